What follows belongs to an exercise in optimizing a design on an open flow for a short achievable clock period and few clock cycles; a production flow would make more cautious choices.
RTL that was checked went through simulation tests only; none was proved equivalent to the original.
The runs stand in the order in which they began. Some may have run side by side, so a run need not build on the results above it, and the first need not be the original design.
Some runs may be left out. An edit can pass the tests and still lose a function that they never use.
For runs 4, 5, 9 to 11, 13 and 14, only the layout was checked, not whether the RTL still works.
Power and IR drop assume default switching activity.

==> config.mk <==
export PLATFORM = sky130hd
export DESIGN_NAME = pipeCpu
export DESIGN_NICKNAME = pipeCpu
export VERILOG_FILES = /design/flow/design.v
export SDC_FILE = /design/flow/constraint.sdc
export NUM_CORES = 4
export LEC_CHECK = 0
export CAP_MARGIN = 20
export CORE_MARGIN = 2
export CORE_UTILIZATION = 40
export PLACE_DENSITY = 0.6
export SLEW_MARGIN = 20
==> constraint.sdc <==
create_clock -name core_clock -period 7.0 [get_ports {clk}]
set_input_delay 1.4000 -clock core_clock [delete_from_list [all_inputs] [get_ports {clk}]]
set_output_delay 1.4000 -clock core_clock [all_outputs]
set_load 0.01 [all_outputs]
==> design.v <==
package mipsIsaPkg;
    localparam int WORD_W = 32;
    localparam int REG_W = 5;
    localparam logic [WORD_W-1:0] RESET_PC = '0;
    typedef enum logic [5:0] {
        OP_RTYPE = 6'h00,
        OP_J     = 6'h02,
        OP_BEQ   = 6'h04,
        OP_BNE   = 6'h05,
        OP_ADDIU = 6'h09,
        OP_ORI   = 6'h0d,
        OP_LUI   = 6'h0f,
        OP_LW    = 6'h23,
        OP_SW    = 6'h2b
    } opcodeE;
    typedef enum logic [5:0] {
        FN_ADDU = 6'h21,
        FN_SUBU = 6'h23,
        FN_AND  = 6'h24,
        FN_OR   = 6'h25,
        FN_SLT  = 6'h2a
    } functE;
    typedef struct packed {
        opcodeE           opcode;
        logic [REG_W-1:0] rs;
        logic [REG_W-1:0] rt;
        logic [REG_W-1:0] rd;
        logic [4:0]       shamt;
        functE            funct;
    } instT;
endpackage
package pipeCtrlPkg;
    typedef enum logic [2:0] {
        ALU_ADD,
        ALU_SUB,
        ALU_AND,
        ALU_OR,
        ALU_SLT,
        ALU_LUI
    } aluOpE;
    typedef enum logic [1:0] {
        FWD_NONE,
        FWD_FROM_MEM,
        FWD_FROM_WB
    } fwdSelE;
    typedef struct packed {
        logic              valid;
        logic [31:0] pcPlus4;
        logic [4:0]  rs;
        logic [4:0]  rt;
        logic [31:0] rsData;
        logic [31:0] rtData;
        logic [31:0] imm;
        logic [31:0] jumpTarget;
        aluOpE             aluOp;
        logic              useImm;
        logic              memRead;
        logic              memWrite;
        logic              isBranch;
        logic              branchNe;
        logic              isJump;
        logic [4:0]  writeReg;
        logic              regWrite;
    } decodeT;
    typedef struct packed {
        logic              valid;
        logic [31:0] aluOut;
        logic [31:0] storeData;
        logic [4:0]  writeReg;
        logic              regWrite;
        logic              memRead;
        logic              memWrite;
    } memT;
    typedef struct packed {
        logic              valid;
        logic [31:0] aluOut;
        logic [31:0] loadData;
        logic              memRead;
        logic [4:0]  writeReg;
        logic              regWrite;
    } wbT;
endpackage
`timescale 1ns/1ps
import mipsIsaPkg::*;
module registerFile (
    input  logic                          clk,
    input  logic                          rstN,
    input  logic [mipsIsaPkg::REG_W-1:0]  readReg1,
    input  logic [mipsIsaPkg::REG_W-1:0]  readReg2,
    input  logic [mipsIsaPkg::REG_W-1:0]  writeReg,
    input  logic [mipsIsaPkg::WORD_W-1:0] writeData,
    input  logic                          regWrite,
    output logic [mipsIsaPkg::WORD_W-1:0] readData1,
    output logic [mipsIsaPkg::WORD_W-1:0] readData2
);
    logic [WORD_W-1:0] regs [32];
    always_ff @(posedge clk) begin
        if (regWrite && writeReg != '0) begin
            regs[writeReg] <= writeData;
        end
    end
    function automatic logic [WORD_W-1:0] readPort(logic [REG_W-1:0] idx,
                                                   logic [WORD_W-1:0] stored);
        if (idx == '0) begin
            readPort = '0;
        end else begin
            readPort = (regWrite && writeReg == idx) ? writeData : stored;
        end
    endfunction
    always_comb begin
        readData1 = readPort(readReg1, regs[readReg1]);
    end
    always_comb begin
        readData2 = readPort(readReg2, regs[readReg2]);
    end
endmodule
`timescale 1ns/1ps
import mipsIsaPkg::*;
import pipeCtrlPkg::*;
module instDecode (
    input  logic                          clk,
    input  logic                          rstN,
    input  mipsIsaPkg::instT              inst,
    input  logic [mipsIsaPkg::WORD_W-1:0] pcPlus4,
    input  logic                          stall,
    input  logic                          flush,
    output logic [mipsIsaPkg::REG_W-1:0]  readReg1,
    output logic [mipsIsaPkg::REG_W-1:0]  readReg2,
    input  logic [mipsIsaPkg::WORD_W-1:0] readData1,
    input  logic [mipsIsaPkg::WORD_W-1:0] readData2,
    output logic [mipsIsaPkg::REG_W-1:0]  idRs,
    output logic [mipsIsaPkg::REG_W-1:0]  idRt,
    output logic                          idLoadUse,
    output pipeCtrlPkg::decodeT           decoded
);
    mipsIsaPkg::instT              ifInst;
    logic [WORD_W-1:0] ifPcPlus4;
    logic              ifValid;
    pipeCtrlPkg::decodeT            dec;
    logic              known;
    logic              readsRs;
    logic              readsRt;
    always_ff @(posedge clk or negedge rstN) begin
        if (!rstN) begin
            ifValid   <= 1'b0;
            ifInst    <= '0;
            ifPcPlus4 <= '0;
        end else if (flush) begin
            ifValid <= 1'b0;
        end else if (!stall) begin
            ifValid   <= 1'b1;
            ifInst    <= inst;
            ifPcPlus4 <= pcPlus4;
        end
    end
    assign readReg1 = ifInst.rs;
    assign readReg2 = ifInst.rt;
    always_comb begin
        dec          = '0;
        known        = 1'b1;
        readsRs      = 1'b1;
        readsRt      = 1'b0;
        dec.aluOp    = ALU_ADD;
        dec.writeReg = ifInst.rt;
        dec.imm      = {{(WORD_W-16){ifInst[15]}}, ifInst[15:0]};
        case (ifInst.opcode)
            OP_RTYPE: begin
                readsRt      = 1'b1;
                dec.regWrite = 1'b1;
                dec.writeReg = ifInst.rd;
                case (ifInst.funct)
                    FN_ADDU: dec.aluOp = ALU_ADD;
                    FN_SUBU: dec.aluOp = ALU_SUB;
                    FN_AND:  dec.aluOp = ALU_AND;
                    FN_OR:   dec.aluOp = ALU_OR;
                    FN_SLT:  dec.aluOp = ALU_SLT;
                    default: known = 1'b0;
                endcase
            end
            OP_ADDIU: begin
                dec.useImm   = 1'b1;
                dec.regWrite = 1'b1;
            end
            OP_ORI: begin
                dec.aluOp    = ALU_OR;
                dec.useImm   = 1'b1;
                dec.regWrite = 1'b1;
                dec.imm      = {{(WORD_W-16){1'b0}}, ifInst[15:0]};
            end
            OP_LUI: begin
                readsRs      = 1'b0;
                dec.aluOp    = ALU_LUI;
                dec.useImm   = 1'b1;
                dec.regWrite = 1'b1;
            end
            OP_LW: begin
                dec.useImm   = 1'b1;
                dec.memRead  = 1'b1;
                dec.regWrite = 1'b1;
            end
            OP_SW: begin
                readsRt      = 1'b1;
                dec.useImm   = 1'b1;
                dec.memWrite = 1'b1;
            end
            OP_BEQ, OP_BNE: begin
                readsRt      = 1'b1;
                dec.isBranch = 1'b1;
                dec.branchNe = (ifInst.opcode == OP_BNE);
            end
            OP_J: begin
                readsRs    = 1'b0;
                dec.isJump = 1'b1;
            end
            default: known = 1'b0;
        endcase
        idRs = (ifValid && known && readsRs) ? ifInst.rs : '0;
        idRt = (ifValid && known && readsRt) ? ifInst.rt : '0;
        dec.valid      = ifValid && known;
        dec.regWrite   = dec.regWrite && (dec.writeReg != '0);
        dec.pcPlus4    = ifPcPlus4;
        dec.rs         = idRs;
        dec.rt         = idRt;
        dec.rsData     = readData1;
        dec.rtData     = readData2;
        dec.jumpTarget = {ifPcPlus4[WORD_W-1:28], ifInst[25:0], 2'b00};
        if (!dec.valid) begin
            dec = '0;
        end
    end
    always_ff @(posedge clk or negedge rstN) begin
        if (!rstN) begin
            decoded <= '0;
        end else if (stall || flush) begin
            decoded <= '0;
        end else begin
            decoded <= dec;
        end
    end
    assign idLoadUse = decoded.valid && decoded.memRead;
endmodule
`timescale 1ns/1ps
import mipsIsaPkg::*;
import pipeCtrlPkg::*;
module hazardUnit (
    input  pipeCtrlPkg::decodeT          decoded,
    input  logic [mipsIsaPkg::REG_W-1:0] idRs,
    input  logic [mipsIsaPkg::REG_W-1:0] idRt,
    input  pipeCtrlPkg::memT             memStage,
    input  pipeCtrlPkg::wbT              wbStage,
    output pipeCtrlPkg::fwdSelE          rsSel,
    output pipeCtrlPkg::fwdSelE          rtSel,
    output logic                         stall
);
    logic loadInEx;
    function automatic pipeCtrlPkg::fwdSelE pickSource(logic [REG_W-1:0] src, pipeCtrlPkg::memT m, pipeCtrlPkg::wbT w);
        pipeCtrlPkg::fwdSelE sel;
        sel = FWD_NONE;
        if (src != '0 && w.valid && w.regWrite && w.writeReg == src) begin
            sel = FWD_FROM_WB;
        end
        if (src != '0 && m.valid && m.regWrite && m.writeReg == src) begin
            sel = FWD_FROM_MEM;
        end
        pickSource = sel;
    endfunction
    assign rsSel = pickSource(decoded.rs, memStage, wbStage);
    assign rtSel = pickSource(decoded.rt, memStage, wbStage);
    assign loadInEx = decoded.valid && decoded.memRead && decoded.regWrite;
    assign stall = loadInEx && decoded.writeReg != '0
                   && (decoded.writeReg == idRs || decoded.writeReg == idRt);
endmodule
`timescale 1ns/1ps
import mipsIsaPkg::*;
import pipeCtrlPkg::*;
module execute (
    input  logic                          clk,
    input  logic                          rstN,
    input  pipeCtrlPkg::decodeT           decoded,
    input  pipeCtrlPkg::fwdSelE           rsSel,
    input  pipeCtrlPkg::fwdSelE           rtSel,
    input  logic [mipsIsaPkg::WORD_W-1:0] memFwd,
    input  logic [mipsIsaPkg::WORD_W-1:0] wbFwd,
    output logic                          taken,
    output logic [mipsIsaPkg::WORD_W-1:0] target,
    output pipeCtrlPkg::memT              memStage
);
    logic [WORD_W-1:0] rsVal;
    logic [WORD_W-1:0] rtVal;
    logic [WORD_W-1:0] opB;
    logic [WORD_W-1:0] aluOut;
    logic              equal;
    function automatic logic [WORD_W-1:0] pickOperand(pipeCtrlPkg::fwdSelE sel,
                                                      logic [WORD_W-1:0] regVal,
                                                      logic [WORD_W-1:0] memVal,
                                                      logic [WORD_W-1:0] wbVal);
        case (sel)
            FWD_FROM_MEM: pickOperand = memVal;
            FWD_FROM_WB:  pickOperand = wbVal;
            default:      pickOperand = regVal;
        endcase
    endfunction
    assign rsVal = pickOperand(rsSel, decoded.rsData, memFwd, wbFwd);
    assign rtVal = pickOperand(rtSel, decoded.rtData, memFwd, wbFwd);
    assign opB   = decoded.useImm ? decoded.imm : rtVal;
    always_comb begin
        case (decoded.aluOp)
            ALU_SUB: aluOut = rsVal - opB;
            ALU_AND: aluOut = rsVal & opB;
            ALU_OR:  aluOut = rsVal | opB;
            ALU_SLT: aluOut = {{(WORD_W-1){1'b0}}, $signed(rsVal) < $signed(opB)};
            ALU_LUI: aluOut = {opB[15:0], {(WORD_W-16){1'b0}}};
            default: aluOut = rsVal + opB;
        endcase
    end
    assign equal  = (rsVal == rtVal);
    assign taken  = decoded.valid
                    && (decoded.isJump || (decoded.isBranch && (equal ^ decoded.branchNe)));
    assign target = decoded.isJump ? decoded.jumpTarget
                    : decoded.pcPlus4 + {decoded.imm[WORD_W-3:0], 2'b00};
    always_ff @(posedge clk or negedge rstN) begin
        if (!rstN) begin
            memStage <= '0;
        end else begin
            memStage.valid     <= decoded.valid;
            memStage.aluOut    <= aluOut;
            memStage.storeData <= rtVal;
            memStage.writeReg  <= decoded.writeReg;
            memStage.regWrite  <= decoded.valid && decoded.regWrite;
            memStage.memRead   <= decoded.valid && decoded.memRead;
            memStage.memWrite  <= decoded.valid && decoded.memWrite;
        end
    end
endmodule
`timescale 1ns/1ps
import pipeCtrlPkg::*;
module resultStage (
    input  logic                          clk,
    input  logic                          rstN,
    input  pipeCtrlPkg::memT              memStage,
    input  logic [mipsIsaPkg::WORD_W-1:0] readMemData,
    output logic [mipsIsaPkg::REG_W-1:0]  writeReg,
    output logic [mipsIsaPkg::WORD_W-1:0] writeData,
    output logic                          regWrite
);
    pipeCtrlPkg::wbT wbStage;
    always_ff @(posedge clk or negedge rstN) begin
        if (!rstN) begin
            wbStage <= '0;
        end else begin
            wbStage.valid    <= memStage.valid;
            wbStage.aluOut   <= memStage.aluOut;
            wbStage.loadData <= readMemData;
            wbStage.memRead  <= memStage.memRead;
            wbStage.writeReg <= memStage.writeReg;
            wbStage.regWrite <= memStage.regWrite;
        end
    end
    assign writeData = wbStage.memRead ? wbStage.loadData : wbStage.aluOut;
    assign writeReg  = wbStage.writeReg;
    assign regWrite  = wbStage.valid && wbStage.regWrite;
endmodule
`timescale 1ns/1ps
import mipsIsaPkg::*;
import pipeCtrlPkg::*;
module pipeCpu (
    input  logic                          clk,
    input  logic                          rstN,
    output logic [mipsIsaPkg::WORD_W-1:0] pc,
    input  logic [mipsIsaPkg::WORD_W-1:0] inst,
    output logic [mipsIsaPkg::WORD_W-1:0] dataAddress,
    output logic [mipsIsaPkg::WORD_W-1:0] writeMemData,
    output logic                          memRead,
    output logic                          memWrite,
    input  logic [mipsIsaPkg::WORD_W-1:0] readMemData
);
    logic [WORD_W-1:0] pcPlus4;
    logic [WORD_W-1:0] target;
    logic              taken;
    logic              stall;
    logic [REG_W-1:0]  readReg1;
    logic [REG_W-1:0]  readReg2;
    logic [WORD_W-1:0] readData1;
    logic [WORD_W-1:0] readData2;
    logic [REG_W-1:0]  idRs;
    logic [REG_W-1:0]  idRt;
    logic              idLoadUse;
    pipeCtrlPkg::decodeT            decoded;
    pipeCtrlPkg::fwdSelE            rsSel;
    pipeCtrlPkg::fwdSelE            rtSel;
    pipeCtrlPkg::memT               memStage;
    pipeCtrlPkg::wbT                wbView;
    logic [REG_W-1:0]  wbWriteReg;
    logic [WORD_W-1:0] wbWriteData;
    logic              wbRegWrite;
    assign pcPlus4 = pc + 32'd4;
    always_ff @(posedge clk or negedge rstN) begin
        if (!rstN) begin
            pc <= RESET_PC;
        end else if (taken) begin
            pc <= target;
        end else if (!stall) begin
            pc <= pcPlus4;
        end
    end
    registerFile u_registerFile (
        .clk       (clk),
        .rstN      (rstN),
        .readReg1  (readReg1),
        .readReg2  (readReg2),
        .writeReg  (wbWriteReg),
        .writeData (wbWriteData),
        .regWrite  (wbRegWrite),
        .readData1 (readData1),
        .readData2 (readData2)
    );
    instDecode u_instDecode (
        .clk       (clk),
        .rstN      (rstN),
        .inst      (inst),
        .pcPlus4   (pcPlus4),
        .stall     (stall),
        .flush     (taken),
        .readReg1  (readReg1),
        .readReg2  (readReg2),
        .readData1 (readData1),
        .readData2 (readData2),
        .idRs      (idRs),
        .idRt      (idRt),
        .idLoadUse (idLoadUse),
        .decoded   (decoded)
    );
    assign wbView.valid    = wbRegWrite;
    assign wbView.aluOut   = wbWriteData;
    assign wbView.loadData = wbWriteData;
    assign wbView.memRead  = 1'b0;
    assign wbView.writeReg = wbWriteReg;
    assign wbView.regWrite = wbRegWrite;
    hazardUnit u_hazardUnit (
        .decoded  (decoded),
        .idRs     (idRs),
        .idRt     (idRt),
        .memStage (memStage),
        .wbStage  (wbView),
        .rsSel    (rsSel),
        .rtSel    (rtSel),
        .stall    (stall)
    );
    execute u_execute (
        .clk      (clk),
        .rstN     (rstN),
        .decoded  (decoded),
        .rsSel    (rsSel),
        .rtSel    (rtSel),
        .memFwd   (memStage.aluOut),
        .wbFwd    (wbWriteData),
        .taken    (taken),
        .target   (target),
        .memStage (memStage)
    );
    assign dataAddress  = memStage.aluOut;
    assign writeMemData = memStage.storeData;
    assign memRead      = memStage.memRead;
    assign memWrite     = memStage.memWrite;
    resultStage u_resultStage (
        .clk         (clk),
        .rstN        (rstN),
        .memStage    (memStage),
        .readMemData (readMemData),
        .writeReg    (wbWriteReg),
        .writeData   (wbWriteData),
        .regWrite    (wbRegWrite)
    );
endmodule
==> run.sh <==
#!/bin/bash
# synth_recipe.tcl (not shown) runs the flow's synth.tcl, then flattens the netlist and writes it again
# the make line also repeats each setting of config.mk as NAME=value (left out here)
make -C /OpenROAD-flow-scripts/flow DESIGN_CONFIG=/design/flow/config.mk WORK_HOME=/design/flow/orfs CLKGATE_MAP_FILE= SYNTH_SCRIPT=/design/flow/synth_recipe.tcl finish
==> notes.md, run 1 <==
* Num rows at 155
* Status: timing/DRC/antenna clean
* Count of unique library cells instantiated by Yosys at slightly above 90
* Netlist area before placement at 71620 sq um
* Pin count of the biggest net entering global routing at between 150 and 200
* CP Capture Type: flip-flop
* First-pass GRT wire length at 316.7 mm
* Setup TNS at 0 ns
* GR Layer Usage met2 at 37.84%
* Library cell with the largest summed area after synthesis: edfxtp_1
* Filler cell count at 15.47k
* I/O Pins at 164
* CTS clk-pin slew, worst paths at around 0.060 ns
* Internal reg-to-reg setup slack at a little under 0.5 ns
* Met1 routing resource usage after global routing at 33.36%
* Area taken by flip-flops and latches at between 40000 and 50000 sq um
* Maximum level of the CTS H-tree at 4
* Initial DRC Count at 5825
* Final Critical Period at around 6.5 ns
* Worst hold margin at roughly 0.44 ns
* Fraction of synthesis flops using an asynchronous set or reset pin at about 28%
* Overall die width at ~430 microns
* DRC at 0
* DRT antenna net count at 0
* Worst setup path class: flip-flop to flip-flop
* Largest voltage drop on the vdd net at approximately 270 uV
* Flop and latch count out of synthesis at approximately 1.4k
* Number of hold buffers added after CTS at 0
* Initial core utilization at roughly 40%
* Setup repair after global routing missed its margin: no
* GR Layer Usage met3 at ~4.6%
* Leakage at ~28 nW
* Number of cells on the worst reg-to-reg path at 19
* Cells along the critical path: inv_2, a221oi_4, and4_2, mux2i_1, o21ai_0, mux2_2, inv_1, ha_1, or4_1, o2111ai_1, nand2_1, o311ai_1, nand2_1, a211oi_2, a2111oi_1, o41ai_1, nor4_1, o31a_1, o22a_1
* Post-synth EDFFs at between 1k and 1.5k
* Final WL at around 220 mm
* Critical-path cell with the highest stage delay: o41ai_1
* Final Cycle Share at 93.12%
* Number of gates resized after cts at 0
* Slew @ Worst Pin at ~1.1 ns
* Area of the die at approximately 180000 sq um
* Dpl hpwl at ~130 mm
* Buffers added on ports at about 160
* Cells taking the most area after synthesis: edfxtp_1 43%, mux4_2 19%, dfrtp_1 14%, mux2i_1 2.4%, ha_1 2.1%
* Fraction of final layout cells sized beyond drive strength 1 at 21.96%
* Number of max-cap violations at 0
* Postcts setup bufs at 0
* Worst-case clock skew at around 0.029 ns
* Required time worst endpoint at 7.70 ns
* Area fraction of the dominant cell type after synthesis at around 43%
* Setup violations, final at 0
* Endpoint of the most critical register-to-register path: u_execute.memStage[65]$_DFF_PN0_
* Fraction of the yosys area taken by sequential cells at between 50% and 60%
* Maximum operating frequency at roughly 150 MHz
* CTS tree: built
* Max-Slew Margin vs Limit at about a quarter
* Diode insertion count for antenna repair at 0
* NumNets Final at around 5.1k
* Power per standard cell area at around 240 nW/um^2
* Most common flop cell mapped by yosys: edfxtp_1
* Area overhead of the layout relative to synthesis at 12.74%
* Worst hold path class: flip-flop to flip-flop
* Die height at between 400 and 500 microns
* GRT overflow at 0
* Final hold vios at 0
* Delay contributed by the slowest stage of the critical path at about 0.59 ns
* CP Launch Point: u_resultStage.wbStage[2]$_DFF_PN0_
* Worst skew pair latency at 0.81 ns
* CTS max path bufs at 3
* Clock Sinks at between 1k and 1.5k
* Number of max-slew violations in the final report at 0
* Arrival time of the worst setup path at approximately 7.2 ns
* Worst path most repeated cell: nand2_1
* Highest-utilization routing layer at the global route stage: met2
* Pre-Repair DR Iteration Count at 6
* Via count of the first global-routing pass at 44.63k
* Post-Synthesis Cells at around 4.8k
* Routed wirelength normalized by instance count at 30.13 microns
* Crit start category: flip-flop
* Drt via density at between 6 and 7
* Weighted congestion at the end of routability-driven global placement at 0.9074
* GRT Util Overall at roughly a quarter
* Worst-path maximum fanout at 10
* Mean instance size in the synthesized netlist at around 15 sq um
* Number of vias in the routed layout at ~45k
* Combined area of the multi-input logic cells at 29180 sq um
* Initial antenna violation count at 6
* Critical register-to-register path startpoint: u_resultStage.wbStage[2]$_DFF_PN0_
* Core Box Area at between 150000 and 200000 sq um
* Yosys warns at 6
* CTS Root Cell: clkbuf_16
* Endpoint of the most critical setup path: u_execute.memStage[65]$_DFF_PN0_
* Clock buffers created by TritonCTS at around 150
sequential cells by signal (all words and copies together), names as in the netlist:
| register | cells |
|---|---|
| u_registerFile.regs | 1024 |
| u_instDecode.decoded | 149 |
| u_execute.memStage | 73 |
| u_resultStage.wbStage | 72 |
| pc | 32 |
| u_instDecode.ifInst | 32 |
| u_instDecode.ifPcPlus4 | 32 |
| u_instDecode.ifValid | 1 |
worst max-delay path: cells and delay by family (launching register included):
family / cells / cell delay [ns]
compound gates: 9 / 3.35
fa+ha+maj: 1 / 0.22
buf+inv: 2 / 0.18
flops: 1 / 0.54
mux: 2 / 0.49
simple gates: 5 / 1.62
report_power, final:
part | leakage [nW] | switching (mW) | internal, mW
combinational | 11.5 | 1.12 | 0.807
sequential | 14.6 | 0.195 | 9.22
clock | 2.40 | 3.47 | 4.59
total | 28.4 | 4.79 | 14.6
logic make-up (layout without fill, tap and decap cells):
kind of cell             count (synthesis)  in the layout  synth area share [%]
AO/OA/AOI/OAI                          836            836                 7.561
XOR/XNOR                               155            155                 1.906
multiplexers                           852            852                 22.46
other                                    1             32              0.005236
flip-flops                            1415           1415                 56.59
adder cells (fa/ha/maj)                123            123                 2.159
AND/OR/NAND/NOR                        911            911                 6.064
buffers and inverters                  522            666                 3.248
synth_stat cells, drive strengths merged, types with 14 or more instances:
master / number
o31ai: 14
nor3: 97
and3: 33
o22a: 14
buf: 180
o221ai: 30
mux2: 82
a211oi: 73
or3: 17
nand2: 321
nor2: 184
xor2: 58
nand3: 39
o21ai: 244
ha: 122
nand2b: 20
mux2i: 174
nor2b: 56
clkbuf: 222
nor4: 18
a21oi: 178
a221o: 27
o22ai: 38
a21o: 24
edfxtp: 1024
o21bai: 14
mux4: 596
o21a: 26
xnor2: 97
dfrtp: 391
a22oi: 32
inv: 117
and2: 73
a31oi: 29
nand4: 18
how the worst min path moves through the flow:
stage / from / to / cells past startpoint
after global placement: u_execute.memStage[7]$_DFF_PN0_ / u_resultStage.wbStage[5]$_DFF_PN0_ / 0
after global routing: u_execute.memStage[2]$_DFF_PN0_ / u_resultStage.wbStage[0]$_DFF_PN0_ / 0
final: u_execute.memStage[2]$_DFF_PN0_ / u_resultStage.wbStage[0]$_DFF_PN0_ / 0
after CTS: u_execute.memStage[2]$_DFF_PN0_ / u_resultStage.wbStage[0]$_DFF_PN0_ / 0
after floorplan: u_execute.memStage[72]$_DFF_PN0_ / u_resultStage.wbStage[71]$_DFF_PN0_ / 0
after detailed placement: u_execute.memStage[2]$_DFF_PN0_ / u_resultStage.wbStage[0]$_DFF_PN0_ / 0
cell type report:
type / instances / share of cell area (%)
sequential: 1415 / 50.24
multi-input combinational: 2909 / 36.13
clock buffer: 194 / 5.084
tap: 2355 / 3.649
timing repair buffer: 271 / 3.279
clock inverter: 81 / 1.051
inverter: 120 / 0.5625
routing by layer:
layer,part of all wire [%],vias to the layer above
met4,3.6,0
met3,8.5,344
li1,-,19020
met2,47,2194
met5,0,-
met1,41,23770
cells in the final DEF (no fill, tap or decap), types with 27 or more instances in the layout:
master,n
a211oi_1,72
a21oi_1,178
a221o_1,27
a22oi_1,32
a31oi_1,29
and2_1,72
and3_1,29
buf_4,92
clkbuf_1,31
clkbuf_16,155
clkdlybuf4s50_1,162
conb_1,32
dfrtp_1,379
edfxtp_1,1024
ha_1,122
inv_1,113
mux2_2,82
mux2i_1,174
mux4_2,596
nand2_1,321
nand3_1,37
nor2_1,154
nor2_4,29
nor2b_1,56
nor3_1,94
o21ai_0,243
o221ai_1,30
o22ai_1,38
xnor2_1,96
xor2_1,58
through the flow:
step | std cells | utilization, % | area (sq um) | setup slack (ns) | total power, mW
finish | 7345 | 45.31 | 80750 | 0.4813 | 19.41
floorplan | 4846 | - | 71740 | 1.185 | 10.75
CTS | 7345 | 45.30 | 80740 | 0.1810 | 19.53
global placement | 7070 | 42.52 | 75790 | 0.4452 | 11.48
detailed placement | 7070 | 42.52 | 75790 | 0.2004 | 11.49
global route | 7345 | 45.31 | 80750 | 0.06960 | 20.03
Testbench counts, summed over its fixed seeds: cycles 16,977.
==> inputs of run 2 (changes only) <==
==> design.v (replaced) <==
package mipsIsaPkg;
    localparam int WORD_W = 32;
    localparam int REG_W = 5;
    localparam logic [5:0] OP_RTYPE = 6'h00;
    localparam logic [5:0] OP_J     = 6'h02;
    localparam logic [5:0] OP_BEQ   = 6'h04;
    localparam logic [5:0] OP_BNE   = 6'h05;
    localparam logic [5:0] OP_ADDIU = 6'h09;
    localparam logic [5:0] OP_ORI   = 6'h0d;
    localparam logic [5:0] OP_LUI   = 6'h0f;
    localparam logic [5:0] OP_LW    = 6'h23;
    localparam logic [5:0] OP_SW    = 6'h2b;
    localparam logic [5:0] FN_ADDU = 6'h21;
    localparam logic [5:0] FN_SUBU = 6'h23;
    localparam logic [5:0] FN_AND  = 6'h24;
    localparam logic [5:0] FN_OR   = 6'h25;
    localparam logic [5:0] FN_SLT  = 6'h2a;
endpackage
`timescale 1ns/1ps
module registerFile (
    input  logic        clk,
    input  logic [4:0]  readReg1,
    input  logic [4:0]  readReg2,
    input  logic [4:0]  writeReg,
    input  logic [31:0] writeData,
    input  logic        regWrite,
    output logic [31:0] readData1,
    output logic [31:0] readData2
);
    logic [31:0] regs [1:31];
    always_ff @(posedge clk) begin
        if (regWrite && writeReg != 5'd0) begin
            regs[writeReg] <= writeData;
        end
    end
    assign readData1 = (readReg1 == 5'd0) ? 32'd0 : regs[readReg1];
    assign readData2 = (readReg2 == 5'd0) ? 32'd0 : regs[readReg2];
endmodule
`timescale 1ns/1ps
import mipsIsaPkg::*;
module pipeCpu (
    input  logic        clk,
    input  logic        rstN,
    output logic [31:0] pc,
    input  logic [31:0] inst,
    output logic [31:0] dataAddress,
    output logic [31:0] writeMemData,
    output logic        memRead,
    output logic        memWrite,
    input  logic [31:0] readMemData
);
    localparam bit PRED_FWD_BNE = 1'b1;
    logic [31:0] pcPlus4F;
    logic [5:0]  opF;
    logic        isJF;
    logic        isBrF;
    logic        predF;
    logic [31:0] jTargetF;
    logic [31:0] brTargetF;
    logic [16:0] brLoF;
    logic [13:0] brHiF;
    logic [31:0] fetchNext;
    logic        validD;
    logic [31:0] instD;
    logic [31:0] pcPlus4D;
    logic        predD;
    logic        regWriteE;
    logic        memReadE;
    logic        memWriteE;
    logic        isBrE;
    logic        isBneE;
    logic        predE;
    logic [4:0]  writeRegE;
    logic [31:0] aE;
    logic [31:0] bE;
    logic [31:0] immE;
    logic        useImmE;
    logic        subE;
    logic        andE;
    logic        orE;
    logic        sltE;
    logic        fwdMemAE;
    logic        fwdWbAE;
    logic        fwdMemBE;
    logic        fwdWbBE;
    logic [31:0] altPcE;
    logic        regWriteM;
    logic        memReadM;
    logic        memWriteM;
    logic [4:0]  writeRegM;
    logic [31:0] aluM;
    logic [31:0] storeM;
    logic [31:0] wbData;
    logic        redirect;
    logic        stall;
    assign pcPlus4F = pc + 32'd4;
    assign opF      = inst[31:26];
    assign isJF     = (opF == OP_J);
    assign isBrF    = (opF == OP_BEQ) || (opF == OP_BNE);
    assign predF    = isBrF && ((inst[25:21] == inst[20:16]) ? !opF[0]
                                : (inst[15] || (PRED_FWD_BNE && opF[0])));
    assign jTargetF = {pcPlus4F[31:28], inst[25:0], 2'b00};
    assign brLoF = {1'b0, pcPlus4F[17:2]} + {1'b0, inst[15:0]};
    always_comb begin
        case ({brLoF[16], inst[15]})
            2'b10:   brHiF = pcPlus4F[31:18] + 14'd1;
            2'b01:   brHiF = pcPlus4F[31:18] - 14'd1;
            default: brHiF = pcPlus4F[31:18];
        endcase
    end
    assign brTargetF = {brHiF, brLoF[15:0], 2'b00};
    assign fetchNext = isJF ? jTargetF : predF ? brTargetF : pcPlus4F;
    always_ff @(posedge clk or negedge rstN) begin
        if (!rstN) begin
            pc <= 32'd0;
        end else if (redirect) begin
            pc <= altPcE;
        end else if (!stall) begin
            pc <= fetchNext;
        end
    end
    always_ff @(posedge clk or negedge rstN) begin
        if (!rstN) begin
            validD <= 1'b0;
        end else if (redirect) begin
            validD <= 1'b0;
        end else if (!stall) begin
            validD <= 1'b1;
        end
    end
    always_ff @(posedge clk) begin
        if (!stall) begin
            instD    <= inst;
            pcPlus4D <= pcPlus4F;
            predD    <= predF;
        end
    end
    logic [5:0]  opD;
    logic [5:0]  fnD;
    logic [4:0]  rsD;
    logic [4:0]  rtD;
    logic        known;
    logic        usesRs;
    logic        usesRt;
    logic        useImm;
    logic        writes;
    logic        writeRd;
    logic        memReadD;
    logic        memWriteD;
    logic        isBrD;
    logic        subD;
    logic        andD;
    logic        orD;
    logic        sltD;
    logic [31:0] immD;
    logic [4:0]  srcA;
    logic [4:0]  srcB;
    logic [4:0]  writeRegD;
    logic        regWriteD;
    logic [31:0] rf1;
    logic [31:0] rf2;
    logic [31:0] wbNext;
    assign opD = instD[31:26];
    assign fnD = instD[5:0];
    assign rsD = instD[25:21];
    assign rtD = instD[20:16];
    always_comb begin
        known     = 1'b1;
        usesRs    = 1'b1;
        usesRt    = 1'b0;
        useImm    = 1'b0;
        writes    = 1'b0;
        writeRd   = 1'b0;
        memReadD  = 1'b0;
        memWriteD = 1'b0;
        isBrD     = 1'b0;
        subD      = 1'b0;
        andD      = 1'b0;
        orD       = 1'b0;
        sltD      = 1'b0;
        immD      = {{16{instD[15]}}, instD[15:0]};
        case (opD)
            OP_RTYPE: begin
                usesRt  = 1'b1;
                writes  = 1'b1;
                writeRd = 1'b1;
                case (fnD)
                    FN_ADDU: ;
                    FN_SUBU: subD = 1'b1;
                    FN_AND:  andD = 1'b1;
                    FN_OR:   orD  = 1'b1;
                    FN_SLT: begin
                        subD = 1'b1;
                        sltD = 1'b1;
                    end
                    default: known = 1'b0;
                endcase
            end
            OP_ADDIU: begin
                useImm = 1'b1;
                writes = 1'b1;
            end
            OP_ORI: begin
                useImm = 1'b1;
                writes = 1'b1;
                orD    = 1'b1;
                immD   = {16'd0, instD[15:0]};
            end
            OP_LUI: begin
                usesRs = 1'b0;
                useImm = 1'b1;
                writes = 1'b1;
                immD   = {instD[15:0], 16'd0};
            end
            OP_LW: begin
                useImm   = 1'b1;
                writes   = 1'b1;
                memReadD = 1'b1;
            end
            OP_SW: begin
                usesRt    = 1'b1;
                useImm    = 1'b1;
                memWriteD = 1'b1;
            end
            OP_BEQ, OP_BNE: begin
                usesRt = 1'b1;
                isBrD  = 1'b1;
            end
            default: known = 1'b0;
        endcase
        if (!validD || !known) begin
            usesRs    = 1'b0;
            usesRt    = 1'b0;
            writes    = 1'b0;
            memReadD  = 1'b0;
            memWriteD = 1'b0;
            isBrD     = 1'b0;
        end
    end
    assign srcA      = usesRs ? rsD : 5'd0;
    assign srcB      = usesRt ? rtD : 5'd0;
    assign writeRegD = writeRd ? instD[15:11] : rtD;
    assign regWriteD = writes && (writeRegD != 5'd0);
    assign wbNext = memReadM ? readMemData : aluM;
    registerFile u_registerFile (
        .clk       (clk),
        .readReg1  (srcA),
        .readReg2  (srcB),
        .writeReg  (writeRegM),
        .writeData (wbNext),
        .regWrite  (regWriteM),
        .readData1 (rf1),
        .readData2 (rf2)
    );
    assign stall = memReadE && regWriteE
                   && ((srcA != 5'd0 && srcA == writeRegE) || (srcB != 5'd0 && srcB == writeRegE));
    always_ff @(posedge clk or negedge rstN) begin
        if (!rstN) begin
            regWriteE <= 1'b0;
            memReadE  <= 1'b0;
            memWriteE <= 1'b0;
            isBrE     <= 1'b0;
        end else if (redirect || stall) begin
            regWriteE <= 1'b0;
            memReadE  <= 1'b0;
            memWriteE <= 1'b0;
            isBrE     <= 1'b0;
        end else begin
            regWriteE <= regWriteD;
            memReadE  <= memReadD;
            memWriteE <= memWriteD;
            isBrE     <= isBrD;
        end
    end
    always_ff @(posedge clk) begin
        isBneE    <= opD[0];
        predE     <= predD;
        writeRegE <= writeRegD;
        aE        <= rf1;
        bE        <= rf2;
        immE      <= immD;
        useImmE   <= useImm;
        subE      <= subD;
        andE      <= andD;
        orE       <= orD;
        sltE      <= sltD;
        fwdMemAE  <= (srcA != 5'd0) && regWriteE && (writeRegE == srcA);
        fwdWbAE   <= (srcA != 5'd0) && regWriteM && (writeRegM == srcA);
        fwdMemBE  <= (srcB != 5'd0) && regWriteE && (writeRegE == srcB);
        fwdWbBE   <= (srcB != 5'd0) && regWriteM && (writeRegM == srcB);
        altPcE    <= predD ? pcPlus4D : pcPlus4D + {immD[29:0], 2'b00};
    end
    logic [31:0] aV;
    logic [31:0] rtV;
    logic [31:0] opB;
    logic [31:0] sum;
    logic        lt;
    logic [31:0] aluOut;
    logic        taken;
    assign aV  = fwdMemAE ? aluM : fwdWbAE ? wbData : aE;
    assign rtV = fwdMemBE ? aluM : fwdWbBE ? wbData : bE;
    assign opB = useImmE ? immE : rtV;
    assign sum = aV + (subE ? ~opB : opB) + {31'd0, subE};
    assign lt  = (aV[31] != opB[31]) ? aV[31] : sum[31];
    always_comb begin
        if (andE)      aluOut = aV & opB;
        else if (orE)  aluOut = aV | opB;
        else if (sltE) aluOut = {31'd0, lt};
        else           aluOut = sum;
    end
    assign taken    = (aV == rtV) ^ isBneE;
    assign redirect = isBrE && (taken != predE);
    always_ff @(posedge clk or negedge rstN) begin
        if (!rstN) begin
            regWriteM <= 1'b0;
            memReadM  <= 1'b0;
            memWriteM <= 1'b0;
        end else begin
            regWriteM <= regWriteE;
            memReadM  <= memReadE;
            memWriteM <= memWriteE;
        end
    end
    always_ff @(posedge clk) begin
        writeRegM <= writeRegE;
        aluM      <= aluOut;
        storeM    <= rtV;
        wbData    <= wbNext;
    end
    assign dataAddress  = aluM;
    assign writeMemData = storeM;
    assign memRead      = memReadM;
    assign memWrite     = memWriteM;
endmodule
==> run 2 against run 1 <==
Still clean on timing, DRC and antenna. Register-to-register slack about the same. Critical path depth up 8. Design area down 4.2%. Synthesized area down 4.7%. Flip-flop and latch count down 73. Critical endpoint is now pc[29]$_DFFE_PN0P_. Largest cell class unchanged.
==> notes.md, run 2 <==
* Status: timing/DRC/antenna clean
* Sequential fraction of design power at a little under half
* Max FFs per register at between 900 and 1k
* Final Critical Period at ~6.5 ns
* Pin count of the biggest net entering global routing at 109
* Post-placement worst setup slack at -0.4329 ns
* Number of cells on the worst reg-to-reg path at 27
* Required time worst endpoint at just under 8 ns
* Netlist area before placement at about 68000 sq um
* CP Launch Point: pc[5]$_DFFE_PN0P_
* Finished Layout Cells at between 8k and 9k
* Num rows at between 150 and 200
* Initial DRC Count at between 6k and 7k
* Setup repair after global routing missed its margin: no
* Register name with the most flops: u_registerFile.regs
* Leakage at about 27 nW
* Hold Crit Depth at 0
* Number of max-cap violations at 0
* Summed area of non-filler cells in the final layout at 77330 sq um
* Most common cell after layout, fill and taps aside: edfxtp_1
* Postcts setup bufs at 0
* Number of hold buffers added after CTS at 0
* Area fraction of the dominant cell type after synthesis at 46.51%
* I/O Pins at 164
* Drt via density at between 6 and 7
* Library cell with the largest summed area after synthesis: edfxtp_1
* Post-synth EDFFs at around 1.1k
* Final total power at 20.85 mW
* CTS max path bufs at 3
* Largest voltage drop on the vdd net at around 260 uV
* Via count of the first global-routing pass at between 40k and 50k
* Crit start category: flip-flop
* DRC at 0
* NumNets Final at ~6k
* Overall die width at 417.1 microns
* Slew @ Worst Pin at 1.157 ns
* Core Box Area at around 170000 sq um
* Worst hold margin at around 0.34 ns
* Power per standard cell area at approximately 270 nW/um^2
* Internal power of the cells at 14.97 mW
* Final hold vios at 0
* Most common flop cell mapped by yosys: edfxtp_1
* First-pass GRT wire length at 343.3 mm
* Final WL at 239.7 mm
* Number of placed instances with taps included at ~8k
* Routed wirelength normalized by instance count at roughly 29 microns
* Number of vias in the routed layout at approximately 51k
* Post-Synthesis Cells at 5909
* Initial core utilization at 40.27%
* Final worst-path setup slack at between 0.4 and 0.5 ns
* Maximum operating frequency at about 150 MHz
* Maximum level of the CTS H-tree at 4
* Worst hold path class: flip-flop to flip-flop
* Area overhead of the layout relative to synthesis at 13.31%
* Count of unique library cells instantiated by Yosys at 110
* Core occupancy in the finished layout at between 40% and 50%
* Max-Slew Margin vs Limit at around 23%
* Area taken by flip-flops and latches at about 38000 sq um
* CTS clk-pin slew, worst paths at ~0.060 ns
* CTS tree: built
* Fraction of the yosys area taken by sequential cells at a little under three fifths
* Yosys warns at 2
* Number of max-slew violations in the final report at 0
* Arrival time of the worst setup path at between 7 and 8 ns
* Commonest cells after routing, fill and taps aside: 1057 x edfxtp_1, 800 x nand2_1, 394 x a21oi_1
* Final Cycle Share at slightly above 90%
* Switching pwr at 5.880 mW
* Clock Sinks at about 1.3k
* Buffers added on ports at between 150 and 200
* CP Capture Type: flip-flop
* Area of placed instances at 72500 sq um
* Critical register-to-register path startpoint: pc[5]$_DFFE_PN0P_
* Most used standard cells in the synthesized netlist: 1057 x edfxtp_1, 807 x nand2_1, 396 x a21oi_1
* Area of the die at 173900 sq um
* Die height at 417.1 microns
* Endpoint of the most critical register-to-register path: pc[29]$_DFFE_PN0P_
* Number of gates resized after cts at 0
* Relative contribution of the clock network to total power at a little under two fifths
* Setup violations, final at 0
* Internal reg-to-reg setup slack at between 0.4 and 0.5 ns
* DRT antenna net count at 0
* Filler cell count at around 15k
* Dpl hpwl at between 150 and 200 mm
* Combinational cell fraction of total power at 17.3%
* Worst skew pair latency at 0.82 ns
* GRT overflow at 0
* Switching fraction of total power at between 20% and 30%
* Library cell with the highest instance count after synthesis: edfxtp_1
* Fraction of final layout cells sized beyond drive strength 1 at 14.36%
* GRT Util Overall at a little over a quarter
* Combined area of the multi-input logic cells at around 29000 sq um
* Weighted congestion at the end of routability-driven global placement at just over 0.9
* Fraction of synthesis flops using an asynchronous set or reset pin at under 10%
* Clock buffers created by TritonCTS at 148
* Initial antenna violation count at 17
* Setup TNS at 0 ns
* Pre-Repair DR Iteration Count at 6
* Flop and latch count out of synthesis at about 1.3k
* Worst-case clock skew at 0.03339 ns
* Sink of the worst hold path: altPcE[1]$_DFF_P_
* Cells taking the most area after synthesis: edfxtp_1 47%, dfxtp_1 7.2%, mux4_2 6.3%, nand2_1 4.4%, mux2i_1 4.2%
* Mean instance size in the synthesized netlist at around 12 sq um
* CTS Root Cell: clkbuf_16
* Worst-path maximum fanout at 7
* Startpoint of the worst hold path: pcPlus4D[1]$_DFFE_PN_
* Worst setup path class: flip-flop to flip-flop
[run 2: logic make-up after synthesis]
logic type	count (synthesis)	share of synthesized area [%]
simple gates	1747	11.46
compound gates	1353	12.25
flops	1342	55.16
mux	666	13.66
buf+inv	536	3.513
xor+xnor	177	2.294
fa+ha+maj	88	1.657
[run 2: layout make-up]
class | count | area share (%)
antenna | 5 | 0.01618
clock buffer | 190 | 5.127
clock inverter | 82 | 1.089
inverter | 104 | 0.5064
multi-input combinational | 4031 | 36.97
sequential | 1342 | 48.69
tap | 2218 | 3.589
timing repair buffer | 331 | 4.009
[run 2: worst max path at each step]
| stage | to | slack [ns] | cells after the start |
|---|---|---|---|
| after floorplan | pc[29]$_DFFE_PN0P_ | 0.60 | 25 |
| after global placement | pc[29]$_DFFE_PN0P_ | -0.51 | 27 |
| after detailed placement | pc[29]$_DFFE_PN0P_ | -0.43 | 27 |
| after CTS | pc[31]$_DFFE_PN0P_ | 0.25 | 27 |
| after global routing | pc[31]$_DFFE_PN0P_ | 0.04 | 28 |
| final | pc[29]$_DFFE_PN0P_ | 0.48 | 27 |
[run 2: worst max-delay path: stages (launching register included)]
cell and delay (ns):
dfrtp_1 0.49, and4_1 0.42, nand2_1 0.22, nor2_2 0.29
nand2_1 0.11, xnor2_1 0.33, ha_1 0.36, nand2_1 0.12
nand2b_1 0.06, a31oi_1 0.25, o21ai_1 0.15, buf_4 0.16
a31oi_1 0.22, o21bai_1 0.09, a21oi_1 0.26, ha_1 0.22
ha_1 0.24, nand2_1 0.09, buf_4 0.12, a41oi_4 0.03
a2111oi_4 0.45, nor3_1 0.13, a41oi_2 0.25, o211ai_1 0.18
a311o_2 0.49, o311a_1 0.30, o311ai_1 0.22, a21boi_1 0.18
[run 2: routing by layer]
metal,part of all wire [%],track usage [%],vias up,routed length (microns)
met5,0.026,0,-,63
met4,5.7,14.40,10,13740
met3,8.6,4.242,577,20660
met2,46,43.00,2672,110400
met1,40,35.42,25690,94900
li1,-,-,22270,-
[run 2: power groups by stage]
stage	clock network [mW]	logic, mW	registers (mW)
floorplan	0	2.28	9.44
global placement	0	3.51	9.59
detailed placement	0	3.51	9.59
CTS	7.87	3.54	9.43
global route	8.18	3.91	9.46
finish	7.80	3.61	9.44
Testbench counts for the RTL of run 2, summed over its fixed seeds: cycles 14,105.
==> inputs of run 3 (changes only) <==
--- a/config.mk
+++ b/config.mk
@@ -5,8 +5,11 @@
 export SDC_FILE = /design/flow/constraint.sdc
 export NUM_CORES = 4
 export LEC_CHECK = 0
+export ABC_CLOCK_PERIOD_IN_PS = 2500
 export CAP_MARGIN = 20
 export CORE_MARGIN = 2
 export CORE_UTILIZATION = 40
 export PLACE_DENSITY = 0.6
+export SETUP_SLACK_MARGIN = 4.0
 export SLEW_MARGIN = 20
+export TNS_END_PERCENT = 100
==> run 3 against run 2 <==
Highest routed layer unchanged. Non-clock buffer count grew 565. Combinational power grew 42%. Worst hold slack gained 0.0028 ns. Global-route usage grew 4.1 points. Count of clock-buffer cells in the layout grew 10. Sequential power is essentially flat. Core utilization grew 7.5 points. Synthesized cell count is the same. Fmax grew 16%. Synthesized area is the same. Critical endpoint unchanged. Largest cell class unchanged. Sequential share of layout area shrank 6.7 points. Critical path type unchanged. Critical path depth shrank 2.
==> notes.md, run 3 <==
* Status: timing/DRC/antenna clean
* Core Box Area at approximately 170000 sq um
* Pin count of the biggest net entering global routing at ~150
* Delay contributed by the slowest stage of the critical path at approximately 0.47 ns
* Combinational cell fraction of total power at between 20% and 30%
* Drt via density at around 6.4
* Worst skew pair latency at between 0.8 and 0.9 ns
* Most common cell after layout, fill and taps aside: edfxtp_1
* Dpl hpwl at between 100 and 150 mm
* Sequential fraction of design power at a little over two fifths
* Number of cells on the worst reg-to-reg path at 25
* Number of hold buffers added after CTS at 0
* DRC at 0
* Crit-path leading delay family: compound AO/OA/AOI/OAI gates
* Most common flop cell mapped by yosys: edfxtp_1
* GRT overflow at 0
* Slew @ Worst Pin at about 1.1 ns
* Setup repair after global routing missed its margin: yes
* Weighted congestion at the end of routability-driven global placement at 0.9248
* Initial DRC Count at 8616
* Worst-case clock skew at between 0.03 and 0.04 ns
* Buffers added on ports at 163
* Pre-Repair DR Iteration Count at 8
* Setup violations, final at 0
* Largest voltage drop on the vdd net at between 300 and 400 uV
* Library cell with the highest instance count after synthesis: edfxtp_1
* Die height at 417.1 microns
* Endpoint of the most critical setup path: pc[29]$_DFFE_PN0P_
* Arrival time of the worst setup path at between 6 and 7 ns
* Logic depth of the worst path, buffers included at 25
* Area fraction of the dominant cell type after synthesis at a little under half
* Number of max-slew violations in the final report at 0
* Worst setup path class: flip-flop to flip-flop
* Worst hold path class: flip-flop to flip-flop
* Fraction of the yosys area taken by sequential cells at between 50% and 60%
* Max FFs per register at ~990
* Number of vias in the routed layout at approximately 57k
* Endpoint of the most critical register-to-register path: pc[29]$_DFFE_PN0P_
* Overall die width at approximately 420 microns
* Post-synth EDFFs at 1057
* Buf+Inv Stages, Crit Path at 0
* Count of unique library cells instantiated by Yosys at 110
* Initial antenna violation count at 8
* Maximum level of the CTS H-tree at 4
* Final Critical Period at 5.643 ns
* Critical-path cell with the highest stage delay: dfrtp_2
* Required time worst endpoint at 7.74 ns
* Mean instance size in the synthesized netlist at 11.55 sq um
* First-pass GRT wire length at approximately 390 mm
* Final hold vios at 0
* DRT antenna net count at 0
* CTS max path bufs at 3
* Area overhead of the layout relative to synthesis at 31.89%
* CTS tree: built
* Max-Slew Margin vs Limit at 26.78%
* Relative contribution of the clock network to total power at roughly a third
* Clock Sinks at 1342
* Setup TNS at 0 ns
* Final total power at 22.38 mW
* Internal reg-to-reg setup slack at 1.36 ns
* NumNets Final at 6695
* CTS clk-pin slew, worst paths at ~0.060 ns
* Num rows at approximately 150
* Routed wirelength normalized by instance count at 31.90 microns
* Leakage at between 30 and 40 nW
* CP Capture Type: flip-flop
* Internal power of the cells at between 15 and 20 mW
* CP Launch Point: pc[2]$_DFFE_PN0P_
* Post-Synthesis Cells at about 5.9k
* Switching pwr at 6.592 mW
* Flop and latch count out of synthesis at 1342
* Final WL at between 200 and 300 mm
* Most used standard cells in the synthesized netlist: 1057 x edfxtp_1, 807 x nand2_1, 396 x a21oi_1
* Critical register-to-register path startpoint: pc[2]$_DFFE_PN0P_
* Netlist area before placement at 68250 sq um
* Library cell with the largest summed area after synthesis: edfxtp_1
* I/O Pins at ~160
* Register name with the most flops: u_registerFile.regs
* Yosys warns at 2
* Final Cycle Share at between 80% and 90%
* Clock buffers created by TritonCTS at between 100 and 150
* Crit start category: flip-flop
* CTS Root Cell: clkbuf_16
* Switching fraction of total power at approximately 29%
* Commonest cells after routing, fill and taps aside: 1057 x edfxtp_1, 713 x nand2_1, 402 x buf_4
* Initial core utilization at ~40%
* Power per standard cell area at 248.6 nW/um^2
* Cells taking the most area after synthesis: edfxtp_1 47%, dfxtp_1 7.2%, mux4_2 6.3%, nand2_1 4.4%, mux2i_1 4.2%
* Maximum operating frequency at 177.2 MHz
* Worst-path maximum fanout at 6
* Number of max-cap violations at 0
* Fraction of final layout cells sized beyond drive strength 1 at between 30% and 40%
* Fraction of synthesis flops using an asynchronous set or reset pin at under 10%
* GRT Util Overall at between 30% and 40%
* Area of the die at about 170000 sq um
* Via count of the first global-routing pass at 53.85k
## run 3: layout make-up
cell class              instances  area, sq um
repair buffers                896        10570
diodes                         12        30.03
well taps                    2218         2775
inverters                     104        394.1
clock buffers                 200         4178
multi-input cells            4048        33720
flip-flops and latches       1342        37750
clock inverters                70        589.3
fillers                     13930        79460
## run 3: worst min-delay path by stage
stage | start | endpoint | slack (ns) | depth (start not counted)
after floorplan | pcPlus4D[0]$_DFFE_PN_ | altPcE[0]$_DFF_P_ | 0.32 | 0
after global placement | pcPlus4D[1]$_DFFE_PN_ | altPcE[1]$_DFF_P_ | 0.33 | 0
after detailed placement | pcPlus4D[0]$_DFFE_PN_ | altPcE[0]$_DFF_P_ | 0.33 | 0
after CTS | pcPlus4D[0]$_DFFE_PN_ | altPcE[0]$_DFF_P_ | 0.34 | 0
after global routing | pcPlus4D[1]$_DFFE_PN_ | altPcE[1]$_DFF_P_ | 0.36 | 0
final | pcPlus4D[0]$_DFFE_PN_ | altPcE[0]$_DFF_P_ | 0.34 | 0
## run 3: per-layer routing
layer / part of all wire, % / track usage [%] / wire length (microns)
met1: 37 / 40.30 / 104500
met2: 44 / 47.25 / 124700
met3: 11 / 6.429 / 32200
met4: 7.8 / 20.17 / 22110
met5: 0.010 / 0 / 29
## run 3: through the flow
step           instances  hold WS, ns  util (%)  cell area, sq um  setup WS (ns)
2_1_floorplan       5909       0.3233         -             69020          1.186
4_1_cts             8728       0.3419     51.12             86640          1.492
3_5_place_dp        7991       0.3342     42.96             72810      -0.005282
3_3_place_gp        7990       0.3300     42.95             72780        0.03909
6_report            8890       0.3423     53.11             90010          1.357
5_1_grt             8879       0.3637     53.10             89980          1.142
## run 3: power by group through the flow
stage               registers (mW)  clock network, mW  logic [mW]
floorplan                     9.45                  0        2.46
global placement              9.60                  0        3.57
detailed placement            9.60                  0        3.59
CTS                           9.41               7.80        4.53
global route                  9.46               8.14        5.39
finish                        9.44               7.82        5.12
## run 3: cell families after synthesis
logic type / count (synthesis) / share of synthesized area, %
fa+ha+maj: 88 / 1.657
mux: 666 / 13.66
buf+inv: 536 / 3.513
compound gates: 1353 / 12.25
xor+xnor: 177 / 2.294
simple gates: 1747 / 11.46
flops: 1342 / 55.16
## run 3: what timing repair did
action                                  4_1_cts  5_1_grt
cloned                                       79       13
setup buffers                               388      137
pin swaps                                   261      257
gates resized for setup                    1145      472
endpoints found under the setup margin      321      231
==> inputs of run 4 (changes only) <==
--- a/design.v
+++ b/design.v
@@ -37,6 +37,46 @@
     assign readData2 = (readReg2 == 5'd0) ? 32'd0 : regs[readReg2];
 endmodule
 `timescale 1ns/1ps
+module ksAdd #(
+    parameter int W = 32
+) (
+    input  logic [W-1:0] a,
+    input  logic [W-1:0] b,
+    input  logic         cin,
+    output logic [W-1:0] sum,
+    output logic         cout
+);
+    localparam int LV = $clog2(W);
+    logic [(LV+1)*W-1:0] g;
+    logic [(LV+1)*W-1:0] p;
+    logic [W-1:0]        hp;
+    assign hp = a ^ b;
+    genvar l, j;
+    generate
+        for (j = 0; j < W; j++) begin : gInit
+            if (j == 0) begin : gLsb
+                assign g[j] = (a[0] & b[0]) | (hp[0] & cin);
+            end else begin : gBit
+                assign g[j] = a[j] & b[j];
+            end
+            assign p[j] = hp[j];
+        end
+        for (l = 0; l < LV; l++) begin : gLvl
+            for (j = 0; j < W; j++) begin : gCell
+                if (j >= (1 << l)) begin : gMerge
+                    assign g[(l+1)*W + j] = g[l*W + j] | (p[l*W + j] & g[l*W + j - (1 << l)]);
+                    assign p[(l+1)*W + j] = p[l*W + j] & p[l*W + j - (1 << l)];
+                end else begin : gPass
+                    assign g[(l+1)*W + j] = g[l*W + j];
+                    assign p[(l+1)*W + j] = p[l*W + j];
+                end
+            end
+        end
+    endgenerate
+    assign sum  = hp ^ {g[LV*W +: W-1], cin};
+    assign cout = g[LV*W + W-1];
+endmodule
+`timescale 1ns/1ps
 import mipsIsaPkg::*;
 module pipeCpu (
     input  logic        clk,
@@ -50,20 +90,10 @@
     input  logic [31:0] readMemData
 );
     localparam bit PRED_FWD_BNE = 1'b1;
-    logic [31:0] pcPlus4F;
-    logic [5:0]  opF;
-    logic        isJF;
-    logic        isBrF;
-    logic        predF;
-    logic [31:0] jTargetF;
-    logic [31:0] brTargetF;
-    logic [16:0] brLoF;
-    logic [13:0] brHiF;
-    logic [31:0] fetchNext;
     logic        validD;
     logic [31:0] instD;
-    logic [31:0] pcPlus4D;
     logic        predD;
+    logic [31:0] pcPlus4D;
     logic        regWriteE;
     logic        memReadE;
     logic        memWriteE;
@@ -73,8 +103,7 @@
     logic [4:0]  writeRegE;
     logic [31:0] aE;
     logic [31:0] bE;
-    logic [31:0] immE;
-    logic        useImmE;
+    logic [31:0] tE;
     logic        subE;
     logic        andE;
     logic        orE;
@@ -83,6 +112,8 @@
     logic        fwdWbAE;
     logic        fwdMemBE;
     logic        fwdWbBE;
+    logic        fwdMemTE;
+    logic        fwdWbTE;
     logic [31:0] altPcE;
     logic        regWriteM;
     logic        memReadM;
@@ -90,25 +121,73 @@
     logic [4:0]  writeRegM;
     logic [31:0] aluM;
     logic [31:0] storeM;
+    logic        regWriteW;
+    logic [4:0]  writeRegW;
     logic [31:0] wbData;
     logic        redirect;
     logic        stall;
-    assign pcPlus4F = pc + 32'd4;
+    logic [31:0] pcPlus4F;
+    logic        pcIncCo;
+    logic [5:0]  opF;
+    logic        isJF;
+    logic        isBrF;
+    logic        predF;
+    logic [31:0] jTargetF;
+    logic        shortF;
+    logic [6:0]  brLoF;
+    logic        brLoCo;
+    logic [22:0] hiP1F;
+    logic [22:0] hiM1F;
+    logic        hiP1Co;
+    logic        hiM1Co;
+    logic [22:0] brHiF;
+    logic [31:0] brTargetF;
+    logic [31:0] fetchNext;
+    ksAdd #(.W(30)) u_pcInc (
+        .a    (pc[31:2]),
+        .b    (30'd0),
+        .cin  (1'b1),
+        .sum  (pcPlus4F[31:2]),
+        .cout (pcIncCo)
+    );
+    assign pcPlus4F[1:0] = pc[1:0];
     assign opF      = inst[31:26];
     assign isJF     = (opF == OP_J);
     assign isBrF    = (opF == OP_BEQ) || (opF == OP_BNE);
-    assign predF    = isBrF && ((inst[25:21] == inst[20:16]) ? !opF[0]
-                                : (inst[15] || (PRED_FWD_BNE && opF[0])));
+    assign shortF   = (inst[15:6] == 10'h000) || (inst[15:6] == 10'h3ff);
+    assign predF    = isBrF && shortF
+                      && ((inst[25:21] == inst[20:16]) ? !opF[0]
+                          : (inst[15] || (PRED_FWD_BNE && opF[0])));
     assign jTargetF = {pcPlus4F[31:28], inst[25:0], 2'b00};
-    assign brLoF = {1'b0, pcPlus4F[17:2]} + {1'b0, inst[15:0]};
+    ksAdd #(.W(7)) u_brLo (
+        .a    (pc[8:2]),
+        .b    (inst[6:0]),
+        .cin  (1'b1),
+        .sum  (brLoF),
+        .cout (brLoCo)
+    );
+    ksAdd #(.W(23)) u_hiP1 (
+        .a    (pc[31:9]),
+        .b    (23'd0),
+        .cin  (1'b1),
+        .sum  (hiP1F),
+        .cout (hiP1Co)
+    );
+    ksAdd #(.W(23)) u_hiM1 (
+        .a    (pc[31:9]),
+        .b    ({23{1'b1}}),
+        .cin  (1'b0),
+        .sum  (hiM1F),
+        .cout (hiM1Co)
+    );
     always_comb begin
-        case ({brLoF[16], inst[15]})
-            2'b10:   brHiF = pcPlus4F[31:18] + 14'd1;
-            2'b01:   brHiF = pcPlus4F[31:18] - 14'd1;
-            default: brHiF = pcPlus4F[31:18];
+        case ({brLoCo, inst[6]})
+            2'b10:   brHiF = hiP1F;
+            2'b01:   brHiF = hiM1F;
+            default: brHiF = pc[31:9];
         endcase
     end
-    assign brTargetF = {brHiF, brLoF[15:0], 2'b00};
+    assign brTargetF = {brHiF, brLoF, 2'b00};
     assign fetchNext = isJF ? jTargetF : predF ? brTargetF : pcPlus4F;
     always_ff @(posedge clk or negedge rstN) begin
         if (!rstN) begin
@@ -131,8 +210,8 @@
     always_ff @(posedge clk) begin
         if (!stall) begin
             instD    <= inst;
-            pcPlus4D <= pcPlus4F;
             predD    <= predF;
+            pcPlus4D <= pcPlus4F;
         end
     end
     logic [5:0]  opD;
@@ -154,12 +233,17 @@
     logic        sltD;
     logic [31:0] immD;
     logic [4:0]  srcA;
+    logic [4:0]  srcT;
     logic [4:0]  srcB;
     logic [4:0]  writeRegD;
     logic        regWriteD;
     logic [31:0] rf1;
     logic [31:0] rf2;
+    logic [31:0] rsValD;
+    logic [31:0] rtValD;
     logic [31:0] wbNext;
+    logic [29:0] brTargetD;
+    logic        brTargetCo;
     assign opD = instD[31:26];
     assign fnD = instD[5:0];
     assign rsD = instD[25:21];
@@ -237,23 +321,32 @@
             isBrD     = 1'b0;
         end
     end
+    ksAdd #(.W(30)) u_brFull (
+        .a    (pcPlus4D[31:2]),
+        .b    ({{14{instD[15]}}, instD[15:0]}),
+        .cin  (1'b0),
+        .sum  (brTargetD),
+        .cout (brTargetCo)
+    );
     assign srcA      = usesRs ? rsD : 5'd0;
-    assign srcB      = usesRt ? rtD : 5'd0;
+    assign srcT      = usesRt ? rtD : 5'd0;
+    assign srcB      = useImm ? 5'd0 : srcT;
     assign writeRegD = writeRd ? instD[15:11] : rtD;
     assign regWriteD = writes && (writeRegD != 5'd0);
-    assign wbNext = memReadM ? readMemData : aluM;
     registerFile u_registerFile (
         .clk       (clk),
-        .readReg1  (srcA),
-        .readReg2  (srcB),
-        .writeReg  (writeRegM),
-        .writeData (wbNext),
-        .regWrite  (regWriteM),
+        .readReg1  (rsD),
+        .readReg2  (rtD),
+        .writeReg  (writeRegW),
+        .writeData (wbData),
+        .regWrite  (regWriteW),
         .readData1 (rf1),
         .readData2 (rf2)
     );
+    assign rsValD = (regWriteW && writeRegW == rsD) ? wbData : rf1;
+    assign rtValD = (regWriteW && writeRegW == rtD) ? wbData : rf2;
     assign stall = memReadE && regWriteE
-                   && ((srcA != 5'd0 && srcA == writeRegE) || (srcB != 5'd0 && srcB == writeRegE));
+                   && ((srcA != 5'd0 && srcA == writeRegE) || (srcT != 5'd0 && srcT == writeRegE));
     always_ff @(posedge clk or negedge rstN) begin
         if (!rstN) begin
             regWriteE <= 1'b0;
@@ -276,10 +369,9 @@
         isBneE    <= opD[0];
         predE     <= predD;
         writeRegE <= writeRegD;
-        aE        <= rf1;
-        bE        <= rf2;
-        immE      <= immD;
-        useImmE   <= useImm;
+        aE        <= (opD == OP_LUI) ? 32'd0 : rsValD;
+        bE        <= useImm ? immD : rtValD;
+        tE        <= rtValD;
         subE      <= subD;
         andE      <= andD;
         orE       <= orD;
@@ -288,27 +380,36 @@
         fwdWbAE   <= (srcA != 5'd0) && regWriteM && (writeRegM == srcA);
         fwdMemBE  <= (srcB != 5'd0) && regWriteE && (writeRegE == srcB);
         fwdWbBE   <= (srcB != 5'd0) && regWriteM && (writeRegM == srcB);
-        altPcE    <= predD ? pcPlus4D : pcPlus4D + {immD[29:0], 2'b00};
+        fwdMemTE  <= (srcT != 5'd0) && regWriteE && (writeRegE == srcT);
+        fwdWbTE   <= (srcT != 5'd0) && regWriteM && (writeRegM == srcT);
+        altPcE    <= predD ? pcPlus4D : {brTargetD, 2'b00};
     end
     logic [31:0] aV;
-    logic [31:0] rtV;
-    logic [31:0] opB;
+    logic [31:0] bV;
+    logic [31:0] tV;
     logic [31:0] sum;
+    logic        sumCo;
     logic        lt;
     logic [31:0] aluOut;
     logic        taken;
-    assign aV  = fwdMemAE ? aluM : fwdWbAE ? wbData : aE;
-    assign rtV = fwdMemBE ? aluM : fwdWbBE ? wbData : bE;
-    assign opB = useImmE ? immE : rtV;
-    assign sum = aV + (subE ? ~opB : opB) + {31'd0, subE};
-    assign lt  = (aV[31] != opB[31]) ? aV[31] : sum[31];
+    assign aV = fwdMemAE ? aluM : fwdWbAE ? wbData : aE;
+    assign bV = fwdMemBE ? aluM : fwdWbBE ? wbData : bE;
+    assign tV = fwdMemTE ? aluM : fwdWbTE ? wbData : tE;
+    ksAdd #(.W(32)) u_alu (
+        .a    (aV),
+        .b    (bV ^ {32{subE}}),
+        .cin  (subE),
+        .sum  (sum),
+        .cout (sumCo)
+    );
+    assign lt = (aV[31] != bV[31]) ? aV[31] : sum[31];
     always_comb begin
-        if (andE)      aluOut = aV & opB;
-        else if (orE)  aluOut = aV | opB;
+        if (andE)      aluOut = aV & bV;
+        else if (orE)  aluOut = aV | bV;
         else if (sltE) aluOut = {31'd0, lt};
         else           aluOut = sum;
     end
-    assign taken    = (aV == rtV) ^ isBneE;
+    assign taken    = (aV == bV) ^ isBneE;
     assign redirect = isBrE && (taken != predE);
     always_ff @(posedge clk or negedge rstN) begin
         if (!rstN) begin
@@ -324,11 +425,22 @@
     always_ff @(posedge clk) begin
         writeRegM <= writeRegE;
         aluM      <= aluOut;
-        storeM    <= rtV;
-        wbData    <= wbNext;
+        storeM    <= tV;
     end
     assign dataAddress  = aluM;
     assign writeMemData = storeM;
     assign memRead      = memReadM;
     assign memWrite     = memWriteM;
+    assign wbNext = memReadM ? readMemData : aluM;
+    always_ff @(posedge clk or negedge rstN) begin
+        if (!rstN) begin
+            regWriteW <= 1'b0;
+        end else begin
+            regWriteW <= regWriteM;
+        end
+    end
+    always_ff @(posedge clk) begin
+        writeRegW <= writeRegM;
+        wbData    <= wbNext;
+    end
 endmodule
--- a/config.mk
+++ b/config.mk
@@ -10,6 +10,6 @@
 export CORE_MARGIN = 2
 export CORE_UTILIZATION = 40
 export PLACE_DENSITY = 0.6
-export SETUP_SLACK_MARGIN = 4.0
+export SETUP_SLACK_MARGIN = 4.2
 export SLEW_MARGIN = 20
 export TNS_END_PERCENT = 100
==> run 4 against run 3 <==
Non-clock buffer count decreased by 268. Still clean. Sequential share of layout area increased by 4.3 points. Setup slack improved by 1.9 ns. Final cell count decreased by 18%. Flip-flop and latch count increased by 17. Critical path depth decreased by 8. Largest cell class unchanged. Fmax increased by 49%.
==> notes.md, run 4 <==
* Status: timing/DRC/antenna clean
* Internal reg-to-reg setup slack at around 3.2 ns
* GRT overflow at 0
* Critical register-to-register path startpoint: fwdWbBE$_DFF_P_
* Internal power of the cells at 17.34 mW
* Number of cells on the worst reg-to-reg path at 17
* Drt via density at ~6
* Post-placement worst setup slack at approximately 2.1 ns
* Clock buffers created by TritonCTS at 150
* Largest voltage drop on the vdd net at 252.7 uV
* GRT Util Overall at around a quarter
* Worst-path maximum fanout at 6
* Die height at around 410 microns
* Combinational cell fraction of total power at 22.1%
* Fraction of synthesis flops using an asynchronous set or reset pin at 3.017%
* Yosys warns at 2
* Fraction of final layout cells sized beyond drive strength 1 at between 30% and 40%
* NumNets Final at around 5.2k
* Leakage at 28.48 nW
* Final Cycle Share at between 50% and 60%
* Diode insertion count for antenna repair at 0
* Buffers added on ports at roughly 160
* Switching pwr at 7.633 mW
* Maximum operating frequency at 264.8 MHz
* Switching fraction of total power at a little under a third
* Number of vias in the routed layout at around 45k
* Number of max-slew violations in the final report at 0
* Slew @ Worst Pin at roughly 1.2 ns
* Initial DRC Count at around 6.1k
* Relative contribution of the clock network to total power at between 30% and 40%
* Endpoint of the most critical setup path: aluM[28]$_DFF_P_
* Netlist area before placement at about 67000 sq um
* Via count of the first global-routing pass at about 44k
* Number of max-cap violations at 0
* First-pass GRT wire length at ~320 mm
* Endpoint of the most critical register-to-register path: aluM[28]$_DFF_P_
* Number of hold buffers added after CTS at 0
* Post-Synthesis Cells at roughly 4.5k
* Pre-Repair DR Iteration Count at 6
* Most common cell after layout, fill and taps aside: edfxtp_1
* CP Capture Type: flip-flop
* Setup TNS at 0 ns
* CTS tree: built
* Post-synth EDFFs at roughly 1.1k
* DRC at 0
* Max-Slew Margin vs Limit at 20.89%
* CP Launch Point: fwdWbBE$_DFF_P_
* Mean instance size in the synthesized netlist at roughly 15 sq um
* Required time worst endpoint at between 7 and 8 ns
* Initial antenna violation count at 3
* Routed wirelength normalized by instance count at between 30 and 40 microns
* Final hold vios at 0
* Final Critical Period at 3.776 ns
* Most used standard cells in the synthesized netlist: 1057 x edfxtp_1, 557 x mux4_2, 315 x nor2_1
* CTS Root Cell: clkbuf_16
* Overall die width at 413.3 microns
* Number of placed instances with taps included at 6681
* Area of the die at 170800 sq um
* Max FFs per register at between 900 and 1k
* Core Box Area at between 150000 and 200000 sq um
* Setup repair after global routing missed its margin: yes
* Pin count of the biggest net entering global routing at ~100
* Weighted congestion at the end of routability-driven global placement at between 0.9 and 1
* Arrival time of the worst setup path at roughly 4.4 ns
* Clock Sinks at approximately 1.4k
* Final WL at around 230 mm
* Library cell with the largest summed area after synthesis: edfxtp_1
* Most common flop cell mapped by yosys: edfxtp_1
* Worst setup path class: flip-flop to flip-flop
* Worst-case clock skew at about 0.043 ns
* DRT antenna net count at 0
* Flop and latch count out of synthesis at approximately 1.4k
* Fraction of the yosys area taken by sequential cells at 56.70%
* Initial core utilization at between 40 and 50%
* Worst hold path class: flip-flop to flip-flop
* Count of unique library cells instantiated by Yosys at 100
* CTS max path bufs at 3
* Area overhead of the layout relative to synthesis at 23.56%
* I/O Pins at around 160
* Register name with the most flops: u_registerFile.regs
* Worst skew pair latency at 0.81 ns
* Library cell with the highest instance count after synthesis: edfxtp_1
* Cells taking the most area after synthesis: edfxtp_1 47%, mux4_2 19%, dfxtp_1 7.8%, mux2i_1 3.4%, ha_1 2.5%
* Finished Layout Cells at 7321
* Num rows at 150
* Dpl hpwl at 128.7 mm
* Sequential fraction of design power at a little under half
* Commonest cells after routing, fill and taps aside: 1057 x edfxtp_1, 557 x mux4_2, 285 x buf_4
* Setup violations, final at 0
* Maximum level of the CTS H-tree at 4
* Area fraction of the dominant cell type after synthesis at 47.37%
* CTS clk-pin slew, worst paths at approximately 0.06 ns
* Final worst-path setup slack at between 3 and 4 ns
* Crit start category: flip-flop
* Power per standard cell area at around 300 nW/um^2
[run 4: changes by cell type after synthesis, sizes merged, moves of 102 or more]
cell,change
a21oi,-124
a31oi,-102
mux2,-140
mux4,+366
nand2,-551
nand3,-108
o21ai,-209
[run 4: through the flow]
step	area [sq um]	total power, mW	hold slack, ns	utilization [%]
finish	82790	24.97	0.3617	49.62
global route	82790	25.76	0.3854	49.62
CTS	80670	24.60	0.3673	48.35
detailed placement	71440	15.78	0.3544	42.82
global placement	71420	15.73	0.3419	42.81
floorplan	67440	13.72	0.3290	-
[run 4: worst min path at each step]
stage	slack (ns)	to	start	depth (start not counted)
floorplan	0.33	writeRegW[3]$_DFF_P_	writeRegM[3]$_DFF_P_	0
global placement	0.34	memWriteM$_DFF_PN0_	memWriteE$_DFF_PN0_	0
detailed placement	0.35	memWriteM$_DFF_PN0_	memWriteE$_DFF_PN0_	0
CTS	0.37	memWriteM$_DFF_PN0_	memWriteE$_DFF_PN0_	0
global route	0.39	memWriteM$_DFF_PN0_	memWriteE$_DFF_PN0_	0
finish	0.36	memWriteM$_DFF_PN0_	memWriteE$_DFF_PN0_	0
[run 4: cell families (layout without fill, tap and decap cells)]
logic type / Yosys count / count (layout) / synth area share, %
and+or+nand+nor: 854 / 856 / 5.816
buffers and inverters: 445 / 1025 / 2.881
adders and majority gates: 136 / 136 / 2.573
muxes: 829 / 829 / 22.90
xor gates and xnor gates: 161 / 161 / 2.104
AOI/OAI and AO/OA: 750 / 751 / 7.030
DFF: 1359 / 1359 / 56.70
[run 4: layout make-up]
cell class              count  area [sq um]
repair inverters            2         16.27
multi-input cells        2733         29380
flip-flops and latches   1359         38310
clock buffers             197          4160
clock inverters            75         653.1
inverters                 123         494.2
well taps                2204          2758
fillers                 13780         84050
repair buffers            628          7019
[run 4: worst max-delay path, stage by stage, from the launching register on]
cell	delay, ns
dfxtp_4	0.43
buf_12	0.14
buf_16	0.13
mux2i_1	0.21
nor2_1	0.07
a21oi_2	0.18
xnor2_1	0.10
ha_1	0.39
a21oi_1	0.30
nand3b_1	0.21
a2bb2oi_4	0.26
a21boi_4	0.11
o21ai_2	0.21
nor3_2	0.08
o41ai_2	0.34
xnor2_1	0.14
a221oi_2	0.25
a21oi_1	0.07
[run 4: timing repair]
item | 4_1_cts | 5_1_grt
setup endpoints to repair | 552 | 338
setup buffers | 232 | 95
cloned | 23 | 18
resized for setup | 903 | 237
pin swaps | 75 | 77
[run 4: layer usage]
metal | vias up | part of all wire (%) | GRT usage [%]
met5 | - | 0.015 | 0
met4 | 6 | 5.0 | 11.67
met3 | 496 | 9.1 | 5.142
met2 | 2447 | 47 | 41.75
met1 | 23490 | 38 | 34.54
li1 | 18800 | - | -
[run 4: power by group through the flow]
stage,combinational [mW],clock [mW],sequential (mW)
3_3_place_gp,3.80,0,11.9
6_report,5.52,7.83,11.6
5_1_grt,5.84,8.23,11.7
2_1_floorplan,2.56,0,11.2
3_5_place_dp,3.82,0,12.0
4_1_cts,5.12,7.90,11.6
==> inputs of run 5 (changes only) <==
--- a/design.v
+++ b/design.v
@@ -110,10 +110,14 @@
     logic        sltE;
     logic        fwdMemAE;
     logic        fwdWbAE;
+    logic        fwdRegAE;
     logic        fwdMemBE;
     logic        fwdWbBE;
+    logic        fwdRegBE;
     logic        fwdMemTE;
     logic        fwdWbTE;
+    logic        fwdRegTE;
+    logic        addE;
     logic [31:0] altPcE;
     logic        regWriteM;
     logic        memReadM;
@@ -365,6 +369,13 @@
             isBrE     <= isBrD;
         end
     end
+    logic fMemA, fWbA, fMemB, fWbB, fMemT, fWbT;
+    assign fMemA = (srcA != 5'd0) && regWriteE && (writeRegE == srcA);
+    assign fWbA  = (srcA != 5'd0) && regWriteM && (writeRegM == srcA);
+    assign fMemB = (srcB != 5'd0) && regWriteE && (writeRegE == srcB);
+    assign fWbB  = (srcB != 5'd0) && regWriteM && (writeRegM == srcB);
+    assign fMemT = (srcT != 5'd0) && regWriteE && (writeRegE == srcT);
+    assign fWbT  = (srcT != 5'd0) && regWriteM && (writeRegM == srcT);
     always_ff @(posedge clk) begin
         isBneE    <= opD[0];
         predE     <= predD;
@@ -376,12 +387,16 @@
         andE      <= andD;
         orE       <= orD;
         sltE      <= sltD;
-        fwdMemAE  <= (srcA != 5'd0) && regWriteE && (writeRegE == srcA);
-        fwdWbAE   <= (srcA != 5'd0) && regWriteM && (writeRegM == srcA);
-        fwdMemBE  <= (srcB != 5'd0) && regWriteE && (writeRegE == srcB);
-        fwdWbBE   <= (srcB != 5'd0) && regWriteM && (writeRegM == srcB);
-        fwdMemTE  <= (srcT != 5'd0) && regWriteE && (writeRegE == srcT);
-        fwdWbTE   <= (srcT != 5'd0) && regWriteM && (writeRegM == srcT);
+        fwdMemAE  <= fMemA;
+        fwdWbAE   <= fWbA && !fMemA;
+        fwdRegAE  <= !fMemA && !fWbA;
+        fwdMemBE  <= fMemB;
+        fwdWbBE   <= fWbB && !fMemB;
+        fwdRegBE  <= !fMemB && !fWbB;
+        fwdMemTE  <= fMemT;
+        fwdWbTE   <= fWbT && !fMemT;
+        fwdRegTE  <= !fMemT && !fWbT;
+        addE      <= !andD && !orD && !sltD;
         altPcE    <= predD ? pcPlus4D : {brTargetD, 2'b00};
     end
     logic [31:0] aV;
@@ -392,9 +407,9 @@
     logic        lt;
     logic [31:0] aluOut;
     logic        taken;
-    assign aV = fwdMemAE ? aluM : fwdWbAE ? wbData : aE;
-    assign bV = fwdMemBE ? aluM : fwdWbBE ? wbData : bE;
-    assign tV = fwdMemTE ? aluM : fwdWbTE ? wbData : tE;
+    assign aV = ({32{fwdMemAE}} & aluM) | ({32{fwdWbAE}} & wbData) | ({32{fwdRegAE}} & aE);
+    assign bV = ({32{fwdMemBE}} & aluM) | ({32{fwdWbBE}} & wbData) | ({32{fwdRegBE}} & bE);
+    assign tV = ({32{fwdMemTE}} & aluM) | ({32{fwdWbTE}} & wbData) | ({32{fwdRegTE}} & tE);
     ksAdd #(.W(32)) u_alu (
         .a    (aV),
         .b    (bV ^ {32{subE}}),
@@ -403,12 +418,8 @@
         .cout (sumCo)
     );
     assign lt = (aV[31] != bV[31]) ? aV[31] : sum[31];
-    always_comb begin
-        if (andE)      aluOut = aV & bV;
-        else if (orE)  aluOut = aV | bV;
-        else if (sltE) aluOut = {31'd0, lt};
-        else           aluOut = sum;
-    end
+    assign aluOut = ({32{andE}} & (aV & bV)) | ({32{orE}} & (aV | bV))
+                    | ({32{addE}} & sum) | {31'd0, sltE & lt};
     assign taken    = (aV == bV) ^ isBneE;
     assign redirect = isBrE && (taken != predE);
     always_ff @(posedge clk or negedge rstN) begin
==> run 5 against run 4 <==
Count of clock-buffer cells in the layout increased by 1. Clock skew decreased by 0.011 ns. Design area decreased by 0.86%. Setup slack improved by 0.034 ns. Sequential power about the same. Total power decreased by 2.0%. Non-clock buffer count increased by 42. Flip-flop and latch count increased by 4. Final cell count decreased by 2.5%. Clock power decreased by 2%. Critical endpoint is now pc[18]$_DFFE_PN0P_. Largest cell class unchanged. Highest routed layer unchanged.
==> notes.md, run 5 <==
* Routed wirelength normalized by instance count at roughly 33 microns
* Hold Crit Depth at 0
* Crit start category: flip-flop
* Largest voltage drop on the vdd net at about 270 uV
* Netlist area before placement at between 60000 and 70000 sq um
* Buffers added on ports at around 160
* CP Capture Type: flip-flop
* Area fraction of the dominant cell type after synthesis at slightly below 50%
* Clock buffers created by TritonCTS at between 100 and 150
* Initial core utilization at 40.35%
* Core Box Area at around 160000 sq um
* Cells taking the most area after synthesis: edfxtp_1 48%, mux4_2 19%, dfxtp_1 8.1%, ha_1 2.5%, mux2i_1 2.2%
* Power per standard cell area at 298.1 nW/um^2
* Final WL at about 230 mm
* Worst path most repeated cell: buf_12
* CTS max path bufs at 3
* Max-Slew Margin vs Limit at between 10% and 20%
* Most common cell after layout, fill and taps aside: edfxtp_1
* Post-Synthesis Cells at about 4.3k
* Via count of the first global-routing pass at between 40k and 50k
* Worst skew pair latency at 0.81 ns
* Area of the die at about 170000 sq um
* CTS Root Cell: clkbuf_16
* Area overhead of the layout relative to synthesis at 24.68%
* Critical register-to-register path startpoint: fwdMemAE$_DFF_P_
* Number of max-cap violations at 0
* Crit-path leading delay family: simple AND/OR/NAND/NOR gates
* Mean instance size in the synthesized netlist at 15.20 sq um
* Drt via density at about 6.4
* Sink of the worst hold path: memWriteM$_DFF_PN0_
* Worst setup path class: flip-flop to flip-flop
* Maximum level of the CTS H-tree at 4
* Flop and latch count out of synthesis at 1363
* Critical-path cell with the highest stage delay: a222oi_1
* Setup violations, final at 0
* Finished Layout Cells at between 7k and 8k
* Required time worst endpoint at between 7 and 8 ns
* Status: timing/DRC/antenna clean
* Max FFs per register at around 990
* Number of vias in the routed layout at 45.49k
* Endpoint of the most critical register-to-register path: pc[18]$_DFFE_PN0P_
* Overall die width at 409.7 microns
* Worst hold path class: flip-flop to flip-flop
* Most used standard cells in the synthesized netlist: 1057 x edfxtp_1, 556 x mux4_2, 279 x nor2_1
* Num rows at between 100 and 150
* Internal reg-to-reg setup slack at 3.26 ns
* Maximum operating frequency at 267.2 MHz
* Buf+Inv Stages, Crit Path at 6
* Setup repair after global routing missed its margin: yes
* Most common flop cell mapped by yosys: edfxtp_1
* Worst-case clock skew at roughly 0.032 ns
* Initial antenna violation count at 4
* I/O Pins at around 160
* NumNets Final at between 5k and 6k
* Pin count of the biggest net entering global routing at ~70
* Die height at ~400 microns
* Fraction of the yosys area taken by sequential cells at approximately 58%
* DRC at 0
* Final Cycle Share at a little over half
* Library cell with the largest summed area after synthesis: edfxtp_1
* Register name with the most flops: u_registerFile.regs
* GRT overflow at 0
* Delay contributed by the slowest stage of the critical path at around 0.42 ns
* Arrival time of the worst setup path at 4.47 ns
* Cells along the critical path: buf_12, buf_16, a222oi_1, inv_1, ha_4, nor4_4, nand4_1, nor2_2, xnor2_1, and2_4, buf_12, clkinvlp_4, buf_8, a2111oi_4, o21ai_1, nand2_1
* Leakage at around 29 nW
* Number of cells on the worst reg-to-reg path at 16
* DRT antenna net count at 0
* Fraction of final layout cells sized beyond drive strength 1 at 37.74%
* Clock Sinks at about 1.4k
* Pre-Repair DR Iteration Count at 9
* Dpl hpwl at between 100 and 150 mm
* GRT Util Overall at 26.46%
* Number of placed instances with taps included at approximately 6.4k
* CTS tree: built
* Slew @ Worst Pin at approximately 1.3 ns
* Weighted congestion at the end of routability-driven global placement at roughly 0.92
* Final total power at between 20 and 25 mW
* Count of unique library cells instantiated by Yosys at 90
* CP Launch Point: fwdMemAE$_DFF_P_
* Filler cell count at ~13k
* Startpoint of the worst hold path: memWriteE$_DFF_PN0_
* First-pass GRT wire length at roughly 320 mm
* Worst-path maximum fanout at 8
* CTS clk-pin slew, worst paths at ~0.06 ns
* Number of max-slew violations in the final report at 0
* Fraction of synthesis flops using an asynchronous set or reset pin at roughly 3.0%
* Final hold vios at 0
* Post-synth EDFFs at 1057
* Yosys warns at 2
* Initial DRC Count at between 6k and 7k
* Final Critical Period at around 3.7 ns
* Commonest cells after routing, fill and taps aside: 1057 x edfxtp_1, 556 x mux4_2, 360 x buf_4
* Setup TNS at 0 ns
* Library cell with the highest instance count after synthesis: edfxtp_1
-- run 5: layer usage --
| metal | share of wire, % | global-route usage (%) |
|---|---|---|
| met2 | 46 | 41.76 |
| met5 | 0.019 | 0 |
| met3 | 10 | 5.065 |
| met1 | 38 | 35.15 |
| met4 | 5.9 | 12.94 |
-- run 5: where the power goes --
part	leakage, nW	total [mW]	internal [mW]	switching [mW]
logic	14.1	5.18	2.47	2.71
registers	12.3	11.6	10.3	1.33
clock network	2.32	7.71	4.34	3.37
-- run 5: how the worst max path moves through the flow --
stage	slack, ns	endpoint	cells past startpoint
finish	3.26	pc[18]$_DFFE_PN0P_	16
CTS	3.50	pc[14]$_DFFE_PN0P_	14
floorplan	3.52	u_registerFile.regs[10][0]$_DFFE_PP_	3
detailed placement	2.02	pc[16]$_DFFE_PN0P_	10
global placement	2.02	pc[16]$_DFFE_PN0P_	10
global route	3.16	pc[18]$_DFFE_PN0P_	15
-- run 5: kinds of logic (layout without fill, tap and decap cells) --
group | count (synthesis) | in the layout | share of synthesized area [%]
buf+inv | 447 | 1078 | 2.670
mux | 738 | 738 | 21.86
fa+ha+maj | 136 | 136 | 2.619
compound gates | 707 | 707 | 7.414
simple gates | 780 | 784 | 5.487
xor+xnor | 159 | 159 | 2.115
flops | 1363 | 1363 | 57.83
other cells | 0 | 1 | 0
-- run 5: repair_timing --
action / in CTS / in global routing
resized for setup: 805 / 247
hold buffers: 0 / 0
cloned: 22 / 15
setup buffers: 282 / 105
endpoints found under the hold margin: 0 / 0
pin swaps: 117 / 105
endpoints found under the setup margin: 589 / 218
-- run 5: layout make-up --
class                           instances  area, sq um  area share, %
Antenna cell                            1        2.502       0.003049
Timing Repair Buffer                  670         7224          8.802
Timing Repair inverter                  3        21.27        0.02591
Clock inverter                         71        698.2         0.8506
Multi-Input combinational cell       2524        28470          34.69
Sequential cell                      1363        38370          46.75
Inverter                              136        551.8         0.6722
Tap cell                             2175         2721          3.315
Clock buffer                          198         4018          4.895
-- run 5: stage by stage --
step	util (%)	hold slack (ns)	cell area, sq um	worst slack (ns)
detailed placement	43.12	0.3381	70350	2.015
floorplan	-	0.3312	66320	3.517
finish	50.31	0.3480	82080	3.257
CTS	48.91	0.3516	79790	3.495
global placement	43.11	0.3407	70320	2.019
global route	50.31	0.3696	82080	3.163
==> inputs of run 6 (changes only) <==
--- a/design.v
+++ b/design.v
@@ -46,7 +46,7 @@
     output logic [W-1:0] sum,
     output logic         cout
 );
-    localparam int LV = $clog2(W);
+    localparam int LV = (W <= 2) ? 1 : (W <= 4) ? 2 : (W <= 8) ? 3 : (W <= 16) ? 4 : (W <= 32) ? 5 : 6;
     logic [(LV+1)*W-1:0] g;
     logic [(LV+1)*W-1:0] p;
     logic [W-1:0]        hp;
@@ -110,14 +110,10 @@
     logic        sltE;
     logic        fwdMemAE;
     logic        fwdWbAE;
-    logic        fwdRegAE;
     logic        fwdMemBE;
     logic        fwdWbBE;
-    logic        fwdRegBE;
     logic        fwdMemTE;
     logic        fwdWbTE;
-    logic        fwdRegTE;
-    logic        addE;
     logic [31:0] altPcE;
     logic        regWriteM;
     logic        memReadM;
@@ -369,13 +365,6 @@
             isBrE     <= isBrD;
         end
     end
-    logic fMemA, fWbA, fMemB, fWbB, fMemT, fWbT;
-    assign fMemA = (srcA != 5'd0) && regWriteE && (writeRegE == srcA);
-    assign fWbA  = (srcA != 5'd0) && regWriteM && (writeRegM == srcA);
-    assign fMemB = (srcB != 5'd0) && regWriteE && (writeRegE == srcB);
-    assign fWbB  = (srcB != 5'd0) && regWriteM && (writeRegM == srcB);
-    assign fMemT = (srcT != 5'd0) && regWriteE && (writeRegE == srcT);
-    assign fWbT  = (srcT != 5'd0) && regWriteM && (writeRegM == srcT);
     always_ff @(posedge clk) begin
         isBneE    <= opD[0];
         predE     <= predD;
@@ -387,16 +376,12 @@
         andE      <= andD;
         orE       <= orD;
         sltE      <= sltD;
-        fwdMemAE  <= fMemA;
-        fwdWbAE   <= fWbA && !fMemA;
-        fwdRegAE  <= !fMemA && !fWbA;
-        fwdMemBE  <= fMemB;
-        fwdWbBE   <= fWbB && !fMemB;
-        fwdRegBE  <= !fMemB && !fWbB;
-        fwdMemTE  <= fMemT;
-        fwdWbTE   <= fWbT && !fMemT;
-        fwdRegTE  <= !fMemT && !fWbT;
-        addE      <= !andD && !orD && !sltD;
+        fwdMemAE  <= (srcA != 5'd0) && regWriteE && (writeRegE == srcA);
+        fwdWbAE   <= (srcA != 5'd0) && regWriteM && (writeRegM == srcA);
+        fwdMemBE  <= (srcB != 5'd0) && regWriteE && (writeRegE == srcB);
+        fwdWbBE   <= (srcB != 5'd0) && regWriteM && (writeRegM == srcB);
+        fwdMemTE  <= (srcT != 5'd0) && regWriteE && (writeRegE == srcT);
+        fwdWbTE   <= (srcT != 5'd0) && regWriteM && (writeRegM == srcT);
         altPcE    <= predD ? pcPlus4D : {brTargetD, 2'b00};
     end
     logic [31:0] aV;
@@ -407,9 +392,9 @@
     logic        lt;
     logic [31:0] aluOut;
     logic        taken;
-    assign aV = ({32{fwdMemAE}} & aluM) | ({32{fwdWbAE}} & wbData) | ({32{fwdRegAE}} & aE);
-    assign bV = ({32{fwdMemBE}} & aluM) | ({32{fwdWbBE}} & wbData) | ({32{fwdRegBE}} & bE);
-    assign tV = ({32{fwdMemTE}} & aluM) | ({32{fwdWbTE}} & wbData) | ({32{fwdRegTE}} & tE);
+    assign aV = fwdMemAE ? aluM : fwdWbAE ? wbData : aE;
+    assign bV = fwdMemBE ? aluM : fwdWbBE ? wbData : bE;
+    assign tV = fwdMemTE ? aluM : fwdWbTE ? wbData : tE;
     ksAdd #(.W(32)) u_alu (
         .a    (aV),
         .b    (bV ^ {32{subE}}),
@@ -418,8 +403,12 @@
         .cout (sumCo)
     );
     assign lt = (aV[31] != bV[31]) ? aV[31] : sum[31];
-    assign aluOut = ({32{andE}} & (aV & bV)) | ({32{orE}} & (aV | bV))
-                    | ({32{addE}} & sum) | {31'd0, sltE & lt};
+    always_comb begin
+        if (andE)      aluOut = aV & bV;
+        else if (orE)  aluOut = aV | bV;
+        else if (sltE) aluOut = {31'd0, lt};
+        else           aluOut = sum;
+    end
     assign taken    = (aV == bV) ^ isBneE;
     assign redirect = isBrE && (taken != predE);
     always_ff @(posedge clk or negedge rstN) begin
==> run 6 against run 5 <==
Core utilization is 0.69 points lower. Global-route usage down 0.36 points. Synthesized area rose by 1.8%. Critical endpoint is now aluM[28]$_DFF_P_. Largest cell class unchanged.
==> notes.md, run 6 <==
* Number of vias in the routed layout at between 40k and 50k
* Setup TNS at 0 ns
* Switching pwr at between 7 and 8 mW
* Area fraction of the dominant cell type after synthesis at around 47%
* Register name with the most flops: u_registerFile.regs
* Final Cycle Share at between 50% and 60%
* Final hold vios at 0
* Library cell with the highest instance count after synthesis: edfxtp_1
* CTS tree: built
* Overall die width at 413.3 microns
* Fraction of the mapped netlist area in adder cells at between 2 and 3%
* Slew @ Worst Pin at 1.186 ns
* Buffers added on ports at 163
* Pre-Repair DR Iteration Count at 6
* Most used standard cells in the synthesized netlist: 1057 x edfxtp_1, 557 x mux4_2, 315 x nor2_1
* Flop and latch count out of synthesis at approximately 1.4k
* Area share of and/or/nand/nor cells after synthesis at between 5 and 6%
* Initial antenna violation count at 3
* Drt via density at 6.180
* Worst hold margin at around 0.36 ns
* Netlist area before placement at between 60000 and 70000 sq um
* Routed wirelength normalized by instance count at approximately 31 microns
* GRT overflow at 0
* Synthesized-area fraction occupied by ao, oa, aoi and oai cells at 7.030%
* Post-Synthesis Cells at 4534
* Internal power of the cells at ~17 mW
* Library cell with the largest summed area after synthesis: edfxtp_1
* Commonest cells after routing, fill and taps aside: 1057 x edfxtp_1, 557 x mux4_2, 285 x buf_4
* GRT Util Overall at about a quarter
* Final WL at 229.9 mm
* Setup repair after global routing missed its margin: yes
* Fraction of synthesis flops using an asynchronous set or reset pin at 3.017%
* Final worst-path setup slack at about 3.2 ns
* Fraction of final layout cells sized beyond drive strength 1 at roughly 36%
* Post-synth EDFFs at 1057
* Clock Sinks at ~1.4k
* Number of hold buffers added after CTS at 0
* Hold Crit Depth at 0
* Mean instance size in the synthesized netlist at approximately 15 sq um
* Most common cell after layout, fill and taps aside: edfxtp_1
* Area overhead of the layout relative to synthesis at 23.56%
* Core Box Area at about 170000 sq um
* Number of max-slew violations in the final report at 0
* Mux cell area share after synthesis at between 20% and 30%
* Num rows at 150
* Worst-case clock skew at 0.04311 ns
* Post-placement worst setup slack at between 2 and 2.5 ns
* Status: timing/DRC/antenna clean
* Worst hold path class: flip-flop to flip-flop
* Clock buffers created by TritonCTS at 150
* Leakage at 28.48 nW
* Die height at just over 400 microns
* DRT antenna net count at 0
* Max-Slew Margin vs Limit at around a fifth
* Yosys warns at 2
* CTS Root Cell: clkbuf_16
* Pin count of the biggest net entering global routing at 101
* Worst skew pair latency at just over 0.8 ns
* Crit start category: flip-flop
* CP Capture Type: flip-flop
* CTS max path bufs at 3
* Number of max-cap violations at 0
* Maximum level of the CTS H-tree at 4
* Arrival time of the worst setup path at about 4.4 ns
* Cells taking the most area after synthesis: edfxtp_1 47%, mux4_2 19%, dfxtp_1 7.8%, mux2i_1 3.4%, ha_1 2.5%
* Count of unique library cells instantiated by Yosys at 100
* Largest voltage drop on the vdd net at approximately 250 uV
* Area share of xor/xnor cells in the synthesized design at roughly 2.1%
* I/O Pins at between 150 and 200
* Weighted congestion at the end of routability-driven global placement at approximately 0.90
* Max FFs per register at between 900 and 1k
* Combinational cell fraction of total power at 22.1%
* DRC at 0
* NumNets Final at a little over 5k
* Initial DRC Count at 6134
* Summed area of non-filler cells in the final layout at ~83000 sq um
* Combinational family with the most area after synthesis: multiplexers
* Fraction of the yosys area taken by sequential cells at between 50% and 60%
* Required time worst endpoint at about 7.6 ns
* Via count of the first global-routing pass at 44.01k
* Worst-path maximum fanout at 6
* Maximum operating frequency at about 260 MHz
* Number of cells on the worst reg-to-reg path at 17
* Most common flop cell mapped by yosys: edfxtp_1
* Final Critical Period at around 3.8 ns
* CTS clk-pin slew, worst paths at 0.06 ns
* Initial core utilization at between 40 and 50%
* Worst setup path class: flip-flop to flip-flop
* Relative contribution of the clock network to total power at approximately 31%
* First-pass GRT wire length at around 320 mm
* Sequential fraction of design power at between 40 and 50%
* Area of the die at around 170000 sq um
* Diode insertion count for antenna repair at 0
* Switching fraction of total power at just over 30%
* Power per standard cell area at 301.6 nW/um^2
* Dpl hpwl at 128.7 mm
* Filler cell count at ~14k
* Setup violations, final at 0
* Area of placed instances at slightly above 70000 sq um
==> run 6: changes by cell type after synthesis, sizes merged, moves of 12 or more <==
cell,previous run,this run
a222oi,95,0
o21a,14,41
mux2i,142,227
inv,135,123
a21oi,214,274
nor2b,10,24
nand2,236,257
nor2,280,315
o21ai,107,169
o221ai,31,0
buf,110,127
==> run 6: power by group through the flow <==
stage                     sequential (mW)  combinational (mW)  clock (mW)
final                                11.6                5.52        7.83
after global routing                 11.7                5.84        8.23
after CTS                            11.6                5.12        7.90
after detailed placement             12.0                3.82           0
after global placement               11.9                3.80           0
after floorplan                      11.2                2.56           0
==> run 6: repair_timing <==
action                                  in CTS  in global routing
pin swaps                                   75                 77
gates resized for setup                    903                237
setup buffers                              232                 95
endpoints found under the setup margin     552                338
cloned                                      23                 18
==> run 6: area by class of cell <==
class | instances | area (sq um) | share of cell area [%]
clock buffers | 197 | 4160 | 5.025
clock inverters | 75 | 653.1 | 0.7889
inverters | 123 | 494.2 | 0.5969
multi-input cells | 2733 | 29380 | 35.49
flip-flops and latches | 1359 | 38310 | 46.27
well taps | 2204 | 2758 | 3.331
repair buffers | 628 | 7019 | 8.478
repair inverters | 2 | 16.27 | 0.01965
==> run 6: routing by layer <==
metal / vias to the layer above / routed length (microns) / global-route usage, %
li1: 18800 / - / -
met1: 23490 / 88420 / 34.54
met2: 2447 / 109100 / 41.75
met3: 496 / 20810 / 5.142
met4: 6 / 11500 / 11.67
met5: - / 34 / 0
==> run 6: per-stage QoR <==
step / total power, mW / util, % / std cells
after floorplan: 13.72 / - / 4534
after global placement: 15.73 / 42.81 / 6679
after detailed placement: 15.78 / 42.82 / 6681
after CTS: 24.60 / 48.35 / 7208
after global routing: 25.76 / 49.62 / 7321
final: 24.97 / 49.62 / 7321
==> run 6: worst max-delay path: stages (launching register included) <==
cell and delay [ns]:
dfxtp_4 0.43, buf_12 0.14, buf_16 0.13, mux2i_1 0.21, nor2_1 0.07, a21oi_2 0.18, xnor2_1 0.10, ha_1 0.39
a21oi_1 0.30, nand3b_1 0.21, a2bb2oi_4 0.26, a21boi_4 0.11, o21ai_2 0.21, nor3_2 0.08, o41ai_2 0.34, xnor2_1 0.14
a221oi_2 0.25, a21oi_1 0.07
==> run 6: kinds of logic after synthesis <==
kind of cell	after synthesis
flops	1359
fa+ha+maj	136
compound gates	750
mux	829
xor+xnor	161
simple gates	854
buf+inv	445
==> run 6: path summary, 6_finish.rpt <==
kind                                startpoint                  end  slack (ns)
max reg2reg                    fwdWbBE$_DFF_P_     aluM[28]$_DFF_P_        3.22
min reg2reg                memWriteE$_DFF_PN0_  memWriteM$_DFF_PN0_        0.36
max in group asynchronous                 rstN   memReadM$_DFF_PN0_        5.80
min in group asynchronous                 rstN  memWriteE$_DFF_PN0_        0.71
max                            fwdWbBE$_DFF_P_     aluM[28]$_DFF_P_        3.22
min                        memWriteE$_DFF_PN0_  memWriteM$_DFF_PN0_        0.36
Testbench counts for the RTL of run 6, summed over its fixed seeds: cycles 14,105.
==> inputs of run 7 (changes only) <==
--- a/design.v
+++ b/design.v
@@ -98,8 +98,8 @@
     logic        memReadE;
     logic        memWriteE;
     logic        isBrE;
-    logic        isBneE;
-    logic        predE;
+    logic        flipE;
+    logic [7:0]  eqSelE;
     logic [4:0]  writeRegE;
     logic [31:0] aE;
     logic [31:0] bE;
@@ -110,10 +110,14 @@
     logic        sltE;
     logic        fwdMemAE;
     logic        fwdWbAE;
+    logic        fwdRegAE;
     logic        fwdMemBE;
     logic        fwdWbBE;
+    logic        fwdRegBE;
     logic        fwdMemTE;
     logic        fwdWbTE;
+    logic        fwdRegTE;
+    logic        addE;
     logic [31:0] altPcE;
     logic        regWriteM;
     logic        memReadM;
@@ -365,9 +369,28 @@
             isBrE     <= isBrD;
         end
     end
+    logic fMemA, fWbA, fMemB, fWbB, fMemT, fWbT;
+    assign fMemA = (srcA != 5'd0) && regWriteE && (writeRegE == srcA);
+    assign fWbA  = (srcA != 5'd0) && regWriteM && (writeRegM == srcA);
+    assign fMemB = (srcB != 5'd0) && regWriteE && (writeRegE == srcB);
+    assign fWbB  = (srcB != 5'd0) && regWriteM && (writeRegM == srcB);
+    assign fMemT = (srcT != 5'd0) && regWriteE && (writeRegE == srcT);
+    assign fWbT  = (srcT != 5'd0) && regWriteM && (writeRegM == srcT);
+    logic fwA, frA, fwB, frB;
+    assign fwA = fWbA && !fMemA;
+    assign frA = !fMemA && !fWbA;
+    assign fwB = fWbB && !fMemB;
+    assign frB = !fMemB && !fWbB;
     always_ff @(posedge clk) begin
-        isBneE    <= opD[0];
-        predE     <= predD;
+        flipE     <= opD[0] ^ predD;
+        eqSelE[0] <= (fMemA && fMemB) || (fwA && fwB);
+        eqSelE[1] <= (fMemA && fwB) || (fwA && fMemB);
+        eqSelE[2] <= fMemA && frB;
+        eqSelE[3] <= fwA && frB;
+        eqSelE[4] <= frA && fMemB;
+        eqSelE[5] <= frA && fwB;
+        eqSelE[6] <= frA && frB;
+        eqSelE[7] <= 1'b0;
         writeRegE <= writeRegD;
         aE        <= (opD == OP_LUI) ? 32'd0 : rsValD;
         bE        <= useImm ? immD : rtValD;
@@ -376,12 +399,16 @@
         andE      <= andD;
         orE       <= orD;
         sltE      <= sltD;
-        fwdMemAE  <= (srcA != 5'd0) && regWriteE && (writeRegE == srcA);
-        fwdWbAE   <= (srcA != 5'd0) && regWriteM && (writeRegM == srcA);
-        fwdMemBE  <= (srcB != 5'd0) && regWriteE && (writeRegE == srcB);
-        fwdWbBE   <= (srcB != 5'd0) && regWriteM && (writeRegM == srcB);
-        fwdMemTE  <= (srcT != 5'd0) && regWriteE && (writeRegE == srcT);
-        fwdWbTE   <= (srcT != 5'd0) && regWriteM && (writeRegM == srcT);
+        fwdMemAE  <= fMemA;
+        fwdWbAE   <= fWbA && !fMemA;
+        fwdRegAE  <= !fMemA && !fWbA;
+        fwdMemBE  <= fMemB;
+        fwdWbBE   <= fWbB && !fMemB;
+        fwdRegBE  <= !fMemB && !fWbB;
+        fwdMemTE  <= fMemT;
+        fwdWbTE   <= fWbT && !fMemT;
+        fwdRegTE  <= !fMemT && !fWbT;
+        addE      <= !andD && !orD && !sltD;
         altPcE    <= predD ? pcPlus4D : {brTargetD, 2'b00};
     end
     logic [31:0] aV;
@@ -392,9 +419,9 @@
     logic        lt;
     logic [31:0] aluOut;
     logic        taken;
-    assign aV = fwdMemAE ? aluM : fwdWbAE ? wbData : aE;
-    assign bV = fwdMemBE ? aluM : fwdWbBE ? wbData : bE;
-    assign tV = fwdMemTE ? aluM : fwdWbTE ? wbData : tE;
+    assign aV = ({32{fwdMemAE}} & aluM) | ({32{fwdWbAE}} & wbData) | ({32{fwdRegAE}} & aE);
+    assign bV = ({32{fwdMemBE}} & aluM) | ({32{fwdWbBE}} & wbData) | ({32{fwdRegBE}} & bE);
+    assign tV = ({32{fwdMemTE}} & aluM) | ({32{fwdWbTE}} & wbData) | ({32{fwdRegTE}} & tE);
     ksAdd #(.W(32)) u_alu (
         .a    (aV),
         .b    (bV ^ {32{subE}}),
@@ -403,14 +430,19 @@
         .cout (sumCo)
     );
     assign lt = (aV[31] != bV[31]) ? aV[31] : sum[31];
-    always_comb begin
-        if (andE)      aluOut = aV & bV;
-        else if (orE)  aluOut = aV | bV;
-        else if (sltE) aluOut = {31'd0, lt};
-        else           aluOut = sum;
-    end
-    assign taken    = (aV == bV) ^ isBneE;
-    assign redirect = isBrE && (taken != predE);
+    assign aluOut = ({32{andE}} & (aV & bV)) | ({32{orE}} & (aV | bV))
+                    | ({32{addE}} & sum) | {31'd0, sltE & lt};
+    logic [7:0] eqPair;
+    assign eqPair[0] = 1'b1;
+    assign eqPair[1] = (aluM == wbData);
+    assign eqPair[2] = (aluM == bE);
+    assign eqPair[3] = (wbData == bE);
+    assign eqPair[4] = (aE == aluM);
+    assign eqPair[5] = (aE == wbData);
+    assign eqPair[6] = (aE == bE);
+    assign eqPair[7] = 1'b0;
+    assign taken    = |(eqSelE & eqPair);
+    assign redirect = isBrE && (taken != flipE);
     always_ff @(posedge clk or negedge rstN) begin
         if (!rstN) begin
             regWriteM <= 1'b0;
==> run 7 against run 6 <==
Total power rose by 8.2%. Sequential share of layout area fell by 1.1 points. Sequential power barely moved. Setup slack improved by 0.27 ns. Global-route usage rose by 2.5 points. Flip-flop and latch count rose by 10. Design area rose by 3.0%.
==> notes.md, run 7 <==
* Yosys warns at 2
* Area overhead of the layout relative to synthesis at 25.38%
* Worst setup path class: flip-flop to flip-flop
* Fraction of the yosys area taken by sequential cells at between 50 and 60%
* DRT antenna net count at 0
* Finished Layout Cells at 7563
* Arrival time of the worst setup path at around 4.2 ns
* Count of unique library cells instantiated by Yosys at 93
* GRT Util Overall at between 20 and 30%
* Post-Synthesis Cells at around 4.7k
* CTS Root Cell: clkbuf_16
* Final WL at 254.9 mm
* First-pass GRT wire length at 352.6 mm
* Maximum level of the CTS H-tree at 4
* Number of hold buffers added after CTS at 0
* Clock Sinks at around 1.4k
* Critical register-to-register path startpoint: fwdRegBE$_DFF_P_
* Number of cells on the worst reg-to-reg path at 15
* Startpoint of the worst hold path: memWriteE$_DFF_PN0_
* Required time worst endpoint at 7.68 ns
* I/O Pins at approximately 160
* Initial core utilization at between 40% and 50%
* Final worst-path setup slack at roughly 3.5 ns
* Mean instance size in the synthesized netlist at approximately 15 sq um
* Library cell with the highest instance count after synthesis: edfxtp_1
* CTS clk-pin slew, worst paths at 0.06 ns
* Netlist area before placement at 68010 sq um
* CTS tree: built
* Final Critical Period at ~3.5 ns
* Critical-path cell with the highest stage delay: dfxtp_2
* Leakage at roughly 30 nW
* Final hold vios at 0
* Fraction of final layout cells sized beyond drive strength 1 at 37.31%
* Internal power of the cells at around 18 mW
* Buf+Inv Stages, Crit Path at 4
* Crit-path leading delay family: compound AO/OA/AOI/OAI gates
* Drt via density at about 6.4
* Flop and latch count out of synthesis at approximately 1.4k
* Delay contributed by the slowest stage of the critical path at 0.35 ns
* GRT overflow at 0
* Switching fraction of total power at between 30% and 40%
* Most common flop cell mapped by yosys: edfxtp_1
* Most used standard cells in the synthesized netlist: 1057 x edfxtp_1, 559 x mux4_2, 313 x nor2_1
* Setup repair after global routing missed its margin: yes
* Endpoint of the most critical register-to-register path: aluM[23]$_DFF_P_
* Combinational cell fraction of total power at around 29%
* CP Capture Type: flip-flop
* Post-synth EDFFs at 1057
* Setup violations, final at 0
* Overall die width at around 420 microns
* Cells along the critical path: buf_12, a222oi_1, buf_4, xnor2_1, ha_2, and3_4, a221o_1, a21o_1, a22o_1, o21ai_4, a21oi_4, buf_4, xor2_1, a222oi_1, inv_1
* Largest voltage drop on the vdd net at 234.3 uV
* Initial antenna violation count at 14
* Internal reg-to-reg setup slack at about 3.5 ns
* Weighted congestion at the end of routability-driven global placement at roughly 1
* Worst-path maximum fanout at 16
* Fraction of synthesis flops using an asynchronous set or reset pin at 2.995%
* Area of the die at 173300 sq um
* DRC at 0
* Setup TNS at 0 ns
* Pre-Repair DR Iteration Count at 9
* Worst-case clock skew at 0.03521 ns
* Relative contribution of the clock network to total power at about 30%
* Sequential fraction of design power at a little over two fifths
* Library cell with the largest summed area after synthesis: edfxtp_1
* Pin count of the biggest net entering global routing at around 120
* Filler cell count at ~14k
* Worst skew pair latency at 0.82 ns
* Initial DRC Count at slightly below 8k
* Via count of the first global-routing pass at between 40k and 50k
* Slew @ Worst Pin at roughly 1.1 ns
* Status: timing/DRC/antenna clean
* Number of max-cap violations at 0
* Post-placement worst setup slack at 1.732 ns
* Power per standard cell area at about 320 nW/um^2
* CP Launch Point: fwdRegBE$_DFF_P_
* Maximum operating frequency at about 290 MHz
* Switching pwr at just under 9 mW
* Dpl hpwl at between 100 and 150 mm
* Area fraction of the dominant cell type after synthesis at between 40% and 50%
* Core Box Area at 169100 sq um
* Hold Crit Depth at 0
* Num rows at approximately 150
* Max-Slew Margin vs Limit at 24.48%
* Cells taking the most area after synthesis: edfxtp_1 47%, mux4_2 19%, dfxtp_1 8.0%, xnor2_1 2.2%, mux2i_1 2.1%
* NumNets Final at ~5.4k
* Register name with the most flops: u_registerFile.regs
* Commonest cells after routing, fill and taps aside: 1057 x edfxtp_1, 559 x mux4_2, 401 x buf_4
* Sink of the worst hold path: memWriteM$_DFF_PN0_
* Number of max-slew violations in the final report at 0
* Max FFs per register at ~1000
* Final Cycle Share at between 50 and 60%
* Most common cell after layout, fill and taps aside: edfxtp_1
* Clock buffers created by TritonCTS at approximately 150
* Routed wirelength normalized by instance count at approximately 34 microns
* Worst hold path class: flip-flop to flip-flop
* Number of placed instances with taps included at a little under 7k
* Die height at roughly 420 microns
* Number of vias in the routed layout at 48.64k
* CTS max path bufs at 3
* Buffers added on ports at approximately 160
* Crit start category: flip-flop
[run 7: cell count changes after synthesis, sizes merged, moves of 15 or more]
cell    previous run  this run
xor2              60       165
a222oi             0        97
mux2i            227       146
xnor2            101       168
clkbuf           193       256
ha               133        71
a21oi            274       214
o21ai            169       121
o21a              41        11
mux2              45        67
a22oi              2        22
nand4             20        40
nor4              27        43
nor2b             24         9
[run 7: layout make-up]
| cell class | instances | area, sq um | share of cell area [%] |
|---|---|---|---|
| flip-flops and latches | 1369 | 38510 | 45.17 |
| clock buffers | 213 | 4324 | 5.072 |
| multi-input cells | 2789 | 30190 | 35.41 |
| repair buffers | 763 | 8314 | 9.751 |
| inverters | 133 | 535.5 | 0.6281 |
| diodes | 8 | 20.02 | 0.02348 |
| repair inverters | 4 | 30.03 | 0.03522 |
| clock inverters | 66 | 559.3 | 0.6560 |
| well taps | 2218 | 2775 | 3.255 |
[run 7: worst register-to-register path: cells and delay by family, from the launching register on]
family,cells,cell delay [ns]
DFF,1,0.35
buffers and inverters,4,0.59
xor gates and xnor gates,2,0.26
adders and majority gates,1,0.32
and+or+nand+nor,1,0.20
AOI/OAI and AO/OA,7,1.67
[run 7: routing by layer]
metal / wire [microns] / up-vias / global-route usage (%)
met2: 115100 / 3169 / 43.77
met5: 19 / - / 0
li1: - / 19650 / -
met1: 96910 / 25140 / 38.78
met3: 28230 / 679 / 6.165
met4: 14660 / 2 / 14.23
[run 7: power groups by stage]
| stage | combinational [mW] | clock [mW] | sequential, mW |
|---|---|---|---|
| final | 7.84 | 7.91 | 11.3 |
| after global routing | 8.17 | 8.29 | 11.3 |
| after CTS | 7.24 | 7.98 | 11.2 |
| after detailed placement | 4.72 | 0 | 12.0 |
| after global placement | 4.67 | 0 | 12.0 |
| after floorplan | 3.36 | 0 | 11.1 |
[run 7: how the worst max path moves through the flow]
stage	end	slack (ns)	cells past startpoint
floorplan	pc[2]$_DFFE_PN0P_	3.40	12
global placement	pc[22]$_DFFE_PN0P_	1.74	10
detailed placement	pc[22]$_DFFE_PN0P_	1.73	10
CTS	aluM[25]$_DFF_P_	3.57	14
global route	aluM[25]$_DFF_P_	3.37	14
finish	aluM[23]$_DFF_P_	3.49	15
[run 7: cell families (layout without fill, tap and decap cells)]
kind of cell | Yosys count | count (layout) | synth area share (%)
DFF | 1369 | 1369 | 56.16
and+or+nand+nor | 869 | 872 | 5.928
muxes | 772 | 772 | 21.77
AOI/OAI and AO/OA | 737 | 738 | 7.481
buffers and inverters | 511 | 1179 | 2.977
xor gates and xnor gates | 333 | 333 | 4.289
adders and majority gates | 74 | 74 | 1.395
other | 0 | 8 | 0
[run 7: what timing repair did]
action                                  4_1_cts  5_1_grt
endpoints found under the setup margin      946      306
pin swaps                                   161       90
setup buffers                               368       80
gates cloned                                 42       11
gates resized for setup                    1028      156
[run 7: per-stage QoR]
| step | hold slack, ns | total power [mW] | util [%] | instance area (sq um) |
|---|---|---|---|---|
| after floorplan | 0.3312 | 14.42 | - | 68800 |
| after global placement | 0.3392 | 16.67 | 42.95 | 72630 |
| after detailed placement | 0.3347 | 16.75 | 42.98 | 72680 |
| after CTS | 0.3473 | 26.41 | 49.52 | 83740 |
| after global routing | 0.3730 | 27.73 | 50.42 | 85250 |
| final | 0.3481 | 27.02 | 50.42 | 85260 |
Testbench counts for the RTL of run 7, summed over its fixed seeds: cycles 14,105.
==> inputs of run 8 (changes only) <==
==> flow/run.sh (new file) <==
#!/bin/bash
set -euo pipefail
bash standard.sh MATCH_CELL_FOOTPRINT=0 "BUFFER_PORTS_ARGS=-buffer_cell sky130_fd_sc_hd__buf_4" finish > flow_standard.log 2>&1
==> standard.sh (new file) <==
#!/bin/bash
# synth_recipe.tcl (not shown) runs the flow's synth.tcl, then flattens the netlist and writes it again
# the make line also repeats each setting of config.mk as NAME=value (left out here)
make -C /OpenROAD-flow-scripts/flow DESIGN_CONFIG=/design/flow/config.mk WORK_HOME=/design/flow/orfs CLKGATE_MAP_FILE= SYNTH_SCRIPT=/design/flow/synth_recipe.tcl "${@:-finish}"
removed: run.sh
==> run 8 against run 7 <==
Total power shrank 2.9%. Fmax grew 3.1%. First-iteration DRC count shrank 2.5%. Sequential power is essentially flat. Design area shrank 1.5%. Clock skew shrank 0.00075 ns. Synthesized area is the same. Clock power shrank 3.2%. Final cell count shrank 0.69%. Combinational power shrank 8.4%. Critical path type unchanged.
==> notes.md, run 8 <==
* Largest voltage drop on the vdd net at 296.5 uV
* I/O Pins at between 150 and 200
* Via count of the first global-routing pass at around 46k
* Area of the die at approximately 170000 sq um
* Pre-Repair DR Iteration Count at 11
* Internal reg-to-reg setup slack at around 3.6 ns
* Final Critical Period at between 3 and 4 ns
* Most common cell after layout, fill and taps aside: edfxtp_1
* CP Launch Point: fwdMemAE$_DFF_P_
* Final Cycle Share at between 40 and 50%
* Most used standard cells in the synthesized netlist: 1057 x edfxtp_1, 559 x mux4_2, 313 x nor2_1
* Yosys warns at 2
* Clock buffers created by TritonCTS at 148
* Number of vias in the routed layout at 47.95k
* Count of unique library cells instantiated by Yosys at 93
* Switching pwr at roughly 8.6 mW
* DRC at 0
* Maximum level of the CTS H-tree at 4
* Initial DRC Count at 7493
* CTS Root Cell: clkbuf_16
* Fraction of final layout cells sized beyond drive strength 1 at a little under two fifths
* Initial antenna violation count at 12
* Setup violations, final at 0
* Overall die width at approximately 420 microns
* Pin count of the biggest net entering global routing at approximately 70
* CP Capture Type: flip-flop
* Final hold vios at 0
* Total routed wire length on the met1 layer at about 96 mm
* Flop and latch count out of synthesis at ~1.4k
* Finished Layout Cells at approximately 7.5k
* Wire length on met2 at 115.4 mm
* Library cell with the largest summed area after synthesis: edfxtp_1
* Routed length on met3 at between 20 and 30 mm
* Core Box Area at ~170000 sq um
* Register name with the most flops: u_registerFile.regs
* Internal power of the cells at about 18 mW
* Sequential fraction of design power at approximately 44%
* Relative contribution of the clock network to total power at about 29%
* Worst-case clock skew at ~0.034 ns
* Critical register-to-register path startpoint: fwdMemAE$_DFF_P_
* Required time worst endpoint at slightly below 8 ns
* Worst skew pair latency at approximately 0.8 ns
* Combinational cell fraction of total power at a little over a quarter
* Area fraction of the dominant cell type after synthesis at between 40% and 50%
* Arrival time of the worst setup path at around 4.1 ns
* Worst-path maximum fanout at 16
* CTS tree: built
* Fraction of the yosys area taken by sequential cells at a little under three fifths
* Delay contributed by the slowest stage of the critical path at 0.45 ns
* Max-Slew Margin vs Limit at between 10% and 20%
* Leakage at between 20 and 30 nW
* Buffers added on ports at ~160
* Setup repair after global routing missed its margin: yes
* Power per standard cell area at between 300 and 400 nW/um^2
* Switching fraction of total power at between 30% and 40%
* Most common flop cell mapped by yosys: edfxtp_1
* Routed wirelength normalized by instance count at 33.56 microns
* Post-Synthesis Cells at between 4k and 5k
* Library cell with the highest instance count after synthesis: edfxtp_1
* Final WL at 252.0 mm
* Top Metal Used: met5
* Die height at around 420 microns
* Filler cell count at ~14k
* Status: timing/DRC/antenna clean
* Worst hold path class: flip-flop to flip-flop
* Num rows at 151
* Dpl hpwl at about 140 mm
* DRT antenna net count at 0
* Number of max-cap violations at 0
* GRT overflow at 0
* Weighted congestion at the end of routability-driven global placement at 0.9596
* CTS clk-pin slew, worst paths at roughly 0.070 ns
* Area overhead of the layout relative to synthesis at 23.48%
* Netlist area before placement at 68010 sq um
* Critical-path cell with the highest stage delay: a222oi_1
* Post-synth EDFFs at between 1k and 1.5k
* Crit-path leading delay family: compound AO/OA/AOI/OAI gates
* Maximum operating frequency at slightly below 300 MHz
* Crit start category: flip-flop
* Drt via density at 6.384
* Number of placed instances with taps included at about 6.8k
* GRT Util Overall at between 20% and 30%
* Fraction of synthesis flops using an asynchronous set or reset pin at about 3%
* Cells taking the most area after synthesis: edfxtp_1 47%, mux4_2 19%, dfxtp_1 8.0%, xnor2_1 2.2%, mux2i_1 2.1%
* Startpoint of the worst hold path: memWriteE$_DFF_PN0_
* Max FFs per register at 992
* CTS max path bufs at 3
* Buf+Inv Stages, Crit Path at 1
* Worst setup path class: flip-flop to flip-flop
* First-pass GRT wire length at 345.4 mm
* Initial core utilization at approximately 40%
* Commonest cells after routing, fill and taps aside: 1057 x edfxtp_1, 559 x mux4_2, 508 x buf_4
* Cells along the critical path: buf_12, a222oi_1, mux2i_1, fa_2, a21oi_4, o21ai_2, a21oi_2, o21bai_2, a31o_4, a22oi_2, o211ai_1, a2111oi_0, nand3b_1
* NumNets Final at 5311
* Setup TNS at 0 ns
* Slew @ Worst Pin at about 1.2 ns
* Core occupancy in the finished layout at about half
* Number of max-slew violations in the final report at 0
* Clock Sinks at approximately 1.4k
* Mean instance size in the synthesized netlist at roughly 15 sq um
run 8: cell counts after synthesis:
No cell type changed its count.
run 8: cell type report:
class | count | area (sq um) | share of cell area [%]
Clock inverter | 67 | 665.6 | 0.7927
Sequential cell | 1369 | 38470 | 45.81
Timing Repair inverter | 1 | 7.507 | 0.008940
Antenna cell | 9 | 22.52 | 0.02682
Clock buffer | 196 | 3976 | 4.735
Inverter | 133 | 528.0 | 0.6288
Multi-Input combinational cell | 2787 | 30070 | 35.81
Timing Repair Buffer | 731 | 7456 | 8.879
Tap cell | 2218 | 2775 | 3.305
run 8: through the flow:
step | setup WS (ns) | cell area, sq um | hold WS [ns] | total power [mW]
6_report | 3.601 | 83970 | 0.3564 | 26.25
5_1_grt | 3.483 | 83970 | 0.3700 | 27.02
3_3_place_gp | 2.530 | 72220 | 0.3430 | 16.64
4_1_cts | 3.606 | 81690 | 0.3549 | 25.39
3_5_place_dp | 2.542 | 72220 | 0.3404 | 16.68
2_1_floorplan | 3.417 | 68720 | 0.3312 | 14.41
run 8: cells by family (layout without fill, tap and decap cells):
group | count (synthesis) | in the layout | share of synthesized area, %
AOI/OAI and AO/OA | 737 | 738 | 7.481
other | 0 | 9 | 0
DFF | 1369 | 1369 | 56.16
and+or+nand+nor | 869 | 870 | 5.928
xor gates and xnor gates | 333 | 333 | 4.289
adders and majority gates | 74 | 74 | 1.395
buffers and inverters | 511 | 1128 | 2.977
muxes | 772 | 772 | 21.77
run 8: timing repair:
action                                  CTS  global route
pin swaps                               107            88
setup buffers                           313           107
gates cloned                             28            17
gates resized for setup                 427           212
hold buffers                              0             0
endpoints found under the setup margin  675           246
run 8: metal layers:
metal  up-vias  track usage, %
li1      19520               -
met1     24650           37.69
met2      3123           43.33
met3       646           5.560
met4         4           13.90
met5         -               0
run 8: final timing paths:
path | cells after the start | endpoint
max | 13 | aluM[30]$_DFF_P_
min | 0 | memWriteM$_DFF_PN0_
max reg2reg | 13 | aluM[30]$_DFF_P_
min reg2reg | 0 | memWriteM$_DFF_PN0_
max in group asynchronous | 1 | pc[21]$_DFFE_PN0P_
min in group asynchronous | 1 | pc[4]$_DFFE_PN0P_
run 8: power groups by stage:
stage	sequential (mW)	clock, mW	combinational (mW)
finish	11.4	7.66	7.18
global route	11.4	8.07	7.54
CTS	11.5	7.74	6.19
detailed placement	11.9	0	4.76
global placement	11.9	0	4.73
floorplan	11.1	0	3.35
==> inputs of run 9 (changes only) <==
--- a/design.v
+++ b/design.v
@@ -99,7 +99,7 @@
     logic        memWriteE;
     logic        isBrE;
     logic        flipE;
-    logic [7:0]  eqSelE;
+    logic [3:0]  eqSelE;
     logic [4:0]  writeRegE;
     logic [31:0] aE;
     logic [31:0] bE;
@@ -109,14 +109,8 @@
     logic        orE;
     logic        sltE;
     logic        fwdMemAE;
-    logic        fwdWbAE;
-    logic        fwdRegAE;
     logic        fwdMemBE;
-    logic        fwdWbBE;
-    logic        fwdRegBE;
     logic        fwdMemTE;
-    logic        fwdWbTE;
-    logic        fwdRegTE;
     logic        addE;
     logic [31:0] altPcE;
     logic        regWriteM;
@@ -347,8 +341,10 @@
         .readData1 (rf1),
         .readData2 (rf2)
     );
-    assign rsValD = (regWriteW && writeRegW == rsD) ? wbData : rf1;
-    assign rtValD = (regWriteW && writeRegW == rtD) ? wbData : rf2;
+    assign rsValD = (regWriteM && writeRegM == rsD) ? wbNext
+                  : (regWriteW && writeRegW == rsD) ? wbData : rf1;
+    assign rtValD = (regWriteM && writeRegM == rtD) ? wbNext
+                  : (regWriteW && writeRegW == rtD) ? wbData : rf2;
     assign stall = memReadE && regWriteE
                    && ((srcA != 5'd0 && srcA == writeRegE) || (srcT != 5'd0 && srcT == writeRegE));
     always_ff @(posedge clk or negedge rstN) begin
@@ -369,45 +365,27 @@
             isBrE     <= isBrD;
         end
     end
-    logic fMemA, fWbA, fMemB, fWbB, fMemT, fWbT;
+    logic fMemA, fMemB, fMemT;
     assign fMemA = (srcA != 5'd0) && regWriteE && (writeRegE == srcA);
-    assign fWbA  = (srcA != 5'd0) && regWriteM && (writeRegM == srcA);
     assign fMemB = (srcB != 5'd0) && regWriteE && (writeRegE == srcB);
-    assign fWbB  = (srcB != 5'd0) && regWriteM && (writeRegM == srcB);
     assign fMemT = (srcT != 5'd0) && regWriteE && (writeRegE == srcT);
-    assign fWbT  = (srcT != 5'd0) && regWriteM && (writeRegM == srcT);
-    logic fwA, frA, fwB, frB;
-    assign fwA = fWbA && !fMemA;
-    assign frA = !fMemA && !fWbA;
-    assign fwB = fWbB && !fMemB;
-    assign frB = !fMemB && !fWbB;
     always_ff @(posedge clk) begin
         flipE     <= opD[0] ^ predD;
-        eqSelE[0] <= (fMemA && fMemB) || (fwA && fwB);
-        eqSelE[1] <= (fMemA && fwB) || (fwA && fMemB);
-        eqSelE[2] <= fMemA && frB;
-        eqSelE[3] <= fwA && frB;
-        eqSelE[4] <= frA && fMemB;
-        eqSelE[5] <= frA && fwB;
-        eqSelE[6] <= frA && frB;
-        eqSelE[7] <= 1'b0;
+        eqSelE[0] <= fMemA && fMemT;
+        eqSelE[1] <= fMemA && !fMemT;
+        eqSelE[2] <= !fMemA && fMemT;
+        eqSelE[3] <= !fMemA && !fMemT;
         writeRegE <= writeRegD;
         aE        <= (opD == OP_LUI) ? 32'd0 : rsValD;
-        bE        <= useImm ? immD : rtValD;
+        bE        <= useImm ? immD : (rtValD ^ {32{subD}});
         tE        <= rtValD;
         subE      <= subD;
         andE      <= andD;
         orE       <= orD;
         sltE      <= sltD;
         fwdMemAE  <= fMemA;
-        fwdWbAE   <= fWbA && !fMemA;
-        fwdRegAE  <= !fMemA && !fWbA;
         fwdMemBE  <= fMemB;
-        fwdWbBE   <= fWbB && !fMemB;
-        fwdRegBE  <= !fMemB && !fWbB;
         fwdMemTE  <= fMemT;
-        fwdWbTE   <= fWbT && !fMemT;
-        fwdRegTE  <= !fMemT && !fWbT;
         addE      <= !andD && !orD && !sltD;
         altPcE    <= predD ? pcPlus4D : {brTargetD, 2'b00};
     end
@@ -419,28 +397,24 @@
     logic        lt;
     logic [31:0] aluOut;
     logic        taken;
-    assign aV = ({32{fwdMemAE}} & aluM) | ({32{fwdWbAE}} & wbData) | ({32{fwdRegAE}} & aE);
-    assign bV = ({32{fwdMemBE}} & aluM) | ({32{fwdWbBE}} & wbData) | ({32{fwdRegBE}} & bE);
-    assign tV = ({32{fwdMemTE}} & aluM) | ({32{fwdWbTE}} & wbData) | ({32{fwdRegTE}} & tE);
+    assign aV = fwdMemAE ? aluM : aE;
+    assign bV = fwdMemBE ? (aluM ^ {32{subE}}) : bE;
+    assign tV = fwdMemTE ? aluM : tE;
     ksAdd #(.W(32)) u_alu (
         .a    (aV),
-        .b    (bV ^ {32{subE}}),
+        .b    (bV),
         .cin  (subE),
         .sum  (sum),
         .cout (sumCo)
     );
-    assign lt = (aV[31] != bV[31]) ? aV[31] : sum[31];
+    assign lt = (aV[31] == bV[31]) ? aV[31] : sum[31];
     assign aluOut = ({32{andE}} & (aV & bV)) | ({32{orE}} & (aV | bV))
                     | ({32{addE}} & sum) | {31'd0, sltE & lt};
-    logic [7:0] eqPair;
+    logic [3:0] eqPair;
     assign eqPair[0] = 1'b1;
-    assign eqPair[1] = (aluM == wbData);
-    assign eqPair[2] = (aluM == bE);
-    assign eqPair[3] = (wbData == bE);
-    assign eqPair[4] = (aE == aluM);
-    assign eqPair[5] = (aE == wbData);
-    assign eqPair[6] = (aE == bE);
-    assign eqPair[7] = 1'b0;
+    assign eqPair[1] = (aluM == tE);
+    assign eqPair[2] = (aE == aluM);
+    assign eqPair[3] = (aE == tE);
     assign taken    = |(eqSelE & eqPair);
     assign redirect = isBrE && (taken != flipE);
     always_ff @(posedge clk or negedge rstN) begin
==> run.sh (new file) <==
#!/bin/bash
# synth_recipe.tcl (not shown) runs the flow's synth.tcl, then flattens the netlist and writes it again
# the make line also repeats each setting of config.mk as NAME=value (left out here)
make -C /OpenROAD-flow-scripts/flow DESIGN_CONFIG=/design/flow/config.mk WORK_HOME=/design/flow/orfs CLKGATE_MAP_FILE= SYNTH_SCRIPT=/design/flow/synth_recipe.tcl finish
removed: flow/run.sh
removed: standard.sh
==> run 9 against run 8 <==
Largest power group unchanged. Non-clock buffer count unchanged. Global-route usage is 1.1 points lower. Critical path depth stayed put. Total power down 5.0%. Still clean on timing, DRC and antenna.
==> notes.md, run 9 <==
* Buffers added on ports at roughly 160
* Endpoint of the most critical setup path: pc[9]$_DFFE_PN0P_
* Clock Sinks at ~1.4k
* Fraction of synthesis flops using an asynchronous set or reset pin at between 3 and 4%
* Pre-Repair DR Iteration Count at 5
* CP Launch Point: instD[29]$_DFFE_PN_
* GRT overflow at 0
* Area of the die at 171800 sq um
* Crit start category: flip-flop
* Finished Layout Cells at around 7.4k
* Fraction of the yosys area taken by sequential cells at between 50% and 60%
* Number of cells on the worst reg-to-reg path at 13
* CTS tree: built
* Endpoint of the most critical register-to-register path: pc[9]$_DFFE_PN0P_
* Switching pwr at 7.822 mW
* Maximum operating frequency at around 290 MHz
* Status: timing/DRC/antenna clean
* Arrival time of the worst setup path at approximately 4.2 ns
* Maximum level of the CTS H-tree at 4
* Area overhead of the layout relative to synthesis at 27.11%
* Most used standard cells in the synthesized netlist: 1057 x edfxtp_1, 545 x mux4_2, 324 x nor2_1
* CP Capture Type: flip-flop
* Weighted congestion at the end of routability-driven global placement at 0.9503
* Critical register-to-register path startpoint: instD[29]$_DFFE_PN_
* Die height at just over 400 microns
* Max FFs per register at roughly 990
* Final WL at 241.0 mm
* Worst-path maximum fanout at 7
* NumNets Final at 5290
* Number of max-slew violations in the final report at 0
* CTS Root Cell: clkbuf_16
* Required time worst endpoint at 7.69 ns
* Flop and latch count out of synthesis at about 1.4k
* Initial DRC Count at ~6k
* Number of placed instances with taps included at roughly 6.7k
* Yosys warns at 2
* Num rows at 150
* Final Cycle Share at around 50%
* Initial antenna violation count at 7
* Routed length on met3 at 21.88 mm
* Wire length on met2 at between 100 and 150 mm
* Drt via density at between 6 and 7
* Area fraction of the dominant cell type after synthesis at about 47%
* Initial core utilization at between 40% and 50%
* First-pass GRT wire length at 333.8 mm
* GRT Util Overall at between 20% and 30%
* Most common flop cell mapped by yosys: edfxtp_1
* Clock buffers created by TritonCTS at 148
* DRT antenna net count at 0
* I/O Pins at ~160
* Worst-case clock skew at 0.03391 ns
* Mean instance size in the synthesized netlist at ~15 sq um
* CTS max path bufs at 3
* Final hold vios at 0
* Relative contribution of the clock network to total power at roughly 31%
* Top Metal Used: met4
* Via count of the first global-routing pass at between 40k and 50k
* Fraction of final layout cells sized beyond drive strength 1 at roughly two fifths
* Power per standard cell area at 291.1 nW/um^2
* Setup repair after global routing missed its margin: yes
* Cells taking the most area after synthesis: edfxtp_1 47%, mux4_2 18%, dfxtp_1 7.8%, mux2i_1 2.8%, ha_1 1.9%
* Overall die width at slightly above 400 microns
* Filler cell count at 13.52k
* Sequential fraction of design power at between 40 and 50%
* Setup TNS at 0 ns
* Number of vias in the routed layout at roughly 47k
* Netlist area before placement at between 60000 and 70000 sq um
* Final Critical Period at around 3.5 ns
* Count of unique library cells instantiated by Yosys at around 90
* Worst hold path class: flip-flop to flip-flop
* Worst hold margin at between 0.3 and 0.4 ns
* Library cell with the highest instance count after synthesis: edfxtp_1
* Worst setup path class: flip-flop to flip-flop
* Total routed wire length on the met1 layer at 90.11 mm
* Largest voltage drop on the vdd net at 297.3 uV
* Combinational cell fraction of total power at a little under a quarter
* CTS clk-pin slew, worst paths at 0.07 ns
* Routed wirelength normalized by instance count at ~32 microns
* Worst skew pair latency at between 0.8 and 0.9 ns
* Switching fraction of total power at a little under a third
* Commonest cells after routing, fill and taps aside: 1057 x edfxtp_1, 545 x mux4_2, 302 x buf_4
* Most common cell after layout, fill and taps aside: edfxtp_1
* Internal reg-to-reg setup slack at around 3.5 ns
* Post-synth EDFFs at 1057
* Register name with the most flops: u_registerFile.regs
* Library cell with the largest summed area after synthesis: edfxtp_1
* Setup violations, final at 0
* Core Box Area at ~170000 sq um
* Internal power of the cells at roughly 17 mW
* Max-Slew Margin vs Limit at a little under a fifth
* Dpl hpwl at about 130 mm
* Number of max-cap violations at 0
* Pin count of the biggest net entering global routing at 76
* Slew @ Worst Pin at between 1 and 1.5 ns
* Leakage at roughly 30 nW
* DRC at 0
* Post-Synthesis Cells at between 4k and 5k
-- run 9: cell types whose count changed after synthesis, sizes merged, moves of 14 or more --
cell,previous run,this run
nand3,54,76
mux2i,146,187
xor2,165,125
xnor2,168,141
a31oi,18,37
nand2,243,155
a222oi,97,1
buf,122,104
a21oi,214,192
ha,71,103
a221o,7,22
mux4,559,545
o221ai,4,28
a211oi,65,155
-- run 9: repair_timing --
action,CTS,global route
pin swaps,136,142
setup endpoints to repair,504,287
gates resized for setup,1027,231
hold buffers,0,0
setup buffers,281,110
gates cloned,63,26
-- run 9: routing by layer --
metal  up-vias  track usage [%]
li1      19310                -
met1     24180            34.84
met2      2639            43.70
met3       637            4.989
met4         0            13.05
met5         -                0
-- run 9: final cells by class --
class | instances | area, sq um | share of cell area, %
Tap cell | 2204 | 2758 | 3.219
Timing Repair inverter | 1 | 8.758 | 0.01023
Antenna cell | 5 | 12.51 | 0.01461
Clock buffer | 186 | 4043 | 4.720
Inverter | 126 | 489.2 | 0.5711
Clock inverter | 82 | 675.6 | 0.7888
Multi-Input combinational cell | 2749 | 30510 | 35.62
Timing Repair Buffer | 731 | 8932 | 10.43
Sequential cell | 1360 | 38230 | 44.63
-- run 9: worst max-delay path, stage by stage (launching register included) --
cell      delay, ns
edfxtp_1       0.50
nor4_4         0.44
nand4b_4       0.18
a21oi_4        0.30
buf_6          0.15
o21a_1         0.15
a221oi_2       0.07
buf_4          0.17
buf_6          0.12
or4_4          0.66
buf_12         0.19
nand3_4        0.19
o21ai_2        0.07
o22a_1         0.16
-- run 9: cells by family after synthesis --
family                     Yosys count  share of synthesized area (%)
buffers and inverters              478                          2.774
AOI/OAI and AO/OA                  751                          7.468
xor gates and xnor gates           266                          3.457
and+or+nand+nor                    818                          5.750
muxes                              799                          22.11
adders and majority gates          107                          2.031
DFF                               1360                          56.41
-- run 9: how the worst min path moves through the flow --
stage	end	cells after the start	slack (ns)	startpoint
finish	writeRegW[3]$_DFF_P_	0	0.40	writeRegM[3]$_DFF_P_
global route	writeRegW[3]$_DFF_P_	0	0.40	writeRegM[3]$_DFF_P_
CTS	writeRegW[3]$_DFF_P_	0	0.40	writeRegM[3]$_DFF_P_
detailed placement	writeRegW[3]$_DFF_P_	0	0.39	writeRegM[3]$_DFF_P_
global placement	writeRegW[3]$_DFF_P_	0	0.39	writeRegM[3]$_DFF_P_
floorplan	writeRegM[2]$_DFF_P_	0	0.33	writeRegE[2]$_DFF_P_
-- run 9: power groups by stage --
stage | sequential [mW] | clock [mW] | combinational, mW
3_3_place_gp | 11.7 | 0 | 4.16
3_5_place_dp | 11.7 | 0 | 4.20
4_1_cts | 11.4 | 7.74 | 5.42
5_1_grt | 11.5 | 8.05 | 6.16
6_report | 11.4 | 7.68 | 5.83
2_1_floorplan | 11.0 | 0 | 2.88
-- run 9: metrics by stage --
| step | cell area, sq um | total power, mW | setup slack [ns] | utilization [%] |
|---|---|---|---|---|
| 2_1_floorplan | 68140 | 13.90 | 1.181 | - |
| 3_3_place_gp | 72060 | 15.83 | 1.761 | 43.09 |
| 3_5_place_dp | 72070 | 15.91 | 1.756 | 43.10 |
| 4_1_cts | 83040 | 24.52 | 3.484 | 49.66 |
| 5_1_grt | 85650 | 25.71 | 3.430 | 51.22 |
| 6_report | 85660 | 24.94 | 3.520 | 51.22 |
==> inputs of run 10 (changes only) <==
--- a/config.mk
+++ b/config.mk
@@ -10,6 +10,6 @@
 export CORE_MARGIN = 2
 export CORE_UTILIZATION = 40
 export PLACE_DENSITY = 0.6
-export SETUP_SLACK_MARGIN = 4.2
+export SETUP_SLACK_MARGIN = 3.8
 export SLEW_MARGIN = 20
 export TNS_END_PERCENT = 100
==> run 10 against run 9 <==
Sequential power about the same. Synthesized area unchanged. Worst hold slack worse by 0.012 ns. Critical endpoint is now aluM[22]$_DFF_P_. Largest power group unchanged. Combinational power down 17%. Core utilization down 2.7 points. Clock skew down 0.0010 ns. Total power down 3.0%.
==> notes.md, run 10 <==
* Maximum level of the CTS H-tree at 4
* Slew @ Worst Pin at approximately 1.2 ns
* Buffers added on ports at 163
* CTS Root Cell: clkbuf_16
* Leakage at ~28 nW
* First-pass GRT wire length at between 300 and 400 mm
* Number of vias in the routed layout at 45.08k
* Area fraction of the dominant cell type after synthesis at 47.10%
* Highest-utilization routing layer at the global route stage: met2
* Most common flop cell mapped by yosys: edfxtp_1
* I/O Pins at approximately 160
* Yosys warns at 2
* Buf+Inv Stages, Crit Path at 2
* GR Layer Usage met2 at roughly 42%
* Max FFs per register at approximately 1000
* Count of unique library cells instantiated by Yosys at about 90
* Initial antenna violation count at 5
* Initial core utilization at 40.30%
* Crit start category: flip-flop
* Overall die width at just over 400 microns
* Status: timing/DRC/antenna clean
* Crit-path leading delay family: compound AO/OA/AOI/OAI gates
* CTS tree: built
* Weighted congestion at the end of routability-driven global placement at 0.9297
* Routed wirelength normalized by instance count at around 32 microns
* Worst hold path class: flip-flop to flip-flop
* Number of max-slew violations in the final report at 0
* Library cell with the highest instance count after synthesis: edfxtp_1
* Area overhead of the layout relative to synthesis at 20.42%
* Maximum operating frequency at a little under 300 MHz
* Post-synth EDFFs at ~1.1k
* Post-Synthesis Cells at roughly 4.6k
* Cells taking the most area after synthesis: edfxtp_1 47%, mux4_2 18%, dfxtp_1 7.8%, mux2i_1 2.8%, ha_1 1.9%
* Setup repair after global routing missed its margin: yes
* Netlist area before placement at ~67000 sq um
* Final hold vios at 0
* NumNets Final at approximately 5.1k
* Register name with the most flops: u_registerFile.regs
* Pre-Repair DR Iteration Count at 10
* Library cell with the largest summed area after synthesis: edfxtp_1
* Clock Sinks at approximately 1.4k
* Worst-case clock skew at between 0.03 and 0.04 ns
* Final WL at 227.1 mm
* Die height at 414.5 microns
* Fraction of the yosys area taken by sequential cells at a little under three fifths
* GRT overflow at 0
* CP Capture Type: flip-flop
* Sequential fraction of design power at 48.1%
* Dpl hpwl at ~130 mm
* Final total power at between 20 and 25 mW
* Clock buffers created by TritonCTS at between 100 and 150
* Number of max-cap violations at 0
* Cells along the critical path: buf_12, xnor2_2, a21oi_2, fa_2, inv_2, fa_2, nor2b_2, o31a_1, o211ai_1, a21oi_2, o41a_1, nand4_1, nand2_1, xor2_1, a221o_1
* Drt via density at around 6.3
* Largest voltage drop on the vdd net at about 290 uV
* Met1 routing resource usage after global routing at between 30% and 40%
* Pin count of the biggest net entering global routing at 87
* Combinational cell fraction of total power at 20.0%
* GR Layer Usage met3 at 4.150%
* Critical-path cell with the highest stage delay: o41a_1
* Core Box Area at 167200 sq um
* Num rows at 150
* CTS clk-pin slew, worst paths at roughly 0.060 ns
* Switching fraction of total power at a little under a third
* CTS max path bufs at 3
* Worst-path maximum fanout at 5
* Arrival time of the worst setup path at around 4.2 ns
* Power per standard cell area at slightly below 300 nW/um^2
* GRT Util Overall at about a quarter
* Internal reg-to-reg setup slack at 3.53 ns
* Required time worst endpoint at slightly below 8 ns
* Filler cell count at 14.07k
* Fraction of final layout cells sized beyond drive strength 1 at between 30% and 40%
* Internal power of the cells at about 17 mW
* Flop and latch count out of synthesis at around 1.4k
* Setup TNS at 0 ns
* DRT antenna net count at 0
* Via count of the first global-routing pass at 44.12k
* Most common cell after layout, fill and taps aside: edfxtp_1
* Final Critical Period at 3.470 ns
* Worst setup path class: flip-flop to flip-flop
* Most used standard cells in the synthesized netlist: 1057 x edfxtp_1, 545 x mux4_2, 324 x nor2_1
* Commonest cells after routing, fill and taps aside: 1057 x edfxtp_1, 545 x mux4_2, 296 x nor2_1
* Max-Slew Margin vs Limit at approximately 23%
* Initial DRC Count at 5885
* Mean instance size in the synthesized netlist at about 15 sq um
* Fraction of synthesis flops using an asynchronous set or reset pin at ~3.0%
* Area of the die at around 170000 sq um
* Relative contribution of the clock network to total power at approximately a third
* Delay contributed by the slowest stage of the critical path at roughly 0.52 ns
* DRC at 0
* Switching pwr at roughly 7.4 mW
* Worst skew pair latency at 0.82 ns
* Setup violations, final at 0
* Final Cycle Share at about half
## run 10: area by class of cell
| cell class | count | area [sq um] | area share [%] |
|---|---|---|---|
| Antenna cell | 2 | 5.005 | 0.006168 |
| Sequential cell | 1360 | 38240 | 47.13 |
| Clock inverter | 64 | 709.4 | 0.8743 |
| Clock buffer | 194 | 4019 | 4.953 |
| Inverter | 126 | 476.7 | 0.5875 |
| Multi-Input combinational cell | 2745 | 29460 | 36.30 |
| Timing Repair Buffer | 511 | 5478 | 6.750 |
| Tap cell | 2204 | 2758 | 3.398 |
## run 10: logic make-up after synthesis
kind of cell    Yosys count  synth area share (%)
compound gates          751                 7.468
xor+xnor                266                 3.457
fa+ha+maj               107                 2.031
buf+inv                 478                 2.774
flops                  1360                 56.41
mux                     799                 22.11
simple gates            818                 5.750
## run 10: power by group through the flow
stage	Combinational, mW	Clock (mW)	Sequential (mW)
6_report	4.83	7.73	11.6
2_1_floorplan	2.82	0	11.0
5_1_grt	5.15	8.11	11.7
3_5_place_dp	3.89	0	11.9
4_1_cts	4.56	7.81	11.6
3_3_place_gp	3.85	0	11.9
## run 10: per-layer routing
metal	share of wire [%]	vias up
li1	-	18770
met1	39	23410
met2	48	2398
met3	8.1	490
met4	4.7	2
met5	0.0057	-
## run 10: repair_timing
action / in CTS / in global routing
endpoints found under the hold margin: 0 / 0
resized for setup: 379 / 228
hold buffers: 0 / 0
setup buffers: 150 / 75
pin swaps: 63 / 97
endpoints found under the setup margin: 321 / 186
cloned: 16 / 12
## run 10: path summary, 6_finish.rpt
check,startpoint,endpoint,depth (start not counted)
worst max register to register,subE$_DFF_P_,aluM[22]$_DFF_P_,15
min in group asynchronous,rstN,pc[1]$_DFFE_PN0P_,2
worst max-delay path,subE$_DFF_P_,aluM[22]$_DFF_P_,15
worst min-delay path,writeRegM[3]$_DFF_P_,writeRegW[3]$_DFF_P_,0
max in group asynchronous,rstN,memReadM$_DFF_PN0_,2
worst min register to register,writeRegM[3]$_DFF_P_,writeRegW[3]$_DFF_P_,0
## run 10: through the flow
stage / cell area [sq um] / utilization [%] / hold WS [ns] / setup slack [ns] / std cells
after floorplan: 67770 / - / 0.3290 / 1.181 / 4579
final: 81150 / 48.53 / 0.3838 / 3.530 / 7206
after CTS: 79360 / 47.46 / 0.3887 / 3.575 / 7117
after global placement: 71870 / 42.98 / 0.3847 / 1.706 / 6693
after global routing: 81140 / 48.52 / 0.3902 / 3.437 / 7205
after detailed placement: 71870 / 42.98 / 0.3803 / 1.689 / 6693
==> inputs of run 11 (changes only) <==
--- a/design.v
+++ b/design.v
@@ -99,7 +99,6 @@
     logic        memWriteE;
     logic        isBrE;
     logic        flipE;
-    logic [3:0]  eqSelE;
     logic [4:0]  writeRegE;
     logic [31:0] aE;
     logic [31:0] bE;
@@ -108,9 +107,6 @@
     logic        andE;
     logic        orE;
     logic        sltE;
-    logic        fwdMemAE;
-    logic        fwdMemBE;
-    logic        fwdMemTE;
     logic        addE;
     logic [31:0] altPcE;
     logic        regWriteM;
@@ -124,6 +120,7 @@
     logic [31:0] wbData;
     logic        redirect;
     logic        stall;
+    logic [31:0] aluOut;
     logic [31:0] pcPlus4F;
     logic        pcIncCo;
     logic [5:0]  opF;
@@ -371,21 +368,15 @@
     assign fMemT = (srcT != 5'd0) && regWriteE && (writeRegE == srcT);
     always_ff @(posedge clk) begin
         flipE     <= opD[0] ^ predD;
-        eqSelE[0] <= fMemA && fMemT;
-        eqSelE[1] <= fMemA && !fMemT;
-        eqSelE[2] <= !fMemA && fMemT;
-        eqSelE[3] <= !fMemA && !fMemT;
         writeRegE <= writeRegD;
-        aE        <= (opD == OP_LUI) ? 32'd0 : rsValD;
-        bE        <= useImm ? immD : (rtValD ^ {32{subD}});
-        tE        <= rtValD;
+        aE        <= fMemA ? aluOut : (opD == OP_LUI) ? 32'd0 : rsValD;
+        bE        <= fMemB ? (aluOut ^ {32{subD}})
+                     : useImm ? immD : (rtValD ^ {32{subD}});
+        tE        <= fMemT ? aluOut : rtValD;
         subE      <= subD;
         andE      <= andD;
         orE       <= orD;
         sltE      <= sltD;
-        fwdMemAE  <= fMemA;
-        fwdMemBE  <= fMemB;
-        fwdMemTE  <= fMemT;
         addE      <= !andD && !orD && !sltD;
         altPcE    <= predD ? pcPlus4D : {brTargetD, 2'b00};
     end
@@ -395,11 +386,10 @@
     logic [31:0] sum;
     logic        sumCo;
     logic        lt;
-    logic [31:0] aluOut;
     logic        taken;
-    assign aV = fwdMemAE ? aluM : aE;
-    assign bV = fwdMemBE ? (aluM ^ {32{subE}}) : bE;
-    assign tV = fwdMemTE ? aluM : tE;
+    assign aV = aE;
+    assign bV = bE;
+    assign tV = tE;
     ksAdd #(.W(32)) u_alu (
         .a    (aV),
         .b    (bV),
@@ -410,12 +400,7 @@
     assign lt = (aV[31] == bV[31]) ? aV[31] : sum[31];
     assign aluOut = ({32{andE}} & (aV & bV)) | ({32{orE}} & (aV | bV))
                     | ({32{addE}} & sum) | {31'd0, sltE & lt};
-    logic [3:0] eqPair;
-    assign eqPair[0] = 1'b1;
-    assign eqPair[1] = (aluM == tE);
-    assign eqPair[2] = (aE == aluM);
-    assign eqPair[3] = (aE == tE);
-    assign taken    = |(eqSelE & eqPair);
+    assign taken    = (aV == tV);
     assign redirect = isBrE && (taken != flipE);
     always_ff @(posedge clk or negedge rstN) begin
         if (!rstN) begin
--- a/config.mk
+++ b/config.mk
@@ -10,6 +10,6 @@
 export CORE_MARGIN = 2
 export CORE_UTILIZATION = 40
 export PLACE_DENSITY = 0.6
-export SETUP_SLACK_MARGIN = 3.8
+export SETUP_SLACK_MARGIN = 4.2
 export SLEW_MARGIN = 20
 export TNS_END_PERCENT = 100
==> run 11 against run 10 <==
Fmax increased by 3.2%. Global-route usage grew 2.8 points. Clock skew down 0.0065 ns. Count of clock-buffer cells in the layout is 6 lower. Critical path type unchanged. Largest cell class unchanged.
==> notes.md, run 11 <==
* Post-synth EDFFs at around 1.1k
* Area share of and/or/nand/nor cells after synthesis at 6.404%
* Power per standard cell area at between 200 and 300 nW/um^2
* Maximum operating frequency at 297.4 MHz
* Number of max-cap violations at 0
* Filler cell count at about 13k
* Worst setup path class: flip-flop to flip-flop
* Via count of the first global-routing pass at roughly 46k
* CTS max path bufs at 3
* Final WL at ~240 mm
* Fraction of the yosys area taken by sequential cells at a little under three fifths
* Max-Slew Margin vs Limit at 20.56%
* I/O Pins at 164
* DRT antenna net count at 0
* CTS clk-pin slew, worst paths at about 0.070 ns
* GRT Util Overall at ~28%
* Startpoint of the worst hold path: tE[21]$_DFF_P_
* CP Launch Point: aE[0]$_DFF_P_
* Final Cycle Share at around 48%
* Final Critical Period at 3.362 ns
* Register name with the most flops: u_registerFile.regs
* CTS Root Cell: clkbuf_16
* Initial core utilization at between 40 and 50%
* Slew @ Worst Pin at approximately 1.2 ns
* Routed length on met3 at roughly 27 mm
* Cells taking the most area after synthesis: edfxtp_1 48%, mux4_2 17%, dfxtp_1 7.7%, mux2i_1 2.4%, ha_1 2.0%
* Required time worst endpoint at between 7 and 8 ns
* Area fraction of the dominant cell type after synthesis at about half
* Most used standard cells in the synthesized netlist: 1057 x edfxtp_1, 498 x mux4_2, 287 x nor2_1
* DRC at 0
* Synthesized-area fraction occupied by ao, oa, aoi and oai cells at under 10%
* CP Capture Type: flip-flop
* Area share of xor/xnor cells in the synthesized design at under 10%
* Number of hold buffers added after CTS at 0
* Commonest cells after routing, fill and taps aside: 1057 x edfxtp_1, 498 x mux4_2, 324 x buf_4
* Library cell with the largest summed area after synthesis: edfxtp_1
* Library cell with the highest instance count after synthesis: edfxtp_1
* Overall die width at just over 400 microns
* Weighted congestion at the end of routability-driven global placement at roughly 0.94
* Initial antenna violation count at 5
* Setup repair after global routing missed its margin: yes
* Top Metal Used: met5
* Critical register-to-register path startpoint: aE[0]$_DFF_P_
* First-pass GRT wire length at 342.9 mm
* Crit start category: flip-flop
* Diode insertion count for antenna repair at 0
* Number of vias in the routed layout at approximately 48k
* Post-Synthesis Cells at between 4k and 5k
* Wire length on met2 at between 100 and 150 mm
* Final hold vios at 0
* Max FFs per register at 992
* Worst hold margin at between 0.3 and 0.4 ns
* Pin count of the biggest net entering global routing at approximately 100
* Dpl hpwl at approximately 130 mm
* Combinational cell fraction of total power at about a quarter
* Routed wirelength normalized by instance count at about 33 microns
* Fraction of the mapped netlist area in adder cells at under 10%
* Maximum level of the CTS H-tree at 4
* Switching fraction of total power at between 30% and 40%
* Internal power of the cells at about 17 mW
* Leakage at around 30 nW
* Drt via density at 6.458
* Status: timing/DRC/antenna clean
* Pre-Repair DR Iteration Count at 6
* Buffers added on ports at roughly 160
* Area of the die at 168200 sq um
* Flop and latch count out of synthesis at between 1k and 1.5k
* GRT overflow at 0
* Worst hold path class: flip-flop to flip-flop
* Worst-case clock skew at about 0.026 ns
* Total routed wire length on the met1 layer at 93.52 mm
* Initial DRC Count at between 6k and 7k
* Final total power at between 20 and 30 mW
* Largest voltage drop on the vdd net at roughly 300 uV
* Fraction of synthesis flops using an asynchronous set or reset pin at under 10%
* Worst-path maximum fanout at 3
* Relative contribution of the clock network to total power at 31.3%
* Clock Sinks at about 1.4k
* Yosys warns at 2
* Area overhead of the layout relative to synthesis at 28.51%
* Clock buffers created by TritonCTS at between 100 and 150
* Arrival time of the worst setup path at just over 4 ns
* Die height at about 410 microns
* Netlist area before placement at roughly 66000 sq um
* Most common flop cell mapped by yosys: edfxtp_1
* Switching pwr at 7.877 mW
* CTS tree: built
* Fraction of final layout cells sized beyond drive strength 1 at approximately two fifths
* Setup violations, final at 0
* Setup TNS at 0 ns
* Worst skew pair latency at around 0.8 ns
* NumNets Final at 5295
* Count of unique library cells instantiated by Yosys at 87
* Combinational family with the most area after synthesis: multiplexers
* Most common cell after layout, fill and taps aside: edfxtp_1
* Num rows at roughly 150
* Core Box Area at about 160000 sq um
* Mux cell area share after synthesis at between 20% and 30%
* Sequential fraction of design power at a little under half
* Mean instance size in the synthesized netlist at roughly 14 sq um
* Core occupancy in the finished layout at 51.56%
* Number of max-slew violations in the final report at 0
[run 11: cell count changes after synthesis, sizes merged, moves of 23 or more]
cell    previous run  this run
nor2             324       287
nand3             76        47
o22ai              4        40
xor2             125        52
nand2            155       271
a21oi            192       241
mux2i            187       160
a32o               2        29
mux4             545       498
xnor2            141       102
a21o              56        33
and2              17        40
a221oi             4        46
[run 11: final timing paths]
kind	slack [ns]	depth (start not counted)	endpoint
worst max register to register	3.64	15	bE[24]$_DFF_P_
worst max-delay path	3.64	15	bE[24]$_DFF_P_
worst min register to register	0.35	0	storeM[21]$_DFF_P_
min in group asynchronous	0.73	2	regWriteM$_DFF_PN0_
max in group asynchronous	5.76	2	pc[23]$_DFFE_PN0P_
worst min-delay path	0.35	0	storeM[21]$_DFF_P_
[run 11: final cells by class]
type                       count  area [sq um]  area share, %
clock inverter                77         818.3         0.9651
inverter                     143         591.8         0.6980
sequential                  1353         38080          44.91
multi-input combinational   2748         29870          35.22
tap                         2189          2739          3.230
timing repair buffer         732          8668          10.22
clock buffer                 188          4028          4.750
[run 11: cells by family after synthesis]
logic type,count (synthesis)
muxes,707
and+or+nand+nor,902
adders and majority gates,107
AOI/OAI and AO/OA,872
xor gates and xnor gates,154
buffers and inverters,473
DFF,1353
[run 11: what timing repair did]
action | 4_1_cts | 5_1_grt
setup endpoints to repair | 836 | 353
pin swaps | 181 | 119
setup buffers | 313 | 93
resized for setup | 1113 | 279
gates cloned | 66 | 7
[run 11: layer usage]
| metal | global-route usage (%) | up-vias |
|---|---|---|
| met5 | 0 | - |
| met2 | 44.18 | 3212 |
| met4 | 12.72 | 4 |
| met3 | 5.755 | 637 |
| met1 | 38.66 | 24800 |
| li1 | - | 19330 |
[run 11: power groups by stage]
stage	Clock (mW)	Combinational (mW)	Sequential [mW]
2_1_floorplan	0	2.55	11.0
3_3_place_gp	0	3.98	11.6
3_5_place_dp	0	4.00	11.6
4_1_cts	7.96	5.34	11.4
5_1_grt	8.27	6.20	11.5
6_report	7.91	5.92	11.4
[run 11: critical path: stages, from the launching register on]
cell and delay (ns):
dfxtp_4 0.36, inv_2 0.06, fa_2 0.24, inv_2 0.05
fa_2 0.43, a21oi_4 0.22, o22ai_4 0.10, nor4_4 0.25
buf_4 0.21, o21ai_4 0.08, nand3_2 0.13, a21boi_2 0.08
or3_1 0.36, a31o_4 0.26, a221o_1 0.31, a22oi_1 0.13
[run 11: stage by stage]
step / instance area, sq um / instances / setup WS (ns)
2_1_floorplan: 66470 / 4568 / 3.457
3_3_place_gp: 70550 / 6686 / 1.664
3_5_place_dp: 70550 / 6686 / 1.638
4_1_cts: 82750 / 7330 / 3.684
5_1_grt: 84790 / 7430 / 3.554
6_report: 84790 / 7430 / 3.638
==> inputs of run 12 (changes only) <==
--- a/design.v
+++ b/design.v
@@ -94,6 +94,9 @@
     logic [31:0] instD;
     logic        predD;
     logic [31:0] pcPlus4D;
+    logic [4:0]  srcAD;
+    logic [4:0]  srcTD;
+    logic [4:0]  srcBD;
     logic        regWriteE;
     logic        memReadE;
     logic        memWriteE;
@@ -183,6 +186,23 @@
         endcase
     end
     assign brTargetF = {brHiF, brLoF, 2'b00};
+    logic        rtypeF;
+    logic        usesRsF;
+    logic        usesRtF;
+    logic        rtAsBF;
+    logic [4:0]  srcAF;
+    logic [4:0]  srcTF;
+    logic [4:0]  srcBF;
+    assign rtypeF  = (opF == OP_RTYPE)
+                     && (inst[5:0] == FN_ADDU || inst[5:0] == FN_SUBU || inst[5:0] == FN_AND
+                         || inst[5:0] == FN_OR || inst[5:0] == FN_SLT);
+    assign usesRsF = rtypeF || isBrF || opF == OP_ADDIU || opF == OP_ORI
+                     || opF == OP_LW || opF == OP_SW;
+    assign rtAsBF  = rtypeF || isBrF;
+    assign usesRtF = rtAsBF || opF == OP_SW;
+    assign srcAF   = usesRsF ? inst[25:21] : 5'd0;
+    assign srcTF   = usesRtF ? inst[20:16] : 5'd0;
+    assign srcBF   = rtAsBF ? inst[20:16] : 5'd0;
     assign fetchNext = isJF ? jTargetF : predF ? brTargetF : pcPlus4F;
     always_ff @(posedge clk or negedge rstN) begin
         if (!rstN) begin
@@ -207,6 +227,9 @@
             instD    <= inst;
             predD    <= predF;
             pcPlus4D <= pcPlus4F;
+            srcAD    <= srcAF;
+            srcTD    <= srcTF;
+            srcBD    <= srcBF;
         end
     end
     logic [5:0]  opD;
@@ -214,8 +237,6 @@
     logic [4:0]  rsD;
     logic [4:0]  rtD;
     logic        known;
-    logic        usesRs;
-    logic        usesRt;
     logic        useImm;
     logic        writes;
     logic        writeRd;
@@ -245,8 +266,6 @@
     assign rtD = instD[20:16];
     always_comb begin
         known     = 1'b1;
-        usesRs    = 1'b1;
-        usesRt    = 1'b0;
         useImm    = 1'b0;
         writes    = 1'b0;
         writeRd   = 1'b0;
@@ -260,7 +279,6 @@
         immD      = {{16{instD[15]}}, instD[15:0]};
         case (opD)
             OP_RTYPE: begin
-                usesRt  = 1'b1;
                 writes  = 1'b1;
                 writeRd = 1'b1;
                 case (fnD)
@@ -286,7 +304,6 @@
                 immD   = {16'd0, instD[15:0]};
             end
             OP_LUI: begin
-                usesRs = 1'b0;
                 useImm = 1'b1;
                 writes = 1'b1;
                 immD   = {instD[15:0], 16'd0};
@@ -297,19 +314,15 @@
                 memReadD = 1'b1;
             end
             OP_SW: begin
-                usesRt    = 1'b1;
                 useImm    = 1'b1;
                 memWriteD = 1'b1;
             end
             OP_BEQ, OP_BNE: begin
-                usesRt = 1'b1;
                 isBrD  = 1'b1;
             end
             default: known = 1'b0;
         endcase
         if (!validD || !known) begin
-            usesRs    = 1'b0;
-            usesRt    = 1'b0;
             writes    = 1'b0;
             memReadD  = 1'b0;
             memWriteD = 1'b0;
@@ -323,9 +336,9 @@
         .sum  (brTargetD),
         .cout (brTargetCo)
     );
-    assign srcA      = usesRs ? rsD : 5'd0;
-    assign srcT      = usesRt ? rtD : 5'd0;
-    assign srcB      = useImm ? 5'd0 : srcT;
+    assign srcA      = validD ? srcAD : 5'd0;
+    assign srcT      = validD ? srcTD : 5'd0;
+    assign srcB      = validD ? srcBD : 5'd0;
     assign writeRegD = writeRd ? instD[15:11] : rtD;
     assign regWriteD = writes && (writeRegD != 5'd0);
     registerFile u_registerFile (
==> run 12 against run 11 <==
Still clean. Flip-flop and latch count is 15 higher. Sequential power barely moved. Global-route usage fell by 1.2 points. Setup slack better by 0.17 ns. Largest power group unchanged.
==> notes.md, run 12 <==
* Initial antenna violation count at 8
* First-pass GRT wire length at 333.8 mm
* Dpl hpwl at ~130 mm
* Final Cycle Share at between 40% and 50%
* Area overhead of the layout relative to synthesis at 27.65%
* Overall die width at about 410 microns
* Number of max-slew violations in the final report at 0
* Arrival time of the worst setup path at just under 4 ns
* Register name with the most flops: u_registerFile.regs
* Buffers added on ports at approximately 160
* Final hold vios at 0
* Weighted congestion at the end of routability-driven global placement at between 0.9 and 1
* Power per standard cell area at 289.6 nW/um^2
* Pre-Repair DR Iteration Count at 6
* Die height at around 410 microns
* Leakage at ~30 nW
* I/O Pins at between 150 and 200
* Most common flop cell mapped by yosys: edfxtp_1
* Core occupancy in the finished layout at ~51%
* Pin count of the biggest net entering global routing at 75
* CTS clk-pin slew, worst paths at approximately 0.060 ns
* Worst-path maximum fanout at 6
* Fraction of final layout cells sized beyond drive strength 1 at between 30 and 40%
* Combined area of the multi-input logic cells at between 30000 and 40000 sq um
* Count of unique library cells instantiated by Yosys at 93
* Max-Slew Margin vs Limit at between 20 and 25%
* Endpoint of the most critical register-to-register path: bE[27]$_DFF_P_
* Yosys warns at 2
* Worst hold path class: flip-flop to flip-flop
* Worst setup path class: flip-flop to flip-flop
* Area of the die at 170700 sq um
* Final Critical Period at roughly 3.2 ns
* CTS max path bufs at 3
* CP Capture Type: flip-flop
* Number of cells on the worst reg-to-reg path at 15
* Number of vias in the routed layout at 47.58k
* Drt via density at 6.411
* Endpoint of the most critical setup path: bE[27]$_DFF_P_
* Initial core utilization at between 40% and 50%
* Library cell with the largest summed area after synthesis: edfxtp_1
* Flop and latch count out of synthesis at roughly 1.4k
* Internal reg-to-reg setup slack at about 3.8 ns
* Setup violations, final at 0
* Startpoint of the worst hold path: memWriteE$_DFF_PN0_
* GRT Util Overall at between 20% and 30%
* Finished Layout Cells at around 7.4k
* Maximum operating frequency at around 310 MHz
* Clock buffers created by TritonCTS at about 150
* Max FFs per register at between 900 and 1k
* Clock Sinks at 1368
* Core Box Area at around 170000 sq um
* Worst skew pair latency at approximately 0.8 ns
* Worst-case clock skew at about 0.027 ns
* Largest voltage drop on the vdd net at 275.0 uV
* Most used standard cells in the synthesized netlist: 1072 x edfxtp_1, 523 x mux4_2, 255 x dfxtp_1
* Maximum level of the CTS H-tree at 4
* Post-synth EDFFs at ~1.1k
* Setup TNS at 0 ns
* Cells taking the most area after synthesis: edfxtp_1 48%, mux4_2 18%, dfxtp_1 7.6%, mux2i_1 2.6%, ha_1 1.9%
* Initial DRC Count at 6383
* CTS Root Cell: clkbuf_16
* NumNets Final at between 5k and 6k
* Setup repair after global routing missed its margin: yes
* Crit start category: flip-flop
* Fraction of synthesis flops using an asynchronous set or reset pin at between 2 and 3%
* Final WL at ~240 mm
* Post-Synthesis Cells at between 4k and 5k
* Required time worst endpoint at a little under 8 ns
* Area fraction of the dominant cell type after synthesis at 48.07%
* Netlist area before placement at 66960 sq um
* DRC at 0
* GRT overflow at 0
* Most common cell after layout, fill and taps aside: edfxtp_1
* Commonest cells after routing, fill and taps aside: 1072 x edfxtp_1, 523 x mux4_2, 307 x buf_4
* Worst hold margin at ~0.36 ns
* CTS tree: built
* Num rows at 150
* Library cell with the highest instance count after synthesis: edfxtp_1
* Area taken by flip-flops and latches at 38490 sq um
* Via count of the first global-routing pass at between 40k and 50k
* Routed wirelength normalized by instance count at 32.29 microns
* Fraction of the yosys area taken by sequential cells at 57.23%
* Status: timing/DRC/antenna clean
* Mean instance size in the synthesized netlist at 14.79 sq um
* Number of max-cap violations at 0
* DRT antenna net count at 0
* Filler cell count at approximately 14k
* Slew @ Worst Pin at around 1.2 ns
* Number of placed instances with taps included at 6677
-- run 12: changes by cell type after synthesis, moves of 27 or more --
cell,change
nor4_1,-38
nor2_1,-58
nand2_1,-29
a21oi_1,-47
clkbuf_1,-44
a32o_1,-27
o21ai_0,+39
-- run 12: per-stage QoR --
stage                     setup WS (ns)  instance area [sq um]  power [mW]
after floorplan                   3.346                  67300       13.65
final                             3.804                  85470       24.76
after global routing              3.763                  85470       25.54
after detailed placement          1.990                  71380       15.62
after global placement            2.080                  71380       15.57
after CTS                         3.840                  83140       24.24
-- run 12: cell type report --
type	count	share of cell area, %
flip-flops and latches	1368	45.04
multi-input cells	2710	35.52
repair buffers	723	10.08
clock buffers	189	4.575
well taps	2204	3.226
clock inverters	78	0.8593
inverters	145	0.6675
repair inverters	3	0.02781
diodes	1	0.002928
-- run 12: power by group --
| part | leakage (nW) | switching, mW | total [mW] | internal (mW) |
|---|---|---|---|---|
| logic | 15.2 | 3.20 | 5.85 | 2.65 |
| clock network | 2.26 | 3.38 | 7.63 | 4.25 |
| registers | 12.4 | 1.09 | 11.3 | 10.2 |
| total | 29.9 | 7.67 | 24.8 | 17.1 |
-- run 12: how the worst min path moves through the flow --
stage                           to  slack [ns]  cells after the start
2_1_floorplan  memWriteM$_DFF_PN0_        0.33                      0
3_3_place_gp   memWriteM$_DFF_PN0_        0.34                      0
3_5_place_dp   memWriteM$_DFF_PN0_        0.35                      0
4_1_cts        memWriteM$_DFF_PN0_        0.36                      0
5_1_grt        memWriteM$_DFF_PN0_        0.36                      0
6_report       memWriteM$_DFF_PN0_        0.36                      0
-- run 12: worst max-delay path, stage by stage (launching register included) --
cell and delay (ns):
dfxtp_4 0.36, buf_12 0.13, buf_12 0.14, buf_12 0.13, buf_12 0.12, buf_16 0.17, buf_16 0.16, mux4_2 0.51
mux2i_1 0.20, a21oi_1 0.09, nor2_1 0.21, nor3_2 0.09, a221oi_2 0.18, buf_4 0.18, mux2i_1 0.07, a2111oi_1 0.31
-- run 12: cells by family after synthesis --
group	count (synthesis)	share of synthesized area [%]
and+or+nand+nor	814	5.789
xor gates and xnor gates	147	1.923
DFF	1368	57.23
AOI/OAI and AO/OA	863	8.633
buffers and inverters	457	2.932
muxes	772	21.45
adders and majority gates	107	2.044
-- run 12: metal layers --
layer / share of wire (%) / vias to the layer above / GRT usage (%)
li1: - / 19310 / -
met1: 38 / 24780 / 35.73
met2: 47 / 2838 / 42.97
met3: 9.5 / 644 / 5.682
met4: 5.6 / 12 / 13.49
met5: 0.071 / - / 0.4805
-- run 12: what timing repair did --
action / 4_1_cts / 5_1_grt
resized for setup: 1097 / 304
hold buffers: 0 / 0
setup buffers: 303 / 103
gates cloned: 57 / 13
endpoints found under the setup margin: 850 / 240
pin swaps: 215 / 179
Testbench counts for the RTL of run 12, summed over its fixed seeds: cycles 14,105.
==> inputs of run 13 (changes only) <==
--- a/design.v
+++ b/design.v
@@ -19,8 +19,8 @@
 `timescale 1ns/1ps
 module registerFile (
     input  logic        clk,
-    input  logic [4:0]  readReg1,
-    input  logic [4:0]  readReg2,
+    input  logic [31:1] readSel1,
+    input  logic [31:1] readSel2,
     input  logic [4:0]  writeReg,
     input  logic [31:0] writeData,
     input  logic        regWrite,
@@ -33,8 +33,14 @@
             regs[writeReg] <= writeData;
         end
     end
-    assign readData1 = (readReg1 == 5'd0) ? 32'd0 : regs[readReg1];
-    assign readData2 = (readReg2 == 5'd0) ? 32'd0 : regs[readReg2];
+    always_comb begin
+        readData1 = 32'd0;
+        readData2 = 32'd0;
+        for (int k = 1; k < 32; k++) begin
+            readData1 = readData1 | ({32{readSel1[k]}} & regs[k]);
+            readData2 = readData2 | ({32{readSel2[k]}} & regs[k]);
+        end
+    end
 endmodule
 `timescale 1ns/1ps
 module ksAdd #(
@@ -97,6 +103,8 @@
     logic [4:0]  srcAD;
     logic [4:0]  srcTD;
     logic [4:0]  srcBD;
+    logic [31:1] rsHotD;
+    logic [31:1] rtHotD;
     logic        regWriteE;
     logic        memReadE;
     logic        memWriteE;
@@ -203,6 +211,14 @@
     assign srcAF   = usesRsF ? inst[25:21] : 5'd0;
     assign srcTF   = usesRtF ? inst[20:16] : 5'd0;
     assign srcBF   = rtAsBF ? inst[20:16] : 5'd0;
+    logic [31:1] rsHotF;
+    logic [31:1] rtHotF;
+    always_comb begin
+        for (int k = 1; k < 32; k++) begin
+            rsHotF[k] = (inst[25:21] == k[4:0]);
+            rtHotF[k] = (inst[20:16] == k[4:0]);
+        end
+    end
     assign fetchNext = isJF ? jTargetF : predF ? brTargetF : pcPlus4F;
     always_ff @(posedge clk or negedge rstN) begin
         if (!rstN) begin
@@ -230,6 +246,8 @@
             srcAD    <= srcAF;
             srcTD    <= srcTF;
             srcBD    <= srcBF;
+            rsHotD   <= rsHotF;
+            rtHotD   <= rtHotF;
         end
     end
     logic [5:0]  opD;
@@ -343,8 +361,8 @@
     assign regWriteD = writes && (writeRegD != 5'd0);
     registerFile u_registerFile (
         .clk       (clk),
-        .readReg1  (rsD),
-        .readReg2  (rtD),
+        .readSel1  (rsHotD),
+        .readSel2  (rtHotD),
         .writeReg  (writeRegW),
         .writeData (wbData),
         .regWrite  (regWriteW),
==> run 13 against run 12 <==
Critical path depth decreased by 7. Worst hold slack got worse by 0.012 ns. Via count increased by 15%. Clock skew increased by 0.0058 ns. Sequential share of layout area increased by 6.8 points. Setup slack got worse by 0.19 ns. Flip-flop and latch count increased by 52. Combinational power decreased by 12%. Synthesized cell count increased by 8.2%. Largest cell class unchanged. Final cell count increased by 1.3%. Core utilization decreased by 1.7 points. Critical path type unchanged.
==> notes.md, run 13 <==
* Status: timing/DRC/antenna clean
* Number of cells on the worst reg-to-reg path at 8
* Most used standard cells in the synthesized netlist: 1134 x edfxtp_1, 336 x a22o_1, 330 x a221oi_1
* Filler cell count at between 10k and 15k
* Highest-utilization routing layer at the global route stage: met2
* Number of placed instances with taps included at roughly 6.9k
* Worst-path maximum fanout at 25
* Number of max-slew violations in the final report at 0
* Pre-Repair DR Iteration Count at 13
* Internal power of the cells at around 17 mW
* Combined area of the multi-input logic cells at around 24000 sq um
* Clock buffers created by TritonCTS at between 100 and 150
* Register name with the most flops: u_registerFile.regs
* Fraction of final layout cells sized beyond drive strength 1 at 23.60%
* Leakage at around 27 nW
* Weighted congestion at the end of routability-driven global placement at roughly 0.96
* Post-synth EDFFs at about 1.1k
* Drt via density at around 7.3
* Worst skew pair latency at 0.82 ns
* Area fraction of the dominant cell type after synthesis at around 54%
* Fraction of synthesis flops using an asynchronous set or reset pin at about 2.9%
* Post-placement worst setup slack at between 1.5 and 2 ns
* Initial antenna violation count at 22
* Maximum operating frequency at roughly 300 MHz
* Endpoint of the most critical register-to-register path: bE[26]$_DFF_P_
* Netlist area before placement at about 63000 sq um
* Combinational cell fraction of total power at between 20% and 30%
* Yosys warns at 2
* Mean instance size in the synthesized netlist at ~13 sq um
* Sequential fraction of design power at between 40% and 50%
* Area of the die at roughly 160000 sq um
* Slew @ Worst Pin at roughly 1.2 ns
* Most common cell after layout, fill and taps aside: edfxtp_1
* Routed wirelength normalized by instance count at between 40 and 50 microns
* Worst-case clock skew at approximately 0.033 ns
* DRC at 0
* Count of unique library cells instantiated by Yosys at about 80
* Area overhead of the layout relative to synthesis at 23.14%
* Switching fraction of total power at between 30% and 40%
* Library cell with the largest summed area after synthesis: edfxtp_1
* Core Box Area at 156000 sq um
* Area taken by flip-flops and latches at ~40000 sq um
* Setup violations, final at 0
* Final WL at 301.3 mm
* NumNets Final at roughly 5.5k
* Post-Synthesis Cells at 4898
* Critical register-to-register path startpoint: rtHotD[4]$_DFFE_PN_
* Arrival time of the worst setup path at 4.09 ns
* Summed area of non-filler cells in the final layout at 77360 sq um
* Commonest cells after routing, fill and taps aside: 1134 x edfxtp_1, 335 x a22o_1, 322 x a221oi_1
* Area of placed instances at 67330 sq um
* Switching pwr at between 7 and 8 mW
* Max-Slew Margin vs Limit at 20.43%
* CTS tree: built
* Num rows at about 150
* I/O Pins at roughly 160
* Fraction of the yosys area taken by sequential cells at 63.64%
* Initial core utilization at ~40%
* Die height at around 400 microns
* Maximum level of the CTS H-tree at 4
* CTS clk-pin slew, worst paths at 0.07 ns
* GRT overflow at 0
* Endpoint of the most critical setup path: bE[26]$_DFF_P_
* Internal reg-to-reg setup slack at ~3.6 ns
* CTS max path bufs at 3
* Library cell with the highest instance count after synthesis: edfxtp_1
* GRT Util Overall at between 30% and 40%
* Overall die width at between 400 and 500 microns
* Setup TNS at 0 ns
* Pin count of the biggest net entering global routing at 65
* First-pass GRT wire length at about 400 mm
* Met1 routing resource usage after global routing at a little under half
* Required time worst endpoint at around 7.7 ns
* Number of vias in the routed layout at 54.84k
* Clock Sinks at roughly 1.4k
* Via count of the first global-routing pass at ~50k
* Flop and latch count out of synthesis at 1420
* Finished Layout Cells at ~7.5k
* Cells taking the most area after synthesis: edfxtp_1 54%, dfxtp_1 7.8%, a22o_1 4.7%, a221oi_1 4.6%, a22oi_1 3.1%
* GR Layer Usage met2 at between 40% and 50%
* Worst hold margin at 0.3481 ns
* Most common flop cell mapped by yosys: edfxtp_1
* GR Layer Usage met3 at ~17%
* Final worst-path setup slack at 3.618 ns
* Dpl hpwl at between 150 and 200 mm
* Initial DRC Count at between 10k and 15k
* Largest voltage drop on the vdd net at 283.5 uV
* CP Launch Point: rtHotD[4]$_DFFE_PN_
* Buffers added on ports at approximately 160
* Final Cycle Share at between 40% and 50%
* Worst setup path class: flip-flop to flip-flop
* DRT antenna net count at 0
* Power per standard cell area at ~320 nW/um^2
* Max FFs per register at approximately 1000
* Crit start category: flip-flop
* Setup repair after global routing missed its margin: yes
* Worst hold path class: flip-flop to flip-flop
* Relative contribution of the clock network to total power at about a third
* CP Capture Type: flip-flop
* Final hold vios at 0
* Final Critical Period at between 3 and 4 ns
* CTS Root Cell: clkbuf_16
* Number of max-cap violations at 0
-- run 13: layout make-up --
cell class,count,area share (%)
Multi-Input combinational cell,3026,30.87
Clock buffer,206,5.371
Antenna cell,10,0.03235
Tap cell,2058,3.329
Inverter,124,0.6567
Sequential cell,1420,51.79
Timing Repair inverter,3,0.04043
Clock inverter,65,0.8184
Timing Repair Buffer,602,7.089
-- run 13: logic make-up after synthesis --
logic type,after synthesis,synth area share (%)
adders and majority gates,107,2.179
xor gates and xnor gates,157,2.189
AOI/OAI and AO/OA,1667,20.09
and+or+nand+nor,1018,7.957
muxes,66,1.139
buffers and inverters,463,2.802
DFF,1420,63.64
-- run 13: stage by stage --
stage | util, % | power (mW)
finish | 49.58 | 24.75
global route | 49.57 | 25.36
CTS | 48.41 | 23.92
detailed placement | 43.15 | 15.49
global placement | 43.15 | 15.45
floorplan | - | 13.51
-- run 13: repair_timing --
item	CTS	global route
setup endpoints to repair	574	495
gates resized for setup	838	332
hold buffers	0	0
pin swaps	182	167
endpoints found under the hold margin	0	0
cloned	18	1
setup buffers	189	89
-- run 13: metal layers --
metal / part of all wire (%) / up-vias
li1: - / 20770
met1: 35 / 26530
met2: 39 / 5852
met3: 18 / 1650
met4: 8.6 / 36
met5: 0.15 / -
-- run 13: power groups by stage --
stage / clock network (mW) / logic (mW) / registers [mW]
2_1_floorplan: 0 / 2.03 / 11.5
3_3_place_gp: 0 / 3.62 / 11.8
3_5_place_dp: 0 / 3.65 / 11.8
4_1_cts: 7.90 / 4.42 / 11.6
5_1_grt: 8.27 / 5.33 / 11.8
6_report: 7.93 / 5.14 / 11.7
-- run 13: worst max-delay path, stage by stage (launching register included) --
cell      delay (ns)
edfxtp_1        0.46
buf_4           0.40
a222oi_1        0.54
nand4_1         0.18
nor3_1          0.55
a211oi_1        0.23
a21oi_2         0.47
o221ai_2        0.17
a21oi_2         0.27
-- run 13: worst min-delay path by stage --
stage,start,to,slack (ns),depth (start not counted)
detailed placement,memWriteE$_DFF_PN0_,memWriteM$_DFF_PN0_,0.34,0
global route,memWriteE$_DFF_PN0_,memWriteM$_DFF_PN0_,0.37,0
floorplan,memWriteE$_DFF_PN0_,memWriteM$_DFF_PN0_,0.33,0
global placement,memWriteE$_DFF_PN0_,memWriteM$_DFF_PN0_,0.34,0
CTS,memWriteE$_DFF_PN0_,memWriteM$_DFF_PN0_,0.35,0
finish,memWriteE$_DFF_PN0_,memWriteM$_DFF_PN0_,0.35,0
==> inputs of run 14 (changes only) <==
--- a/design.v
+++ b/design.v
@@ -19,8 +19,8 @@
 `timescale 1ns/1ps
 module registerFile (
     input  logic        clk,
-    input  logic [31:1] readSel1,
-    input  logic [31:1] readSel2,
+    input  logic [4:0]  readReg1,
+    input  logic [4:0]  readReg2,
     input  logic [4:0]  writeReg,
     input  logic [31:0] writeData,
     input  logic        regWrite,
@@ -33,14 +33,8 @@
             regs[writeReg] <= writeData;
         end
     end
-    always_comb begin
-        readData1 = 32'd0;
-        readData2 = 32'd0;
-        for (int k = 1; k < 32; k++) begin
-            readData1 = readData1 | ({32{readSel1[k]}} & regs[k]);
-            readData2 = readData2 | ({32{readSel2[k]}} & regs[k]);
-        end
-    end
+    assign readData1 = (readReg1 == 5'd0) ? 32'd0 : regs[readReg1];
+    assign readData2 = (readReg2 == 5'd0) ? 32'd0 : regs[readReg2];
 endmodule
 `timescale 1ns/1ps
 module ksAdd #(
@@ -103,8 +97,6 @@
     logic [4:0]  srcAD;
     logic [4:0]  srcTD;
     logic [4:0]  srcBD;
-    logic [31:1] rsHotD;
-    logic [31:1] rtHotD;
     logic        regWriteE;
     logic        memReadE;
     logic        memWriteE;
@@ -131,6 +123,9 @@
     logic [31:0] wbData;
     logic        redirect;
     logic        stall;
+    logic        fixD;
+    logic [29:0] brTargetD;
+    logic        brTargetCo;
     logic [31:0] aluOut;
     logic [31:0] pcPlus4F;
     logic        pcIncCo;
@@ -139,7 +134,6 @@
     logic        isBrF;
     logic        predF;
     logic [31:0] jTargetF;
-    logic        shortF;
     logic [6:0]  brLoF;
     logic        brLoCo;
     logic [22:0] hiP1F;
@@ -160,8 +154,7 @@
     assign opF      = inst[31:26];
     assign isJF     = (opF == OP_J);
     assign isBrF    = (opF == OP_BEQ) || (opF == OP_BNE);
-    assign shortF   = (inst[15:6] == 10'h000) || (inst[15:6] == 10'h3ff);
-    assign predF    = isBrF && shortF
+    assign predF    = isBrF
                       && ((inst[25:21] == inst[20:16]) ? !opF[0]
                           : (inst[15] || (PRED_FWD_BNE && opF[0])));
     assign jTargetF = {pcPlus4F[31:28], inst[25:0], 2'b00};
@@ -211,20 +204,14 @@
     assign srcAF   = usesRsF ? inst[25:21] : 5'd0;
     assign srcTF   = usesRtF ? inst[20:16] : 5'd0;
     assign srcBF   = rtAsBF ? inst[20:16] : 5'd0;
-    logic [31:1] rsHotF;
-    logic [31:1] rtHotF;
-    always_comb begin
-        for (int k = 1; k < 32; k++) begin
-            rsHotF[k] = (inst[25:21] == k[4:0]);
-            rtHotF[k] = (inst[20:16] == k[4:0]);
-        end
-    end
     assign fetchNext = isJF ? jTargetF : predF ? brTargetF : pcPlus4F;
     always_ff @(posedge clk or negedge rstN) begin
         if (!rstN) begin
             pc <= 32'd0;
         end else if (redirect) begin
             pc <= altPcE;
+        end else if (fixD) begin
+            pc <= {brTargetD, 2'b00};
         end else if (!stall) begin
             pc <= fetchNext;
         end
@@ -232,7 +219,7 @@
     always_ff @(posedge clk or negedge rstN) begin
         if (!rstN) begin
             validD <= 1'b0;
-        end else if (redirect) begin
+        end else if (redirect || fixD) begin
             validD <= 1'b0;
         end else if (!stall) begin
             validD <= 1'b1;
@@ -246,8 +233,6 @@
             srcAD    <= srcAF;
             srcTD    <= srcTF;
             srcBD    <= srcBF;
-            rsHotD   <= rsHotF;
-            rtHotD   <= rtHotF;
         end
     end
     logic [5:0]  opD;
@@ -276,8 +261,6 @@
     logic [31:0] rsValD;
     logic [31:0] rtValD;
     logic [31:0] wbNext;
-    logic [29:0] brTargetD;
-    logic        brTargetCo;
     assign opD = instD[31:26];
     assign fnD = instD[5:0];
     assign rsD = instD[25:21];
@@ -361,8 +344,8 @@
     assign regWriteD = writes && (writeRegD != 5'd0);
     registerFile u_registerFile (
         .clk       (clk),
-        .readSel1  (rsHotD),
-        .readSel2  (rtHotD),
+        .readReg1  (rsD),
+        .readReg2  (rtD),
         .writeReg  (writeRegW),
         .writeData (wbData),
         .regWrite  (regWriteW),
@@ -373,6 +356,8 @@
                   : (regWriteW && writeRegW == rsD) ? wbData : rf1;
     assign rtValD = (regWriteM && writeRegM == rtD) ? wbNext
                   : (regWriteW && writeRegW == rtD) ? wbData : rf2;
+    assign fixD = validD && predD && !stall
+                  && !((instD[15:6] == 10'h000) || (instD[15:6] == 10'h3ff));
     assign stall = memReadE && regWriteE
                    && ((srcA != 5'd0 && srcA == writeRegE) || (srcT != 5'd0 && srcT == writeRegE));
     always_ff @(posedge clk or negedge rstN) begin
==> run 14 against run 13 <==
Still clean. Sequential share of layout area decreased by 6.9 points. Flip-flop and latch count decreased by 52. Worst hold slack improved by 0.015 ns. Clock power increased by 1%. Combinational power increased by 33%. Critical path depth increased by 12. Total power increased by 5.5%. Count of clock-buffer cells in the layout decreased by 17. Critical path type is now input port to flip-flop. Largest power group unchanged. Highest routed layer unchanged.
==> notes.md, run 14 <==
* CTS clk-pin slew, worst paths at 0.06 ns
* Final WL at between 200 and 250 mm
* CTS Root Cell: clkbuf_16
* Area fraction of the dominant cell type after synthesis at between 40% and 50%
* Buf+Inv Stages, Crit Path at 3
* Max-Slew Margin vs Limit at between 10% and 20%
* Maximum operating frequency at ~270 MHz
* Leakage at around 30 nW
* Worst hold margin at ~0.36 ns
* First-pass GRT wire length at roughly 330 mm
* Number of hold buffers added after CTS at 0
* Status: timing/DRC/antenna clean
* Largest voltage drop on the vdd net at 221.5 uV
* Switching pwr at between 8 and 9 mW
* Most used standard cells in the synthesized netlist: 1072 x edfxtp_1, 542 x mux4_2, 271 x nand2_1
* Register name with the most flops: u_registerFile.regs
* Final Cycle Share at about 53%
* Weighted congestion at the end of routability-driven global placement at 0.9218
* Buffers added on ports at ~160
* Core occupancy in the finished layout at about half
* Switching fraction of total power at 31.65%
* Pre-Repair DR Iteration Count at 10
* Number of max-cap violations at 0
* Setup repair after global routing missed its margin: yes
* Commonest cells after routing, fill and taps aside: 1072 x edfxtp_1, 542 x mux4_2, 369 x buf_4
* Area overhead of the layout relative to synthesis at 27.96%
* Cells along the critical path: buf_12, ha_4, nor2b_4, o21ai_2, a21oi_2, o21ai_1, nand2b_1, a21o_1, a21oi_2, ha_4, buf_12, nor4b_4, buf_4, nand4_1, o22ai_1, mux2i_1, xor2_1, o21ai_1, o31ai_1, a31oi_1
* Power per standard cell area at between 300 and 400 nW/um^2
* Mux cell area share after synthesis at 21.72%
* Crit start category: input port
* CTS tree: built
* Drt via density at 6.309
* Slew @ Worst Pin at roughly 1.2 ns
* Core Box Area at between 150000 and 200000 sq um
* Yosys warns at 2
* Arrival time of the worst setup path at about 4.4 ns
* Area share of and/or/nand/nor cells after synthesis at under 10%
* Fraction of the mapped netlist area in adder cells at under 10%
* Combinational family with the most area after synthesis: multiplexers
* Filler cell count at roughly 14k
* Sequential fraction of design power at 43.1%
* Worst setup path class: input port to flip-flop
* CTS max path bufs at 3
* DRC at 0
* I/O Pins at around 160
* Mean instance size in the synthesized netlist at ~15 sq um
* Fraction of final layout cells sized beyond drive strength 1 at ~39%
* Die height at slightly above 400 microns
* Fraction of the yosys area taken by sequential cells at 57.17%
* Count of unique library cells instantiated by Yosys at a little under 100
* Worst-path maximum fanout at 4
* Most common cell after layout, fill and taps aside: edfxtp_1
* Via count of the first global-routing pass at between 40k and 50k
* Number of vias in the routed layout at 47.23k
* Combined area of the multi-input logic cells at 30150 sq um
* Cells taking the most area after synthesis: edfxtp_1 48%, mux4_2 18%, dfxtp_1 7.6%, mux2i_1 2.6%, ha_1 1.9%
* Initial antenna violation count at 9
* NumNets Final at ~5.3k
* Max FFs per register at approximately 990
* Setup violations, final at 0
* Worst hold path class: flip-flop to flip-flop
* GRT overflow at 0
* Overall die width at 413.4 microns
* Initial core utilization at 40.18%
* Routed wirelength normalized by instance count at about 32 microns
* Library cell with the largest summed area after synthesis: edfxtp_1
* GRT Util Overall at 27.33%
* Clock buffers created by TritonCTS at between 100 and 150
* Initial DRC Count at approximately 6.9k
* DRT antenna net count at 0
* Fraction of synthesis flops using an asynchronous set or reset pin at under 10%
* Crit-path leading delay family: compound AO/OA/AOI/OAI gates
* Worst-case clock skew at 0.04054 ns
* Num rows at 150
* Post-synth EDFFs at ~1.1k
* Number of max-slew violations in the final report at 0
* Delay contributed by the slowest stage of the critical path at 0.24 ns
* Most common flop cell mapped by yosys: edfxtp_1
* Critical-path cell with the highest stage delay: nor4b_4
* Area taken by flip-flops and latches at between 30000 and 40000 sq um
* Netlist area before placement at ~67000 sq um
* Maximum level of the CTS H-tree at 4
* Post-Synthesis Cells at 4513
* Final hold vios at 0
* Worst skew pair latency at 0.81 ns
* CP Capture Type: flip-flop
* Required time worst endpoint at around 7.7 ns
* Final Critical Period at between 3 and 4 ns
* Relative contribution of the clock network to total power at a little under a third
* Clock Sinks at 1368
* Internal power of the cells at roughly 18 mW
* Synthesized-area fraction occupied by ao, oa, aoi and oai cells at 8.620%
* Area share of xor/xnor cells in the synthesized design at 2.182%
* Dpl hpwl at roughly 140 mm
* Flop and latch count out of synthesis at ~1.4k
* Pin count of the biggest net entering global routing at 61
* Area of the die at approximately 170000 sq um
* Setup TNS at 0 ns
* Library cell with the highest instance count after synthesis: edfxtp_1
* Combinational cell fraction of total power at 26.2%
## run 14: cell types whose count changed in the layout (fill, tap and decap cells not counted), sizes merged, moves of 32 or more
cell,delta
a211oi,+69
a221oi,-311
a222oi,-56
a22o,-325
a22oi,-235
buf,+180
edfxtp,-62
mux2i,+152
mux4,+542
nand3,-32
nand4,-128
nor3,-39
## run 14: worst reg2reg max path, delay by kind of cell, from the launching register on
kind	cells	cell delay [ns]
xor gates and xnor gates	1	0.19
adders and majority gates	2	0.39
buffers and inverters	3	0.42
AOI/OAI and AO/OA	9	1.31
DFF	1	0.44
muxes	1	0.12
and+or+nand+nor	4	0.51
## run 14: timing repair
item / in CTS / in global routing
cloned: 39 / 17
resized for setup: 1034 / 298
setup buffers: 334 / 134
pin swaps: 162 / 149
setup endpoints to repair: 623 / 302
## run 14: final timing paths
check | endpoint | cells past startpoint | slack [ns] | startpoint
max | pc[26]$_DFFE_PN0P_ | 20 | 3.27 | inst[1]
min | storeM[9]$_DFF_P_ | 0 | 0.36 | tE[9]$_DFF_P_
max reg2reg | pc[26]$_DFFE_PN0P_ | 20 | 3.51 | pc[2]$_DFFE_PN0P_
min reg2reg | storeM[9]$_DFF_P_ | 0 | 0.36 | tE[9]$_DFF_P_
max in group asynchronous | pc[29]$_DFFE_PN0P_ | 2 | 5.79 | rstN
min in group asynchronous | memWriteM$_DFF_PN0_ | 2 | 0.71 | rstN
## run 14: metal layers
metal,global-route usage (%),share of wire (%)
met4,12.59,5.1
met2,43.74,47
met3,5.347,10
met1,36.01,38
met5,0,0.014
## run 14: cell families after synthesis
kind of cell	after synthesis
XOR/XNOR	167
AND/OR/NAND/NOR	796
adder cells (fa/ha/maj)	108
buffers and inverters	441
AO/OA/AOI/OAI	863
multiplexers	770
flip-flops	1368
## run 14: through the flow
stage	power (mW)	worst slack (ns)	cell area, sq um	std cells
after detailed placement	16.45	1.432	71660	6687
after floorplan	14.12	3.010	67410	4513
after global routing	26.93	3.135	85770	7485
after global placement	16.39	1.508	71660	6687
final	26.12	3.274	85770	7487
after CTS	25.54	3.350	83080	7331
## run 14: final cells by class
cell class | count | share of cell area (%)
Clock inverter | 82 | 1.090
Clock buffer | 189 | 4.645
Sequential cell | 1368 | 44.85
Antenna cell | 5 | 0.01459
Multi-Input combinational cell | 2708 | 35.15
Tap cell | 2204 | 3.215
Timing Repair Buffer | 793 | 10.37
Timing Repair inverter | 3 | 0.03063
Inverter | 135 | 0.6389
## run 14: power groups by stage
stage | Combinational [mW] | Sequential [mW] | Clock [mW]
4_1_cts | 6.24 | 11.2 | 8.07
6_report | 6.84 | 11.3 | 8.02
5_1_grt | 7.20 | 11.3 | 8.40
2_1_floorplan | 2.97 | 11.1 | 0
3_5_place_dp | 4.87 | 11.6 | 0
3_3_place_gp | 4.84 | 11.5 | 0
==> inputs of run 15 (changes only) <==
--- a/design.v
+++ b/design.v
@@ -123,9 +123,6 @@
     logic [31:0] wbData;
     logic        redirect;
     logic        stall;
-    logic        fixD;
-    logic [29:0] brTargetD;
-    logic        brTargetCo;
     logic [31:0] aluOut;
     logic [31:0] pcPlus4F;
     logic        pcIncCo;
@@ -134,6 +131,7 @@
     logic        isBrF;
     logic        predF;
     logic [31:0] jTargetF;
+    logic        shortF;
     logic [6:0]  brLoF;
     logic        brLoCo;
     logic [22:0] hiP1F;
@@ -154,7 +152,8 @@
     assign opF      = inst[31:26];
     assign isJF     = (opF == OP_J);
     assign isBrF    = (opF == OP_BEQ) || (opF == OP_BNE);
-    assign predF    = isBrF
+    assign shortF   = (inst[15:6] == 10'h000) || (inst[15:6] == 10'h3ff);
+    assign predF    = isBrF && shortF
                       && ((inst[25:21] == inst[20:16]) ? !opF[0]
                           : (inst[15] || (PRED_FWD_BNE && opF[0])));
     assign jTargetF = {pcPlus4F[31:28], inst[25:0], 2'b00};
@@ -210,8 +209,6 @@
             pc <= 32'd0;
         end else if (redirect) begin
             pc <= altPcE;
-        end else if (fixD) begin
-            pc <= {brTargetD, 2'b00};
         end else if (!stall) begin
             pc <= fetchNext;
         end
@@ -219,7 +216,7 @@
     always_ff @(posedge clk or negedge rstN) begin
         if (!rstN) begin
             validD <= 1'b0;
-        end else if (redirect || fixD) begin
+        end else if (redirect) begin
             validD <= 1'b0;
         end else if (!stall) begin
             validD <= 1'b1;
@@ -261,6 +258,8 @@
     logic [31:0] rsValD;
     logic [31:0] rtValD;
     logic [31:0] wbNext;
+    logic [29:0] brTargetD;
+    logic        brTargetCo;
     assign opD = instD[31:26];
     assign fnD = instD[5:0];
     assign rsD = instD[25:21];
@@ -356,8 +355,6 @@
                   : (regWriteW && writeRegW == rsD) ? wbData : rf1;
     assign rtValD = (regWriteM && writeRegM == rtD) ? wbNext
                   : (regWriteW && writeRegW == rtD) ? wbData : rf2;
-    assign fixD = validD && predD && !stall
-                  && !((instD[15:6] == 10'h000) || (instD[15:6] == 10'h3ff));
     assign stall = memReadE && regWriteE
                    && ((srcA != 5'd0 && srcA == writeRegE) || (srcT != 5'd0 && srcT == writeRegE));
     always_ff @(posedge clk or negedge rstN) begin
--- a/config.mk
+++ b/config.mk
@@ -8,8 +8,8 @@
 export ABC_CLOCK_PERIOD_IN_PS = 2500
 export CAP_MARGIN = 20
 export CORE_MARGIN = 2
-export CORE_UTILIZATION = 40
-export PLACE_DENSITY = 0.6
+export CORE_UTILIZATION = 55
+export PLACE_DENSITY = 0.7
 export SETUP_SLACK_MARGIN = 4.2
 export SLEW_MARGIN = 20
 export TNS_END_PERCENT = 100
==> run 15 against run 14 <==
Non-clock buffer count is 40 lower. Flip-flop and latch count stayed put. Clock power is 1% lower. Worst hold slack worse by 0.0033 ns. Synthesized area is 0.11% lower. Core utilization is 19 points higher. Clock skew is 0.0033 ns lower. Critical path depth is 8 lower. Still clean.
==> notes.md, run 15 <==
* Status: timing/DRC/antenna clean
* Filler cell count at around 7.5k
* Number of cells on the worst reg-to-reg path at 12
* CTS max path bufs at 3
* First-pass GRT wire length at around 330 mm
* Yosys warns at 2
* Area taken by flip-flops and latches at ~38000 sq um
* Initial DRC Count at between 8k and 9k
* Initial core utilization at 55.23%
* GRT Util Overall at between 30% and 40%
* Buf+Inv Stages, Crit Path at 3
* Setup TNS at 0 ns
* Maximum level of the CTS H-tree at 4
* Worst-case clock skew at 0.03729 ns
* CP Capture Type: flip-flop
* Delay contributed by the slowest stage of the critical path at approximately 0.48 ns
* Arrival time of the worst setup path at ~3.9 ns
* Weighted congestion at the end of routability-driven global placement at a little under 1
* Mean instance size in the synthesized netlist at roughly 15 sq um
* Cells along the critical path: dlygate4sd2_1, xnor2_1, nand2_1, o21a_1, a211o_2, buf_12, inv_12, nand2_4, or4_4, a21o_1, o211ai_1, o21ai_1
* Max-Slew Margin vs Limit at a little over 20%
* Final hold vios at 0
* Worst setup path class: input port to flip-flop
* Post-Synthesis Cells at about 4.5k
* Largest voltage drop on the vdd net at 284.2 uV
* Number of max-cap violations at 0
* Power per standard cell area at roughly 300 nW/um^2
* Setup repair after global routing missed its margin: yes
* Logic depth of the worst path, buffers included at 12
* Final Critical Period at ~3.2 ns
* Critical-path cell with the highest stage delay: or4_4
* Final WL at 240.3 mm
* Most used standard cells in the synthesized netlist: 1072 x edfxtp_1, 523 x mux4_2, 255 x dfxtp_1
* Area overhead of the layout relative to synthesis at 27.28%
* Area of placed instances at 70580 sq um
* Library cell with the largest summed area after synthesis: edfxtp_1
* Fraction of the yosys area taken by sequential cells at about 57%
* Commonest cells after routing, fill and taps aside: 1072 x edfxtp_1, 523 x mux4_2, 327 x buf_4
* Pin count of the biggest net entering global routing at 75
* Area of the die at about 120000 sq um
* Netlist area before placement at ~67000 sq um
* Worst-path maximum fanout at 6
* Number of max-slew violations in the final report at 0
* Slew @ Worst Pin at 1.192 ns
* CTS Root Cell: clkbuf_16
* Combined area of the multi-input logic cells at just over 30000 sq um
* DRT antenna net count at 0
* Crit start category: input port
* Worst hold path class: flip-flop to flip-flop
* Leakage at 30.20 nW
* Crit-path leading delay family: compound AO/OA/AOI/OAI gates
* CTS tree: built
* Count of unique library cells instantiated by Yosys at 93
* Core Box Area at between 100000 and 150000 sq um
* Library cell with the highest instance count after synthesis: edfxtp_1
* Most common flop cell mapped by yosys: edfxtp_1
* Overall die width at approximately 350 microns
* DRC at 0
* Fraction of final layout cells sized beyond drive strength 1 at about two fifths
* Clock buffers created by TritonCTS at 144
* Worst skew pair latency at a little under 0.8 ns
* Clock Sinks at around 1.4k
* Area fraction of the dominant cell type after synthesis at 48.07%
* Drt via density at ~7.2
* Flop and latch count out of synthesis at 1368
* Most common cell after layout, fill and taps aside: edfxtp_1
* Setup violations, final at 0
* Worst hold margin at approximately 0.36 ns
* Dpl hpwl at roughly 120 mm
* Buffers added on ports at roughly 160
* Final Cycle Share at a little under half
* Hold Crit Depth at 0
* Maximum operating frequency at about 310 MHz
* Fraction of synthesis flops using an asynchronous set or reset pin at between 2 and 3%
* Via count of the first global-routing pass at about 47k
* Cells taking the most area after synthesis: edfxtp_1 48%, mux4_2 18%, dfxtp_1 7.6%, mux2i_1 2.6%, ha_1 1.9%
* CTS clk-pin slew, worst paths at around 0.06 ns
* Post-synth EDFFs at around 1.1k
* Max FFs per register at ~1000
* Summed area of non-filler cells in the final layout at about 85000 sq um
* NumNets Final at roughly 5.3k
* Routed wirelength normalized by instance count at between 30 and 40 microns
* Register name with the most flops: u_registerFile.regs
* Initial antenna violation count at 4
* Number of vias in the routed layout at 49.23k
* Die height at around 350 microns
* I/O Pins at around 160
* GRT overflow at 0
* Pre-Repair DR Iteration Count at 8
* Required time worst endpoint at between 7 and 8 ns
* Num rows at ~130
[run 15: kinds of logic (layout without fill, tap and decap cells)]
group | count (synthesis) | after routing | share of synthesized area [%]
xor gates and xnor gates | 147 | 147 | 1.923
AOI/OAI and AO/OA | 863 | 866 | 8.633
muxes | 772 | 772 | 21.45
other | 0 | 3 | 0
DFF | 1368 | 1368 | 57.23
buffers and inverters | 457 | 1166 | 2.932
adders and majority gates | 107 | 107 | 2.044
and+or+nand+nor | 814 | 816 | 5.789
[run 15: power by group]
part / internal, mW / switching [mW] / total, mW / leakage (nW)
logic: 2.66 / 3.32 / 5.98 / 15.4
clock network: 4.62 / 3.33 / 7.94 / 2.40
registers: 10.2 / 1.11 / 11.3 / 12.4
[run 15: repair_timing]
action / CTS / global route
setup endpoints to repair: 539 / 366
hold buffers: 0 / 0
setup buffers: 294 / 141
resized for setup: 1009 / 323
gates cloned: 54 / 17
pin swaps: 221 / 162
[run 15: final cells by class]
| type | count | share of cell area [%] |
|---|---|---|
| sequential | 1368 | 45.12 |
| multi-input combinational | 2708 | 35.63 |
| timing repair buffer | 753 | 10.40 |
| clock buffer | 186 | 4.702 |
| tap | 1625 | 2.386 |
| clock inverter | 78 | 0.9998 |
| inverter | 145 | 0.6886 |
| timing repair inverter | 4 | 0.06166 |
| antenna | 3 | 0.008809 |
[run 15: through the flow]
step	utilization (%)	setup WS (ns)	instances	power [mW]
floorplan	-	3.346	4528	13.65
global placement	58.20	2.073	6094	15.54
detailed placement	58.22	2.058	6095	15.61
CTS	67.86	3.808	6707	24.43
global route	70.29	3.672	6867	25.83
finish	70.30	3.782	6870	25.22
[run 15: per-layer routing]
metal	track usage [%]	part of all wire (%)
met4	21.74	7.6
met1	48.63	34
met3	7.612	13
met5	0	0
met2	56.09	46
[run 15: final timing paths]
path | startpoint | end | slack [ns]
max | inst[17] | pc[17]$_DFFE_PN0P_ | 3.78
min | memWriteE$_DFF_PN0_ | memWriteM$_DFF_PN0_ | 0.36
max reg2reg | pc[12]$_DFFE_PN0P_ | pc[27]$_DFFE_PN0P_ | 3.81
min reg2reg | memWriteE$_DFF_PN0_ | memWriteM$_DFF_PN0_ | 0.36
max in group asynchronous | rstN | pc[13]$_DFFE_PN0P_ | 5.76
min in group asynchronous | rstN | regWriteM$_DFF_PN0_ | 0.74
Testbench counts for the RTL of run 15, summed over its fixed seeds: cycles 14,105.
==> inputs of run 16 (changes only) <==
==> flow/run.sh (new file) <==
#!/bin/bash
set -euo pipefail
bash standard.sh MATCH_CELL_FOOTPRINT=0 "BUFFER_PORTS_ARGS=-buffer_cell sky130_fd_sc_hd__buf_4" finish > flow_standard.log 2>&1
==> standard.sh (new file) <==
#!/bin/bash
# synth_recipe.tcl (not shown) runs the flow's synth.tcl, then flattens the netlist and writes it again
# the make line also repeats each setting of config.mk as NAME=value (left out here)
make -C /OpenROAD-flow-scripts/flow DESIGN_CONFIG=/design/flow/config.mk WORK_HOME=/design/flow/orfs CLKGATE_MAP_FILE= SYNTH_SCRIPT=/design/flow/synth_recipe.tcl "${@:-finish}"
--- a/config.mk
+++ b/config.mk
@@ -8,8 +8,8 @@
 export ABC_CLOCK_PERIOD_IN_PS = 2500
 export CAP_MARGIN = 20
 export CORE_MARGIN = 2
-export CORE_UTILIZATION = 55
-export PLACE_DENSITY = 0.7
+export CORE_UTILIZATION = 40
+export PLACE_DENSITY = 0.6
 export SETUP_SLACK_MARGIN = 4.2
 export SLEW_MARGIN = 20
 export TNS_END_PERCENT = 100
removed: run.sh
==> run 16 against run 15 <==
Clock skew down 0.0040 ns. Critical path depth unchanged. Fmax up 1.4%. Global-route usage down 9.1 points. Synthesized cell count unchanged. Non-clock buffer count down 30. Wire length up 0.96%. Sequential power about the same. Largest cell class unchanged. Die area up 37%. Setup slack better by 0.044 ns. Core utilization down 19 points. Highest routed layer is now met5.
==> notes.md, run 16 <==
* DRT antenna net count at 0
* Clock buffers created by TritonCTS at around 150
* Yosys warns at 2
* Endpoint of the most critical register-to-register path: pc[24]$_DFFE_PN0P_
* Max FFs per register at slightly below 1k
* Final total power at 24.91 mW
* Max-Slew Margin vs Limit at between 10% and 20%
* Clock Sinks at between 1k and 1.5k
* Maximum operating frequency at between 300 and 400 MHz
* Core Box Area at 166700 sq um
* Via count of the first global-routing pass at between 40k and 50k
* Pre-Repair DR Iteration Count at 5
* Arrival time of the worst setup path at about 3.8 ns
* Mean instance size in the synthesized netlist at about 15 sq um
* Startpoint of the worst hold path: tE[9]$_DFF_P_
* Post-placement worst setup slack at 2.340 ns
* Final Cycle Share at 45.35%
* Buffers added on ports at roughly 160
* Critical register-to-register path startpoint: pc[14]$_DFFE_PN0P_
* Final worst-path setup slack at about 3.8 ns
* Register name with the most flops: u_registerFile.regs
* CTS Root Cell: clkbuf_16
* Weighted congestion at the end of routability-driven global placement at 0.9594
* Count of unique library cells instantiated by Yosys at 93
* Worst-path maximum fanout at 8
* Area overhead of the layout relative to synthesis at 26.67%
* Most used standard cells in the synthesized netlist: 1072 x edfxtp_1, 523 x mux4_2, 255 x dfxtp_1
* I/O Pins at 164
* Sink of the worst hold path: storeM[9]$_DFF_P_
* Overall die width at slightly above 400 microns
* Most common flop cell mapped by yosys: edfxtp_1
* Final WL at 242.6 mm
* CTS clk-pin slew, worst paths at ~0.070 ns
* Status: timing/DRC/antenna clean
* Worst hold path class: flip-flop to flip-flop
* Initial DRC Count at between 6k and 7k
* First-pass GRT wire length at around 330 mm
* Final Critical Period at about 3.2 ns
* Number of hold buffers added after CTS at 0
* Library cell with the highest instance count after synthesis: edfxtp_1
* Number of vias in the routed layout at between 40k and 50k
* Drt via density at between 6 and 7
* Slew @ Worst Pin at roughly 1.2 ns
* Library cell with the largest summed area after synthesis: edfxtp_1
* DRC at 0
* NumNets Final at between 5k and 6k
* Commonest cells after routing, fill and taps aside: 1072 x edfxtp_1, 523 x mux4_2, 452 x buf_4
* Worst setup path class: input port to flip-flop
* Area of the die at around 170000 sq um
* Initial core utilization at about two fifths
* CP Capture Type: flip-flop
* Number of max-cap violations at 0
* Routed wirelength normalized by instance count at between 30 and 40 microns
* Worst-case clock skew at 0.03331 ns
* Internal reg-to-reg setup slack at ~3.9 ns
* Power per standard cell area at roughly 300 nW/um^2
* Setup TNS at 0 ns
* Cells taking the most area after synthesis: edfxtp_1 48%, mux4_2 18%, dfxtp_1 7.6%, mux2i_1 2.6%, ha_1 1.9%
* Flop and latch count out of synthesis at ~1.4k
* Fraction of synthesis flops using an asynchronous set or reset pin at 2.997%
* Netlist area before placement at 66960 sq um
* GRT overflow at 0
* Setup violations, final at 0
* Fraction of final layout cells sized beyond drive strength 1 at about 41%
* Number of max-slew violations in the final report at 0
* Worst skew pair latency at approximately 0.80 ns
* Leakage at 29.74 nW
* Area fraction of the dominant cell type after synthesis at between 40% and 50%
* Post-synth EDFFs at approximately 1.1k
* Hold Crit Depth at 0
* Num rows at 150
* Setup repair after global routing missed its margin: yes
* Fraction of the yosys area taken by sequential cells at roughly 57%
* Maximum level of the CTS H-tree at 4
* Post-Synthesis Cells at 4528
* Crit start category: input port
* Pin count of the biggest net entering global routing at 56
* Dpl hpwl at about 130 mm
* Most common cell after layout, fill and taps aside: edfxtp_1
* GRT Util Overall at between 20% and 30%
* Die height at 413.1 microns
* Largest voltage drop on the vdd net at ~270 uV
* CTS tree: built
* Required time worst endpoint at 7.66 ns
* Number of cells on the worst reg-to-reg path at 9
* Final hold vios at 0
* CTS max path bufs at 3
* Initial antenna violation count at 5
## run 16: cell types whose count changed in the layout (fill, tap and decap cells not counted), moves of 27 or more
cell / previous run / this run
buf_4: 327 / 452
dlygate4sd2_1: 40 / 0
buf_16: 55 / 22
clkdlybuf4s50_1: 33 / 0
clkbuf_16: 164 / 195
buf_2: 28 / 1
## run 16: how the worst max path moves through the flow
| stage | from | end | slack [ns] | cells past startpoint |
|---|---|---|---|---|
| after floorplan | inst[6] | pc[12]$_DFFE_PN0P_ | 3.35 | 13 |
| after global placement | inst[10] | pc[16]$_DFFE_PN0P_ | 2.34 | 10 |
| after detailed placement | inst[10] | pc[16]$_DFFE_PN0P_ | 2.34 | 10 |
| after CTS | inst[9] | pc[17]$_DFFE_PN0P_ | 3.84 | 12 |
| after global routing | inst[13] | pc[12]$_DFFE_PN0P_ | 3.78 | 12 |
| final | inst[13] | pc[17]$_DFFE_PN0P_ | 3.83 | 12 |
## run 16: layout make-up
cell class	instances	area (sq um)
Inverter	145	591.8
Fill cell	13650	81840
Tap cell	2204	2758
Timing Repair Buffer	723	8113
Multi-Input combinational cell	2711	30090
Antenna cell	1	2.502
Clock buffer	200	4169
Timing Repair inverter	4	43.79
Sequential cell	1368	38470
Clock inverter	69	581.8
## run 16: metal layers
metal	GRT usage [%]	share of wire (%)	routed length (microns)
met5	0	0.040	97
met4	12.31	5.2	12700
met3	5.979	11	25750
met2	43.29	47	112900
met1	36.54	38	91090
## run 16: critical path: stages
cell       delay (ns)
buf_8            0.10
or4_4            0.54
nor4_4           0.24
o21ai_2          0.13
a211o_1          0.29
buf_12           0.17
clkinv_16        0.07
nand2_4          0.05
or4_4            0.48
a21o_1           0.17
o211ai_1         0.08
o21ai_1          0.11
## run 16: power breakdown
part	total, mW	switching (mW)	leakage, nW	internal, mW
clock	7.78	3.36	2.32	4.42
combinational	5.77	3.14	15.0	2.64
sequential	11.4	1.18	12.4	10.2
## run 16: logic make-up (layout without fill, tap and decap cells)
| family | count (synthesis) | after routing | share of synthesized area, % |
|---|---|---|---|
| other | 0 | 1 | 0 |
| multiplexers | 772 | 772 | 21.45 |
| XOR/XNOR | 147 | 147 | 1.923 |
| AO/OA/AOI/OAI | 863 | 867 | 8.633 |
| flip-flops | 1368 | 1368 | 57.23 |
| buffers and inverters | 457 | 1141 | 2.932 |
| adder cells (fa/ha/maj) | 107 | 107 | 2.044 |
| AND/OR/NAND/NOR | 814 | 818 | 5.789 |
## run 16: through the flow
stage	utilization (%)	area [sq um]	hold slack (ns)	std cells
floorplan	-	67280	0.3312	4528
global placement	42.58	70960	0.3535	6676
detailed placement	42.58	70960	0.3571	6676
CTS	49.23	82050	0.3584	7286
global route	50.89	84820	0.3670	7424
finish	50.89	84820	0.3540	7425
## run 16: timing repair
| item | 4_1_cts | 5_1_grt |
|---|---|---|
| setup buffers | 277 | 125 |
| setup endpoints to repair | 753 | 231 |
| pin swaps | 161 | 171 |
| cloned | 64 | 13 |
| gates resized for setup | 594 | 325 |

[what the ideal ports hide]
Ports are ideal in the flow. The routed layouts listed here were re-timed in OpenROAD. Step 1: set_driving_cell puts a clkbuf_16 on clk and a buf_2 on each other input, an assumption about the parent block. Step 2 times the ports against the registers' clock, not the clock port: input delays grow and output delays shrink by t, the midpoint of the rising clock arrivals with the driver on. Three values: ideal, step 1, step 2; two values: the first two.
run | shift t [ns] | setup slack, ns | slew at the worst register clock pin (ns) | worst slew at a driven data input, ns | cell pins on the clock port's net
run 1 | 0.873 | 0.481 / 0.481 / 0.481 | 0.07 / 0.07 | 0.07 | 1
run 2 | 0.875 | 0.478 / 0.478 / -0.272 | 0.07 / 0.07 | 0.06 | 1
run 3 | 0.893 | 1.357 / 1.357 / 0.503 | 0.07 / 0.07 | 0.07 | 1
run 4 | 0.875 | 3.224 / 3.224 / 2.747 | 0.07 / 0.07 | 0.08 | 1
run 5 | 0.867 | 3.257 / 3.257 / 2.666 | 0.07 / 0.07 | 0.05 | 1
run 6 | 0.875 | 3.224 / 3.224 / 2.747 | 0.07 / 0.07 | 0.08 | 1
run 7 | 0.891 | 3.495 / 3.495 / 3.090 | 0.06 / 0.06 | 0.14 | 1
run 8 | 0.887 | 3.601 / 3.601 / 2.971 | 0.07 / 0.07 | 0.14 | 1
run 9 | 0.888 | 3.520 / 3.520 / 2.790 | 0.07 / 0.07 | 0.10 | 1
run 10 | 0.881 | 3.530 / 3.530 / 2.901 | 0.07 / 0.07 | 0.09 | 1
run 11 | 0.876 | 3.638 / 3.638 / 2.908 | 0.07 / 0.07 | 0.07 | 1
run 12 | 0.877 | 3.804 / 3.804 / 3.002 | 0.07 / 0.07 | 0.12 | 1
run 13 | 0.885 | 3.618 / 3.618 / 2.778 | 0.07 / 0.07 | 0.08 | 1
run 14 | 0.873 | 3.274 / 3.309 / 2.437 | 0.07 / 0.07 | 0.08 | 1
run 15 | 0.843 | 3.782 / 3.806 / 2.963 | 0.07 / 0.07 | 0.10 | 1
run 16 | 0.873 | 3.825 / 3.860 / 3.007 | 0.07 / 0.07 | 0.10 | 1
With both steps, setup timing fails in run 2, where it was met with ideal ports. For run 3, which loses most, drivers alone change the setup slack by 0.000 ns; drivers and shift together by -0.854 ns.
